What follows belongs to an exercise in optimizing a design on an open flow for small area; a production flow would make more cautious choices. Only simulation tests tie the RTL to the original design; equivalence was not proved. Runs are listed by start time; runs that overlapped did not see each other's results, and the first one shown may already differ from the original design. Some runs may be left out. An edit can pass the tests and still lose a function that they never use. Power and IR drop assume default switching activity. No driver is modelled on the clock port, so clocking that relies on it looks cheaper here than on a real chip.

`flow/design.v`:
```
package aftabExecutePkg;
    localparam int xlenDefault   = 32;
    localparam int instrWidth    = 32;
    localparam int regIndexWidth = 5;
    localparam logic [1:0] immSelI = 2'd0;
    localparam logic [1:0] immSelS = 2'd1;
    localparam logic [1:0] immSelU = 2'd2;
    localparam logic [1:0] logicAnd = 2'd0;
    localparam logic [1:0] logicOr  = 2'd1;
    localparam logic [1:0] logicXor = 2'd2;
    localparam logic [1:0] shiftLeft         = 2'd0;
    localparam logic [1:0] shiftRightLogical = 2'd1;
    localparam logic [1:0] shiftRightArith   = 2'd2;
    localparam logic [1:0] resultArith = 2'd0;
    localparam logic [1:0] resultLogic = 2'd1;
    localparam logic [1:0] resultShift = 2'd2;
    localparam logic [1:0] resultImm   = 2'd3;
    typedef union packed {
        struct packed {
            logic [11:0] immHigh;
            logic [4:0]  rs1;
            logic [2:0]  funct3;
            logic [4:0]  rd;
            logic [6:0]  opcode;
        } iView;
        struct packed {
            logic [6:0] immUpper;
            logic [4:0] rs2;
            logic [4:0] rs1;
            logic [2:0] funct3;
            logic [4:0] immLower;
            logic [6:0] opcode;
        } sView;
    } instrWord_u;
endpackage
`timescale 1ns/1ps
module executeUnit (
    input  logic [31:0] opA,
    input  logic [31:0] opB,
    input  logic [31:0] imm,
    input  logic        addSubBar,
    input  logic        compareSigned,
    input  logic [1:0]  selLogic,
    input  logic [1:0]  selShift,
    input  logic [1:0]  resultSel,
    output logic [31:0] writeData,
    output logic        lt,
    output logic        eq,
    output logic        gt
);
    logic [31:0] sum;
    assign sum = opA + (opB ^ {32{addSubBar}}) + 32'(addSubBar);
    logic [31:0] x;
    assign x = opA ^ opB;
    logic ltu;
    always_comb begin
        ltu = 1'b0;
        for (int i = 0; i < 32; i++) ltu = x[i] ? opB[i] : ltu;
    end
    assign eq = ~|x;
    assign lt = ltu ^ (compareSigned & x[31]);
    assign gt = ~lt & ~eq;
    logic [31:0] lg;
    always_comb begin
        case (selLogic)
            2'd0:    lg = opA & opB;
            2'd1:    lg = opA | opB;
            2'd2:    lg = x;
            default: lg = '0;
        endcase
    end
    logic        left;
    logic [4:0]  sh;
    logic        fill;
    logic [31:0] sIn, sOut, shr, opARev, shrRev;
    assign left = (selShift == 2'd0);
    assign sh   = opB[4:0] & {5{~(selShift == 2'd3)}};
    assign fill = (selShift == 2'd2) & opA[31];
    for (genvar i = 0; i < 32; i++) begin : g_rev
        assign opARev[i] = opA[31-i];
        assign shrRev[i] = shr[31-i];
    end
    assign sIn  = left ? opARev : opA;
    assign shr  = 32'($signed({fill, sIn}) >>> sh);
    assign sOut = left ? shrRev : shr;
    always_comb begin
        case (resultSel)
            2'd0:    writeData = sum;
            2'd1:    writeData = lg;
            2'd2:    writeData = sOut;
            default: writeData = imm;
        endcase
    end
endmodule
`timescale 1ns/1ps
module aftabExecute (
    input  logic        clk,
    input  logic        reset,
    input  logic        ldIR,
    input  logic        writeRegFile,
    input  logic        selImm,
    input  logic        addSubBar,
    input  logic        compareSigned,
    input  logic [31:0] instrIn,
    input  logic [1:0]  immSel,
    input  logic [1:0]  selLogic,
    input  logic [1:0]  selShift,
    input  logic [1:0]  resultSel,
    output logic [31:0] writeData,
    output logic        lt,
    output logic        eq,
    output logic        gt
);
    logic [31:7] ir;
    always_ff @(posedge clk) begin
        if (reset | ldIR) ir <= instrIn[31:7] & {25{~reset}};
    end
    logic [31:1][31:0] rf;
    logic [31:0] wdIn;
    assign wdIn = writeData & {32{~reset}};
    for (genvar i = 1; i < 32; i++) begin : g_reg
        logic en;
        assign en = reset | (writeRegFile & (ir[11:7] == 5'(i)));
        always_ff @(posedge clk) begin
            if (en) rf[i] <= wdIn;
        end
    end
    logic [31:0] imm, opA, opB;
    logic [31:1] selA, selB;
    immGen u_imm (.ir(ir[31:7]), .immSel(immSel), .imm(imm));
    readDecode u_decA (.idx(ir[19:15]), .enable(1'b1),    .sel(selA));
    readDecode u_decB (.idx(ir[24:20]), .enable(~selImm), .sel(selB));
    readMux u_muxA (.sel(selA), .rf(rf), .extraSel(1'b0),   .extra(32'b0), .y(opA));
    readMux u_muxB (.sel(selB), .rf(rf), .extraSel(selImm), .extra(imm),   .y(opB));
    executeUnit u_exe (
        .opA(opA), .opB(opB), .imm(imm),
        .addSubBar(addSubBar), .compareSigned(compareSigned),
        .selLogic(selLogic), .selShift(selShift), .resultSel(resultSel),
        .writeData(writeData), .lt(lt), .eq(eq), .gt(gt)
    );
endmodule
module immGen (
    input  logic [31:7] ir,
    input  logic [1:0]  immSel,
    output logic [31:0] imm
);
    always_comb begin
        case (immSel)
            2'd0:    imm = {{20{ir[31]}}, ir[31:20]};
            2'd1:    imm = {{20{ir[31]}}, ir[31:25], ir[11:7]};
            2'd2:    imm = {ir[31:12], 12'b0};
            default: imm = '0;
        endcase
    end
endmodule
module readDecode (
    input  logic [4:0]  idx,
    input  logic        enable,
    output logic [31:1] sel
);
    for (genvar i = 1; i < 32; i++) begin : g_sel
        assign sel[i] = enable & (idx == 5'(i));
    end
endmodule
module readMux (
    input  logic [31:1]       sel,
    input  logic [31:1][31:0] rf,
    input  logic              extraSel,
    input  logic [31:0]       extra,
    output logic [31:0]       y
);
    always_comb begin
        y = extra & {32{extraSel}};
        for (int i = 1; i < 32; i++) y = y | (rf[i] & {32{sel[i]}});
    end
endmodule
```
`flow/run.sh`:
```
#!/bin/bash
# synth_recipe.tcl (not shown) runs the flow's synth.tcl, then flattens the netlist and writes it again
# the make line also repeats each setting of config.mk as NAME=value (left out here)
make -C /OpenROAD-flow-scripts/flow DESIGN_CONFIG=/design/flow/config.mk WORK_HOME=/design/flow/orfs CLKGATE_MAP_FILE= SYNTH_SCRIPT=/design/flow/synth_recipe.tcl finish
```
`flow/config.mk`:
```
export PLATFORM = sky130hd
export DESIGN_NAME = aftabExecute
export DESIGN_NICKNAME = aftabExecute
export VERILOG_FILES = /design/flow/design.v
export SDC_FILE = /design/flow/constraint.sdc
export NUM_CORES = 4
export LEC_CHECK = 0
export CAP_MARGIN = 20
export CORE_MARGIN = 2
export CORE_UTILIZATION = 40
export PLACE_DENSITY = 0.6
export SLEW_MARGIN = 20
export SYNTH_HIERARCHICAL = 1
```
`flow/constraint.sdc`:
```
create_clock -name core_clock -period 12.0 [get_ports {clk}]
set_input_delay 2.4000 -clock core_clock [delete_from_list [all_inputs] [get_ports {clk}]]
set_output_delay 2.4000 -clock core_clock [all_outputs]
set_load 0.01 [all_outputs]
```
==> results of run 1 <==
[flip-flops by register name, indices dropped and copies added (netlist names)]
name	count
ir	25
rf	992
[synth_stat cells (6+ instances only)]
cell type | number | share of area
a22oi_1 | 1032 | 0.15
edfxtp_1 | 1017 | 0.61
nand4_1 | 263 | 0.033
clkbuf_1 | 147 | 0.011
nor2_1 | 140 | 0.010
ha_1 | 95 | 0.024
nand2_1 | 93 | 0.0069
buf_2 | 89 | 0.0088
a21oi_1 | 80 | 0.0080
inv_1 | 79 | 0.0059
mux2i_1 | 71 | 0.014
or4_1 | 66 | 0.0098
o21ai_0 | 65 | 0.0065
nor2b_1 | 64 | 0.0080
xor2_1 | 41 | 0.0071
mux4_2 | 37 | 0.017
o22ai_1 | 32 | 0.0040
buf_6 | 30 | 0.0067
a21o_1 | 27 | 0.0040
nand3_1 | 26 | 0.0026
o221ai_1 | 25 | 0.0043
a211oi_1 | 23 | 0.0034
nor3_1 | 21 | 0.0021
nand2b_1 | 15 | 0.0019
xnor2_1 | 14 | 0.0024
o211ai_1 | 11 | 0.0016
a31oi_1 | 10 | 0.0012
a221o_1 | 9 | 0.0018
buf_1 | 9 | 0.00067
nand4b_1 | 9 | 0.0016
o21a_1 | 9 | 0.0013
and3_1 | 8 | 0.00099
nand3b_1 | 8 | 0.0012
o31ai_1 | 8 | 0.0012
or3_1 | 8 | 0.00099
a221oi_1 | 7 | 0.0012
buf_4 | 7 | 0.0010
a31o_2 | 6 | 0.0010
nand4bb_1 | 6 | 0.0013
nor3b_1 | 6 | 0.00089
nor4_1 | 6 | 0.00075
or2_2 | 6 | 0.00075
[worst max-delay path, stage by stage]
cell	delay [ns]
clkdlybuf4s50_1	0.65
inv_1	0.22
nand4bb_1	0.39
nor2_4	0.24
a22oi_1	0.27
nand4_1	0.60
or4_1	0.91
xor2_1	0.24
ha_1	0.37
o21a_1	0.21
o31a_1	0.17
o2111ai_1	0.35
nand2_1	0.13
a221oi_1	0.52
a21oi_1	0.16
a211oi_1	0.80
clkdlybuf4s50_1	0.69
[power by group through the flow]
stage	sequential, W	combinational, W	clock (W)
after CTS	0.00485	0.00229	0.00323
after global routing	0.00492	0.00247	0.00337
final	0.00487	0.00236	0.00320
after detailed placement	0.00492	0.00228	0
after floorplan	0.00486	0.00132	0
after global placement	0.00490	0.00227	0
[routing by layer]
| layer | wire length (um) | part of all wire |
|---|---|---|
| met5 | 26 | 0.00013 |
| met4 | 14500 | 0.071 |
| met3 | 27100 | 0.13 |
| met2 | 85900 | 0.42 |
| met1 | 75700 | 0.37 |
[path summary, 6_finish.rpt]
path	cells after the start	slack, ns	end
max reg2reg	17	3.98	rf[730]
min reg2reg	1	1.33	rf[551]
min	1	1.33	rf[551]
max	17	0.23	writeData[20]
[modules after synthesis, one instance, submodules excluded]
module        cell area [um^2]  flops+latches  cells inside
aftabExecute             31400           1017          1143
executeUnit               7410              0          1005
readMux                   5380              0           768
immGen                     362              0            49
readDecode                 230              0            46
[stage by stage]
stage | setup WS [ns] | util | instance area [um^2] | power (W) | cells
after global placement | 0.644 | 0.429 | 53800 | 0.00718 | 5473
after floorplan | 3.27 | - | 50500 | 0.00618 | 3868
final | 0.231 | 0.457 | 57200 | 0.0104 | 5697
after CTS | 0.640 | 0.456 | 57100 | 0.0104 | 5662
after global routing | 0.0525 | 0.457 | 57200 | 0.0108 | 5690
after detailed placement | 0.645 | 0.429 | 53800 | 0.00721 | 5473
[area by class of cell]
| type | count | area (um^2) | area share |
|---|---|---|---|
| sequential | 1017 | 30500 | 0.534 |
| antenna | 33 | 82.6 | 0.00144 |
| clock inverter | 60 | 581 | 0.0101 |
| tap | 1650 | 2060 | 0.0361 |
| inverter | 81 | 307 | 0.00536 |
| multi-input combinational | 2488 | 18900 | 0.330 |
| timing repair buffer | 239 | 2020 | 0.0354 |
| clock buffer | 129 | 2740 | 0.0479 |
[cell families after synthesis]
| kind of cell | count (synthesis) |
|---|---|
| other | 2 |
| XOR/XNOR | 55 |
| AO/OA/AOI/OAI | 1408 |
| adder cells (fa/ha/maj) | 96 |
| multiplexers | 115 |
| buffers and inverters | 363 |
| flip-flops | 1017 |
| AND/OR/NAND/NOR | 769 |
==> flow_metrics.py, run 1 <==
metrics = {
    "route": {
        "drt_wl_total_mm": 203,
        "vias": 39600,
        "drt_iter0_drc": 6447,
        "drc": 0,
        "first_pass_iters": 6,
        "ant_nets": 0,
        "via_per_inst": 6.95,
        "wl_per_cell_um": 35.7,
    },
    "yosys": {
        "ys_seq_area_frac": 0.607,
        "ys_types": 90,
        "yosys_warnings": 10,
        "synthArstFlopShare": 0,
        "synth_xor_area_frac": 0.00957,
        "ys_seq_elements": 1017,
        "synth_ff_type": "edfxtp_1",
        "synth_compound_area_frac": 0.205,
        "synth_fa_ha_area_frac": 0.0240,
        "yosys.area_share.simple": 0.0875,
        "synth_comb_area_leader": "compound AO/OA/AOI/OAI gates",
        "muxShareOfSynthArea": 0.0327,
        "synthCells": 3825,
        "avgSynthCellArea_um2": 13.2,
        "synth-edff-count": 1017,
        "syn_area_um2": 50300,
    },
    "global_route": {
        "met2_usage": 0.442,
        "grt_use_met3": 0.0901,
        "grt_pass1_wl_mm": 279,
        "grt_overflow": 0,
        "grt_busiest_layer": "met2",
        "use_met1": 0.406,
        "grt_max_degree": 44,
        "antenna_found_initial": 21,
        "first_global_vias": 36200,
        "gr-usage-all-layers": 0.307,
    },
    "sta": {
        "hold_violations": 0,
        "tns_ns": 0,
        "finalCriticalPeriod_ns": 11.77,
        "maxSlewViolCount": 0,
        "fin_crit_sh": 0.981,
        "fin_skew_ns": 0.0521,
        "setup_viol": 0,
        "maxSlewHeadroom": 0.147,
        "hold_slack_ns": 1.33,
        "grt_setup_unrepaired": "false",
        "fmax_ghz": 0.0850,
        "worst_pin_slew_ns": 1.27,
    },
    "clocking": {
        "h-tree-depth": 3,
        "hold_buffers": 0,
        "cts_setup_buffers": 0,
        "clkSlewWorstSetupHoldPaths_ns": 0.06,
        "cts_tree": "built",
        "cts_buffers": 103,
        "clock_latency_ns": 0.74,
        "ctsLongestPathBuffers": 3,
        "clock_sinks": 1017,
        "cts_root_buffer": "clkbuf_16",
        "ctsResizeCount": 0,
    },
    "critical_path": {
        "cp_max_fo": 18,
        "r2r_start": "ir[16]",
        "worstPathRequired_ns": 9.60,
        "cp.arrival_ns": 9.37,
        "worst-setup-path-type": "input port to primary output",
        "end_kind": "primary output",
        "startpoint_type": "input port",
        "worstSetupStartpoint": "selImm",
    },
    "pwr": {
        "netSwitchingPower_w": 0.00326,
        "switching_share": 0.313,
        "pwr-share-clk": 0.307,
        "pwr-share-seq": 0.467,
        "leakage_nw": 19.4,
        "powerDensity_nw_per_um2": 182,
        "pwr-share-comb": 0.226,
        "p_int_w": 0.00718,
        "peakVddDrop_mv": 0.112,
    },
    "run": {
        "cap_viol_max_count": 0,
    },
    "cells_and_area": {
        "nNetsFinal": 4073,
        "syn2layout_area_growth_pct": 13.7,
        "fill_cells": 11100,
        "final_common_cell": "a22oi_1",
        "layout-drive-gt1-share": 0.126,
        "final_cell_mix": "a22oi_1 (1,032), edfxtp_1 (1,017), nand4_1 (263), buf_4 (161), clkbuf_16 (106)",
    },
    "status": {
        "status": "timing/DRC/antenna clean",
    },
    "floorplanning": {
        "fp.dieH_um": 359,
        "core_um2": 125000,
        "die_w_um": 359,
        "start_util": 0.402,
        "die-area_um2": 129000,
        "io_pins": 82,
        "std_cell_rows": 130,
    },
    "placed_design": {
        "dp_hpwl_mm": 134,
        "gp_congestion": 1.01,
        "portBuffers": 74,
    },
    "worst_hold_path": {
        "hp-start": "ir[8]",
        "hold_path.class": "flop to flop",
    },
}
==> run 2, diff against run 1 <==
==> flow/design.v (replaced) <==
`timescale 1ns/1ps
module gAoi222 (
    input  logic a1, a2, b1, b2, c1, c2,
    output logic y
);
    assign y = ~((a1 & a2) | (b1 & b2) | (c1 & c2));
endmodule
module gAoi22 (
    input  logic a1, a2, b1, b2,
    output logic y
);
    assign y = ~((a1 & a2) | (b1 & b2));
endmodule
module gAoi32 (
    input  logic a1, a2, a3, b1, b2,
    output logic y
);
    assign y = ~((a1 & a2 & a3) | (b1 & b2));
endmodule
module gNand2 (
    input  logic a, b,
    output logic y
);
    assign y = ~(a & b);
endmodule
module gNand3 (
    input  logic a, b, c,
    output logic y
);
    assign y = ~(a & b & c);
endmodule
module gNand4 (
    input  logic a, b, c, d,
    output logic y
);
    assign y = ~(a & b & c & d);
endmodule
module gOr3 (
    input  logic a, b, c,
    output logic y
);
    assign y = a | b | c;
endmodule
module gNor2 (
    input  logic a, b,
    output logic y
);
    assign y = ~(a | b);
endmodule
module gInv (
    input  logic a,
    output logic y
);
    assign y = ~a;
endmodule
module gMux2i (
    input  logic s, a, b,
    output logic y
);
    assign y = ~(s ? b : a);
endmodule
module gXor2 (
    input  logic a, b,
    output logic y
);
    assign y = a ^ b;
endmodule
module gXnor2 (
    input  logic a, b,
    output logic y
);
    assign y = ~(a ^ b);
endmodule
module gO32a (
    input  logic a1, a2, a3, b1, b2,
    output logic y
);
    assign y = (a1 | a2 | a3) & (b1 | b2);
endmodule
`timescale 1ns/1ps
module immGen (
    input  logic [31:7] ir,
    input  logic [1:0]  immSel,
    output logic [31:0] imm
);
    always_comb begin
        case (immSel)
            2'd0:    imm = {{20{ir[31]}}, ir[31:20]};
            2'd1:    imm = {{20{ir[31]}}, ir[31:25], ir[11:7]};
            2'd2:    imm = {ir[31:12], 12'b0};
            default: imm = '0;
        endcase
    end
endmodule
`timescale 1ns/1ps
module readDecode (
    input  logic [4:0]  idx,
    output logic [31:1] sel
);
    for (genvar i = 1; i < 32; i++) begin : g_sel
        assign sel[i] = (idx == 5'(i));
    end
endmodule
module readBitImm (
    input  logic [31:1] sel,
    input  logic [31:1] d,
    input  logic        selImm,
    input  logic        selImmN,
    input  logic        imm,
    output logic        y
);
    logic [10:0] low;
    logic [2:0]  part;
    for (genvar g = 0; g < 10; g++) begin : g_aoi
        gAoi222 u (.a1(sel[3*g+1]), .a2(d[3*g+1]), .b1(sel[3*g+2]), .b2(d[3*g+2]),
                   .c1(sel[3*g+3]), .c2(d[3*g+3]), .y(low[g]));
    end
    gNand2 u_last (.a(sel[31]), .b(d[31]), .y(low[10]));
    gNand4 u_p0 (.a(low[0]), .b(low[1]), .c(low[2]), .d(low[3]), .y(part[0]));
    gNand4 u_p1 (.a(low[4]), .b(low[5]), .c(low[6]), .d(low[7]), .y(part[1]));
    gNand4 u_p2 (.a(low[8]), .b(low[9]), .c(low[10]), .d(selImmN), .y(part[2]));
    gO32a  u_y  (.a1(part[0]), .a2(part[1]), .a3(part[2]), .b1(imm), .b2(selImmN), .y(y));
endmodule
module readBitNoExtra (
    input  logic [31:1] sel,
    input  logic [31:1] d,
    output logic        y
);
    logic [10:0] low;
    logic [2:0]  part;
    for (genvar g = 0; g < 10; g++) begin : g_aoi
        gAoi222 u (.a1(sel[3*g+1]), .a2(d[3*g+1]), .b1(sel[3*g+2]), .b2(d[3*g+2]),
                   .c1(sel[3*g+3]), .c2(d[3*g+3]), .y(low[g]));
    end
    gNand2 u_last (.a(sel[31]), .b(d[31]), .y(low[10]));
    gNand4 u_p0 (.a(low[0]), .b(low[1]), .c(low[2]), .d(low[3]), .y(part[0]));
    gNand4 u_p1 (.a(low[4]), .b(low[5]), .c(low[6]), .d(low[7]), .y(part[1]));
    gNand3 u_p2 (.a(low[8]), .b(low[9]), .c(low[10]), .y(part[2]));
    gOr3   u_or (.a(part[0]), .b(part[1]), .c(part[2]), .y(y));
endmodule
`timescale 1ns/1ps
module executeUnit (
    input  logic [31:0] opA,
    input  logic [31:0] opB,
    input  logic [31:0] imm,
    input  logic        reset,
    input  logic        addSubBar,
    input  logic        compareSigned,
    input  logic [1:0]  selLogic,
    input  logic [1:0]  selShift,
    input  logic [1:0]  resultSel,
    output logic [31:0] writeData,
    output logic        lt,
    output logic        eq,
    output logic        gt
);
    logic [31:0] x;
    assign x = opA ^ opB;
    logic [31:0] sum, shr;
    logic        left;
    addSub     u_add (.a(opA), .x(x), .sub(addSubBar), .s(sum));
    comparator u_cmp (.a(opA), .b(opB), .x(x), .signedCmp(compareSigned),
                      .lt(lt), .eq(eq), .gt(gt));
    logic [4:0] sh;
    logic       fill;
    assign left = (selShift == 2'd0);
    assign sh   = opB[4:0] & {5{selShift != 2'd3}};
    assign fill = (selShift == 2'd2) & opA[31];
    logic [3:0] dA, dB;
    for (genvar k = 0; k < 4; k++) begin : g_dec
        assign dA[k] = (sh[1:0] == 2'(k));
        assign dB[k] = (sh[3:2] == 2'(k));
    end
    shiftCore  u_sh  (.a(opA), .left(left), .dA(dA), .dB(dB), .sh4(sh[4]), .fill(fill),
                      .fillN(~fill), .y(shr));
    logic tAb, tX, tSum, tShr, tShl, tImm;
    assign tAb  = ~reset & (resultSel == 2'd1) & ~selLogic[1];
    assign tX   = ~reset & (resultSel == 2'd1) & (selLogic[1] ^ selLogic[0]);
    assign tSum = ~reset & (resultSel == 2'd0);
    assign tShr = ~reset & (resultSel == 2'd2) & ~left;
    assign tShl = ~reset & (resultSel == 2'd2) & left;
    assign tImm = ~reset & (resultSel == 2'd3);
    for (genvar i = 0; i < 32; i++) begin : g_res
        resultBit u (.a(opA[i]), .b(opB[i]), .x(x[i]), .s(sum[i]), .shr(shr[i]),
                     .shl(shr[31-i]), .imm(imm[i]), .tAb(tAb), .tX(tX), .tSum(tSum),
                     .tShr(tShr), .tShl(tShl), .tImm(tImm), .y(writeData[i]));
    end
endmodule
module resultBit (
    input  logic a, b, x, s, shr, shl, imm,
    input  logic tAb, tX, tSum, tShr, tShl, tImm,
    output logic y
);
    logic y1, y2, y3;
    gAoi32  u1 (.a1(a), .a2(b), .a3(tAb), .b1(x), .b2(tX), .y(y1));
    gAoi222 u2 (.a1(tSum), .a2(s), .b1(tShr), .b2(shr), .c1(tShl), .c2(shl), .y(y2));
    gNand2  u3 (.a(tImm), .b(imm), .y(y3));
    gNand3  u4 (.a(y1), .b(y2), .c(y3), .y(y));
endmodule
module comparator (
    input  logic [31:0] a,
    input  logic [31:0] b,
    input  logic [31:0] x,
    input  logic        signedCmp,
    output logic        lt,
    output logic        eq,
    output logic        gt
);
    logic [3:0] blkLt, blkEq;
    always_comb begin
        for (int j = 0; j < 4; j++) begin
            blkLt[j] = ~a[8*j] & b[8*j];
            for (int i = 8 * j + 1; i < 8 * j + 8; i++) blkLt[j] = x[i] ? b[i] : blkLt[j];
            blkEq[j] = ~|x[8*j +: 8];
        end
    end
    logic lt10, lt32, eq10, eq32, ltu;
    assign lt10 = blkLt[1] | (blkEq[1] & blkLt[0]);
    assign lt32 = blkLt[3] | (blkEq[3] & blkLt[2]);
    assign eq10 = blkEq[1] & blkEq[0];
    assign eq32 = blkEq[3] & blkEq[2];
    assign ltu  = lt32 | (eq32 & lt10);
    assign eq = eq32 & eq10;
    assign lt = ltu ^ (signedCmp & x[31]);
    assign gt = ~lt & ~eq;
endmodule
`timescale 1ns/1ps
module addSub (
    input  logic [31:0] a,
    input  logic [31:0] x,
    input  logic        sub,
    output logic [31:0] s
);
    logic x1, x2, x3, x4, x5, x6, x7, x8, x9, x10, x11, x12;
    logic x13, x14, x15, x16, x17, x18, x19, x20, x21, x22, x23, x24;
    logic x25, x26, x27, x28, x29, x30, x31, x32, m33, i34, m35, m36;
    logic p37, m38, p39, m40, p41, m42, p43, m44, p45, m46, p47, m48;
    logic p49, m50, p51, m52, p53, m54, p55, m56, p57, m58, p59, m60;
    logic p61, m62, p63, m64, m65, p66, m67, p68, m69, p70, m71, p72;
    logic m73, p74, m75, p76, m77, m78, p79, m80, p81, m82, i83, m84;
    logic i85, m86, m87, i88, m89, i90, m91, m92, m93, i94, m95, m96;
    logic m97, m98, i99, m100, m101, i102, m103, i104, m105, m106, i107, m108;
    logic m109, m110, i111, m112, i113, m114, m115, i116, m117, m118, i119, m120;
    logic m121;
    gXor2 g1 (.a(x[0]), .b(sub), .y(x1));
    gXor2 g2 (.a(x[1]), .b(sub), .y(x2));
    gXor2 g3 (.a(x[2]), .b(sub), .y(x3));
    gXor2 g4 (.a(x[3]), .b(sub), .y(x4));
    gXor2 g5 (.a(x[4]), .b(sub), .y(x5));
    gXor2 g6 (.a(x[5]), .b(sub), .y(x6));
    gXor2 g7 (.a(x[6]), .b(sub), .y(x7));
    gXor2 g8 (.a(x[7]), .b(sub), .y(x8));
    gXor2 g9 (.a(x[8]), .b(sub), .y(x9));
    gXor2 g10 (.a(x[9]), .b(sub), .y(x10));
    gXor2 g11 (.a(x[10]), .b(sub), .y(x11));
    gXor2 g12 (.a(x[11]), .b(sub), .y(x12));
    gXor2 g13 (.a(x[12]), .b(sub), .y(x13));
    gXor2 g14 (.a(x[13]), .b(sub), .y(x14));
    gXor2 g15 (.a(x[14]), .b(sub), .y(x15));
    gXor2 g16 (.a(x[15]), .b(sub), .y(x16));
    gXor2 g17 (.a(x[16]), .b(sub), .y(x17));
    gXor2 g18 (.a(x[17]), .b(sub), .y(x18));
    gXor2 g19 (.a(x[18]), .b(sub), .y(x19));
    gXor2 g20 (.a(x[19]), .b(sub), .y(x20));
    gXor2 g21 (.a(x[20]), .b(sub), .y(x21));
    gXor2 g22 (.a(x[21]), .b(sub), .y(x22));
    gXor2 g23 (.a(x[22]), .b(sub), .y(x23));
    gXor2 g24 (.a(x[23]), .b(sub), .y(x24));
    gXor2 g25 (.a(x[24]), .b(sub), .y(x25));
    gXor2 g26 (.a(x[25]), .b(sub), .y(x26));
    gXor2 g27 (.a(x[26]), .b(sub), .y(x27));
    gXor2 g28 (.a(x[27]), .b(sub), .y(x28));
    gXor2 g29 (.a(x[28]), .b(sub), .y(x29));
    gXor2 g30 (.a(x[29]), .b(sub), .y(x30));
    gXor2 g31 (.a(x[30]), .b(sub), .y(x31));
    gXor2 g32 (.a(x[31]), .b(sub), .y(x32));
    gMux2i g33 (.s(x1), .a(a[0]), .b(sub), .y(m33));
    gInv g34 (.a(m33), .y(i34));
    gMux2i g35 (.s(x2), .a(a[1]), .b(i34), .y(m35));
    gMux2i g36 (.s(x4), .a(a[3]), .b(a[2]), .y(m36));
    gNand2 g37 (.a(x4), .b(x3), .y(p37));
    gMux2i g38 (.s(x6), .a(a[5]), .b(a[4]), .y(m38));
    gNand2 g39 (.a(x6), .b(x5), .y(p39));
    gMux2i g40 (.s(x8), .a(a[7]), .b(a[6]), .y(m40));
    gNand2 g41 (.a(x8), .b(x7), .y(p41));
    gMux2i g42 (.s(x10), .a(a[9]), .b(a[8]), .y(m42));
    gNand2 g43 (.a(x10), .b(x9), .y(p43));
    gMux2i g44 (.s(x12), .a(a[11]), .b(a[10]), .y(m44));
    gNand2 g45 (.a(x12), .b(x11), .y(p45));
    gMux2i g46 (.s(x14), .a(a[13]), .b(a[12]), .y(m46));
    gNand2 g47 (.a(x14), .b(x13), .y(p47));
    gMux2i g48 (.s(x16), .a(a[15]), .b(a[14]), .y(m48));
    gNand2 g49 (.a(x16), .b(x15), .y(p49));
    gMux2i g50 (.s(x18), .a(a[17]), .b(a[16]), .y(m50));
    gNand2 g51 (.a(x18), .b(x17), .y(p51));
    gMux2i g52 (.s(x20), .a(a[19]), .b(a[18]), .y(m52));
    gNand2 g53 (.a(x20), .b(x19), .y(p53));
    gMux2i g54 (.s(x22), .a(a[21]), .b(a[20]), .y(m54));
    gNand2 g55 (.a(x22), .b(x21), .y(p55));
    gMux2i g56 (.s(x24), .a(a[23]), .b(a[22]), .y(m56));
    gNand2 g57 (.a(x24), .b(x23), .y(p57));
    gMux2i g58 (.s(x26), .a(a[25]), .b(a[24]), .y(m58));
    gNand2 g59 (.a(x26), .b(x25), .y(p59));
    gMux2i g60 (.s(x28), .a(a[27]), .b(a[26]), .y(m60));
    gNand2 g61 (.a(x28), .b(x27), .y(p61));
    gMux2i g62 (.s(x30), .a(a[29]), .b(a[28]), .y(m62));
    gNand2 g63 (.a(x30), .b(x29), .y(p63));
    gMux2i g64 (.s(p37), .a(m35), .b(m36), .y(m64));
    gMux2i g65 (.s(p41), .a(m38), .b(m40), .y(m65));
    gNor2 g66 (.a(p41), .b(p39), .y(p66));
    gMux2i g67 (.s(p45), .a(m42), .b(m44), .y(m67));
    gNor2 g68 (.a(p45), .b(p43), .y(p68));
    gMux2i g69 (.s(p49), .a(m46), .b(m48), .y(m69));
    gNor2 g70 (.a(p49), .b(p47), .y(p70));
    gMux2i g71 (.s(p53), .a(m50), .b(m52), .y(m71));
    gNor2 g72 (.a(p53), .b(p51), .y(p72));
    gMux2i g73 (.s(p57), .a(m54), .b(m56), .y(m73));
    gNor2 g74 (.a(p57), .b(p55), .y(p74));
    gMux2i g75 (.s(p61), .a(m58), .b(m60), .y(m75));
    gNor2 g76 (.a(p61), .b(p59), .y(p76));
    gMux2i g77 (.s(p66), .a(m65), .b(m64), .y(m77));
    gMux2i g78 (.s(p70), .a(m69), .b(m67), .y(m78));
    gNand2 g79 (.a(p70), .b(p68), .y(p79));
    gMux2i g80 (.s(p74), .a(m73), .b(m71), .y(m80));
    gNand2 g81 (.a(p74), .b(p72), .y(p81));
    gMux2i g82 (.s(p79), .a(m77), .b(m78), .y(m82));
    gInv g83 (.a(m80), .y(i83));
    gMux2i g84 (.s(p81), .a(m82), .b(i83), .y(m84));
    gInv g85 (.a(m77), .y(i85));
    gMux2i g86 (.s(p68), .a(m67), .b(i85), .y(m86));
    gMux2i g87 (.s(p72), .a(m71), .b(m82), .y(m87));
    gInv g88 (.a(m84), .y(i88));
    gMux2i g89 (.s(p76), .a(m75), .b(i88), .y(m89));
    gInv g90 (.a(m38), .y(i90));
    gMux2i g91 (.s(p39), .a(m64), .b(i90), .y(m91));
    gMux2i g92 (.s(p43), .a(m77), .b(m42), .y(m92));
    gMux2i g93 (.s(p47), .a(m86), .b(m46), .y(m93));
    gInv g94 (.a(m50), .y(i94));
    gMux2i g95 (.s(p51), .a(m82), .b(i94), .y(m95));
    gMux2i g96 (.s(p55), .a(m87), .b(m54), .y(m96));
    gMux2i g97 (.s(p59), .a(m84), .b(m58), .y(m97));
    gMux2i g98 (.s(p63), .a(m89), .b(m62), .y(m98));
    gInv g99 (.a(m35), .y(i99));
    gMux2i g100 (.s(x3), .a(a[2]), .b(i99), .y(m100));
    gMux2i g101 (.s(x5), .a(a[4]), .b(m64), .y(m101));
    gInv g102 (.a(m91), .y(i102));
    gMux2i g103 (.s(x7), .a(a[6]), .b(i102), .y(m103));
    gInv g104 (.a(m77), .y(i104));
    gMux2i g105 (.s(x9), .a(a[8]), .b(i104), .y(m105));
    gMux2i g106 (.s(x11), .a(a[10]), .b(m92), .y(m106));
    gInv g107 (.a(m86), .y(i107));
    gMux2i g108 (.s(x13), .a(a[12]), .b(i107), .y(m108));
    gMux2i g109 (.s(x15), .a(a[14]), .b(m93), .y(m109));
    gMux2i g110 (.s(x17), .a(a[16]), .b(m82), .y(m110));
    gInv g111 (.a(m95), .y(i111));
    gMux2i g112 (.s(x19), .a(a[18]), .b(i111), .y(m112));
    gInv g113 (.a(m87), .y(i113));
    gMux2i g114 (.s(x21), .a(a[20]), .b(i113), .y(m114));
    gMux2i g115 (.s(x23), .a(a[22]), .b(m96), .y(m115));
    gInv g116 (.a(m84), .y(i116));
    gMux2i g117 (.s(x25), .a(a[24]), .b(i116), .y(m117));
    gMux2i g118 (.s(x27), .a(a[26]), .b(m97), .y(m118));
    gInv g119 (.a(m89), .y(i119));
    gMux2i g120 (.s(x29), .a(a[28]), .b(i119), .y(m120));
    gMux2i g121 (.s(x31), .a(a[30]), .b(m98), .y(m121));
    gXor2 g122 (.a(x1), .b(sub), .y(s[0]));
    gXnor2 g123 (.a(x2), .b(m33), .y(s[1]));
    gXnor2 g124 (.a(x3), .b(m35), .y(s[2]));
    gXnor2 g125 (.a(x4), .b(m100), .y(s[3]));
    gXor2 g126 (.a(x5), .b(m64), .y(s[4]));
    gXnor2 g127 (.a(x6), .b(m101), .y(s[5]));
    gXnor2 g128 (.a(x7), .b(m91), .y(s[6]));
    gXnor2 g129 (.a(x8), .b(m103), .y(s[7]));
    gXnor2 g130 (.a(x9), .b(m77), .y(s[8]));
    gXnor2 g131 (.a(x10), .b(m105), .y(s[9]));
    gXor2 g132 (.a(x11), .b(m92), .y(s[10]));
    gXnor2 g133 (.a(x12), .b(m106), .y(s[11]));
    gXnor2 g134 (.a(x13), .b(m86), .y(s[12]));
    gXnor2 g135 (.a(x14), .b(m108), .y(s[13]));
    gXor2 g136 (.a(x15), .b(m93), .y(s[14]));
    gXnor2 g137 (.a(x16), .b(m109), .y(s[15]));
    gXor2 g138 (.a(x17), .b(m82), .y(s[16]));
    gXnor2 g139 (.a(x18), .b(m110), .y(s[17]));
    gXnor2 g140 (.a(x19), .b(m95), .y(s[18]));
    gXnor2 g141 (.a(x20), .b(m112), .y(s[19]));
    gXnor2 g142 (.a(x21), .b(m87), .y(s[20]));
    gXnor2 g143 (.a(x22), .b(m114), .y(s[21]));
    gXor2 g144 (.a(x23), .b(m96), .y(s[22]));
    gXnor2 g145 (.a(x24), .b(m115), .y(s[23]));
    gXnor2 g146 (.a(x25), .b(m84), .y(s[24]));
    gXnor2 g147 (.a(x26), .b(m117), .y(s[25]));
    gXor2 g148 (.a(x27), .b(m97), .y(s[26]));
    gXnor2 g149 (.a(x28), .b(m118), .y(s[27]));
    gXnor2 g150 (.a(x29), .b(m89), .y(s[28]));
    gXnor2 g151 (.a(x30), .b(m120), .y(s[29]));
    gXor2 g152 (.a(x31), .b(m98), .y(s[30]));
    gXnor2 g153 (.a(x32), .b(m121), .y(s[31]));
endmodule
module shiftCore (
    input  logic [31:0] a,
    input  logic        left,
    input  logic [3:0]  dA,
    input  logic [3:0]  dB,
    input  logic        sh4,
    input  logic        fill,
    input  logic        fillN,
    output logic [31:0] y
);
    logic m1, m2, m3, m4, m5, m6, m7, m8, m9, m10, m11, m12;
    logic m13, m14, m15, m16, m17, m18, m19, m20, m21, m22, m23, m24;
    logic m25, m26, m27, m28, m29, m30, m31, m32, l33, l34, o35, l36;
    logic l37, o38, l39, l40, o41, l42, l43, o44, l45, l46, o47, l48;
    logic l49, o50, l51, l52, o53, l54, l55, o56, l57, l58, o59, l60;
    logic l61, o62, l63, l64, o65, l66, l67, o68, l69, l70, o71, l72;
    logic l73, o74, l75, l76, o77, l78, l79, o80, l81, l82, o83, l84;
    logic l85, o86, l87, l88, o89, l90, l91, o92, l93, l94, o95, l96;
    logic l97, o98, l99, l100, o101, l102, l103, o104, l105, l106, o107, l108;
    logic l109, o110, l111, l112, o113, l114, l115, o116, l117, l118, o119, l120;
    logic l121, o122, l123, l124, o125, l126, l127, o128, l129, l130, o131, l132;
    logic l133, o134, l135, l136, o137, l138, l139, o140, l141, l142, o143, l144;
    logic l145, o146, l147, l148, o149, l150, l151, o152, l153, l154, o155, l156;
    logic l157, o158, l159, l160, o161, l162, l163, o164, l165, l166, o167, l168;
    logic l169, o170, l171, l172, o173, l174, l175, o176, l177, l178, o179, l180;
    logic l181, o182, l183, l184, o185, l186, l187, o188, l189, l190, o191, l192;
    logic l193, o194, l195, l196, o197, l198, l199, o200, l201, l202, o203, l204;
    logic l205, o206, l207, l208, o209, l210, l211, o212, l213, l214, o215, l216;
    logic l217, o218, l219, l220, o221, l222, l223, o224;
    gMux2i g1 (.s(left), .a(a[0]), .b(a[31]), .y(m1));
    gMux2i g2 (.s(left), .a(a[1]), .b(a[30]), .y(m2));
    gMux2i g3 (.s(left), .a(a[2]), .b(a[29]), .y(m3));
    gMux2i g4 (.s(left), .a(a[3]), .b(a[28]), .y(m4));
    gMux2i g5 (.s(left), .a(a[4]), .b(a[27]), .y(m5));
    gMux2i g6 (.s(left), .a(a[5]), .b(a[26]), .y(m6));
    gMux2i g7 (.s(left), .a(a[6]), .b(a[25]), .y(m7));
    gMux2i g8 (.s(left), .a(a[7]), .b(a[24]), .y(m8));
    gMux2i g9 (.s(left), .a(a[8]), .b(a[23]), .y(m9));
    gMux2i g10 (.s(left), .a(a[9]), .b(a[22]), .y(m10));
    gMux2i g11 (.s(left), .a(a[10]), .b(a[21]), .y(m11));
    gMux2i g12 (.s(left), .a(a[11]), .b(a[20]), .y(m12));
    gMux2i g13 (.s(left), .a(a[12]), .b(a[19]), .y(m13));
    gMux2i g14 (.s(left), .a(a[13]), .b(a[18]), .y(m14));
    gMux2i g15 (.s(left), .a(a[14]), .b(a[17]), .y(m15));
    gMux2i g16 (.s(left), .a(a[15]), .b(a[16]), .y(m16));
    gMux2i g17 (.s(left), .a(a[16]), .b(a[15]), .y(m17));
    gMux2i g18 (.s(left), .a(a[17]), .b(a[14]), .y(m18));
    gMux2i g19 (.s(left), .a(a[18]), .b(a[13]), .y(m19));
    gMux2i g20 (.s(left), .a(a[19]), .b(a[12]), .y(m20));
    gMux2i g21 (.s(left), .a(a[20]), .b(a[11]), .y(m21));
    gMux2i g22 (.s(left), .a(a[21]), .b(a[10]), .y(m22));
    gMux2i g23 (.s(left), .a(a[22]), .b(a[9]), .y(m23));
    gMux2i g24 (.s(left), .a(a[23]), .b(a[8]), .y(m24));
    gMux2i g25 (.s(left), .a(a[24]), .b(a[7]), .y(m25));
    gMux2i g26 (.s(left), .a(a[25]), .b(a[6]), .y(m26));
    gMux2i g27 (.s(left), .a(a[26]), .b(a[5]), .y(m27));
    gMux2i g28 (.s(left), .a(a[27]), .b(a[4]), .y(m28));
    gMux2i g29 (.s(left), .a(a[28]), .b(a[3]), .y(m29));
    gMux2i g30 (.s(left), .a(a[29]), .b(a[2]), .y(m30));
    gMux2i g31 (.s(left), .a(a[30]), .b(a[1]), .y(m31));
    gMux2i g32 (.s(left), .a(a[31]), .b(a[0]), .y(m32));
    gAoi222 g33 (.a1(dA[0]), .a2(m1), .b1(dA[1]), .b2(m2), .c1(dA[2]), .c2(m3), .y(l33));
    gNand2 g34 (.a(dA[3]), .b(m4), .y(l34));
    gNand2 g35 (.a(l33), .b(l34), .y(o35));
    gAoi222 g36 (.a1(dA[0]), .a2(m2), .b1(dA[1]), .b2(m3), .c1(dA[2]), .c2(m4), .y(l36));
    gNand2 g37 (.a(dA[3]), .b(m5), .y(l37));
    gNand2 g38 (.a(l36), .b(l37), .y(o38));
    gAoi222 g39 (.a1(dA[0]), .a2(m3), .b1(dA[1]), .b2(m4), .c1(dA[2]), .c2(m5), .y(l39));
    gNand2 g40 (.a(dA[3]), .b(m6), .y(l40));
    gNand2 g41 (.a(l39), .b(l40), .y(o41));
    gAoi222 g42 (.a1(dA[0]), .a2(m4), .b1(dA[1]), .b2(m5), .c1(dA[2]), .c2(m6), .y(l42));
    gNand2 g43 (.a(dA[3]), .b(m7), .y(l43));
    gNand2 g44 (.a(l42), .b(l43), .y(o44));
    gAoi222 g45 (.a1(dA[0]), .a2(m5), .b1(dA[1]), .b2(m6), .c1(dA[2]), .c2(m7), .y(l45));
    gNand2 g46 (.a(dA[3]), .b(m8), .y(l46));
    gNand2 g47 (.a(l45), .b(l46), .y(o47));
    gAoi222 g48 (.a1(dA[0]), .a2(m6), .b1(dA[1]), .b2(m7), .c1(dA[2]), .c2(m8), .y(l48));
    gNand2 g49 (.a(dA[3]), .b(m9), .y(l49));
    gNand2 g50 (.a(l48), .b(l49), .y(o50));
    gAoi222 g51 (.a1(dA[0]), .a2(m7), .b1(dA[1]), .b2(m8), .c1(dA[2]), .c2(m9), .y(l51));
    gNand2 g52 (.a(dA[3]), .b(m10), .y(l52));
    gNand2 g53 (.a(l51), .b(l52), .y(o53));
    gAoi222 g54 (.a1(dA[0]), .a2(m8), .b1(dA[1]), .b2(m9), .c1(dA[2]), .c2(m10), .y(l54));
    gNand2 g55 (.a(dA[3]), .b(m11), .y(l55));
    gNand2 g56 (.a(l54), .b(l55), .y(o56));
    gAoi222 g57 (.a1(dA[0]), .a2(m9), .b1(dA[1]), .b2(m10), .c1(dA[2]), .c2(m11), .y(l57));
    gNand2 g58 (.a(dA[3]), .b(m12), .y(l58));
    gNand2 g59 (.a(l57), .b(l58), .y(o59));
    gAoi222 g60 (.a1(dA[0]), .a2(m10), .b1(dA[1]), .b2(m11), .c1(dA[2]), .c2(m12), .y(l60));
    gNand2 g61 (.a(dA[3]), .b(m13), .y(l61));
    gNand2 g62 (.a(l60), .b(l61), .y(o62));
    gAoi222 g63 (.a1(dA[0]), .a2(m11), .b1(dA[1]), .b2(m12), .c1(dA[2]), .c2(m13), .y(l63));
    gNand2 g64 (.a(dA[3]), .b(m14), .y(l64));
    gNand2 g65 (.a(l63), .b(l64), .y(o65));
    gAoi222 g66 (.a1(dA[0]), .a2(m12), .b1(dA[1]), .b2(m13), .c1(dA[2]), .c2(m14), .y(l66));
    gNand2 g67 (.a(dA[3]), .b(m15), .y(l67));
    gNand2 g68 (.a(l66), .b(l67), .y(o68));
    gAoi222 g69 (.a1(dA[0]), .a2(m13), .b1(dA[1]), .b2(m14), .c1(dA[2]), .c2(m15), .y(l69));
    gNand2 g70 (.a(dA[3]), .b(m16), .y(l70));
    gNand2 g71 (.a(l69), .b(l70), .y(o71));
    gAoi222 g72 (.a1(dA[0]), .a2(m14), .b1(dA[1]), .b2(m15), .c1(dA[2]), .c2(m16), .y(l72));
    gNand2 g73 (.a(dA[3]), .b(m17), .y(l73));
    gNand2 g74 (.a(l72), .b(l73), .y(o74));
    gAoi222 g75 (.a1(dA[0]), .a2(m15), .b1(dA[1]), .b2(m16), .c1(dA[2]), .c2(m17), .y(l75));
    gNand2 g76 (.a(dA[3]), .b(m18), .y(l76));
    gNand2 g77 (.a(l75), .b(l76), .y(o77));
    gAoi222 g78 (.a1(dA[0]), .a2(m16), .b1(dA[1]), .b2(m17), .c1(dA[2]), .c2(m18), .y(l78));
    gNand2 g79 (.a(dA[3]), .b(m19), .y(l79));
    gNand2 g80 (.a(l78), .b(l79), .y(o80));
    gAoi222 g81 (.a1(dA[0]), .a2(m17), .b1(dA[1]), .b2(m18), .c1(dA[2]), .c2(m19), .y(l81));
    gNand2 g82 (.a(dA[3]), .b(m20), .y(l82));
    gNand2 g83 (.a(l81), .b(l82), .y(o83));
    gAoi222 g84 (.a1(dA[0]), .a2(m18), .b1(dA[1]), .b2(m19), .c1(dA[2]), .c2(m20), .y(l84));
    gNand2 g85 (.a(dA[3]), .b(m21), .y(l85));
    gNand2 g86 (.a(l84), .b(l85), .y(o86));
    gAoi222 g87 (.a1(dA[0]), .a2(m19), .b1(dA[1]), .b2(m20), .c1(dA[2]), .c2(m21), .y(l87));
    gNand2 g88 (.a(dA[3]), .b(m22), .y(l88));
    gNand2 g89 (.a(l87), .b(l88), .y(o89));
    gAoi222 g90 (.a1(dA[0]), .a2(m20), .b1(dA[1]), .b2(m21), .c1(dA[2]), .c2(m22), .y(l90));
    gNand2 g91 (.a(dA[3]), .b(m23), .y(l91));
    gNand2 g92 (.a(l90), .b(l91), .y(o92));
    gAoi222 g93 (.a1(dA[0]), .a2(m21), .b1(dA[1]), .b2(m22), .c1(dA[2]), .c2(m23), .y(l93));
    gNand2 g94 (.a(dA[3]), .b(m24), .y(l94));
    gNand2 g95 (.a(l93), .b(l94), .y(o95));
    gAoi222 g96 (.a1(dA[0]), .a2(m22), .b1(dA[1]), .b2(m23), .c1(dA[2]), .c2(m24), .y(l96));
    gNand2 g97 (.a(dA[3]), .b(m25), .y(l97));
    gNand2 g98 (.a(l96), .b(l97), .y(o98));
    gAoi222 g99 (.a1(dA[0]), .a2(m23), .b1(dA[1]), .b2(m24), .c1(dA[2]), .c2(m25), .y(l99));
    gNand2 g100 (.a(dA[3]), .b(m26), .y(l100));
    gNand2 g101 (.a(l99), .b(l100), .y(o101));
    gAoi222 g102 (.a1(dA[0]), .a2(m24), .b1(dA[1]), .b2(m25), .c1(dA[2]), .c2(m26), .y(l102));
    gNand2 g103 (.a(dA[3]), .b(m27), .y(l103));
    gNand2 g104 (.a(l102), .b(l103), .y(o104));
    gAoi222 g105 (.a1(dA[0]), .a2(m25), .b1(dA[1]), .b2(m26), .c1(dA[2]), .c2(m27), .y(l105));
    gNand2 g106 (.a(dA[3]), .b(m28), .y(l106));
    gNand2 g107 (.a(l105), .b(l106), .y(o107));
    gAoi222 g108 (.a1(dA[0]), .a2(m26), .b1(dA[1]), .b2(m27), .c1(dA[2]), .c2(m28), .y(l108));
    gNand2 g109 (.a(dA[3]), .b(m29), .y(l109));
    gNand2 g110 (.a(l108), .b(l109), .y(o110));
    gAoi222 g111 (.a1(dA[0]), .a2(m27), .b1(dA[1]), .b2(m28), .c1(dA[2]), .c2(m29), .y(l111));
    gNand2 g112 (.a(dA[3]), .b(m30), .y(l112));
    gNand2 g113 (.a(l111), .b(l112), .y(o113));
    gAoi222 g114 (.a1(dA[0]), .a2(m28), .b1(dA[1]), .b2(m29), .c1(dA[2]), .c2(m30), .y(l114));
    gNand2 g115 (.a(dA[3]), .b(m31), .y(l115));
    gNand2 g116 (.a(l114), .b(l115), .y(o116));
    gAoi222 g117 (.a1(dA[0]), .a2(m29), .b1(dA[1]), .b2(m30), .c1(dA[2]), .c2(m31), .y(l117));
    gNand2 g118 (.a(dA[3]), .b(m32), .y(l118));
    gNand2 g119 (.a(l117), .b(l118), .y(o119));
    gAoi222 g120 (.a1(dA[0]), .a2(m30), .b1(dA[1]), .b2(m31), .c1(dA[2]), .c2(m32), .y(l120));
    gNand2 g121 (.a(dA[3]), .b(fillN), .y(l121));
    gNand2 g122 (.a(l120), .b(l121), .y(o122));
    gAoi222 g123 (.a1(dA[0]), .a2(m31), .b1(dA[1]), .b2(m32), .c1(dA[2]), .c2(fillN), .y(l123));
    gNand2 g124 (.a(dA[3]), .b(fillN), .y(l124));
    gNand2 g125 (.a(l123), .b(l124), .y(o125));
    gAoi222 g126 (.a1(dA[0]), .a2(m32), .b1(dA[1]), .b2(fillN), .c1(dA[2]), .c2(fillN), .y(l126));
    gNand2 g127 (.a(dA[3]), .b(fillN), .y(l127));
    gNand2 g128 (.a(l126), .b(l127), .y(o128));
    gAoi222 g129 (.a1(dB[0]), .a2(o35), .b1(dB[1]), .b2(o47), .c1(dB[2]), .c2(o59), .y(l129));
    gNand2 g130 (.a(dB[3]), .b(o71), .y(l130));
    gNand2 g131 (.a(l129), .b(l130), .y(o131));
    gAoi222 g132 (.a1(dB[0]), .a2(o38), .b1(dB[1]), .b2(o50), .c1(dB[2]), .c2(o62), .y(l132));
    gNand2 g133 (.a(dB[3]), .b(o74), .y(l133));
    gNand2 g134 (.a(l132), .b(l133), .y(o134));
    gAoi222 g135 (.a1(dB[0]), .a2(o41), .b1(dB[1]), .b2(o53), .c1(dB[2]), .c2(o65), .y(l135));
    gNand2 g136 (.a(dB[3]), .b(o77), .y(l136));
    gNand2 g137 (.a(l135), .b(l136), .y(o137));
    gAoi222 g138 (.a1(dB[0]), .a2(o44), .b1(dB[1]), .b2(o56), .c1(dB[2]), .c2(o68), .y(l138));
    gNand2 g139 (.a(dB[3]), .b(o80), .y(l139));
    gNand2 g140 (.a(l138), .b(l139), .y(o140));
    gAoi222 g141 (.a1(dB[0]), .a2(o47), .b1(dB[1]), .b2(o59), .c1(dB[2]), .c2(o71), .y(l141));
    gNand2 g142 (.a(dB[3]), .b(o83), .y(l142));
    gNand2 g143 (.a(l141), .b(l142), .y(o143));
    gAoi222 g144 (.a1(dB[0]), .a2(o50), .b1(dB[1]), .b2(o62), .c1(dB[2]), .c2(o74), .y(l144));
    gNand2 g145 (.a(dB[3]), .b(o86), .y(l145));
    gNand2 g146 (.a(l144), .b(l145), .y(o146));
    gAoi222 g147 (.a1(dB[0]), .a2(o53), .b1(dB[1]), .b2(o65), .c1(dB[2]), .c2(o77), .y(l147));
    gNand2 g148 (.a(dB[3]), .b(o89), .y(l148));
    gNand2 g149 (.a(l147), .b(l148), .y(o149));
    gAoi222 g150 (.a1(dB[0]), .a2(o56), .b1(dB[1]), .b2(o68), .c1(dB[2]), .c2(o80), .y(l150));
    gNand2 g151 (.a(dB[3]), .b(o92), .y(l151));
    gNand2 g152 (.a(l150), .b(l151), .y(o152));
    gAoi222 g153 (.a1(dB[0]), .a2(o59), .b1(dB[1]), .b2(o71), .c1(dB[2]), .c2(o83), .y(l153));
    gNand2 g154 (.a(dB[3]), .b(o95), .y(l154));
    gNand2 g155 (.a(l153), .b(l154), .y(o155));
    gAoi222 g156 (.a1(dB[0]), .a2(o62), .b1(dB[1]), .b2(o74), .c1(dB[2]), .c2(o86), .y(l156));
    gNand2 g157 (.a(dB[3]), .b(o98), .y(l157));
    gNand2 g158 (.a(l156), .b(l157), .y(o158));
    gAoi222 g159 (.a1(dB[0]), .a2(o65), .b1(dB[1]), .b2(o77), .c1(dB[2]), .c2(o89), .y(l159));
    gNand2 g160 (.a(dB[3]), .b(o101), .y(l160));
    gNand2 g161 (.a(l159), .b(l160), .y(o161));
    gAoi222 g162 (.a1(dB[0]), .a2(o68), .b1(dB[1]), .b2(o80), .c1(dB[2]), .c2(o92), .y(l162));
    gNand2 g163 (.a(dB[3]), .b(o104), .y(l163));
    gNand2 g164 (.a(l162), .b(l163), .y(o164));
    gAoi222 g165 (.a1(dB[0]), .a2(o71), .b1(dB[1]), .b2(o83), .c1(dB[2]), .c2(o95), .y(l165));
    gNand2 g166 (.a(dB[3]), .b(o107), .y(l166));
    gNand2 g167 (.a(l165), .b(l166), .y(o167));
    gAoi222 g168 (.a1(dB[0]), .a2(o74), .b1(dB[1]), .b2(o86), .c1(dB[2]), .c2(o98), .y(l168));
    gNand2 g169 (.a(dB[3]), .b(o110), .y(l169));
    gNand2 g170 (.a(l168), .b(l169), .y(o170));
    gAoi222 g171 (.a1(dB[0]), .a2(o77), .b1(dB[1]), .b2(o89), .c1(dB[2]), .c2(o101), .y(l171));
    gNand2 g172 (.a(dB[3]), .b(o113), .y(l172));
    gNand2 g173 (.a(l171), .b(l172), .y(o173));
    gAoi222 g174 (.a1(dB[0]), .a2(o80), .b1(dB[1]), .b2(o92), .c1(dB[2]), .c2(o104), .y(l174));
    gNand2 g175 (.a(dB[3]), .b(o116), .y(l175));
    gNand2 g176 (.a(l174), .b(l175), .y(o176));
    gAoi222 g177 (.a1(dB[0]), .a2(o83), .b1(dB[1]), .b2(o95), .c1(dB[2]), .c2(o107), .y(l177));
    gNand2 g178 (.a(dB[3]), .b(o119), .y(l178));
    gNand2 g179 (.a(l177), .b(l178), .y(o179));
    gAoi222 g180 (.a1(dB[0]), .a2(o86), .b1(dB[1]), .b2(o98), .c1(dB[2]), .c2(o110), .y(l180));
    gNand2 g181 (.a(dB[3]), .b(o122), .y(l181));
    gNand2 g182 (.a(l180), .b(l181), .y(o182));
    gAoi222 g183 (.a1(dB[0]), .a2(o89), .b1(dB[1]), .b2(o101), .c1(dB[2]), .c2(o113), .y(l183));
    gNand2 g184 (.a(dB[3]), .b(o125), .y(l184));
    gNand2 g185 (.a(l183), .b(l184), .y(o185));
    gAoi222 g186 (.a1(dB[0]), .a2(o92), .b1(dB[1]), .b2(o104), .c1(dB[2]), .c2(o116), .y(l186));
    gNand2 g187 (.a(dB[3]), .b(o128), .y(l187));
    gNand2 g188 (.a(l186), .b(l187), .y(o188));
    gAoi222 g189 (.a1(dB[0]), .a2(o95), .b1(dB[1]), .b2(o107), .c1(dB[2]), .c2(o119), .y(l189));
    gNand2 g190 (.a(dB[3]), .b(fillN), .y(l190));
    gNand2 g191 (.a(l189), .b(l190), .y(o191));
    gAoi222 g192 (.a1(dB[0]), .a2(o98), .b1(dB[1]), .b2(o110), .c1(dB[2]), .c2(o122), .y(l192));
    gNand2 g193 (.a(dB[3]), .b(fillN), .y(l193));
    gNand2 g194 (.a(l192), .b(l193), .y(o194));
    gAoi222 g195 (.a1(dB[0]), .a2(o101), .b1(dB[1]), .b2(o113), .c1(dB[2]), .c2(o125), .y(l195));
    gNand2 g196 (.a(dB[3]), .b(fillN), .y(l196));
    gNand2 g197 (.a(l195), .b(l196), .y(o197));
    gAoi222 g198 (.a1(dB[0]), .a2(o104), .b1(dB[1]), .b2(o116), .c1(dB[2]), .c2(o128), .y(l198));
    gNand2 g199 (.a(dB[3]), .b(fillN), .y(l199));
    gNand2 g200 (.a(l198), .b(l199), .y(o200));
    gAoi222 g201 (.a1(dB[0]), .a2(o107), .b1(dB[1]), .b2(o119), .c1(dB[2]), .c2(fillN), .y(l201));
    gNand2 g202 (.a(dB[3]), .b(fillN), .y(l202));
    gNand2 g203 (.a(l201), .b(l202), .y(o203));
    gAoi222 g204 (.a1(dB[0]), .a2(o110), .b1(dB[1]), .b2(o122), .c1(dB[2]), .c2(fillN), .y(l204));
    gNand2 g205 (.a(dB[3]), .b(fillN), .y(l205));
    gNand2 g206 (.a(l204), .b(l205), .y(o206));
    gAoi222 g207 (.a1(dB[0]), .a2(o113), .b1(dB[1]), .b2(o125), .c1(dB[2]), .c2(fillN), .y(l207));
    gNand2 g208 (.a(dB[3]), .b(fillN), .y(l208));
    gNand2 g209 (.a(l207), .b(l208), .y(o209));
    gAoi222 g210 (.a1(dB[0]), .a2(o116), .b1(dB[1]), .b2(o128), .c1(dB[2]), .c2(fillN), .y(l210));
    gNand2 g211 (.a(dB[3]), .b(fillN), .y(l211));
    gNand2 g212 (.a(l210), .b(l211), .y(o212));
    gAoi222 g213 (.a1(dB[0]), .a2(o119), .b1(dB[1]), .b2(fillN), .c1(dB[2]), .c2(fillN), .y(l213));
    gNand2 g214 (.a(dB[3]), .b(fillN), .y(l214));
    gNand2 g215 (.a(l213), .b(l214), .y(o215));
    gAoi222 g216 (.a1(dB[0]), .a2(o122), .b1(dB[1]), .b2(fillN), .c1(dB[2]), .c2(fillN), .y(l216));
    gNand2 g217 (.a(dB[3]), .b(fillN), .y(l217));
    gNand2 g218 (.a(l216), .b(l217), .y(o218));
    gAoi222 g219 (.a1(dB[0]), .a2(o125), .b1(dB[1]), .b2(fillN), .c1(dB[2]), .c2(fillN), .y(l219));
    gNand2 g220 (.a(dB[3]), .b(fillN), .y(l220));
    gNand2 g221 (.a(l219), .b(l220), .y(o221));
    gAoi222 g222 (.a1(dB[0]), .a2(o128), .b1(dB[1]), .b2(fillN), .c1(dB[2]), .c2(fillN), .y(l222));
    gNand2 g223 (.a(dB[3]), .b(fillN), .y(l223));
    gNand2 g224 (.a(l222), .b(l223), .y(o224));
    gMux2i g225 (.s(sh4), .a(o131), .b(o179), .y(y[0]));
    gMux2i g226 (.s(sh4), .a(o134), .b(o182), .y(y[1]));
    gMux2i g227 (.s(sh4), .a(o137), .b(o185), .y(y[2]));
    gMux2i g228 (.s(sh4), .a(o140), .b(o188), .y(y[3]));
    gMux2i g229 (.s(sh4), .a(o143), .b(o191), .y(y[4]));
    gMux2i g230 (.s(sh4), .a(o146), .b(o194), .y(y[5]));
    gMux2i g231 (.s(sh4), .a(o149), .b(o197), .y(y[6]));
    gMux2i g232 (.s(sh4), .a(o152), .b(o200), .y(y[7]));
    gMux2i g233 (.s(sh4), .a(o155), .b(o203), .y(y[8]));
    gMux2i g234 (.s(sh4), .a(o158), .b(o206), .y(y[9]));
    gMux2i g235 (.s(sh4), .a(o161), .b(o209), .y(y[10]));
    gMux2i g236 (.s(sh4), .a(o164), .b(o212), .y(y[11]));
    gMux2i g237 (.s(sh4), .a(o167), .b(o215), .y(y[12]));
    gMux2i g238 (.s(sh4), .a(o170), .b(o218), .y(y[13]));
    gMux2i g239 (.s(sh4), .a(o173), .b(o221), .y(y[14]));
    gMux2i g240 (.s(sh4), .a(o176), .b(o224), .y(y[15]));
    gMux2i g241 (.s(sh4), .a(o179), .b(fillN), .y(y[16]));
    gMux2i g242 (.s(sh4), .a(o182), .b(fillN), .y(y[17]));
    gMux2i g243 (.s(sh4), .a(o185), .b(fillN), .y(y[18]));
    gMux2i g244 (.s(sh4), .a(o188), .b(fillN), .y(y[19]));
    gMux2i g245 (.s(sh4), .a(o191), .b(fillN), .y(y[20]));
    gMux2i g246 (.s(sh4), .a(o194), .b(fillN), .y(y[21]));
    gMux2i g247 (.s(sh4), .a(o197), .b(fillN), .y(y[22]));
    gMux2i g248 (.s(sh4), .a(o200), .b(fillN), .y(y[23]));
    gMux2i g249 (.s(sh4), .a(o203), .b(fillN), .y(y[24]));
    gMux2i g250 (.s(sh4), .a(o206), .b(fillN), .y(y[25]));
    gMux2i g251 (.s(sh4), .a(o209), .b(fillN), .y(y[26]));
    gMux2i g252 (.s(sh4), .a(o212), .b(fillN), .y(y[27]));
    gMux2i g253 (.s(sh4), .a(o215), .b(fillN), .y(y[28]));
    gMux2i g254 (.s(sh4), .a(o218), .b(fillN), .y(y[29]));
    gMux2i g255 (.s(sh4), .a(o221), .b(fillN), .y(y[30]));
    gMux2i g256 (.s(sh4), .a(o224), .b(fillN), .y(y[31]));
endmodule
`timescale 1ns/1ps
module aftabExecute (
    input  logic        clk,
    input  logic        reset,
    input  logic        ldIR,
    input  logic        writeRegFile,
    input  logic        selImm,
    input  logic        addSubBar,
    input  logic        compareSigned,
    input  logic [31:0] instrIn,
    input  logic [1:0]  immSel,
    input  logic [1:0]  selLogic,
    input  logic [1:0]  selShift,
    input  logic [1:0]  resultSel,
    output logic [31:0] writeData,
    output logic        lt,
    output logic        eq,
    output logic        gt
);
    logic [31:7] ir;
    always_ff @(posedge clk) begin
        if (reset | ldIR) ir <= instrIn[31:7] & {25{~reset}};
    end
    logic [31:1][31:0] rf;
    for (genvar i = 1; i < 32; i++) begin : g_reg
        logic en;
        assign en = reset | (writeRegFile & (ir[11:7] == 5'(i)));
        always_ff @(posedge clk) begin
            if (en) rf[i] <= writeData;
        end
    end
    logic [31:0] imm, opA, opB;
    logic [31:1] selA, selB;
    immGen u_imm (.ir(ir[31:7]), .immSel(immSel), .imm(imm));
    readDecode u_decA (.idx(ir[19:15]), .sel(selA));
    readDecode u_decB (.idx(ir[24:20]), .sel(selB));
    for (genvar b = 0; b < 32; b++) begin : g_read
        logic [31:1] col;
        for (genvar i = 1; i < 32; i++) begin : g_col
            assign col[i] = rf[i][b];
        end
        readBitNoExtra u_a (.sel(selA), .d(col), .y(opA[b]));
        readBitImm     u_b (.sel(selB), .d(col), .selImm(selImm), .selImmN(~selImm), .imm(imm[b]), .y(opB[b]));
    end
    executeUnit u_exe (
        .opA(opA), .opB(opB), .imm(imm),
        .reset(reset), .addSubBar(addSubBar), .compareSigned(compareSigned),
        .selLogic(selLogic), .selShift(selShift), .resultSel(resultSel),
        .writeData(writeData), .lt(lt), .eq(eq), .gt(gt)
    );
endmodule
--- a/flow/config.mk
+++ b/flow/config.mk
@@ -8,6 +8,10 @@
 export CAP_MARGIN = 20
 export CORE_MARGIN = 2
-export CORE_UTILIZATION = 40
-export PLACE_DENSITY = 0.6
+export CORE_UTILIZATION = 55
+export CTS_BUF_LIST = sky130_fd_sc_hd__clkbuf_8 sky130_fd_sc_hd__clkbuf_16
+export CTS_CLUSTER_DIAMETER = 100
+export CTS_CLUSTER_SIZE = 30
+export PLACE_DENSITY = 0.7
+export SETUP_SLACK_MARGIN = 0.25
 export SLEW_MARGIN = 20
 export SYNTH_HIERARCHICAL = 1
==> run 2 against run 1 <==
Worst setup slack improved by 0.19 ns; clock-buffer cell count fell by 86; sequential share of layout area rose by 7.8 points; routed wire length fell by 14%; die area fell by 35%; clock skew rose by 0.015 ns; sequential power rose by about 10%; hold slack got worse by 0.28 ns; sequential cell count did not move; clock power fell by 46%; via count fell by 9.6%; largest cell class unchanged; largest power group unchanged; highest routed layer unchanged.
==> flow_metrics.py, run 2 <==
metrics = {
    "status": {
        "status": "timing/DRC/antenna clean",
    },
    "clocking": {
        "h-tree-depth": 2,
        "clock_sinks": 1017,
        "ctsResizeCount": 0,
        "cts_setup_buffers": 0,
        "cts_root_buffer": "clkbuf_16",
        "clock_latency_ns": 0.65,
        "ctsLongestPathBuffers": 3,
        "clkSlewWorstSetupHoldPaths_ns": 0.11,
        "cts_buffers": 41,
        "hold_buffers": 0,
        "cts_tree": "built",
    },
    "critical_path": {
        "path_common_cell": "mux2i_1",
        "r2r_slack_ns": 4.00,
        "worst-setup-path-type": "input port to primary output",
        "cp.arrival_ns": 9.18,
        "worst_path_dominant_cell_family": "buffers and inverters",
        "worstPathRequired_ns": 9.60,
        "end_kind": "primary output",
        "cp_max_fo": 12,
        "cp_num_buf_inv": 10,
        "critical_path.max_stage_delay_ns": 1.10,
        "slowest_stage": "clkdlybuf4s50_1",
        "startpoint_type": "input port",
    },
    "global_route": {
        "grt_pass1_wl_mm": 245,
        "gr-usage-all-layers": 0.405,
        "antenna_found_initial": 3,
        "grt_overflow": 0,
        "grt_max_degree": 47,
        "first_global_vias": 34000,
    },
    "sta": {
        "maxSlewHeadroom": 0.230,
        "fmax_ghz": 0.0864,
        "grt_setup_unrepaired": "false",
        "finalCriticalPeriod_ns": 11.58,
        "worst_pin_slew_ns": 1.15,
        "fin_crit_sh": 0.965,
        "hold_violations": 0,
        "maxSlewViolCount": 0,
        "tns_ns": 0,
        "setup_viol": 0,
        "fin_skew_ns": 0.0676,
    },
    "cells_and_area": {
        "syn2layout_area_growth_pct": 11.0,
        "regMostFlops": "rf",
        "final_common_cell": "edfxtp_1",
        "nNetsFinal": 3192,
        "final_area_um2": 49900,
        "reg_top3": "rf (992), ir (25)",
        "fin_cells": 4211,
        "final_cell_mix": "edfxtp_1 (1,017), a222oi_1 (736), nand2_1 (258), buf_4 (179), nand4_1 (162)",
        "largest_register_ffs": 992,
        "layout-drive-gt1-share": 0.113,
    },
    "yosys": {
        "yosys_warnings": 9,
        "avgSynthCellArea_um2": 15.7,
        "synthCells": 2867,
        "syn_area_um2": 45000,
    },
    "route": {
        "ant_nets": 0,
        "vias": 35800,
        "drt_wl_total_mm": 175,
        "first_pass_iters": 13,
        "drc": 0,
        "via_per_inst": 8.49,
        "drt_iter0_drc": 9986,
        "wl_per_cell_um": 41.7,
    },
    "worst_hold_path": {
        "hold_path.class": "flop to flop",
    },
    "floorplanning": {
        "start_util": 0.557,
        "die-area_um2": 84100,
        "io_pins": 82,
        "fp.dieH_um": 290,
        "die_w_um": 290,
        "core_um2": 80700,
        "std_cell_rows": 104,
    },
    "placed_design": {
        "portBuffers": 74,
        "placed_cell_area_um2": 48700,
        "dp_hpwl_mm": 113,
        "dp.cells": 4161,
        "gp_congestion": 1.04,
    },
    "run": {
        "cap_viol_max_count": 0,
    },
    "pwr": {
        "peakVddDrop_mv": 0.131,
        "leakage_nw": 16.8,
        "powerDensity_nw_per_um2": 196,
        "finalPower_w": 0.00977,
    },
}
-- run 2: worst min-delay path: cells and delay by family (launching register included) --
family / cells / cell delay (ns)
AND/OR/NAND/NOR: 2 / 0.31
AO/OA/AOI/OAI: 1 / 0.16
flip-flops: 1 / 0.41
-- run 2: power by group --
group          internal (W)  switching (W)
Combinational      0.000806        0.00187
Sequential          0.00498       0.000389
Clock              0.000663        0.00106
Total               0.00645        0.00332
-- run 2: layer usage --
| metal | track usage | vias to the layer above | part of all wire |
|---|---|---|---|
| met5 | 0 | - | 0.00015 |
| met4 | 0.252 | 4 | 0.079 |
| met3 | 0.0905 | 595 | 0.16 |
| met2 | 0.593 | 3754 | 0.43 |
| met1 | 0.554 | 17400 | 0.33 |
| li1 | - | 14100 | - |
-- run 2: final cells by class --
class	count	area (um^2)
diodes	1	2.50
clock buffers	43	1080
clock inverters	5	78.8
fillers	6032	30800
inverters	26	100
multi-input cells	1804	14700
flip-flops and latches	1017	30500
well taps	1060	1330
repair buffers	255	2100
-- run 2: path summary, 6_finish.rpt --
check,start,endpoint,cells past startpoint
max,immSel[0],writeData[29],26
max reg2reg,ir[18],rf[223],28
min reg2reg,ir[25],rf[569],3
min,ir[25],rf[569],3
-- run 2: per-stage QoR --
step	hold WS, ns	utilization	setup WS, ns
final	1.06	0.619	0.422
after CTS	1.03	0.618	0.686
after global routing	1.09	0.619	0.325
after detailed placement	1.00	0.604	0.750
after floorplan	1.10	-	2.15
after global placement	0.983	0.604	0.869
==> run 3, diff against run 2 <==
==> flow/flow/run.sh (new file) <==
#!/bin/bash
# The standard layout (standard.sh: the standard flow's synthesis and ORFS steps), with two changes:
# the port buffers are buf_2 cells instead of delay cells, and clock tree synthesis
# uses larger sink clusters and inserts no dummy loads.
set -euo pipefail
bash standard.sh \
  "BUFFER_PORTS_ARGS=-buffer_cell sky130_fd_sc_hd__buf_2" \
  "CTS_ARGS=-sink_clustering_enable -repair_clock_nets -dont_use_dummy_load -sink_clustering_size 25 -sink_clustering_max_diameter 90 -buf_list {sky130_fd_sc_hd__clkbuf_8 sky130_fd_sc_hd__clkbuf_16}" \
  finish > standard.log 2>&1
==> flow/standard.sh (new file) <==
#!/bin/bash
# synth_recipe.tcl (not shown) runs the flow's synth.tcl, then flattens the netlist and writes it again
# the make line also repeats each setting of config.mk as NAME=value (left out here)
make -C /OpenROAD-flow-scripts/flow DESIGN_CONFIG=/design/flow/config.mk WORK_HOME=/design/flow/orfs CLKGATE_MAP_FILE= SYNTH_SCRIPT=/design/flow/synth_recipe.tcl "${@:-finish}"
--- a/flow/config.mk
+++ b/flow/config.mk
@@ -9,9 +9,6 @@
 export CORE_MARGIN = 2
 export CORE_UTILIZATION = 55
-export CTS_BUF_LIST = sky130_fd_sc_hd__clkbuf_8 sky130_fd_sc_hd__clkbuf_16
-export CTS_CLUSTER_DIAMETER = 100
-export CTS_CLUSTER_SIZE = 30
 export PLACE_DENSITY = 0.7
-export SETUP_SLACK_MARGIN = 0.25
+export SETUP_SLACK_MARGIN = 0.2
 export SLEW_MARGIN = 20
 export SYNTH_HIERARCHICAL = 1
removed: flow/run.sh
==> run 3 against run 2 <==
Highest routed layer unchanged; clock-buffer cell count is 5 higher; via count is 0.91% higher; non-clock buffer count is 29 lower; critical endpoint unchanged; register-to-register slack worse by 0.89 ns; critical path depth is 3 lower; die area stayed put; global-route usage is 2.1 points higher.
==> flow_metrics.py, run 3 <==
metrics = {
    "yosys": {
        "avgSynthCellArea_um2": 15.7,
        "yosys_warnings": 9,
        "syn_area_um2": 45000,
        "synthCells": 2867,
    },
    "route": {
        "vias": 36100,
        "drt_iter0_drc": 9995,
        "first_pass_iters": 14,
        "drc": 0,
        "via_per_inst": 8.63,
        "drt_wl_total_mm": 184,
        "wl_per_cell_um": 44.1,
        "ant_nets": 0,
    },
    "floorplanning": {
        "core_um2": 80700,
        "std_cell_rows": 104,
        "die-area_um2": 84100,
        "fp.dieH_um": 290,
        "io_pins": 82,
        "die_w_um": 290,
        "start_util": 0.557,
    },
    "global_route": {
        "grt_pass1_wl_mm": 254,
        "grt_overflow": 0,
        "antenna_found_initial": 14,
        "grt_max_degree": 47,
        "gr-usage-all-layers": 0.425,
        "first_global_vias": 34200,
    },
    "critical_path": {
        "startpoint_type": "flop",
        "critical_path.max_stage_delay_ns": 0.89,
        "worst_path_dominant_cell_family": "multiplexers",
        "crit_chain": "or3_1 > nor2_2 > a222oi_1 > nand4_1 > o32a_1 > xor2_1 > xor2_1 > mux2i_1 > inv_1 > mux2i_1 > mux2i_1 > mux2i_1 > buf_4 > mux2i_1 > mux2i_1 > inv_1 > mux2i_1 > inv_1 > mux2i_1 > xnor2_1 > a222oi_1 > nand3_1 > buf_2",
        "cp.depth": 23,
        "cp_max_fo": 15,
        "slowest_stage": "nor2_2",
        "cp.arrival_ns": 9.09,
        "path_common_cell": "mux2i_1",
        "end_kind": "primary output",
        "r2r_end": "rf[861]",
        "r2r_slack_ns": 3.11,
        "r2r_start": "ir[22]",
        "worst-setup-path-type": "flop to primary output",
        "ff2ff_path_depth": 23,
        "worstPathRequired_ns": 9.60,
        "cp_num_buf_inv": 5,
    },
    "clocking": {
        "clock_sinks": 1017,
        "cts_tree": "built",
        "ctsResizeCount": 0,
        "cts_root_buffer": "clkbuf_16",
        "clock_latency_ns": 0.69,
        "cts_buffers": 48,
        "hold_buffers": 0,
        "h-tree-depth": 2,
        "ctsLongestPathBuffers": 3,
        "clkSlewWorstSetupHoldPaths_ns": 0.10,
        "cts_setup_buffers": 0,
    },
    "sta": {
        "fin_skew_ns": 0.100,
        "maxSlewViolCount": 0,
        "finalCriticalPeriod_ns": 11.49,
        "timing.final.ws_setup_ns": 0.513,
        "setup_viol": 0,
        "fin_crit_sh": 0.957,
        "hold_violations": 0,
        "grt_setup_unrepaired": "false",
        "fmax_ghz": 0.0871,
        "maxSlewHeadroom": 0.190,
        "tns_ns": 0,
        "worst_pin_slew_ns": 1.21,
    },
    "pwr": {
        "peakVddDrop_mv": 0.156,
        "powerDensity_nw_per_um2": 200,
        "leakage_nw": 16.7,
    },
    "run": {
        "cap_viol_max_count": 0,
    },
    "placed_design": {
        "gp_congestion": 0.982,
        "portBuffers": 74,
        "pre_cts_ws_ns": 0.933,
        "dp_hpwl_mm": 118,
        "dp.cells": 4133,
    },
    "cells_and_area": {
        "nNetsFinal": 3170,
        "final_cell_mix": "edfxtp_1 (1,017), a222oi_1 (736), nand2_1 (258), nand4_1 (162), buf_4 (152)",
        "reg_top3": "rf (992), ir (25)",
        "layout-drive-gt1-share": 0.128,
        "final_common_cell": "edfxtp_1",
        "syn2layout_area_growth_pct": 9.73,
        "fin_util": 0.612,
        "regMostFlops": "rf",
        "largest_register_ffs": 992,
        "fin_cells": 4184,
    },
    "worst_hold_path": {
        "hold_depth": 3,
        "hold_path_end": "rf[890]",
        "hp-start": "ir[26]",
        "hold_path.class": "flop to flop",
    },
    "status": {
        "status": "timing/DRC/antenna clean",
    },
}
run 3: cell count changes in the layout (fill, tap and decap cells not counted), moves of 2 or more:
| cell | previous run | this run |
|---|---|---|
| buf_2 | 2 | 74 |
| a21o_2 | 5 | 7 |
| clkbuf_16 | 43 | 48 |
| buf_4 | 179 | 152 |
| diode_2 | 1 | 3 |
| a21o_4 | 3 | 1 |
| clkdlybuf4s50_1 | 72 | 0 |
run 3: stage by stage:
| stage | instance area [um^2] | power [W] | hold slack [ns] |
|---|---|---|---|
| after CTS | 49300 | 0.00973 | 0.864 |
| after global routing | 49300 | 0.0101 | 0.925 |
| after floorplan | 45000 | 0.00677 | 1.10 |
| final | 49300 | 0.00988 | 0.891 |
| after detailed placement | 48100 | 0.00803 | 0.832 |
| after global placement | 48100 | 0.00791 | 0.837 |
run 3: where the power goes:
part / internal (W) / leakage, nW / switching [W] / total, W
logic: 0.000738 / 5.68 / 0.00198 / 0.00272
clock network: 0.000714 / 0.592 / 0.00106 / 0.00177
registers: 0.00499 / 10.5 / 0.000397 / 0.00538
run 3: worst max path at each step:
stage	start	endpoint	slack, ns
finish	ir[22]	writeData[29]	0.51
global route	ir[22]	writeData[29]	0.22
CTS	ir[22]	writeData[29]	0.85
detailed placement	selImm	writeData[29]	0.93
global placement	selImm	writeData[29]	1.06
floorplan	selImm	writeData[31]	2.15
run 3: routing by layer:
metal | wire [um] | global-route usage | vias to the layer above
li1 | - | - | 14000
met1 | 60400 | 0.560 | 17600
met2 | 79500 | 0.629 | 3806
met3 | 30600 | 0.127 | 664
met4 | 13600 | 0.252 | 14
met5 | 232 | 0.0130 | -
run 3: area by class of cell:
| class | count | area (um^2) |
|---|---|---|
| inverters | 26 | 100 |
| repair buffers | 226 | 1510 |
| diodes | 3 | 7.51 |
| clock buffers | 48 | 1200 |
| fillers | 6110 | 31300 |
| flip-flops and latches | 1017 | 30500 |
| multi-input cells | 1804 | 14700 |
| well taps | 1060 | 1330 |
run 3: worst reg2reg max path, stage by stage, from the launching register on:
cell and delay [ns]:
edfxtp_1 0.60, or3_1 0.55, nor2_2 0.89, a222oi_1 0.29, nand4_1 0.23, o32a_1 0.45, xor2_1 0.32, xor2_1 0.29
mux2i_1 0.31, inv_1 0.06, mux2i_1 0.27, mux2i_1 0.32, mux2i_1 0.31, buf_4 0.20, mux2i_1 0.21, mux2i_1 0.62
inv_1 0.10, mux2i_1 0.54, inv_1 0.12, mux2i_1 0.20, xnor2_1 0.10, a222oi_1 0.34, nand3_1 0.69, buf_4 0.51
==> run 4, diff against run 3 <==
--- a/flow/design.v
+++ b/flow/design.v
@@ -81,9 +81,10 @@
 module immGen (
     input  logic [31:7] ir,
+    input  logic        valid,
     input  logic [1:0]  immSel,
     output logic [31:0] imm
 );
     always_comb begin
-        case (immSel)
+        case (immSel | {2{~valid}})
             2'd0:    imm = {{20{ir[31]}}, ir[31:20]};
             2'd1:    imm = {{20{ir[31]}}, ir[31:25], ir[11:7]};
@@ -96,8 +97,9 @@
 module readDecode (
     input  logic [4:0]  idx,
+    input  logic        enable,
     output logic [31:1] sel
 );
     for (genvar i = 1; i < 32; i++) begin : g_sel
-        assign sel[i] = (idx == 5'(i));
+        assign sel[i] = enable & (idx == 5'(i));
     end
 endmodule
@@ -167,11 +169,5 @@
     assign sh   = opB[4:0] & {5{selShift != 2'd3}};
     assign fill = (selShift == 2'd2) & opA[31];
-    logic [3:0] dA, dB;
-    for (genvar k = 0; k < 4; k++) begin : g_dec
-        assign dA[k] = (sh[1:0] == 2'(k));
-        assign dB[k] = (sh[3:2] == 2'(k));
-    end
-    shiftCore  u_sh  (.a(opA), .left(left), .dA(dA), .dB(dB), .sh4(sh[4]), .fill(fill),
-                      .fillN(~fill), .y(shr));
+    shiftCore  u_sh  (.a(opA), .left(left), .sh(sh), .fill(fill), .fillN(~fill), .y(shr));
     logic tAb, tX, tSum, tShr, tShl, tImm;
     assign tAb  = ~reset & (resultSel == 2'd1) & ~selLogic[1];
@@ -400,7 +396,5 @@
     input  logic [31:0] a,
     input  logic        left,
-    input  logic [3:0]  dA,
-    input  logic [3:0]  dB,
-    input  logic        sh4,
+    input  logic [4:0]  sh,
     input  logic        fill,
     input  logic        fillN,
@@ -409,21 +403,16 @@
     logic m1, m2, m3, m4, m5, m6, m7, m8, m9, m10, m11, m12;
     logic m13, m14, m15, m16, m17, m18, m19, m20, m21, m22, m23, m24;
-    logic m25, m26, m27, m28, m29, m30, m31, m32, l33, l34, o35, l36;
-    logic l37, o38, l39, l40, o41, l42, l43, o44, l45, l46, o47, l48;
-    logic l49, o50, l51, l52, o53, l54, l55, o56, l57, l58, o59, l60;
-    logic l61, o62, l63, l64, o65, l66, l67, o68, l69, l70, o71, l72;
-    logic l73, o74, l75, l76, o77, l78, l79, o80, l81, l82, o83, l84;
-    logic l85, o86, l87, l88, o89, l90, l91, o92, l93, l94, o95, l96;
-    logic l97, o98, l99, l100, o101, l102, l103, o104, l105, l106, o107, l108;
-    logic l109, o110, l111, l112, o113, l114, l115, o116, l117, l118, o119, l120;
-    logic l121, o122, l123, l124, o125, l126, l127, o128, l129, l130, o131, l132;
-    logic l133, o134, l135, l136, o137, l138, l139, o140, l141, l142, o143, l144;
-    logic l145, o146, l147, l148, o149, l150, l151, o152, l153, l154, o155, l156;
-    logic l157, o158, l159, l160, o161, l162, l163, o164, l165, l166, o167, l168;
-    logic l169, o170, l171, l172, o173, l174, l175, o176, l177, l178, o179, l180;
-    logic l181, o182, l183, l184, o185, l186, l187, o188, l189, l190, o191, l192;
-    logic l193, o194, l195, l196, o197, l198, l199, o200, l201, l202, o203, l204;
-    logic l205, o206, l207, l208, o209, l210, l211, o212, l213, l214, o215, l216;
-    logic l217, o218, l219, l220, o221, l222, l223, o224;
+    logic m25, m26, m27, m28, m29, m30, m31, m32, m33, m34, m35, m36;
+    logic m37, m38, m39, m40, m41, m42, m43, m44, m45, m46, m47, m48;
+    logic m49, m50, m51, m52, m53, m54, m55, m56, m57, m58, m59, m60;
+    logic m61, m62, m63, m64, m65, m66, m67, m68, m69, m70, m71, m72;
+    logic m73, m74, m75, m76, m77, m78, m79, m80, m81, m82, m83, m84;
+    logic m85, m86, m87, m88, m89, m90, m91, m92, m93, m94, m95, m96;
+    logic m97, m98, m99, m100, m101, m102, m103, m104, m105, m106, m107, m108;
+    logic m109, m110, m111, m112, m113, m114, m115, m116, m117, m118, m119, m120;
+    logic m121, m122, m123, m124, m125, m126, m127, m128, m129, m130, m131, m132;
+    logic m133, m134, m135, m136, m137, m138, m139, m140, m141, m142, m143, m144;
+    logic m145, m146, m147, m148, m149, m150, m151, m152, m153, m154, m155, m156;
+    logic m157, m158, m159, m160;
     gMux2i g1 (.s(left), .a(a[0]), .b(a[31]), .y(m1));
     gMux2i g2 (.s(left), .a(a[1]), .b(a[30]), .y(m2));
@@ -458,228 +447,164 @@
     gMux2i g31 (.s(left), .a(a[30]), .b(a[1]), .y(m31));
     gMux2i g32 (.s(left), .a(a[31]), .b(a[0]), .y(m32));
-    gAoi222 g33 (.a1(dA[0]), .a2(m1), .b1(dA[1]), .b2(m2), .c1(dA[2]), .c2(m3), .y(l33));
-    gNand2 g34 (.a(dA[3]), .b(m4), .y(l34));
-    gNand2 g35 (.a(l33), .b(l34), .y(o35));
-    gAoi222 g36 (.a1(dA[0]), .a2(m2), .b1(dA[1]), .b2(m3), .c1(dA[2]), .c2(m4), .y(l36));
-    gNand2 g37 (.a(dA[3]), .b(m5), .y(l37));
-    gNand2 g38 (.a(l36), .b(l37), .y(o38));
-    gAoi222 g39 (.a1(dA[0]), .a2(m3), .b1(dA[1]), .b2(m4), .c1(dA[2]), .c2(m5), .y(l39));
-    gNand2 g40 (.a(dA[3]), .b(m6), .y(l40));
-    gNand2 g41 (.a(l39), .b(l40), .y(o41));
-    gAoi222 g42 (.a1(dA[0]), .a2(m4), .b1(dA[1]), .b2(m5), .c1(dA[2]), .c2(m6), .y(l42));
-    gNand2 g43 (.a(dA[3]), .b(m7), .y(l43));
-    gNand2 g44 (.a(l42), .b(l43), .y(o44));
-    gAoi222 g45 (.a1(dA[0]), .a2(m5), .b1(dA[1]), .b2(m6), .c1(dA[2]), .c2(m7), .y(l45));
-    gNand2 g46 (.a(dA[3]), .b(m8), .y(l46));
-    gNand2 g47 (.a(l45), .b(l46), .y(o47));
-    gAoi222 g48 (.a1(dA[0]), .a2(m6), .b1(dA[1]), .b2(m7), .c1(dA[2]), .c2(m8), .y(l48));
-    gNand2 g49 (.a(dA[3]), .b(m9), .y(l49));
-    gNand2 g50 (.a(l48), .b(l49), .y(o50));
-    gAoi222 g51 (.a1(dA[0]), .a2(m7), .b1(dA[1]), .b2(m8), .c1(dA[2]), .c2(m9), .y(l51));
-    gNand2 g52 (.a(dA[3]), .b(m10), .y(l52));
-    gNand2 g53 (.a(l51), .b(l52), .y(o53));
-    gAoi222 g54 (.a1(dA[0]), .a2(m8), .b1(dA[1]), .b2(m9), .c1(dA[2]), .c2(m10), .y(l54));
-    gNand2 g55 (.a(dA[3]), .b(m11), .y(l55));
-    gNand2 g56 (.a(l54), .b(l55), .y(o56));
-    gAoi222 g57 (.a1(dA[0]), .a2(m9), .b1(dA[1]), .b2(m10), .c1(dA[2]), .c2(m11), .y(l57));
-    gNand2 g58 (.a(dA[3]), .b(m12), .y(l58));
-    gNand2 g59 (.a(l57), .b(l58), .y(o59));
-    gAoi222 g60 (.a1(dA[0]), .a2(m10), .b1(dA[1]), .b2(m11), .c1(dA[2]), .c2(m12), .y(l60));
-    gNand2 g61 (.a(dA[3]), .b(m13), .y(l61));
-    gNand2 g62 (.a(l60), .b(l61), .y(o62));
-    gAoi222 g63 (.a1(dA[0]), .a2(m11), .b1(dA[1]), .b2(m12), .c1(dA[2]), .c2(m13), .y(l63));
-    gNand2 g64 (.a(dA[3]), .b(m14), .y(l64));
-    gNand2 g65 (.a(l63), .b(l64), .y(o65));
-    gAoi222 g66 (.a1(dA[0]), .a2(m12), .b1(dA[1]), .b2(m13), .c1(dA[2]), .c2(m14), .y(l66));
-    gNand2 g67 (.a(dA[3]), .b(m15), .y(l67));
-    gNand2 g68 (.a(l66), .b(l67), .y(o68));
-    gAoi222 g69 (.a1(dA[0]), .a2(m13), .b1(dA[1]), .b2(m14), .c1(dA[2]), .c2(m15), .y(l69));
-    gNand2 g70 (.a(dA[3]), .b(m16), .y(l70));
-    gNand2 g71 (.a(l69), .b(l70), .y(o71));
-    gAoi222 g72 (.a1(dA[0]), .a2(m14), .b1(dA[1]), .b2(m15), .c1(dA[2]), .c2(m16), .y(l72));
-    gNand2 g73 (.a(dA[3]), .b(m17), .y(l73));
-    gNand2 g74 (.a(l72), .b(l73), .y(o74));
-    gAoi222 g75 (.a1(dA[0]), .a2(m15), .b1(dA[1]), .b2(m16), .c1(dA[2]), .c2(m17), .y(l75));
-    gNand2 g76 (.a(dA[3]), .b(m18), .y(l76));
-    gNand2 g77 (.a(l75), .b(l76), .y(o77));
-    gAoi222 g78 (.a1(dA[0]), .a2(m16), .b1(dA[1]), .b2(m17), .c1(dA[2]), .c2(m18), .y(l78));
-    gNand2 g79 (.a(dA[3]), .b(m19), .y(l79));
-    gNand2 g80 (.a(l78), .b(l79), .y(o80));
-    gAoi222 g81 (.a1(dA[0]), .a2(m17), .b1(dA[1]), .b2(m18), .c1(dA[2]), .c2(m19), .y(l81));
-    gNand2 g82 (.a(dA[3]), .b(m20), .y(l82));
-    gNand2 g83 (.a(l81), .b(l82), .y(o83));
-    gAoi222 g84 (.a1(dA[0]), .a2(m18), .b1(dA[1]), .b2(m19), .c1(dA[2]), .c2(m20), .y(l84));
-    gNand2 g85 (.a(dA[3]), .b(m21), .y(l85));
-    gNand2 g86 (.a(l84), .b(l85), .y(o86));
-    gAoi222 g87 (.a1(dA[0]), .a2(m19), .b1(dA[1]), .b2(m20), .c1(dA[2]), .c2(m21), .y(l87));
-    gNand2 g88 (.a(dA[3]), .b(m22), .y(l88));
-    gNand2 g89 (.a(l87), .b(l88), .y(o89));
-    gAoi222 g90 (.a1(dA[0]), .a2(m20), .b1(dA[1]), .b2(m21), .c1(dA[2]), .c2(m22), .y(l90));
-    gNand2 g91 (.a(dA[3]), .b(m23), .y(l91));
-    gNand2 g92 (.a(l90), .b(l91), .y(o92));
-    gAoi222 g93 (.a1(dA[0]), .a2(m21), .b1(dA[1]), .b2(m22), .c1(dA[2]), .c2(m23), .y(l93));
-    gNand2 g94 (.a(dA[3]), .b(m24), .y(l94));
-    gNand2 g95 (.a(l93), .b(l94), .y(o95));
-    gAoi222 g96 (.a1(dA[0]), .a2(m22), .b1(dA[1]), .b2(m23), .c1(dA[2]), .c2(m24), .y(l96));
-    gNand2 g97 (.a(dA[3]), .b(m25), .y(l97));
-    gNand2 g98 (.a(l96), .b(l97), .y(o98));
-    gAoi222 g99 (.a1(dA[0]), .a2(m23), .b1(dA[1]), .b2(m24), .c1(dA[2]), .c2(m25), .y(l99));
-    gNand2 g100 (.a(dA[3]), .b(m26), .y(l100));
-    gNand2 g101 (.a(l99), .b(l100), .y(o101));
-    gAoi222 g102 (.a1(dA[0]), .a2(m24), .b1(dA[1]), .b2(m25), .c1(dA[2]), .c2(m26), .y(l102));
-    gNand2 g103 (.a(dA[3]), .b(m27), .y(l103));
-    gNand2 g104 (.a(l102), .b(l103), .y(o104));
-    gAoi222 g105 (.a1(dA[0]), .a2(m25), .b1(dA[1]), .b2(m26), .c1(dA[2]), .c2(m27), .y(l105));
-    gNand2 g106 (.a(dA[3]), .b(m28), .y(l106));
-    gNand2 g107 (.a(l105), .b(l106), .y(o107));
-    gAoi222 g108 (.a1(dA[0]), .a2(m26), .b1(dA[1]), .b2(m27), .c1(dA[2]), .c2(m28), .y(l108));
-    gNand2 g109 (.a(dA[3]), .b(m29), .y(l109));
-    gNand2 g110 (.a(l108), .b(l109), .y(o110));
-    gAoi222 g111 (.a1(dA[0]), .a2(m27), .b1(dA[1]), .b2(m28), .c1(dA[2]), .c2(m29), .y(l111));
-    gNand2 g112 (.a(dA[3]), .b(m30), .y(l112));
-    gNand2 g113 (.a(l111), .b(l112), .y(o113));
-    gAoi222 g114 (.a1(dA[0]), .a2(m28), .b1(dA[1]), .b2(m29), .c1(dA[2]), .c2(m30), .y(l114));
-    gNand2 g115 (.a(dA[3]), .b(m31), .y(l115));
-    gNand2 g116 (.a(l114), .b(l115), .y(o116));
-    gAoi222 g117 (.a1(dA[0]), .a2(m29), .b1(dA[1]), .b2(m30), .c1(dA[2]), .c2(m31), .y(l117));
-    gNand2 g118 (.a(dA[3]), .b(m32), .y(l118));
-    gNand2 g119 (.a(l117), .b(l118), .y(o119));
-    gAoi222 g120 (.a1(dA[0]), .a2(m30), .b1(dA[1]), .b2(m31), .c1(dA[2]), .c2(m32), .y(l120));
-    gNand2 g121 (.a(dA[3]), .b(fillN), .y(l121));
-    gNand2 g122 (.a(l120), .b(l121), .y(o122));
-    gAoi222 g123 (.a1(dA[0]), .a2(m31), .b1(dA[1]), .b2(m32), .c1(dA[2]), .c2(fillN), .y(l123));
-    gNand2 g124 (.a(dA[3]), .b(fillN), .y(l124));
-    gNand2 g125 (.a(l123), .b(l124), .y(o125));
-    gAoi222 g126 (.a1(dA[0]), .a2(m32), .b1(dA[1]), .b2(fillN), .c1(dA[2]), .c2(fillN), .y(l126));
-    gNand2 g127 (.a(dA[3]), .b(fillN), .y(l127));
-    gNand2 g128 (.a(l126), .b(l127), .y(o128));
-    gAoi222 g129 (.a1(dB[0]), .a2(o35), .b1(dB[1]), .b2(o47), .c1(dB[2]), .c2(o59), .y(l129));
-    gNand2 g130 (.a(dB[3]), .b(o71), .y(l130));
-    gNand2 g131 (.a(l129), .b(l130), .y(o131));
-    gAoi222 g132 (.a1(dB[0]), .a2(o38), .b1(dB[1]), .b2(o50), .c1(dB[2]), .c2(o62), .y(l132));
-    gNand2 g133 (.a(dB[3]), .b(o74), .y(l133));
-    gNand2 g134 (.a(l132), .b(l133), .y(o134));
-    gAoi222 g135 (.a1(dB[0]), .a2(o41), .b1(dB[1]), .b2(o53), .c1(dB[2]), .c2(o65), .y(l135));
-    gNand2 g136 (.a(dB[3]), .b(o77), .y(l136));
-    gNand2 g137 (.a(l135), .b(l136), .y(o137));
-    gAoi222 g138 (.a1(dB[0]), .a2(o44), .b1(dB[1]), .b2(o56), .c1(dB[2]), .c2(o68), .y(l138));
-    gNand2 g139 (.a(dB[3]), .b(o80), .y(l139));
-    gNand2 g140 (.a(l138), .b(l139), .y(o140));
-    gAoi222 g141 (.a1(dB[0]), .a2(o47), .b1(dB[1]), .b2(o59), .c1(dB[2]), .c2(o71), .y(l141));
-    gNand2 g142 (.a(dB[3]), .b(o83), .y(l142));
-    gNand2 g143 (.a(l141), .b(l142), .y(o143));
-    gAoi222 g144 (.a1(dB[0]), .a2(o50), .b1(dB[1]), .b2(o62), .c1(dB[2]), .c2(o74), .y(l144));
-    gNand2 g145 (.a(dB[3]), .b(o86), .y(l145));
-    gNand2 g146 (.a(l144), .b(l145), .y(o146));
-    gAoi222 g147 (.a1(dB[0]), .a2(o53), .b1(dB[1]), .b2(o65), .c1(dB[2]), .c2(o77), .y(l147));
-    gNand2 g148 (.a(dB[3]), .b(o89), .y(l148));
-    gNand2 g149 (.a(l147), .b(l148), .y(o149));
-    gAoi222 g150 (.a1(dB[0]), .a2(o56), .b1(dB[1]), .b2(o68), .c1(dB[2]), .c2(o80), .y(l150));
-    gNand2 g151 (.a(dB[3]), .b(o92), .y(l151));
-    gNand2 g152 (.a(l150), .b(l151), .y(o152));
-    gAoi222 g153 (.a1(dB[0]), .a2(o59), .b1(dB[1]), .b2(o71), .c1(dB[2]), .c2(o83), .y(l153));
-    gNand2 g154 (.a(dB[3]), .b(o95), .y(l154));
-    gNand2 g155 (.a(l153), .b(l154), .y(o155));
-    gAoi222 g156 (.a1(dB[0]), .a2(o62), .b1(dB[1]), .b2(o74), .c1(dB[2]), .c2(o86), .y(l156));
-    gNand2 g157 (.a(dB[3]), .b(o98), .y(l157));
-    gNand2 g158 (.a(l156), .b(l157), .y(o158));
-    gAoi222 g159 (.a1(dB[0]), .a2(o65), .b1(dB[1]), .b2(o77), .c1(dB[2]), .c2(o89), .y(l159));
-    gNand2 g160 (.a(dB[3]), .b(o101), .y(l160));
-    gNand2 g161 (.a(l159), .b(l160), .y(o161));
-    gAoi222 g162 (.a1(dB[0]), .a2(o68), .b1(dB[1]), .b2(o80), .c1(dB[2]), .c2(o92), .y(l162));
-    gNand2 g163 (.a(dB[3]), .b(o104), .y(l163));
-    gNand2 g164 (.a(l162), .b(l163), .y(o164));
-    gAoi222 g165 (.a1(dB[0]), .a2(o71), .b1(dB[1]), .b2(o83), .c1(dB[2]), .c2(o95), .y(l165));
-    gNand2 g166 (.a(dB[3]), .b(o107), .y(l166));
-    gNand2 g167 (.a(l165), .b(l166), .y(o167));
-    gAoi222 g168 (.a1(dB[0]), .a2(o74), .b1(dB[1]), .b2(o86), .c1(dB[2]), .c2(o98), .y(l168));
-    gNand2 g169 (.a(dB[3]), .b(o110), .y(l169));
-    gNand2 g170 (.a(l168), .b(l169), .y(o170));
-    gAoi222 g171 (.a1(dB[0]), .a2(o77), .b1(dB[1]), .b2(o89), .c1(dB[2]), .c2(o101), .y(l171));
-    gNand2 g172 (.a(dB[3]), .b(o113), .y(l172));
-    gNand2 g173 (.a(l171), .b(l172), .y(o173));
-    gAoi222 g174 (.a1(dB[0]), .a2(o80), .b1(dB[1]), .b2(o92), .c1(dB[2]), .c2(o104), .y(l174));
-    gNand2 g175 (.a(dB[3]), .b(o116), .y(l175));
-    gNand2 g176 (.a(l174), .b(l175), .y(o176));
-    gAoi222 g177 (.a1(dB[0]), .a2(o83), .b1(dB[1]), .b2(o95), .c1(dB[2]), .c2(o107), .y(l177));
-    gNand2 g178 (.a(dB[3]), .b(o119), .y(l178));
-    gNand2 g179 (.a(l177), .b(l178), .y(o179));
-    gAoi222 g180 (.a1(dB[0]), .a2(o86), .b1(dB[1]), .b2(o98), .c1(dB[2]), .c2(o110), .y(l180));
-    gNand2 g181 (.a(dB[3]), .b(o122), .y(l181));
-    gNand2 g182 (.a(l180), .b(l181), .y(o182));
-    gAoi222 g183 (.a1(dB[0]), .a2(o89), .b1(dB[1]), .b2(o101), .c1(dB[2]), .c2(o113), .y(l183));
-    gNand2 g184 (.a(dB[3]), .b(o125), .y(l184));
-    gNand2 g185 (.a(l183), .b(l184), .y(o185));
-    gAoi222 g186 (.a1(dB[0]), .a2(o92), .b1(dB[1]), .b2(o104), .c1(dB[2]), .c2(o116), .y(l186));
-    gNand2 g187 (.a(dB[3]), .b(o128), .y(l187));
-    gNand2 g188 (.a(l186), .b(l187), .y(o188));
-    gAoi222 g189 (.a1(dB[0]), .a2(o95), .b1(dB[1]), .b2(o107), .c1(dB[2]), .c2(o119), .y(l189));
-    gNand2 g190 (.a(dB[3]), .b(fillN), .y(l190));
-    gNand2 g191 (.a(l189), .b(l190), .y(o191));
-    gAoi222 g192 (.a1(dB[0]), .a2(o98), .b1(dB[1]), .b2(o110), .c1(dB[2]), .c2(o122), .y(l192));
-    gNand2 g193 (.a(dB[3]), .b(fillN), .y(l193));
-    gNand2 g194 (.a(l192), .b(l193), .y(o194));
-    gAoi222 g195 (.a1(dB[0]), .a2(o101), .b1(dB[1]), .b2(o113), .c1(dB[2]), .c2(o125), .y(l195));
-    gNand2 g196 (.a(dB[3]), .b(fillN), .y(l196));
-    gNand2 g197 (.a(l195), .b(l196), .y(o197));
-    gAoi222 g198 (.a1(dB[0]), .a2(o104), .b1(dB[1]), .b2(o116), .c1(dB[2]), .c2(o128), .y(l198));
-    gNand2 g199 (.a(dB[3]), .b(fillN), .y(l199));
-    gNand2 g200 (.a(l198), .b(l199), .y(o200));
-    gAoi222 g201 (.a1(dB[0]), .a2(o107), .b1(dB[1]), .b2(o119), .c1(dB[2]), .c2(fillN), .y(l201));
-    gNand2 g202 (.a(dB[3]), .b(fillN), .y(l202));
-    gNand2 g203 (.a(l201), .b(l202), .y(o203));
-    gAoi222 g204 (.a1(dB[0]), .a2(o110), .b1(dB[1]), .b2(o122), .c1(dB[2]), .c2(fillN), .y(l204));
-    gNand2 g205 (.a(dB[3]), .b(fillN), .y(l205));
-    gNand2 g206 (.a(l204), .b(l205), .y(o206));
-    gAoi222 g207 (.a1(dB[0]), .a2(o113), .b1(dB[1]), .b2(o125), .c1(dB[2]), .c2(fillN), .y(l207));
-    gNand2 g208 (.a(dB[3]), .b(fillN), .y(l208));
-    gNand2 g209 (.a(l207), .b(l208), .y(o209));
-    gAoi222 g210 (.a1(dB[0]), .a2(o116), .b1(dB[1]), .b2(o128), .c1(dB[2]), .c2(fillN), .y(l210));
-    gNand2 g211 (.a(dB[3]), .b(fillN), .y(l211));
-    gNand2 g212 (.a(l210), .b(l211), .y(o212));
-    gAoi222 g213 (.a1(dB[0]), .a2(o119), .b1(dB[1]), .b2(fillN), .c1(dB[2]), .c2(fillN), .y(l213));
-    gNand2 g214 (.a(dB[3]), .b(fillN), .y(l214));
-    gNand2 g215 (.a(l213), .b(l214), .y(o215));
-    gAoi222 g216 (.a1(dB[0]), .a2(o122), .b1(dB[1]), .b2(fillN), .c1(dB[2]), .c2(fillN), .y(l216));
-    gNand2 g217 (.a(dB[3]), .b(fillN), .y(l217));
-    gNand2 g218 (.a(l216), .b(l217), .y(o218));
-    gAoi222 g219 (.a1(dB[0]), .a2(o125), .b1(dB[1]), .b2(fillN), .c1(dB[2]), .c2(fillN), .y(l219));
-    gNand2 g220 (.a(dB[3]), .b(fillN), .y(l220));
-    gNand2 g221 (.a(l219), .b(l220), .y(o221));
-    gAoi222 g222 (.a1(dB[0]), .a2(o128), .b1(dB[1]), .b2(fillN), .c1(dB[2]), .c2(fillN), .y(l222));
-    gNand2 g223 (.a(dB[3]), .b(fillN), .y(l223));
-    gNand2 g224 (.a(l222), .b(l223), .y(o224));
-    gMux2i g225 (.s(sh4), .a(o131), .b(o179), .y(y[0]));
-    gMux2i g226 (.s(sh4), .a(o134), .b(o182), .y(y[1]));
-    gMux2i g227 (.s(sh4), .a(o137), .b(o185), .y(y[2]));
-    gMux2i g228 (.s(sh4), .a(o140), .b(o188), .y(y[3]));
-    gMux2i g229 (.s(sh4), .a(o143), .b(o191), .y(y[4]));
-    gMux2i g230 (.s(sh4), .a(o146), .b(o194), .y(y[5]));
-    gMux2i g231 (.s(sh4), .a(o149), .b(o197), .y(y[6]));
-    gMux2i g232 (.s(sh4), .a(o152), .b(o200), .y(y[7]));
-    gMux2i g233 (.s(sh4), .a(o155), .b(o203), .y(y[8]));
-    gMux2i g234 (.s(sh4), .a(o158), .b(o206), .y(y[9]));
-    gMux2i g235 (.s(sh4), .a(o161), .b(o209), .y(y[10]));
-    gMux2i g236 (.s(sh4), .a(o164), .b(o212), .y(y[11]));
-    gMux2i g237 (.s(sh4), .a(o167), .b(o215), .y(y[12]));
-    gMux2i g238 (.s(sh4), .a(o170), .b(o218), .y(y[13]));
-    gMux2i g239 (.s(sh4), .a(o173), .b(o221), .y(y[14]));
-    gMux2i g240 (.s(sh4), .a(o176), .b(o224), .y(y[15]));
-    gMux2i g241 (.s(sh4), .a(o179), .b(fillN), .y(y[16]));
-    gMux2i g242 (.s(sh4), .a(o182), .b(fillN), .y(y[17]));
-    gMux2i g243 (.s(sh4), .a(o185), .b(fillN), .y(y[18]));
-    gMux2i g244 (.s(sh4), .a(o188), .b(fillN), .y(y[19]));
-    gMux2i g245 (.s(sh4), .a(o191), .b(fillN), .y(y[20]));
-    gMux2i g246 (.s(sh4), .a(o194), .b(fillN), .y(y[21]));
-    gMux2i g247 (.s(sh4), .a(o197), .b(fillN), .y(y[22]));
-    gMux2i g248 (.s(sh4), .a(o200), .b(fillN), .y(y[23]));
-    gMux2i g249 (.s(sh4), .a(o203), .b(fillN), .y(y[24]));
-    gMux2i g250 (.s(sh4), .a(o206), .b(fillN), .y(y[25]));
-    gMux2i g251 (.s(sh4), .a(o209), .b(fillN), .y(y[26]));
-    gMux2i g252 (.s(sh4), .a(o212), .b(fillN), .y(y[27]));
-    gMux2i g253 (.s(sh4), .a(o215), .b(fillN), .y(y[28]));
-    gMux2i g254 (.s(sh4), .a(o218), .b(fillN), .y(y[29]));
-    gMux2i g255 (.s(sh4), .a(o221), .b(fillN), .y(y[30]));
-    gMux2i g256 (.s(sh4), .a(o224), .b(fillN), .y(y[31]));
+    gMux2i g33 (.s(sh[0]), .a(m1), .b(m2), .y(m33));
+    gMux2i g34 (.s(sh[0]), .a(m2), .b(m3), .y(m34));
+    gMux2i g35 (.s(sh[0]), .a(m3), .b(m4), .y(m35));
+    gMux2i g36 (.s(sh[0]), .a(m4), .b(m5), .y(m36));
+    gMux2i g37 (.s(sh[0]), .a(m5), .b(m6), .y(m37));
+    gMux2i g38 (.s(sh[0]), .a(m6), .b(m7), .y(m38));
+    gMux2i g39 (.s(sh[0]), .a(m7), .b(m8), .y(m39));
+    gMux2i g40 (.s(sh[0]), .a(m8), .b(m9), .y(m40));
+    gMux2i g41 (.s(sh[0]), .a(m9), .b(m10), .y(m41));
+    gMux2i g42 (.s(sh[0]), .a(m10), .b(m11), .y(m42));
+    gMux2i g43 (.s(sh[0]), .a(m11), .b(m12), .y(m43));
+    gMux2i g44 (.s(sh[0]), .a(m12), .b(m13), .y(m44));
+    gMux2i g45 (.s(sh[0]), .a(m13), .b(m14), .y(m45));
+    gMux2i g46 (.s(sh[0]), .a(m14), .b(m15), .y(m46));
+    gMux2i g47 (.s(sh[0]), .a(m15), .b(m16), .y(m47));
+    gMux2i g48 (.s(sh[0]), .a(m16), .b(m17), .y(m48));
+    gMux2i g49 (.s(sh[0]), .a(m17), .b(m18), .y(m49));
+    gMux2i g50 (.s(sh[0]), .a(m18), .b(m19), .y(m50));
+    gMux2i g51 (.s(sh[0]), .a(m19), .b(m20), .y(m51));
+    gMux2i g52 (.s(sh[0]), .a(m20), .b(m21), .y(m52));
+    gMux2i g53 (.s(sh[0]), .a(m21), .b(m22), .y(m53));
+    gMux2i g54 (.s(sh[0]), .a(m22), .b(m23), .y(m54));
+    gMux2i g55 (.s(sh[0]), .a(m23), .b(m24), .y(m55));
+    gMux2i g56 (.s(sh[0]), .a(m24), .b(m25), .y(m56));
+    gMux2i g57 (.s(sh[0]), .a(m25), .b(m26), .y(m57));
+    gMux2i g58 (.s(sh[0]), .a(m26), .b(m27), .y(m58));
+    gMux2i g59 (.s(sh[0]), .a(m27), .b(m28), .y(m59));
+    gMux2i g60 (.s(sh[0]), .a(m28), .b(m29), .y(m60));
+    gMux2i g61 (.s(sh[0]), .a(m29), .b(m30), .y(m61));
+    gMux2i g62 (.s(sh[0]), .a(m30), .b(m31), .y(m62));
+    gMux2i g63 (.s(sh[0]), .a(m31), .b(m32), .y(m63));
+    gMux2i g64 (.s(sh[0]), .a(m32), .b(fillN), .y(m64));
+    gMux2i g65 (.s(sh[1]), .a(m33), .b(m35), .y(m65));
+    gMux2i g66 (.s(sh[1]), .a(m34), .b(m36), .y(m66));
+    gMux2i g67 (.s(sh[1]), .a(m35), .b(m37), .y(m67));
+    gMux2i g68 (.s(sh[1]), .a(m36), .b(m38), .y(m68));
+    gMux2i g69 (.s(sh[1]), .a(m37), .b(m39), .y(m69));
+    gMux2i g70 (.s(sh[1]), .a(m38), .b(m40), .y(m70));
+    gMux2i g71 (.s(sh[1]), .a(m39), .b(m41), .y(m71));
+    gMux2i g72 (.s(sh[1]), .a(m40), .b(m42), .y(m72));
+    gMux2i g73 (.s(sh[1]), .a(m41), .b(m43), .y(m73));
+    gMux2i g74 (.s(sh[1]), .a(m42), .b(m44), .y(m74));
+    gMux2i g75 (.s(sh[1]), .a(m43), .b(m45), .y(m75));
+    gMux2i g76 (.s(sh[1]), .a(m44), .b(m46), .y(m76));
+    gMux2i g77 (.s(sh[1]), .a(m45), .b(m47), .y(m77));
+    gMux2i g78 (.s(sh[1]), .a(m46), .b(m48), .y(m78));
+    gMux2i g79 (.s(sh[1]), .a(m47), .b(m49), .y(m79));
+    gMux2i g80 (.s(sh[1]), .a(m48), .b(m50), .y(m80));
+    gMux2i g81 (.s(sh[1]), .a(m49), .b(m51), .y(m81));
+    gMux2i g82 (.s(sh[1]), .a(m50), .b(m52), .y(m82));
+    gMux2i g83 (.s(sh[1]), .a(m51), .b(m53), .y(m83));
+    gMux2i g84 (.s(sh[1]), .a(m52), .b(m54), .y(m84));
+    gMux2i g85 (.s(sh[1]), .a(m53), .b(m55), .y(m85));
+    gMux2i g86 (.s(sh[1]), .a(m54), .b(m56), .y(m86));
+    gMux2i g87 (.s(sh[1]), .a(m55), .b(m57), .y(m87));
+    gMux2i g88 (.s(sh[1]), .a(m56), .b(m58), .y(m88));
+    gMux2i g89 (.s(sh[1]), .a(m57), .b(m59), .y(m89));
+    gMux2i g90 (.s(sh[1]), .a(m58), .b(m60), .y(m90));
+    gMux2i g91 (.s(sh[1]), .a(m59), .b(m61), .y(m91));
+    gMux2i g92 (.s(sh[1]), .a(m60), .b(m62), .y(m92));
+    gMux2i g93 (.s(sh[1]), .a(m61), .b(m63), .y(m93));
+    gMux2i g94 (.s(sh[1]), .a(m62), .b(m64), .y(m94));
+    gMux2i g95 (.s(sh[1]), .a(m63), .b(fill), .y(m95));
+    gMux2i g96 (.s(sh[1]), .a(m64), .b(fill), .y(m96));
+    gMux2i g97 (.s(sh[2]), .a(m65), .b(m69), .y(m97));
+    gMux2i g98 (.s(sh[2]), .a(m66), .b(m70), .y(m98));
+    gMux2i g99 (.s(sh[2]), .a(m67), .b(m71), .y(m99));
+    gMux2i g100 (.s(sh[2]), .a(m68), .b(m72), .y(m100));
+    gMux2i g101 (.s(sh[2]), .a(m69), .b(m73), .y(m101));
+    gMux2i g102 (.s(sh[2]), .a(m70), .b(m74), .y(m102));
+    gMux2i g103 (.s(sh[2]), .a(m71), .b(m75), .y(m103));
+    gMux2i g104 (.s(sh[2]), .a(m72), .b(m76), .y(m104));
+    gMux2i g105 (.s(sh[2]), .a(m73), .b(m77), .y(m105));
+    gMux2i g106 (.s(sh[2]), .a(m74), .b(m78), .y(m106));
+    gMux2i g107 (.s(sh[2]), .a(m75), .b(m79), .y(m107));
+    gMux2i g108 (.s(sh[2]), .a(m76), .b(m80), .y(m108));
+    gMux2i g109 (.s(sh[2]), .a(m77), .b(m81), .y(m109));
+    gMux2i g110 (.s(sh[2]), .a(m78), .b(m82), .y(m110));
+    gMux2i g111 (.s(sh[2]), .a(m79), .b(m83), .y(m111));
+    gMux2i g112 (.s(sh[2]), .a(m80), .b(m84), .y(m112));
+    gMux2i g113 (.s(sh[2]), .a(m81), .b(m85), .y(m113));
+    gMux2i g114 (.s(sh[2]), .a(m82), .b(m86), .y(m114));
+    gMux2i g115 (.s(sh[2]), .a(m83), .b(m87), .y(m115));
+    gMux2i g116 (.s(sh[2]), .a(m84), .b(m88), .y(m116));
+    gMux2i g117 (.s(sh[2]), .a(m85), .b(m89), .y(m117));
+    gMux2i g118 (.s(sh[2]), .a(m86), .b(m90), .y(m118));
+    gMux2i g119 (.s(sh[2]), .a(m87), .b(m91), .y(m119));
+    gMux2i g120 (.s(sh[2]), .a(m88), .b(m92), .y(m120));
+    gMux2i g121 (.s(sh[2]), .a(m89), .b(m93), .y(m121));
+    gMux2i g122 (.s(sh[2]), .a(m90), .b(m94), .y(m122));
+    gMux2i g123 (.s(sh[2]), .a(m91), .b(m95), .y(m123));
+    gMux2i g124 (.s(sh[2]), .a(m92), .b(m96), .y(m124));
+    gMux2i g125 (.s(sh[2]), .a(m93), .b(fillN), .y(m125));
+    gMux2i g126 (.s(sh[2]), .a(m94), .b(fillN), .y(m126));
+    gMux2i g127 (.s(sh[2]), .a(m95), .b(fillN), .y(m127));
+    gMux2i g128 (.s(sh[2]), .a(m96), .b(fillN), .y(m128));
+    gMux2i g129 (.s(sh[3]), .a(m97), .b(m105), .y(m129));
+    gMux2i g130 (.s(sh[3]), .a(m98), .b(m106), .y(m130));
+    gMux2i g131 (.s(sh[3]), .a(m99), .b(m107), .y(m131));
+    gMux2i g132 (.s(sh[3]), .a(m100), .b(m108), .y(m132));
+    gMux2i g133 (.s(sh[3]), .a(m101), .b(m109), .y(m133));
+    gMux2i g134 (.s(sh[3]), .a(m102), .b(m110), .y(m134));
+    gMux2i g135 (.s(sh[3]), .a(m103), .b(m111), .y(m135));
+    gMux2i g136 (.s(sh[3]), .a(m104), .b(m112), .y(m136));
+    gMux2i g137 (.s(sh[3]), .a(m105), .b(m113), .y(m137));
+    gMux2i g138 (.s(sh[3]), .a(m106), .b(m114), .y(m138));
+    gMux2i g139 (.s(sh[3]), .a(m107), .b(m115), .y(m139));
+    gMux2i g140 (.s(sh[3]), .a(m108), .b(m116), .y(m140));
+    gMux2i g141 (.s(sh[3]), .a(m109), .b(m117), .y(m141));
+    gMux2i g142 (.s(sh[3]), .a(m110), .b(m118), .y(m142));
+    gMux2i g143 (.s(sh[3]), .a(m111), .b(m119), .y(m143));
+    gMux2i g144 (.s(sh[3]), .a(m112), .b(m120), .y(m144));
+    gMux2i g145 (.s(sh[3]), .a(m113), .b(m121), .y(m145));
+    gMux2i g146 (.s(sh[3]), .a(m114), .b(m122), .y(m146));
+    gMux2i g147 (.s(sh[3]), .a(m115), .b(m123), .y(m147));
+    gMux2i g148 (.s(sh[3]), .a(m116), .b(m124), .y(m148));
+    gMux2i g149 (.s(sh[3]), .a(m117), .b(m125), .y(m149));
+    gMux2i g150 (.s(sh[3]), .a(m118), .b(m126), .y(m150));
+    gMux2i g151 (.s(sh[3]), .a(m119), .b(m127), .y(m151));
+    gMux2i g152 (.s(sh[3]), .a(m120), .b(m128), .y(m152));
+    gMux2i g153 (.s(sh[3]), .a(m121), .b(fill), .y(m153));
+    gMux2i g154 (.s(sh[3]), .a(m122), .b(fill), .y(m154));
+    gMux2i g155 (.s(sh[3]), .a(m123), .b(fill), .y(m155));
+    gMux2i g156 (.s(sh[3]), .a(m124), .b(fill), .y(m156));
+    gMux2i g157 (.s(sh[3]), .a(m125), .b(fill), .y(m157));
+    gMux2i g158 (.s(sh[3]), .a(m126), .b(fill), .y(m158));
+    gMux2i g159 (.s(sh[3]), .a(m127), .b(fill), .y(m159));
+    gMux2i g160 (.s(sh[3]), .a(m128), .b(fill), .y(m160));
+    gMux2i g161 (.s(sh[4]), .a(m129), .b(m145), .y(y[0]));
+    gMux2i g162 (.s(sh[4]), .a(m130), .b(m146), .y(y[1]));
+    gMux2i g163 (.s(sh[4]), .a(m131), .b(m147), .y(y[2]));
+    gMux2i g164 (.s(sh[4]), .a(m132), .b(m148), .y(y[3]));
+    gMux2i g165 (.s(sh[4]), .a(m133), .b(m149), .y(y[4]));
+    gMux2i g166 (.s(sh[4]), .a(m134), .b(m150), .y(y[5]));
+    gMux2i g167 (.s(sh[4]), .a(m135), .b(m151), .y(y[6]));
+    gMux2i g168 (.s(sh[4]), .a(m136), .b(m152), .y(y[7]));
+    gMux2i g169 (.s(sh[4]), .a(m137), .b(m153), .y(y[8]));
+    gMux2i g170 (.s(sh[4]), .a(m138), .b(m154), .y(y[9]));
+    gMux2i g171 (.s(sh[4]), .a(m139), .b(m155), .y(y[10]));
+    gMux2i g172 (.s(sh[4]), .a(m140), .b(m156), .y(y[11]));
+    gMux2i g173 (.s(sh[4]), .a(m141), .b(m157), .y(y[12]));
+    gMux2i g174 (.s(sh[4]), .a(m142), .b(m158), .y(y[13]));
+    gMux2i g175 (.s(sh[4]), .a(m143), .b(m159), .y(y[14]));
+    gMux2i g176 (.s(sh[4]), .a(m144), .b(m160), .y(y[15]));
+    gMux2i g177 (.s(sh[4]), .a(m145), .b(fillN), .y(y[16]));
+    gMux2i g178 (.s(sh[4]), .a(m146), .b(fillN), .y(y[17]));
+    gMux2i g179 (.s(sh[4]), .a(m147), .b(fillN), .y(y[18]));
+    gMux2i g180 (.s(sh[4]), .a(m148), .b(fillN), .y(y[19]));
+    gMux2i g181 (.s(sh[4]), .a(m149), .b(fillN), .y(y[20]));
+    gMux2i g182 (.s(sh[4]), .a(m150), .b(fillN), .y(y[21]));
+    gMux2i g183 (.s(sh[4]), .a(m151), .b(fillN), .y(y[22]));
+    gMux2i g184 (.s(sh[4]), .a(m152), .b(fillN), .y(y[23]));
+    gMux2i g185 (.s(sh[4]), .a(m153), .b(fillN), .y(y[24]));
+    gMux2i g186 (.s(sh[4]), .a(m154), .b(fillN), .y(y[25]));
+    gMux2i g187 (.s(sh[4]), .a(m155), .b(fillN), .y(y[26]));
+    gMux2i g188 (.s(sh[4]), .a(m156), .b(fillN), .y(y[27]));
+    gMux2i g189 (.s(sh[4]), .a(m157), .b(fillN), .y(y[28]));
+    gMux2i g190 (.s(sh[4]), .a(m158), .b(fillN), .y(y[29]));
+    gMux2i g191 (.s(sh[4]), .a(m159), .b(fillN), .y(y[30]));
+    gMux2i g192 (.s(sh[4]), .a(m160), .b(fillN), .y(y[31]));
 endmodule
 `timescale 1ns/1ps
@@ -703,11 +628,15 @@
 );
     logic [31:7] ir;
+    logic        irValid;
+    always_ff @(posedge clk) begin
+        if (ldIR) ir <= instrIn[31:7];
+    end
     always_ff @(posedge clk) begin
-        if (reset | ldIR) ir <= instrIn[31:7] & {25{~reset}};
+        if (reset | ldIR) irValid <= ~reset;
     end
     logic [31:1][31:0] rf;
     for (genvar i = 1; i < 32; i++) begin : g_reg
         logic en;
-        assign en = reset | (writeRegFile & (ir[11:7] == 5'(i)));
+        assign en = reset | (writeRegFile & irValid & (ir[11:7] == 5'(i)));
         always_ff @(posedge clk) begin
             if (en) rf[i] <= writeData;
@@ -716,7 +645,7 @@
     logic [31:0] imm, opA, opB;
     logic [31:1] selA, selB;
-    immGen u_imm (.ir(ir[31:7]), .immSel(immSel), .imm(imm));
-    readDecode u_decA (.idx(ir[19:15]), .sel(selA));
-    readDecode u_decB (.idx(ir[24:20]), .sel(selB));
+    immGen u_imm (.ir(ir[31:7]), .valid(irValid), .immSel(immSel), .imm(imm));
+    readDecode u_decA (.idx(ir[19:15]), .enable(irValid),    .sel(selA));
+    readDecode u_decB (.idx(ir[24:20]), .enable(irValid), .sel(selB));
     for (genvar b = 0; b < 32; b++) begin : g_read
         logic [31:1] col;
--- a/flow/flow/run.sh
+++ b/flow/flow/run.sh
@@ -6,4 +6,4 @@
 bash standard.sh \
   "BUFFER_PORTS_ARGS=-buffer_cell sky130_fd_sc_hd__buf_2" \
-  "CTS_ARGS=-sink_clustering_enable -repair_clock_nets -dont_use_dummy_load -sink_clustering_size 25 -sink_clustering_max_diameter 90 -buf_list {sky130_fd_sc_hd__clkbuf_8 sky130_fd_sc_hd__clkbuf_16}" \
+  "CTS_ARGS=-sink_clustering_enable -repair_clock_nets -dont_use_dummy_load -sink_clustering_size 30 -sink_clustering_max_diameter 100 -buf_list {sky130_fd_sc_hd__clkbuf_8 sky130_fd_sc_hd__clkbuf_16}" \
   finish > standard.log 2>&1
--- a/flow/config.mk
+++ b/flow/config.mk
@@ -9,6 +9,8 @@
 export CORE_MARGIN = 2
 export CORE_UTILIZATION = 55
+export CTS_BUF_LIST = sky130_fd_sc_hd__clkbuf_8 sky130_fd_sc_hd__clkbuf_16
+export CTS_CLUSTER_DIAMETER = 100
+export CTS_CLUSTER_SIZE = 30
 export PLACE_DENSITY = 0.7
-export SETUP_SLACK_MARGIN = 0.2
 export SLEW_MARGIN = 20
 export SYNTH_HIERARCHICAL = 1
==> run 4 against run 3 <==
Still clean on timing, DRC and antenna; routed wire length is 4.5% lower; sequential power is 9.3% lower; synthesized area is 0.14% higher; design area is 0.77% lower; sequential share of layout area is 0.54 points higher; register-to-register slack better by 0.07 ns.
==> flow_metrics.py, run 4 <==
metrics = {
    "status": {
        "status": "timing/DRC/antenna clean",
    },
    "clocking": {
        "clock_sinks": 1018,
        "h-tree-depth": 2,
        "cts_tree": "built",
        "ctsResizeCount": 0,
        "hold_buffers": 0,
        "clock_latency_ns": 0.68,
        "clkSlewWorstSetupHoldPaths_ns": 0.11,
        "ctsLongestPathBuffers": 3,
        "cts_setup_buffers": 0,
        "cts_root_buffer": "clkbuf_16",
        "cts_buffers": 42,
    },
    "sta": {
        "maxSlewViolCount": 0,
        "maxSlewHeadroom": 0.236,
        "timing.final.ws_setup_ns": 0.605,
        "hold_violations": 0,
        "fin_crit_sh": 0.950,
        "setup_viol": 0,
        "tns_ns": 0,
        "grt_setup_unrepaired": "false",
        "fin_skew_ns": 0.130,
        "finalCriticalPeriod_ns": 11.39,
        "worst_pin_slew_ns": 1.15,
        "fmax_ghz": 0.0878,
    },
    "yosys": {
        "synth_area_leader_cell": "edfxtp_1",
        "yosys_warnings": 9,
        "synth_area_leaders": "edfxtp_1 (68%), a222oi_1 (15%), mux2i_1 (5.5%), nand4_1 (2.3%), xor2_1 (1.4%)",
        "synthCells": 2791,
        "synth-edff-count": 1018,
        "synthTopCellsByCount": "edfxtp_1 (1,018), a222oi_1 (672), mux2i_1 (246)",
        "ys_seq_area_frac": 0.679,
        "ys_types": 59,
        "synth_most_common_cell": "edfxtp_1",
        "ys_seq_elements": 1018,
        "synth_top_area_frac": 0.679,
        "synthArstFlopShare": 0,
        "avgSynthCellArea_um2": 16.1,
        "synth_ff_type": "edfxtp_1",
        "syn_area_um2": 45000,
    },
    "route": {
        "ant_nets": 0,
        "via_per_inst": 8.70,
        "drt_iter0_drc": 10000,
        "drt_wl_total_mm": 176,
        "first_pass_iters": 11,
        "vias": 35500,
        "wl_per_cell_um": 43.2,
        "drc": 0,
    },
    "floorplanning": {
        "die-area_um2": 84200,
        "start_util": 0.557,
        "core_um2": 80800,
        "fp.dieH_um": 290,
        "die_w_um": 290,
        "std_cell_rows": 104,
        "io_pins": 82,
    },
    "global_route": {
        "grt_max_degree": 53,
        "grt_pass1_wl_mm": 243,
        "grt_overflow": 0,
        "antenna_found_initial": 22,
        "gr-usage-all-layers": 0.404,
        "first_global_vias": 33600,
    },
    "pwr": {
        "peakVddDrop_mv": 0.109,
        "powerDensity_nw_per_um2": 166,
        "leakage_nw": 16.4,
    },
    "critical_path": {
        "end_kind": "primary output",
        "cp.arrival_ns": 8.99,
        "critical_path.max_stage_delay_ns": 0.78,
        "cp_max_fo": 18,
        "path_common_cell": "mux2i_1",
        "slowest_stage": "nor2_2",
        "startpoint_type": "flop",
        "worst-setup-path-type": "flop to primary output",
        "crit_chain": "buf_4 > or4b_4 > nor2_2 > a222oi_1 > nand4_1 > or3_1 > xor2_1 > xor2_1 > mux2i_1 > inv_1 > mux2i_1 > mux2i_1 > buf_4 > mux2i_1 > mux2i_1 > mux2i_1 > mux2i_1 > mux2i_1 > xnor2_1 > a222oi_1 > nand3_1 > buf_2",
        "worstPathRequired_ns": 9.60,
    },
    "cells_and_area": {
        "largest_register_ffs": 992,
        "fill_cells": 5972,
        "regMostFlops": "rf",
        "final_cell_mix": "edfxtp_1 (1,018), a222oi_1 (672), mux2i_1 (246), nand4_1 (164), nand2_1 (145)",
        "final_common_cell": "edfxtp_1",
        "reg_top3": "rf (992), ir (25), irValid (1)",
        "nNetsFinal": 3057,
        "final_area_um2": 49000,
        "layout-drive-gt1-share": 0.120,
        "syn2layout_area_growth_pct": 8.73,
    },
    "placed_design": {
        "portBuffers": 74,
        "pre_cts_ws_ns": 1.44,
        "placed_cell_area_um2": 47900,
        "dp_hpwl_mm": 109,
        "gp_congestion": 1.03,
    },
    "worst_hold_path": {
        "hold_path.class": "flop to flop",
    },
    "run": {
        "cap_viol_max_count": 0,
    },
}
==> run 4: logic make-up (layout without fill, tap and decap cells) <==
kind of cell | Yosys count | after routing | synth area share
compound gates | 819 | 819 | 0.176
xor+xnor | 97 | 97 | 0.0189
buf+inv | 52 | 269 | 0.00572
flops | 1018 | 1018 | 0.679
mux | 246 | 246 | 0.0547
other cells | 0 | 11 | 0
simple gates | 559 | 559 | 0.0655
==> run 4: final timing paths <==
| check | slack [ns] | to | cells past startpoint | from |
|---|---|---|---|---|
| max | 0.61 | writeData[27] | 22 | irValid |
| min | 1.13 | rf[813] | 5 | ir[13] |
| min reg2reg | 1.13 | rf[813] | 5 | ir[13] |
| max reg2reg | 3.18 | rf[795] | 22 | irValid |
==> run 4: report_power, final <==
part	switching, W	internal (W)	total, W	leakage, nW
logic	0.00114	0.000426	0.00156	5.46
clock network	0.00103	0.000631	0.00167	0.518
registers	0.000274	0.00460	0.00488	10.4
==> run 4: layer usage <==
metal | vias to the layer above | track usage | part of all wire
met1 | 17300 | 0.527 | 0.32
met4 | 18 | 0.245 | 0.072
met2 | 3818 | 0.578 | 0.42
li1 | 13600 | - | -
met3 | 683 | 0.150 | 0.18
met5 | - | 0 | 0.00064
==> run 4: area by class of cell <==
type,instances,area [um^2],area share
Multi-Input combinational cell,1721,14500,0.297
Sequential cell,1018,30600,0.624
Clock buffer,42,1050,0.0215
Tap cell,1060,1330,0.0271
Antenna cell,11,27.5,0.000562
Inverter,25,93.8,0.00192
Timing Repair Buffer,202,1370,0.0280
==> run 4: per-module statistics from Yosys, one instance, submodules excluded, a selection <==
| module | flops+latches | times used |
|---|---|---|
| comparator | 0 | 1 |
| gAoi222 | 0 | 672 |
| executeUnit | 0 | 1 |
| gNand3 | 0 | 64 |
| aftabExecute | 1018 | 1 |
| gAoi32 | 0 | 32 |
| gO32a | 0 | 32 |
| gInv | 0 | 14 |
| immGen | 0 | 1 |
| gMux2i | 0 | 245 |
==> run 4: worst max-delay path: cells and delay by family (launching register included) <==
family / cells / cell delay, ns
DFF: 1 / 0.73
AOI/OAI and AO/OA: 2 / 0.71
muxes: 8 / 2.44
buffers and inverters: 4 / 0.99
xor gates and xnor gates: 3 / 0.71
and+or+nand+nor: 5 / 2.72
==> run 4: per-stage QoR <==
stage | utilization | total power (W) | hold WS [ns] | cells
6_report | 0.606 | 0.00810 | 1.13 | 4079
3_3_place_gp | 0.592 | 0.00634 | 1.07 | 4024
4_1_cts | 0.605 | 0.00800 | 1.07 | 4067
5_1_grt | 0.606 | 0.00828 | 1.15 | 4070
3_5_place_dp | 0.592 | 0.00642 | 1.07 | 4025
2_1_floorplan | - | 0.00572 | 1.18 | 2791
==> run 5, diff against run 4 <==
--- a/flow/design.v
+++ b/flow/design.v
@@ -78,18 +78,37 @@
     assign y = (a1 | a2 | a3) & (b1 | b2);
 endmodule
+module gAnd2 (
+    input  logic a, b,
+    output logic y
+);
+    assign y = a & b;
+endmodule
+module gA22o (
+    input  logic a1, a2, b1, b2,
+    output logic y
+);
+    assign y = (a1 & a2) | (b1 & b2);
+endmodule
 `timescale 1ns/1ps
 module immGen (
     input  logic [31:7] ir,
-    input  logic        valid,
     input  logic [1:0]  immSel,
     output logic [31:0] imm
 );
-    always_comb begin
-        case (immSel | {2{~valid}})
-            2'd0:    imm = {{20{ir[31]}}, ir[31:20]};
-            2'd1:    imm = {{20{ir[31]}}, ir[31:25], ir[11:7]};
-            2'd2:    imm = {ir[31:12], 12'b0};
-            default: imm = '0;
-        endcase
+    logic tI, tS, tIS, tU, tNZ;
+    assign tI  = (immSel == 2'd0);
+    assign tS  = (immSel == 2'd1);
+    assign tIS = ~immSel[1];
+    assign tU  = (immSel == 2'd2);
+    assign tNZ = ~(immSel == 2'd3);
+    gAnd2 u_b31 (.a(tNZ), .b(ir[31]), .y(imm[31]));
+    for (genvar k = 12; k < 31; k++) begin : g_hi
+        gA22o u (.a1(tU), .a2(ir[k]), .b1(tIS), .b2(ir[31]), .y(imm[k]));
+    end
+    for (genvar k = 5; k < 12; k++) begin : g_mid
+        gAnd2 u (.a(tIS), .b(ir[k+20]), .y(imm[k]));
+    end
+    for (genvar k = 0; k < 5; k++) begin : g_lo
+        gA22o u (.a1(tI), .a2(ir[k+20]), .b1(tS), .b2(ir[k+7]), .y(imm[k]));
     end
 endmodule
@@ -97,9 +116,8 @@
 module readDecode (
     input  logic [4:0]  idx,
-    input  logic        enable,
     output logic [31:1] sel
 );
     for (genvar i = 1; i < 32; i++) begin : g_sel
-        assign sel[i] = enable & (idx == 5'(i));
+        assign sel[i] = (idx == 5'(i));
     end
 endmodule
@@ -169,5 +187,11 @@
     assign sh   = opB[4:0] & {5{selShift != 2'd3}};
     assign fill = (selShift == 2'd2) & opA[31];
-    shiftCore  u_sh  (.a(opA), .left(left), .sh(sh), .fill(fill), .fillN(~fill), .y(shr));
+    logic [3:0] dA, dB;
+    for (genvar k = 0; k < 4; k++) begin : g_dec
+        assign dA[k] = (sh[1:0] == 2'(k));
+        assign dB[k] = (sh[3:2] == 2'(k));
+    end
+    shiftCore  u_sh  (.a(opA), .left(left), .dA(dA), .dB(dB), .sh4(sh[4]), .fill(fill),
+                      .fillN(~fill), .y(shr));
     logic tAb, tX, tSum, tShr, tShl, tImm;
     assign tAb  = ~reset & (resultSel == 2'd1) & ~selLogic[1];
@@ -396,5 +420,7 @@
     input  logic [31:0] a,
     input  logic        left,
-    input  logic [4:0]  sh,
+    input  logic [3:0]  dA,
+    input  logic [3:0]  dB,
+    input  logic        sh4,
     input  logic        fill,
     input  logic        fillN,
@@ -403,16 +429,21 @@
     logic m1, m2, m3, m4, m5, m6, m7, m8, m9, m10, m11, m12;
     logic m13, m14, m15, m16, m17, m18, m19, m20, m21, m22, m23, m24;
-    logic m25, m26, m27, m28, m29, m30, m31, m32, m33, m34, m35, m36;
-    logic m37, m38, m39, m40, m41, m42, m43, m44, m45, m46, m47, m48;
-    logic m49, m50, m51, m52, m53, m54, m55, m56, m57, m58, m59, m60;
-    logic m61, m62, m63, m64, m65, m66, m67, m68, m69, m70, m71, m72;
-    logic m73, m74, m75, m76, m77, m78, m79, m80, m81, m82, m83, m84;
-    logic m85, m86, m87, m88, m89, m90, m91, m92, m93, m94, m95, m96;
-    logic m97, m98, m99, m100, m101, m102, m103, m104, m105, m106, m107, m108;
-    logic m109, m110, m111, m112, m113, m114, m115, m116, m117, m118, m119, m120;
-    logic m121, m122, m123, m124, m125, m126, m127, m128, m129, m130, m131, m132;
-    logic m133, m134, m135, m136, m137, m138, m139, m140, m141, m142, m143, m144;
-    logic m145, m146, m147, m148, m149, m150, m151, m152, m153, m154, m155, m156;
-    logic m157, m158, m159, m160;
+    logic m25, m26, m27, m28, m29, m30, m31, m32, l33, l34, o35, l36;
+    logic l37, o38, l39, l40, o41, l42, l43, o44, l45, l46, o47, l48;
+    logic l49, o50, l51, l52, o53, l54, l55, o56, l57, l58, o59, l60;
+    logic l61, o62, l63, l64, o65, l66, l67, o68, l69, l70, o71, l72;
+    logic l73, o74, l75, l76, o77, l78, l79, o80, l81, l82, o83, l84;
+    logic l85, o86, l87, l88, o89, l90, l91, o92, l93, l94, o95, l96;
+    logic l97, o98, l99, l100, o101, l102, l103, o104, l105, l106, o107, l108;
+    logic l109, o110, l111, l112, o113, l114, l115, o116, l117, l118, o119, l120;
+    logic l121, o122, l123, l124, o125, l126, l127, o128, l129, l130, o131, l132;
+    logic l133, o134, l135, l136, o137, l138, l139, o140, l141, l142, o143, l144;
+    logic l145, o146, l147, l148, o149, l150, l151, o152, l153, l154, o155, l156;
+    logic l157, o158, l159, l160, o161, l162, l163, o164, l165, l166, o167, l168;
+    logic l169, o170, l171, l172, o173, l174, l175, o176, l177, l178, o179, l180;
+    logic l181, o182, l183, l184, o185, l186, l187, o188, l189, l190, o191, l192;
+    logic l193, o194, l195, l196, o197, l198, l199, o200, l201, l202, o203, l204;
+    logic l205, o206, l207, l208, o209, l210, l211, o212, l213, l214, o215, l216;
+    logic l217, o218, l219, l220, o221, l222, l223, o224;
     gMux2i g1 (.s(left), .a(a[0]), .b(a[31]), .y(m1));
     gMux2i g2 (.s(left), .a(a[1]), .b(a[30]), .y(m2));
@@ -447,164 +478,228 @@
     gMux2i g31 (.s(left), .a(a[30]), .b(a[1]), .y(m31));
     gMux2i g32 (.s(left), .a(a[31]), .b(a[0]), .y(m32));
-    gMux2i g33 (.s(sh[0]), .a(m1), .b(m2), .y(m33));
-    gMux2i g34 (.s(sh[0]), .a(m2), .b(m3), .y(m34));
-    gMux2i g35 (.s(sh[0]), .a(m3), .b(m4), .y(m35));
-    gMux2i g36 (.s(sh[0]), .a(m4), .b(m5), .y(m36));
-    gMux2i g37 (.s(sh[0]), .a(m5), .b(m6), .y(m37));
-    gMux2i g38 (.s(sh[0]), .a(m6), .b(m7), .y(m38));
-    gMux2i g39 (.s(sh[0]), .a(m7), .b(m8), .y(m39));
-    gMux2i g40 (.s(sh[0]), .a(m8), .b(m9), .y(m40));
-    gMux2i g41 (.s(sh[0]), .a(m9), .b(m10), .y(m41));
-    gMux2i g42 (.s(sh[0]), .a(m10), .b(m11), .y(m42));
-    gMux2i g43 (.s(sh[0]), .a(m11), .b(m12), .y(m43));
-    gMux2i g44 (.s(sh[0]), .a(m12), .b(m13), .y(m44));
-    gMux2i g45 (.s(sh[0]), .a(m13), .b(m14), .y(m45));
-    gMux2i g46 (.s(sh[0]), .a(m14), .b(m15), .y(m46));
-    gMux2i g47 (.s(sh[0]), .a(m15), .b(m16), .y(m47));
-    gMux2i g48 (.s(sh[0]), .a(m16), .b(m17), .y(m48));
-    gMux2i g49 (.s(sh[0]), .a(m17), .b(m18), .y(m49));
-    gMux2i g50 (.s(sh[0]), .a(m18), .b(m19), .y(m50));
-    gMux2i g51 (.s(sh[0]), .a(m19), .b(m20), .y(m51));
-    gMux2i g52 (.s(sh[0]), .a(m20), .b(m21), .y(m52));
-    gMux2i g53 (.s(sh[0]), .a(m21), .b(m22), .y(m53));
-    gMux2i g54 (.s(sh[0]), .a(m22), .b(m23), .y(m54));
-    gMux2i g55 (.s(sh[0]), .a(m23), .b(m24), .y(m55));
-    gMux2i g56 (.s(sh[0]), .a(m24), .b(m25), .y(m56));
-    gMux2i g57 (.s(sh[0]), .a(m25), .b(m26), .y(m57));
-    gMux2i g58 (.s(sh[0]), .a(m26), .b(m27), .y(m58));
-    gMux2i g59 (.s(sh[0]), .a(m27), .b(m28), .y(m59));
-    gMux2i g60 (.s(sh[0]), .a(m28), .b(m29), .y(m60));
-    gMux2i g61 (.s(sh[0]), .a(m29), .b(m30), .y(m61));
-    gMux2i g62 (.s(sh[0]), .a(m30), .b(m31), .y(m62));
-    gMux2i g63 (.s(sh[0]), .a(m31), .b(m32), .y(m63));
-    gMux2i g64 (.s(sh[0]), .a(m32), .b(fillN), .y(m64));
-    gMux2i g65 (.s(sh[1]), .a(m33), .b(m35), .y(m65));
-    gMux2i g66 (.s(sh[1]), .a(m34), .b(m36), .y(m66));
-    gMux2i g67 (.s(sh[1]), .a(m35), .b(m37), .y(m67));
-    gMux2i g68 (.s(sh[1]), .a(m36), .b(m38), .y(m68));
-    gMux2i g69 (.s(sh[1]), .a(m37), .b(m39), .y(m69));
-    gMux2i g70 (.s(sh[1]), .a(m38), .b(m40), .y(m70));
-    gMux2i g71 (.s(sh[1]), .a(m39), .b(m41), .y(m71));
-    gMux2i g72 (.s(sh[1]), .a(m40), .b(m42), .y(m72));
-    gMux2i g73 (.s(sh[1]), .a(m41), .b(m43), .y(m73));
-    gMux2i g74 (.s(sh[1]), .a(m42), .b(m44), .y(m74));
-    gMux2i g75 (.s(sh[1]), .a(m43), .b(m45), .y(m75));
-    gMux2i g76 (.s(sh[1]), .a(m44), .b(m46), .y(m76));
-    gMux2i g77 (.s(sh[1]), .a(m45), .b(m47), .y(m77));
-    gMux2i g78 (.s(sh[1]), .a(m46), .b(m48), .y(m78));
-    gMux2i g79 (.s(sh[1]), .a(m47), .b(m49), .y(m79));
-    gMux2i g80 (.s(sh[1]), .a(m48), .b(m50), .y(m80));
-    gMux2i g81 (.s(sh[1]), .a(m49), .b(m51), .y(m81));
-    gMux2i g82 (.s(sh[1]), .a(m50), .b(m52), .y(m82));
-    gMux2i g83 (.s(sh[1]), .a(m51), .b(m53), .y(m83));
-    gMux2i g84 (.s(sh[1]), .a(m52), .b(m54), .y(m84));
-    gMux2i g85 (.s(sh[1]), .a(m53), .b(m55), .y(m85));
-    gMux2i g86 (.s(sh[1]), .a(m54), .b(m56), .y(m86));
-    gMux2i g87 (.s(sh[1]), .a(m55), .b(m57), .y(m87));
-    gMux2i g88 (.s(sh[1]), .a(m56), .b(m58), .y(m88));
-    gMux2i g89 (.s(sh[1]), .a(m57), .b(m59), .y(m89));
-    gMux2i g90 (.s(sh[1]), .a(m58), .b(m60), .y(m90));
-    gMux2i g91 (.s(sh[1]), .a(m59), .b(m61), .y(m91));
-    gMux2i g92 (.s(sh[1]), .a(m60), .b(m62), .y(m92));
-    gMux2i g93 (.s(sh[1]), .a(m61), .b(m63), .y(m93));
-    gMux2i g94 (.s(sh[1]), .a(m62), .b(m64), .y(m94));
-    gMux2i g95 (.s(sh[1]), .a(m63), .b(fill), .y(m95));
-    gMux2i g96 (.s(sh[1]), .a(m64), .b(fill), .y(m96));
-    gMux2i g97 (.s(sh[2]), .a(m65), .b(m69), .y(m97));
-    gMux2i g98 (.s(sh[2]), .a(m66), .b(m70), .y(m98));
-    gMux2i g99 (.s(sh[2]), .a(m67), .b(m71), .y(m99));
-    gMux2i g100 (.s(sh[2]), .a(m68), .b(m72), .y(m100));
-    gMux2i g101 (.s(sh[2]), .a(m69), .b(m73), .y(m101));
-    gMux2i g102 (.s(sh[2]), .a(m70), .b(m74), .y(m102));
-    gMux2i g103 (.s(sh[2]), .a(m71), .b(m75), .y(m103));
-    gMux2i g104 (.s(sh[2]), .a(m72), .b(m76), .y(m104));
-    gMux2i g105 (.s(sh[2]), .a(m73), .b(m77), .y(m105));
-    gMux2i g106 (.s(sh[2]), .a(m74), .b(m78), .y(m106));
-    gMux2i g107 (.s(sh[2]), .a(m75), .b(m79), .y(m107));
-    gMux2i g108 (.s(sh[2]), .a(m76), .b(m80), .y(m108));
-    gMux2i g109 (.s(sh[2]), .a(m77), .b(m81), .y(m109));
-    gMux2i g110 (.s(sh[2]), .a(m78), .b(m82), .y(m110));
-    gMux2i g111 (.s(sh[2]), .a(m79), .b(m83), .y(m111));
-    gMux2i g112 (.s(sh[2]), .a(m80), .b(m84), .y(m112));
-    gMux2i g113 (.s(sh[2]), .a(m81), .b(m85), .y(m113));
-    gMux2i g114 (.s(sh[2]), .a(m82), .b(m86), .y(m114));
-    gMux2i g115 (.s(sh[2]), .a(m83), .b(m87), .y(m115));
-    gMux2i g116 (.s(sh[2]), .a(m84), .b(m88), .y(m116));
-    gMux2i g117 (.s(sh[2]), .a(m85), .b(m89), .y(m117));
-    gMux2i g118 (.s(sh[2]), .a(m86), .b(m90), .y(m118));
-    gMux2i g119 (.s(sh[2]), .a(m87), .b(m91), .y(m119));
-    gMux2i g120 (.s(sh[2]), .a(m88), .b(m92), .y(m120));
-    gMux2i g121 (.s(sh[2]), .a(m89), .b(m93), .y(m121));
-    gMux2i g122 (.s(sh[2]), .a(m90), .b(m94), .y(m122));
-    gMux2i g123 (.s(sh[2]), .a(m91), .b(m95), .y(m123));
-    gMux2i g124 (.s(sh[2]), .a(m92), .b(m96), .y(m124));
-    gMux2i g125 (.s(sh[2]), .a(m93), .b(fillN), .y(m125));
-    gMux2i g126 (.s(sh[2]), .a(m94), .b(fillN), .y(m126));
-    gMux2i g127 (.s(sh[2]), .a(m95), .b(fillN), .y(m127));
-    gMux2i g128 (.s(sh[2]), .a(m96), .b(fillN), .y(m128));
-    gMux2i g129 (.s(sh[3]), .a(m97), .b(m105), .y(m129));
-    gMux2i g130 (.s(sh[3]), .a(m98), .b(m106), .y(m130));
-    gMux2i g131 (.s(sh[3]), .a(m99), .b(m107), .y(m131));
-    gMux2i g132 (.s(sh[3]), .a(m100), .b(m108), .y(m132));
-    gMux2i g133 (.s(sh[3]), .a(m101), .b(m109), .y(m133));
-    gMux2i g134 (.s(sh[3]), .a(m102), .b(m110), .y(m134));
-    gMux2i g135 (.s(sh[3]), .a(m103), .b(m111), .y(m135));
-    gMux2i g136 (.s(sh[3]), .a(m104), .b(m112), .y(m136));
-    gMux2i g137 (.s(sh[3]), .a(m105), .b(m113), .y(m137));
-    gMux2i g138 (.s(sh[3]), .a(m106), .b(m114), .y(m138));
-    gMux2i g139 (.s(sh[3]), .a(m107), .b(m115), .y(m139));
-    gMux2i g140 (.s(sh[3]), .a(m108), .b(m116), .y(m140));
-    gMux2i g141 (.s(sh[3]), .a(m109), .b(m117), .y(m141));
-    gMux2i g142 (.s(sh[3]), .a(m110), .b(m118), .y(m142));
-    gMux2i g143 (.s(sh[3]), .a(m111), .b(m119), .y(m143));
-    gMux2i g144 (.s(sh[3]), .a(m112), .b(m120), .y(m144));
-    gMux2i g145 (.s(sh[3]), .a(m113), .b(m121), .y(m145));
-    gMux2i g146 (.s(sh[3]), .a(m114), .b(m122), .y(m146));
-    gMux2i g147 (.s(sh[3]), .a(m115), .b(m123), .y(m147));
-    gMux2i g148 (.s(sh[3]), .a(m116), .b(m124), .y(m148));
-    gMux2i g149 (.s(sh[3]), .a(m117), .b(m125), .y(m149));
-    gMux2i g150 (.s(sh[3]), .a(m118), .b(m126), .y(m150));
-    gMux2i g151 (.s(sh[3]), .a(m119), .b(m127), .y(m151));
-    gMux2i g152 (.s(sh[3]), .a(m120), .b(m128), .y(m152));
-    gMux2i g153 (.s(sh[3]), .a(m121), .b(fill), .y(m153));
-    gMux2i g154 (.s(sh[3]), .a(m122), .b(fill), .y(m154));
-    gMux2i g155 (.s(sh[3]), .a(m123), .b(fill), .y(m155));
-    gMux2i g156 (.s(sh[3]), .a(m124), .b(fill), .y(m156));
-    gMux2i g157 (.s(sh[3]), .a(m125), .b(fill), .y(m157));
-    gMux2i g158 (.s(sh[3]), .a(m126), .b(fill), .y(m158));
-    gMux2i g159 (.s(sh[3]), .a(m127), .b(fill), .y(m159));
-    gMux2i g160 (.s(sh[3]), .a(m128), .b(fill), .y(m160));
-    gMux2i g161 (.s(sh[4]), .a(m129), .b(m145), .y(y[0]));
-    gMux2i g162 (.s(sh[4]), .a(m130), .b(m146), .y(y[1]));
-    gMux2i g163 (.s(sh[4]), .a(m131), .b(m147), .y(y[2]));
-    gMux2i g164 (.s(sh[4]), .a(m132), .b(m148), .y(y[3]));
-    gMux2i g165 (.s(sh[4]), .a(m133), .b(m149), .y(y[4]));
-    gMux2i g166 (.s(sh[4]), .a(m134), .b(m150), .y(y[5]));
-    gMux2i g167 (.s(sh[4]), .a(m135), .b(m151), .y(y[6]));
-    gMux2i g168 (.s(sh[4]), .a(m136), .b(m152), .y(y[7]));
-    gMux2i g169 (.s(sh[4]), .a(m137), .b(m153), .y(y[8]));
-    gMux2i g170 (.s(sh[4]), .a(m138), .b(m154), .y(y[9]));
-    gMux2i g171 (.s(sh[4]), .a(m139), .b(m155), .y(y[10]));
-    gMux2i g172 (.s(sh[4]), .a(m140), .b(m156), .y(y[11]));
-    gMux2i g173 (.s(sh[4]), .a(m141), .b(m157), .y(y[12]));
-    gMux2i g174 (.s(sh[4]), .a(m142), .b(m158), .y(y[13]));
-    gMux2i g175 (.s(sh[4]), .a(m143), .b(m159), .y(y[14]));
-    gMux2i g176 (.s(sh[4]), .a(m144), .b(m160), .y(y[15]));
-    gMux2i g177 (.s(sh[4]), .a(m145), .b(fillN), .y(y[16]));
-    gMux2i g178 (.s(sh[4]), .a(m146), .b(fillN), .y(y[17]));
-    gMux2i g179 (.s(sh[4]), .a(m147), .b(fillN), .y(y[18]));
-    gMux2i g180 (.s(sh[4]), .a(m148), .b(fillN), .y(y[19]));
-    gMux2i g181 (.s(sh[4]), .a(m149), .b(fillN), .y(y[20]));
-    gMux2i g182 (.s(sh[4]), .a(m150), .b(fillN), .y(y[21]));
-    gMux2i g183 (.s(sh[4]), .a(m151), .b(fillN), .y(y[22]));
-    gMux2i g184 (.s(sh[4]), .a(m152), .b(fillN), .y(y[23]));
-    gMux2i g185 (.s(sh[4]), .a(m153), .b(fillN), .y(y[24]));
-    gMux2i g186 (.s(sh[4]), .a(m154), .b(fillN), .y(y[25]));
-    gMux2i g187 (.s(sh[4]), .a(m155), .b(fillN), .y(y[26]));
-    gMux2i g188 (.s(sh[4]), .a(m156), .b(fillN), .y(y[27]));
-    gMux2i g189 (.s(sh[4]), .a(m157), .b(fillN), .y(y[28]));
-    gMux2i g190 (.s(sh[4]), .a(m158), .b(fillN), .y(y[29]));
-    gMux2i g191 (.s(sh[4]), .a(m159), .b(fillN), .y(y[30]));
-    gMux2i g192 (.s(sh[4]), .a(m160), .b(fillN), .y(y[31]));
+    gAoi222 g33 (.a1(dA[0]), .a2(m1), .b1(dA[1]), .b2(m2), .c1(dA[2]), .c2(m3), .y(l33));
+    gNand2 g34 (.a(dA[3]), .b(m4), .y(l34));
+    gNand2 g35 (.a(l33), .b(l34), .y(o35));
+    gAoi222 g36 (.a1(dA[0]), .a2(m2), .b1(dA[1]), .b2(m3), .c1(dA[2]), .c2(m4), .y(l36));
+    gNand2 g37 (.a(dA[3]), .b(m5), .y(l37));
+    gNand2 g38 (.a(l36), .b(l37), .y(o38));
+    gAoi222 g39 (.a1(dA[0]), .a2(m3), .b1(dA[1]), .b2(m4), .c1(dA[2]), .c2(m5), .y(l39));
+    gNand2 g40 (.a(dA[3]), .b(m6), .y(l40));
+    gNand2 g41 (.a(l39), .b(l40), .y(o41));
+    gAoi222 g42 (.a1(dA[0]), .a2(m4), .b1(dA[1]), .b2(m5), .c1(dA[2]), .c2(m6), .y(l42));
+    gNand2 g43 (.a(dA[3]), .b(m7), .y(l43));
+    gNand2 g44 (.a(l42), .b(l43), .y(o44));
+    gAoi222 g45 (.a1(dA[0]), .a2(m5), .b1(dA[1]), .b2(m6), .c1(dA[2]), .c2(m7), .y(l45));
+    gNand2 g46 (.a(dA[3]), .b(m8), .y(l46));
+    gNand2 g47 (.a(l45), .b(l46), .y(o47));
+    gAoi222 g48 (.a1(dA[0]), .a2(m6), .b1(dA[1]), .b2(m7), .c1(dA[2]), .c2(m8), .y(l48));
+    gNand2 g49 (.a(dA[3]), .b(m9), .y(l49));
+    gNand2 g50 (.a(l48), .b(l49), .y(o50));
+    gAoi222 g51 (.a1(dA[0]), .a2(m7), .b1(dA[1]), .b2(m8), .c1(dA[2]), .c2(m9), .y(l51));
+    gNand2 g52 (.a(dA[3]), .b(m10), .y(l52));
+    gNand2 g53 (.a(l51), .b(l52), .y(o53));
+    gAoi222 g54 (.a1(dA[0]), .a2(m8), .b1(dA[1]), .b2(m9), .c1(dA[2]), .c2(m10), .y(l54));
+    gNand2 g55 (.a(dA[3]), .b(m11), .y(l55));
+    gNand2 g56 (.a(l54), .b(l55), .y(o56));
+    gAoi222 g57 (.a1(dA[0]), .a2(m9), .b1(dA[1]), .b2(m10), .c1(dA[2]), .c2(m11), .y(l57));
+    gNand2 g58 (.a(dA[3]), .b(m12), .y(l58));
+    gNand2 g59 (.a(l57), .b(l58), .y(o59));
+    gAoi222 g60 (.a1(dA[0]), .a2(m10), .b1(dA[1]), .b2(m11), .c1(dA[2]), .c2(m12), .y(l60));
+    gNand2 g61 (.a(dA[3]), .b(m13), .y(l61));
+    gNand2 g62 (.a(l60), .b(l61), .y(o62));
+    gAoi222 g63 (.a1(dA[0]), .a2(m11), .b1(dA[1]), .b2(m12), .c1(dA[2]), .c2(m13), .y(l63));
+    gNand2 g64 (.a(dA[3]), .b(m14), .y(l64));
+    gNand2 g65 (.a(l63), .b(l64), .y(o65));
+    gAoi222 g66 (.a1(dA[0]), .a2(m12), .b1(dA[1]), .b2(m13), .c1(dA[2]), .c2(m14), .y(l66));
+    gNand2 g67 (.a(dA[3]), .b(m15), .y(l67));
+    gNand2 g68 (.a(l66), .b(l67), .y(o68));
+    gAoi222 g69 (.a1(dA[0]), .a2(m13), .b1(dA[1]), .b2(m14), .c1(dA[2]), .c2(m15), .y(l69));
+    gNand2 g70 (.a(dA[3]), .b(m16), .y(l70));
+    gNand2 g71 (.a(l69), .b(l70), .y(o71));
+    gAoi222 g72 (.a1(dA[0]), .a2(m14), .b1(dA[1]), .b2(m15), .c1(dA[2]), .c2(m16), .y(l72));
+    gNand2 g73 (.a(dA[3]), .b(m17), .y(l73));
+    gNand2 g74 (.a(l72), .b(l73), .y(o74));
+    gAoi222 g75 (.a1(dA[0]), .a2(m15), .b1(dA[1]), .b2(m16), .c1(dA[2]), .c2(m17), .y(l75));
+    gNand2 g76 (.a(dA[3]), .b(m18), .y(l76));
+    gNand2 g77 (.a(l75), .b(l76), .y(o77));
+    gAoi222 g78 (.a1(dA[0]), .a2(m16), .b1(dA[1]), .b2(m17), .c1(dA[2]), .c2(m18), .y(l78));
+    gNand2 g79 (.a(dA[3]), .b(m19), .y(l79));
+    gNand2 g80 (.a(l78), .b(l79), .y(o80));
+    gAoi222 g81 (.a1(dA[0]), .a2(m17), .b1(dA[1]), .b2(m18), .c1(dA[2]), .c2(m19), .y(l81));
+    gNand2 g82 (.a(dA[3]), .b(m20), .y(l82));
+    gNand2 g83 (.a(l81), .b(l82), .y(o83));
+    gAoi222 g84 (.a1(dA[0]), .a2(m18), .b1(dA[1]), .b2(m19), .c1(dA[2]), .c2(m20), .y(l84));
+    gNand2 g85 (.a(dA[3]), .b(m21), .y(l85));
+    gNand2 g86 (.a(l84), .b(l85), .y(o86));
+    gAoi222 g87 (.a1(dA[0]), .a2(m19), .b1(dA[1]), .b2(m20), .c1(dA[2]), .c2(m21), .y(l87));
+    gNand2 g88 (.a(dA[3]), .b(m22), .y(l88));
+    gNand2 g89 (.a(l87), .b(l88), .y(o89));
+    gAoi222 g90 (.a1(dA[0]), .a2(m20), .b1(dA[1]), .b2(m21), .c1(dA[2]), .c2(m22), .y(l90));
+    gNand2 g91 (.a(dA[3]), .b(m23), .y(l91));
+    gNand2 g92 (.a(l90), .b(l91), .y(o92));
+    gAoi222 g93 (.a1(dA[0]), .a2(m21), .b1(dA[1]), .b2(m22), .c1(dA[2]), .c2(m23), .y(l93));
+    gNand2 g94 (.a(dA[3]), .b(m24), .y(l94));
+    gNand2 g95 (.a(l93), .b(l94), .y(o95));
+    gAoi222 g96 (.a1(dA[0]), .a2(m22), .b1(dA[1]), .b2(m23), .c1(dA[2]), .c2(m24), .y(l96));
+    gNand2 g97 (.a(dA[3]), .b(m25), .y(l97));
+    gNand2 g98 (.a(l96), .b(l97), .y(o98));
+    gAoi222 g99 (.a1(dA[0]), .a2(m23), .b1(dA[1]), .b2(m24), .c1(dA[2]), .c2(m25), .y(l99));
+    gNand2 g100 (.a(dA[3]), .b(m26), .y(l100));
+    gNand2 g101 (.a(l99), .b(l100), .y(o101));
+    gAoi222 g102 (.a1(dA[0]), .a2(m24), .b1(dA[1]), .b2(m25), .c1(dA[2]), .c2(m26), .y(l102));
+    gNand2 g103 (.a(dA[3]), .b(m27), .y(l103));
+    gNand2 g104 (.a(l102), .b(l103), .y(o104));
+    gAoi222 g105 (.a1(dA[0]), .a2(m25), .b1(dA[1]), .b2(m26), .c1(dA[2]), .c2(m27), .y(l105));
+    gNand2 g106 (.a(dA[3]), .b(m28), .y(l106));
+    gNand2 g107 (.a(l105), .b(l106), .y(o107));
+    gAoi222 g108 (.a1(dA[0]), .a2(m26), .b1(dA[1]), .b2(m27), .c1(dA[2]), .c2(m28), .y(l108));
+    gNand2 g109 (.a(dA[3]), .b(m29), .y(l109));
+    gNand2 g110 (.a(l108), .b(l109), .y(o110));
+    gAoi222 g111 (.a1(dA[0]), .a2(m27), .b1(dA[1]), .b2(m28), .c1(dA[2]), .c2(m29), .y(l111));
+    gNand2 g112 (.a(dA[3]), .b(m30), .y(l112));
+    gNand2 g113 (.a(l111), .b(l112), .y(o113));
+    gAoi222 g114 (.a1(dA[0]), .a2(m28), .b1(dA[1]), .b2(m29), .c1(dA[2]), .c2(m30), .y(l114));
+    gNand2 g115 (.a(dA[3]), .b(m31), .y(l115));
+    gNand2 g116 (.a(l114), .b(l115), .y(o116));
+    gAoi222 g117 (.a1(dA[0]), .a2(m29), .b1(dA[1]), .b2(m30), .c1(dA[2]), .c2(m31), .y(l117));
+    gNand2 g118 (.a(dA[3]), .b(m32), .y(l118));
+    gNand2 g119 (.a(l117), .b(l118), .y(o119));
+    gAoi222 g120 (.a1(dA[0]), .a2(m30), .b1(dA[1]), .b2(m31), .c1(dA[2]), .c2(m32), .y(l120));
+    gNand2 g121 (.a(dA[3]), .b(fillN), .y(l121));
+    gNand2 g122 (.a(l120), .b(l121), .y(o122));
+    gAoi222 g123 (.a1(dA[0]), .a2(m31), .b1(dA[1]), .b2(m32), .c1(dA[2]), .c2(fillN), .y(l123));
+    gNand2 g124 (.a(dA[3]), .b(fillN), .y(l124));
+    gNand2 g125 (.a(l123), .b(l124), .y(o125));
+    gAoi222 g126 (.a1(dA[0]), .a2(m32), .b1(dA[1]), .b2(fillN), .c1(dA[2]), .c2(fillN), .y(l126));
+    gNand2 g127 (.a(dA[3]), .b(fillN), .y(l127));
+    gNand2 g128 (.a(l126), .b(l127), .y(o128));
+    gAoi222 g129 (.a1(dB[0]), .a2(o35), .b1(dB[1]), .b2(o47), .c1(dB[2]), .c2(o59), .y(l129));
+    gNand2 g130 (.a(dB[3]), .b(o71), .y(l130));
+    gNand2 g131 (.a(l129), .b(l130), .y(o131));
+    gAoi222 g132 (.a1(dB[0]), .a2(o38), .b1(dB[1]), .b2(o50), .c1(dB[2]), .c2(o62), .y(l132));
+    gNand2 g133 (.a(dB[3]), .b(o74), .y(l133));
+    gNand2 g134 (.a(l132), .b(l133), .y(o134));
+    gAoi222 g135 (.a1(dB[0]), .a2(o41), .b1(dB[1]), .b2(o53), .c1(dB[2]), .c2(o65), .y(l135));
+    gNand2 g136 (.a(dB[3]), .b(o77), .y(l136));
+    gNand2 g137 (.a(l135), .b(l136), .y(o137));
+    gAoi222 g138 (.a1(dB[0]), .a2(o44), .b1(dB[1]), .b2(o56), .c1(dB[2]), .c2(o68), .y(l138));
+    gNand2 g139 (.a(dB[3]), .b(o80), .y(l139));
+    gNand2 g140 (.a(l138), .b(l139), .y(o140));
+    gAoi222 g141 (.a1(dB[0]), .a2(o47), .b1(dB[1]), .b2(o59), .c1(dB[2]), .c2(o71), .y(l141));
+    gNand2 g142 (.a(dB[3]), .b(o83), .y(l142));
+    gNand2 g143 (.a(l141), .b(l142), .y(o143));
+    gAoi222 g144 (.a1(dB[0]), .a2(o50), .b1(dB[1]), .b2(o62), .c1(dB[2]), .c2(o74), .y(l144));
+    gNand2 g145 (.a(dB[3]), .b(o86), .y(l145));
+    gNand2 g146 (.a(l144), .b(l145), .y(o146));
+    gAoi222 g147 (.a1(dB[0]), .a2(o53), .b1(dB[1]), .b2(o65), .c1(dB[2]), .c2(o77), .y(l147));
+    gNand2 g148 (.a(dB[3]), .b(o89), .y(l148));
+    gNand2 g149 (.a(l147), .b(l148), .y(o149));
+    gAoi222 g150 (.a1(dB[0]), .a2(o56), .b1(dB[1]), .b2(o68), .c1(dB[2]), .c2(o80), .y(l150));
+    gNand2 g151 (.a(dB[3]), .b(o92), .y(l151));
+    gNand2 g152 (.a(l150), .b(l151), .y(o152));
+    gAoi222 g153 (.a1(dB[0]), .a2(o59), .b1(dB[1]), .b2(o71), .c1(dB[2]), .c2(o83), .y(l153));
+    gNand2 g154 (.a(dB[3]), .b(o95), .y(l154));
+    gNand2 g155 (.a(l153), .b(l154), .y(o155));
+    gAoi222 g156 (.a1(dB[0]), .a2(o62), .b1(dB[1]), .b2(o74), .c1(dB[2]), .c2(o86), .y(l156));
+    gNand2 g157 (.a(dB[3]), .b(o98), .y(l157));
+    gNand2 g158 (.a(l156), .b(l157), .y(o158));
+    gAoi222 g159 (.a1(dB[0]), .a2(o65), .b1(dB[1]), .b2(o77), .c1(dB[2]), .c2(o89), .y(l159));
+    gNand2 g160 (.a(dB[3]), .b(o101), .y(l160));
+    gNand2 g161 (.a(l159), .b(l160), .y(o161));
+    gAoi222 g162 (.a1(dB[0]), .a2(o68), .b1(dB[1]), .b2(o80), .c1(dB[2]), .c2(o92), .y(l162));
+    gNand2 g163 (.a(dB[3]), .b(o104), .y(l163));
+    gNand2 g164 (.a(l162), .b(l163), .y(o164));
+    gAoi222 g165 (.a1(dB[0]), .a2(o71), .b1(dB[1]), .b2(o83), .c1(dB[2]), .c2(o95), .y(l165));
+    gNand2 g166 (.a(dB[3]), .b(o107), .y(l166));
+    gNand2 g167 (.a(l165), .b(l166), .y(o167));
+    gAoi222 g168 (.a1(dB[0]), .a2(o74), .b1(dB[1]), .b2(o86), .c1(dB[2]), .c2(o98), .y(l168));
+    gNand2 g169 (.a(dB[3]), .b(o110), .y(l169));
+    gNand2 g170 (.a(l168), .b(l169), .y(o170));
+    gAoi222 g171 (.a1(dB[0]), .a2(o77), .b1(dB[1]), .b2(o89), .c1(dB[2]), .c2(o101), .y(l171));
+    gNand2 g172 (.a(dB[3]), .b(o113), .y(l172));
+    gNand2 g173 (.a(l171), .b(l172), .y(o173));
+    gAoi222 g174 (.a1(dB[0]), .a2(o80), .b1(dB[1]), .b2(o92), .c1(dB[2]), .c2(o104), .y(l174));
+    gNand2 g175 (.a(dB[3]), .b(o116), .y(l175));
+    gNand2 g176 (.a(l174), .b(l175), .y(o176));
+    gAoi222 g177 (.a1(dB[0]), .a2(o83), .b1(dB[1]), .b2(o95), .c1(dB[2]), .c2(o107), .y(l177));
+    gNand2 g178 (.a(dB[3]), .b(o119), .y(l178));
+    gNand2 g179 (.a(l177), .b(l178), .y(o179));
+    gAoi222 g180 (.a1(dB[0]), .a2(o86), .b1(dB[1]), .b2(o98), .c1(dB[2]), .c2(o110), .y(l180));
+    gNand2 g181 (.a(dB[3]), .b(o122), .y(l181));
+    gNand2 g182 (.a(l180), .b(l181), .y(o182));
+    gAoi222 g183 (.a1(dB[0]), .a2(o89), .b1(dB[1]), .b2(o101), .c1(dB[2]), .c2(o113), .y(l183));
+    gNand2 g184 (.a(dB[3]), .b(o125), .y(l184));
+    gNand2 g185 (.a(l183), .b(l184), .y(o185));
+    gAoi222 g186 (.a1(dB[0]), .a2(o92), .b1(dB[1]), .b2(o104), .c1(dB[2]), .c2(o116), .y(l186));
+    gNand2 g187 (.a(dB[3]), .b(o128), .y(l187));
+    gNand2 g188 (.a(l186), .b(l187), .y(o188));
+    gAoi222 g189 (.a1(dB[0]), .a2(o95), .b1(dB[1]), .b2(o107), .c1(dB[2]), .c2(o119), .y(l189));
+    gNand2 g190 (.a(dB[3]), .b(fillN), .y(l190));
+    gNand2 g191 (.a(l189), .b(l190), .y(o191));
+    gAoi222 g192 (.a1(dB[0]), .a2(o98), .b1(dB[1]), .b2(o110), .c1(dB[2]), .c2(o122), .y(l192));
+    gNand2 g193 (.a(dB[3]), .b(fillN), .y(l193));
+    gNand2 g194 (.a(l192), .b(l193), .y(o194));
+    gAoi222 g195 (.a1(dB[0]), .a2(o101), .b1(dB[1]), .b2(o113), .c1(dB[2]), .c2(o125), .y(l195));
+    gNand2 g196 (.a(dB[3]), .b(fillN), .y(l196));
+    gNand2 g197 (.a(l195), .b(l196), .y(o197));
+    gAoi222 g198 (.a1(dB[0]), .a2(o104), .b1(dB[1]), .b2(o116), .c1(dB[2]), .c2(o128), .y(l198));
+    gNand2 g199 (.a(dB[3]), .b(fillN), .y(l199));
+    gNand2 g200 (.a(l198), .b(l199), .y(o200));
+    gAoi222 g201 (.a1(dB[0]), .a2(o107), .b1(dB[1]), .b2(o119), .c1(dB[2]), .c2(fillN), .y(l201));
+    gNand2 g202 (.a(dB[3]), .b(fillN), .y(l202));
+    gNand2 g203 (.a(l201), .b(l202), .y(o203));
+    gAoi222 g204 (.a1(dB[0]), .a2(o110), .b1(dB[1]), .b2(o122), .c1(dB[2]), .c2(fillN), .y(l204));
+    gNand2 g205 (.a(dB[3]), .b(fillN), .y(l205));
+    gNand2 g206 (.a(l204), .b(l205), .y(o206));
+    gAoi222 g207 (.a1(dB[0]), .a2(o113), .b1(dB[1]), .b2(o125), .c1(dB[2]), .c2(fillN), .y(l207));
+    gNand2 g208 (.a(dB[3]), .b(fillN), .y(l208));
+    gNand2 g209 (.a(l207), .b(l208), .y(o209));
+    gAoi222 g210 (.a1(dB[0]), .a2(o116), .b1(dB[1]), .b2(o128), .c1(dB[2]), .c2(fillN), .y(l210));
+    gNand2 g211 (.a(dB[3]), .b(fillN), .y(l211));
+    gNand2 g212 (.a(l210), .b(l211), .y(o212));
+    gAoi222 g213 (.a1(dB[0]), .a2(o119), .b1(dB[1]), .b2(fillN), .c1(dB[2]), .c2(fillN), .y(l213));
+    gNand2 g214 (.a(dB[3]), .b(fillN), .y(l214));
+    gNand2 g215 (.a(l213), .b(l214), .y(o215));
+    gAoi222 g216 (.a1(dB[0]), .a2(o122), .b1(dB[1]), .b2(fillN), .c1(dB[2]), .c2(fillN), .y(l216));
+    gNand2 g217 (.a(dB[3]), .b(fillN), .y(l217));
+    gNand2 g218 (.a(l216), .b(l217), .y(o218));
+    gAoi222 g219 (.a1(dB[0]), .a2(o125), .b1(dB[1]), .b2(fillN), .c1(dB[2]), .c2(fillN), .y(l219));
+    gNand2 g220 (.a(dB[3]), .b(fillN), .y(l220));
+    gNand2 g221 (.a(l219), .b(l220), .y(o221));
+    gAoi222 g222 (.a1(dB[0]), .a2(o128), .b1(dB[1]), .b2(fillN), .c1(dB[2]), .c2(fillN), .y(l222));
+    gNand2 g223 (.a(dB[3]), .b(fillN), .y(l223));
+    gNand2 g224 (.a(l222), .b(l223), .y(o224));
+    gMux2i g225 (.s(sh4), .a(o131), .b(o179), .y(y[0]));
+    gMux2i g226 (.s(sh4), .a(o134), .b(o182), .y(y[1]));
+    gMux2i g227 (.s(sh4), .a(o137), .b(o185), .y(y[2]));
+    gMux2i g228 (.s(sh4), .a(o140), .b(o188), .y(y[3]));
+    gMux2i g229 (.s(sh4), .a(o143), .b(o191), .y(y[4]));
+    gMux2i g230 (.s(sh4), .a(o146), .b(o194), .y(y[5]));
+    gMux2i g231 (.s(sh4), .a(o149), .b(o197), .y(y[6]));
+    gMux2i g232 (.s(sh4), .a(o152), .b(o200), .y(y[7]));
+    gMux2i g233 (.s(sh4), .a(o155), .b(o203), .y(y[8]));
+    gMux2i g234 (.s(sh4), .a(o158), .b(o206), .y(y[9]));
+    gMux2i g235 (.s(sh4), .a(o161), .b(o209), .y(y[10]));
+    gMux2i g236 (.s(sh4), .a(o164), .b(o212), .y(y[11]));
+    gMux2i g237 (.s(sh4), .a(o167), .b(o215), .y(y[12]));
+    gMux2i g238 (.s(sh4), .a(o170), .b(o218), .y(y[13]));
+    gMux2i g239 (.s(sh4), .a(o173), .b(o221), .y(y[14]));
+    gMux2i g240 (.s(sh4), .a(o176), .b(o224), .y(y[15]));
+    gMux2i g241 (.s(sh4), .a(o179), .b(fillN), .y(y[16]));
+    gMux2i g242 (.s(sh4), .a(o182), .b(fillN), .y(y[17]));
+    gMux2i g243 (.s(sh4), .a(o185), .b(fillN), .y(y[18]));
+    gMux2i g244 (.s(sh4), .a(o188), .b(fillN), .y(y[19]));
+    gMux2i g245 (.s(sh4), .a(o191), .b(fillN), .y(y[20]));
+    gMux2i g246 (.s(sh4), .a(o194), .b(fillN), .y(y[21]));
+    gMux2i g247 (.s(sh4), .a(o197), .b(fillN), .y(y[22]));
+    gMux2i g248 (.s(sh4), .a(o200), .b(fillN), .y(y[23]));
+    gMux2i g249 (.s(sh4), .a(o203), .b(fillN), .y(y[24]));
+    gMux2i g250 (.s(sh4), .a(o206), .b(fillN), .y(y[25]));
+    gMux2i g251 (.s(sh4), .a(o209), .b(fillN), .y(y[26]));
+    gMux2i g252 (.s(sh4), .a(o212), .b(fillN), .y(y[27]));
+    gMux2i g253 (.s(sh4), .a(o215), .b(fillN), .y(y[28]));
+    gMux2i g254 (.s(sh4), .a(o218), .b(fillN), .y(y[29]));
+    gMux2i g255 (.s(sh4), .a(o221), .b(fillN), .y(y[30]));
+    gMux2i g256 (.s(sh4), .a(o224), .b(fillN), .y(y[31]));
 endmodule
 `timescale 1ns/1ps
@@ -628,15 +723,11 @@
 );
     logic [31:7] ir;
-    logic        irValid;
-    always_ff @(posedge clk) begin
-        if (ldIR) ir <= instrIn[31:7];
-    end
     always_ff @(posedge clk) begin
-        if (reset | ldIR) irValid <= ~reset;
+        if (reset | ldIR) ir <= instrIn[31:7] & {25{~reset}};
     end
     logic [31:1][31:0] rf;
     for (genvar i = 1; i < 32; i++) begin : g_reg
         logic en;
-        assign en = reset | (writeRegFile & irValid & (ir[11:7] == 5'(i)));
+        assign en = reset | (writeRegFile & (ir[11:7] == 5'(i)));
         always_ff @(posedge clk) begin
             if (en) rf[i] <= writeData;
@@ -645,7 +736,7 @@
     logic [31:0] imm, opA, opB;
     logic [31:1] selA, selB;
-    immGen u_imm (.ir(ir[31:7]), .valid(irValid), .immSel(immSel), .imm(imm));
-    readDecode u_decA (.idx(ir[19:15]), .enable(irValid),    .sel(selA));
-    readDecode u_decB (.idx(ir[24:20]), .enable(irValid), .sel(selB));
+    immGen u_imm (.ir(ir[31:7]), .immSel(immSel), .imm(imm));
+    readDecode u_decA (.idx(ir[19:15]), .sel(selA));
+    readDecode u_decB (.idx(ir[24:20]), .sel(selB));
     for (genvar b = 0; b < 32; b++) begin : g_read
         logic [31:1] col;
--- a/flow/config.mk
+++ b/flow/config.mk
@@ -9,7 +9,4 @@
 export CORE_MARGIN = 2
 export CORE_UTILIZATION = 55
-export CTS_BUF_LIST = sky130_fd_sc_hd__clkbuf_8 sky130_fd_sc_hd__clkbuf_16
-export CTS_CLUSTER_DIAMETER = 100
-export CTS_CLUSTER_SIZE = 30
 export PLACE_DENSITY = 0.7
 export SLEW_MARGIN = 20
==> run 5 against run 4 <==
First-iteration DRC count is 3.6% higher; combinational power is 69% higher; hold slack better by 0.030 ns.
==> flow_metrics.py, run 5 <==
metrics = {
    "floorplanning": {
        "start_util": 0.556,
        "core_um2": 80700,
        "std_cell_rows": 104,
        "die-area_um2": 83900,
        "fp.dieH_um": 290,
        "die_w_um": 290,
        "io_pins": 82,
    },
    "cells_and_area": {
        "fill_cells": 6019,
        "nNetsFinal": 3162,
        "final_cell_mix": "edfxtp_1 (1,017), a222oi_1 (736), nand2_1 (254), nand4_1 (162), buf_4 (156)",
        "layout-drive-gt1-share": 0.128,
        "reg_top3": "rf (992), ir (25)",
        "largest_register_ffs": 992,
        "syn2layout_area_growth_pct": 9.76,
        "regMostFlops": "rf",
        "fin_cells": 4180,
        "final_common_cell": "edfxtp_1",
    },
    "route": {
        "drt_iter0_drc": 10400,
        "drc": 0,
        "drt_wl_total_mm": 179,
        "ant_nets": 0,
        "wl_per_cell_um": 42.9,
        "via_per_inst": 8.69,
        "vias": 36300,
        "first_pass_iters": 14,
    },
    "worst_hold_path": {
        "hold_path.class": "flop to flop",
    },
    "placed_design": {
        "portBuffers": 74,
        "dp.cells": 4131,
        "pre_cts_ws_ns": 1.01,
        "dp_hpwl_mm": 110,
        "gp_congestion": 1.02,
    },
    "sta": {
        "fin_skew_ns": 0.116,
        "finalCriticalPeriod_ns": 11.54,
        "maxSlewViolCount": 0,
        "maxSlewHeadroom": 0.224,
        "worst_pin_slew_ns": 1.16,
        "fmax_ghz": 0.0867,
        "setup_viol": 0,
        "tns_ns": 0,
        "grt_setup_unrepaired": "false",
        "timing.final.ws_setup_ns": 0.463,
        "fin_crit_sh": 0.961,
        "hold_violations": 0,
    },
    "clocking": {
        "hold_buffers": 0,
        "ctsLongestPathBuffers": 3,
        "ctsResizeCount": 0,
        "cts_tree": "built",
        "cts_setup_buffers": 0,
        "cts_root_buffer": "clkbuf_16",
        "cts_buffers": 41,
        "clock_latency_ns": 0.67,
        "clock_sinks": 1017,
        "clkSlewWorstSetupHoldPaths_ns": 0.12,
        "h-tree-depth": 2,
    },
    "pwr": {
        "p_int_w": 0.00634,
        "switching_share": 0.344,
        "pwr-share-comb": 0.272,
        "netSwitchingPower_w": 0.00332,
        "leakage_nw": 16.6,
        "peakVddDrop_mv": 0.174,
        "pwr-share-seq": 0.557,
        "pwr-share-clk": 0.171,
        "powerDensity_nw_per_um2": 196,
    },
    "critical_path": {
        "worst_path_dominant_cell_family": "multiplexers",
        "cp_max_fo": 32,
        "cp.arrival_ns": 9.14,
        "path_common_cell": "mux2i_1",
        "worstPathRequired_ns": 9.60,
        "slowest_stage": "edfxtp_1",
        "critical_path.max_stage_delay_ns": 0.69,
        "worst-setup-path-type": "flop to primary output",
        "crit_chain": "nand2b_1 > nor2_2 > buf_4 > a222oi_1 > nand4_1 > o32a_1 > xor2_1 > xor2_1 > mux2i_1 > inv_1 > mux2i_1 > mux2i_1 > mux2i_1 > mux2i_1 > mux2i_1 > buf_4 > inv_1 > mux2i_1 > mux2i_1 > mux2i_1 > xnor2_1 > a222oi_1 > nand3_1 > buf_2",
        "end_kind": "primary output",
        "cp_num_buf_inv": 5,
        "startpoint_type": "flop",
    },
    "global_route": {
        "grt_max_degree": 47,
        "gr-usage-all-layers": 0.418,
        "grt_pass1_wl_mm": 248,
        "antenna_found_initial": 14,
        "grt_overflow": 0,
        "first_global_vias": 34000,
    },
    "status": {
        "status": "timing/DRC/antenna clean",
    },
    "yosys": {
        "yosys_warnings": 8,
        "avgSynthCellArea_um2": 15.7,
        "syn_area_um2": 44900,
        "synthCells": 2855,
    },
    "run": {
        "cap_viol_max_count": 0,
    },
}
-- run 5: metrics by stage --
| stage | instance area (um^2) | hold WS (ns) | power [W] | util |
|---|---|---|---|---|
| 5_1_grt | 49300 | 1.17 | 0.00989 | 0.611 |
| 3_3_place_gp | 48200 | 1.11 | 0.00781 | 0.597 |
| 2_1_floorplan | 44900 | 1.10 | 0.00677 | - |
| 6_report | 49300 | 1.16 | 0.00967 | 0.611 |
| 4_1_cts | 49200 | 1.13 | 0.00950 | 0.610 |
| 3_5_place_dp | 48200 | 1.12 | 0.00793 | 0.597 |
-- run 5: worst register-to-register path, delay by kind of cell (launching register included) --
kind            cells  cell delay (ns)
flops               1             0.69
compound gates      3             1.59
simple gates        4             1.48
xor+xnor            3             0.71
buf+inv             5             1.07
mux                 9             3.06
-- run 5: power by group through the flow --
stage	Clock, W	Sequential, W	Combinational (W)
after floorplan	0	0.00532	0.00145
after global placement	0	0.00536	0.00245
after detailed placement	0	0.00544	0.00249
after CTS	0.00165	0.00536	0.00250
after global routing	0.00175	0.00545	0.00269
final	0.00166	0.00538	0.00263
-- run 5: final timing paths --
check,startpoint,endpoint,slack [ns],depth (start not counted)
worst min-delay path,ir[9],rf[352],1.16,2
worst min register to register,ir[9],rf[352],1.16,2
worst max register to register,ir[24],rf[831],3.04,24
worst max-delay path,ir[24],writeData[31],0.46,24
-- run 5: layer usage --
metal	wire length [um]	global-route usage	vias to the layer above
li1	-	-	14000
met1	57500	0.546	17500
met2	74500	0.600	4000
met3	32700	0.151	814
met4	14600	0.254	14
met5	87	0.000568	-
-- run 5: final cells by class --
cell class	count	area (um^2)	area share
diodes	7	17.5	0.000355
clock buffers	41	1030	0.0208
inverters	26	97.6	0.00198
multi-input cells	1797	14700	0.298
flip-flops and latches	1017	30500	0.620
well taps	1060	1330	0.0269
repair buffers	232	1580	0.0321
==> run 6, diff against run 5 <==
==> flow/flow/run.sh (replaced) <==
#!/bin/bash
# The standard layout (standard.sh: the standard flow's synthesis and ORFS steps), with two changes:
# the port buffers are buf_1 cells instead of delay cells, and clock tree synthesis
# uses larger sink clusters and inserts no dummy loads.
set -euo pipefail
bash standard.sh \
  "BUFFER_PORTS_ARGS=-buffer_cell sky130_fd_sc_hd__buf_1" \
  "CTS_ARGS=-sink_clustering_enable -repair_clock_nets -dont_use_dummy_load -sink_clustering_size 30 -sink_clustering_max_diameter 100 -buf_list {sky130_fd_sc_hd__clkbuf_8 sky130_fd_sc_hd__clkbuf_16}" \
  finish > standard.log 2>&1
==> run 6 against run 5 <==
Worst setup slack got worse by 0.099 ns; synthesized area stayed put; critical path type unchanged; synthesized cell count unchanged; largest power group unchanged; hold slack gained 0.030 ns; critical endpoint unchanged.
==> flow_metrics.py, run 6 <==
metrics = {
    "critical_path": {
        "cp.arrival_ns": 9.24,
        "r2r_end": "rf[799]",
        "ff2ff_path_depth": 23,
        "cp_max_fo": 32,
        "end_kind": "primary output",
        "r2r_slack_ns": 2.92,
        "worstSetupStartpoint": "ir[23]",
        "startpoint_type": "flop",
        "worst-setup-path-type": "flop to primary output",
        "r2r_start": "ir[23]",
        "worstPathRequired_ns": 9.60,
    },
    "worst_hold_path": {
        "hp-start": "ir[26]",
        "hold_path.class": "flop to flop",
        "hold_path_end": "rf[422]",
        "hold_depth": 4,
    },
    "pwr": {
        "leakage_nw": 16.3,
        "powerDensity_nw_per_um2": 196,
        "peakVddDrop_mv": 0.152,
    },
    "clocking": {
        "cts_root_buffer": "clkbuf_16",
        "clkSlewWorstSetupHoldPaths_ns": 0.11,
        "clock_latency_ns": 0.64,
        "cts_buffers": 40,
        "ctsResizeCount": 0,
        "h-tree-depth": 2,
        "ctsLongestPathBuffers": 3,
        "clock_sinks": 1017,
        "hold_buffers": 0,
        "cts_setup_buffers": 0,
        "cts_tree": "built",
    },
    "yosys": {
        "syn_area_um2": 44900,
        "yosys_warnings": 8,
        "synthCells": 2855,
        "avgSynthCellArea_um2": 15.7,
    },
    "run": {
        "cap_viol_max_count": 0,
    },
    "floorplanning": {
        "core_um2": 80700,
        "die-area_um2": 83900,
        "io_pins": 82,
        "fp.dieH_um": 290,
        "std_cell_rows": 104,
        "die_w_um": 290,
        "start_util": 0.556,
    },
    "sta": {
        "setup_viol": 0,
        "finalCriticalPeriod_ns": 11.64,
        "fmax_ghz": 0.0859,
        "fin_skew_ns": 0.102,
        "maxSlewHeadroom": 0.202,
        "hold_violations": 0,
        "worst_pin_slew_ns": 1.20,
        "grt_setup_unrepaired": "false",
        "tns_ns": 0,
        "maxSlewViolCount": 0,
        "fin_crit_sh": 0.970,
    },
    "global_route": {
        "grt_overflow": 0,
        "grt_max_degree": 57,
        "gr-usage-all-layers": 0.414,
        "antenna_found_initial": 16,
        "grt_pass1_wl_mm": 245,
        "first_global_vias": 34000,
    },
    "route": {
        "drt_wl_total_mm": 178,
        "vias": 35900,
        "wl_per_cell_um": 42.6,
        "drt_iter0_drc": 10100,
        "via_per_inst": 8.60,
        "first_pass_iters": 15,
        "ant_nets": 0,
        "drc": 0,
    },
    "status": {
        "status": "timing/DRC/antenna clean",
    },
    "cells_and_area": {
        "syn2layout_area_growth_pct": 9.39,
        "regMostFlops": "rf",
        "largest_register_ffs": 992,
        "nNetsFinal": 3159,
        "layout-drive-gt1-share": 0.104,
        "final_cell_mix": "edfxtp_1 (1,017), a222oi_1 (736), nand2_1 (254), nand4_1 (162), buf_4 (153)",
        "reg_top3": "rf (992), ir (25)",
        "fin_cells": 4174,
        "final_common_cell": "edfxtp_1",
    },
    "placed_design": {
        "dp.cells": 4129,
        "portBuffers": 74,
        "gp_congestion": 1.04,
        "dp_hpwl_mm": 111,
    },
}
run 6: power breakdown:
part / switching, W / internal [W] / total, W
Clock: 0.00101 / 0.000603 / 0.00161
Combinational: 0.00190 / 0.000721 / 0.00262
Sequential: 0.000400 / 0.00498 / 0.00538
run 6: worst max path at each step:
| stage | to | slack [ns] | cells after the start |
|---|---|---|---|
| floorplan | writeData[31] | 2.15 | 19 |
| global placement | writeData[31] | 0.98 | 21 |
| detailed placement | writeData[31] | 0.94 | 21 |
| CTS | writeData[31] | 0.81 | 23 |
| global route | writeData[31] | 0.19 | 22 |
| finish | writeData[31] | 0.36 | 23 |
run 6: critical path: stages, from the launching register on:
cell      delay (ns)
edfxtp_1        0.73
nand2b_1        0.57
nor2_2          0.05
buf_4           0.32
a222oi_1        0.51
nand4_1         0.33
o32a_1          0.61
xor2_1          0.41
xor2_1          0.31
mux2i_1         0.30
inv_1           0.07
mux2i_1         0.27
mux2i_1         0.26
mux2i_1         0.51
mux2i_1         0.31
mux2i_1         0.68
inv_1           0.09
mux2i_1         0.52
mux2i_1         0.22
mux2i_1         0.23
xnor2_1         0.10
a222oi_1        0.55
nand3_1         0.38
buf_1           0.23
run 6: layout make-up:
cell class | count | area (um^2)
Multi-Input combinational cell | 1797 | 14700
Tap cell | 1060 | 1330
Fill cell | 6081 | 31600
Sequential cell | 1017 | 30500
Clock buffer | 40 | 1000
Antenna cell | 4 | 10.0
Inverter | 26 | 97.6
Timing Repair Buffer | 230 | 1480
run 6: per-stage QoR:
step | util | power (W) | hold WS [ns] | worst slack (ns) | area (um^2)
floorplan | - | 0.00677 | 1.10 | 2.15 | 44900
global placement | 0.596 | 0.00780 | 1.18 | 0.979 | 48100
detailed placement | 0.596 | 0.00792 | 1.20 | 0.939 | 48100
CTS | 0.608 | 0.00946 | 1.19 | 0.813 | 49100
global route | 0.609 | 0.00985 | 1.24 | 0.187 | 49100
finish | 0.609 | 0.00961 | 1.19 | 0.365 | 49100
run 6: routing by layer:
metal,GRT usage,wire [um]
met5,0,107
met4,0.247,13500
met3,0.137,32300
met2,0.604,75500
met1,0.543,56500
==> run 7, diff against run 6 <==
==> flow/design.v: back to that of run 4 <==
--- a/flow/config.mk
+++ b/flow/config.mk
@@ -9,4 +9,7 @@
 export CORE_MARGIN = 2
 export CORE_UTILIZATION = 55
+export CTS_BUF_LIST = sky130_fd_sc_hd__clkbuf_8 sky130_fd_sc_hd__clkbuf_16
+export CTS_CLUSTER_DIAMETER = 100
+export CTS_CLUSTER_SIZE = 30
 export PLACE_DENSITY = 0.7
 export SLEW_MARGIN = 20
==> run 7 against run 6 <==
Routed wire length down 1.9%; final cell count is 2.3% lower; fmax is 0.76% higher; synthesized area is 0.31% higher; non-clock buffer count fell by 30; via count down 1.7%; sequential cell count increased by 1; sequential share of layout area is 0.43 points higher; clock-buffer cell count increased by 2; worst setup slack improved by 0.088 ns; die area up 0.30%; largest power group unchanged.
==> flow_metrics.py, run 7 <==
metrics = {
    "status": {
        "status": "timing/DRC/antenna clean",
    },
    "clocking": {
        "ctsLongestPathBuffers": 3,
        "hold_buffers": 0,
        "cts_tree": "built",
        "cts_setup_buffers": 0,
        "ctsResizeCount": 0,
        "h-tree-depth": 2,
        "clock_latency_ns": 0.68,
        "clock_sinks": 1018,
        "cts_root_buffer": "clkbuf_16",
        "clkSlewWorstSetupHoldPaths_ns": 0.11,
        "cts_buffers": 42,
    },
    "cells_and_area": {
        "final_common_cell": "edfxtp_1",
        "syn2layout_area_growth_pct": 8.42,
        "reg_top3": "rf (992), ir (25), irValid (1)",
        "regMostFlops": "rf",
        "layout-drive-gt1-share": 0.0961,
        "nNetsFinal": 3055,
        "final_cell_mix": "edfxtp_1 (1,018), a222oi_1 (672), mux2i_1 (246), nand4_1 (164), nand2_1 (145)",
        "largest_register_ffs": 992,
    },
    "critical_path": {
        "slowest_stage": "edfxtp_1",
        "critical_path.max_stage_delay_ns": 0.74,
        "cp_max_fo": 32,
        "cp.arrival_ns": 9.15,
        "end_kind": "primary output",
        "worst-setup-path-type": "flop to primary output",
        "r2r_start": "irValid",
        "worstPathRequired_ns": 9.60,
        "crit_chain": "buf_4 > nand4b_1 > nor2_2 > buf_4 > a222oi_1 > nand4_1 > o32a_1 > xor2_1 > xor2_1 > mux2i_1 > inv_1 > mux2i_1 > mux2i_1 > mux2i_1 > mux2i_1 > mux2i_1 > inv_1 > mux2i_1 > mux2i_1 > xor2_1 > a222oi_1 > nand3_1 > buf_1",
        "ff2ff_path_depth": 23,
        "path_common_cell": "mux2i_1",
        "startpoint_type": "flop",
        "r2r_end": "rf[574]",
        "r2r_slack_ns": 3.03,
        "worstSetupStartpoint": "irValid",
    },
    "yosys": {
        "synth_top_area_frac": 0.679,
        "syn_area_um2": 45000,
        "synthTopCellsByCount": "edfxtp_1 (1,018), a222oi_1 (672), mux2i_1 (246)",
        "ys_seq_elements": 1018,
        "synth-edff-count": 1018,
        "ys_types": 59,
        "ys_seq_area_frac": 0.679,
        "synth_area_leaders": "edfxtp_1 (68%), a222oi_1 (15%), mux2i_1 (5.5%), nand4_1 (2.3%), xor2_1 (1.4%)",
        "synth_area_leader_cell": "edfxtp_1",
        "synthArstFlopShare": 0,
        "synth_ff_type": "edfxtp_1",
        "avgSynthCellArea_um2": 16.1,
        "yosys_warnings": 9,
        "synthCells": 2791,
        "synth_most_common_cell": "edfxtp_1",
    },
    "global_route": {
        "grt_pass1_wl_mm": 240,
        "antenna_found_initial": 17,
        "first_global_vias": 33100,
        "grt_max_degree": 37,
        "gr-usage-all-layers": 0.401,
        "grt_overflow": 0,
    },
    "worst_hold_path": {
        "hold_path.class": "flop to flop",
        "hold_depth": 5,
        "hp-start": "ir[26]",
        "hold_path_end": "rf[762]",
    },
    "sta": {
        "worst_pin_slew_ns": 1.20,
        "maxSlewViolCount": 0,
        "setup_viol": 0,
        "fmax_ghz": 0.0866,
        "hold_slack_ns": 1.16,
        "maxSlewHeadroom": 0.203,
        "fin_crit_sh": 0.962,
        "finalCriticalPeriod_ns": 11.55,
        "hold_violations": 0,
        "tns_ns": 0,
        "fin_skew_ns": 0.139,
        "grt_setup_unrepaired": "false",
    },
    "floorplanning": {
        "io_pins": 82,
        "fp.dieH_um": 290,
        "std_cell_rows": 104,
        "core_um2": 80800,
        "start_util": 0.557,
        "die-area_um2": 84200,
        "die_w_um": 290,
    },
    "route": {
        "met2WireLength_mm": 72.9,
        "wl_per_cell_um": 42.8,
        "drt_iter0_drc": 9774,
        "drt-met1-wl_mm": 56.1,
        "first_pass_iters": 13,
        "drt_wl_total_mm": 175,
        "via_per_inst": 8.65,
        "highest_layer": "met5",
        "vias": 35300,
        "drc": 0,
        "met3_length_mm": 32.0,
        "ant_nets": 0,
    },
    "pwr": {
        "peakVddDrop_mv": 0.158,
        "pwr-share-clk": 0.205,
        "pwr-share-seq": 0.604,
        "pwr-share-comb": 0.192,
        "leakage_nw": 16.2,
        "switching_share": 0.300,
        "powerDensity_nw_per_um2": 165,
        "netSwitchingPower_w": 0.00243,
        "p_int_w": 0.00565,
    },
    "placed_design": {
        "dp_hpwl_mm": 106,
        "gp_congestion": 1.07,
        "portBuffers": 74,
    },
    "run": {
        "cap_viol_max_count": 0,
    },
}
[run 7: final cells by class]
cell class              instances  area (um^2)
diodes                         11         27.5
clock buffers                  42         1050
fillers                      5982        32000
inverters                      25         93.8
multi-input cells            1721        14500
flip-flops and latches       1018        30600
well taps                    1060         1330
repair buffers                200         1230
[run 7: per-stage QoR]
stage	worst slack [ns]	power, W	util	area, um^2	cells
after floorplan	2.16	0.00572	-	45000	2791
after global placement	1.30	0.00632	0.591	47700	4024
after detailed placement	1.18	0.00640	0.591	47700	4024
after CTS	1.03	0.00797	0.604	48800	4066
after global routing	0.337	0.00826	0.604	48800	4067
final	0.452	0.00808	0.604	48800	4077
[run 7: kinds of logic (layout without fill, tap and decap cells)]
family          Yosys count  after routing  synth area share
compound gates          819            819             0.176
mux                     246            246            0.0547
simple gates            559            559            0.0655
flops                  1018           1018             0.679
xor+xnor                 97             97            0.0189
other cells               0             11                 0
buf+inv                  52            267           0.00572
[run 7: layer usage]
metal,global-route usage,vias up
met2,0.577,3787
met4,0.244,16
met3,0.144,709
li1,-,13600
met1,0.521,17100
met5,0.0108,-
[run 7: power groups by stage]
stage,sequential [W],combinational [W],clock (W)
3_5_place_dp,0.00494,0.00146,0
5_1_grt,0.00492,0.00159,0.00176
3_3_place_gp,0.00488,0.00143,0
4_1_cts,0.00486,0.00147,0.00165
6_report,0.00488,0.00155,0.00165
2_1_floorplan,0.00485,0.000865,0
[run 7: per-module statistics from Yosys (local to each module, per instance), excerpt]
module,flops+latches,cells
gXor2,0,1
readDecode,0,46
gXnor2,0,1
gInv,0,1
immGen,0,68
comparator,0,70
gOr3,0,1
gO32a,0,1
[run 7: worst max-delay path: cells and delay by family, from the launching register on]
kind | cells | cell delay (ns)
mux | 8 | 2.91
simple gates | 4 | 1.25
buf+inv | 5 | 1.41
xor+xnor | 3 | 0.83
compound gates | 3 | 1.35
flops | 1 | 0.74
[run 7: worst max-delay path by stage]
| stage | slack [ns] | cells after the start | endpoint |
|---|---|---|---|
| 4_1_cts | 1.03 | 24 | writeData[31] |
| 6_report | 0.45 | 23 | writeData[30] |
| 2_1_floorplan | 2.16 | 19 | writeData[31] |
| 5_1_grt | 0.34 | 24 | writeData[31] |
| 3_3_place_gp | 1.30 | 20 | writeData[30] |
| 3_5_place_dp | 1.18 | 21 | writeData[31] |

-- what the ideal ports hide --
In the flow no input, the clock included, has a driving cell. The finished layouts below were timed again as built, in two steps. Step 1 (the two cells are an assumption about what drives the block):
set clk [get_ports {clk}]
set_driving_cell -lib_cell sky130_fd_sc_hd__clkbuf_16 $clk
set_driving_cell -lib_cell sky130_fd_sc_hd__buf_2 [delete_from_list [all_inputs] $clk]
Step 2, shift: input delay + t, output delay - t, t = (earliest + latest rising clock arrival at the registers) / 2. This alone moves slack from input paths to output paths. a / b / c = no drivers / after step 1 / after step 2; a / b = the first two.
run | shift t [ns] | setup WS [ns] | hold WS [ns]
run 1 | 0.781 | 0.231 / 0.202 / 0.202 | 1.333 / 1.333 / 1.333
run 2 | 0.691 | 0.422 / 0.396 / 0.396 | 1.056 / 1.056 / 1.056
run 3 | 0.712 | 0.513 / 0.441 / 0.582 | 0.891 / 0.891 / 0.891
run 4 | 0.682 | 0.605 / 0.533 / 1.195 | 1.134 / 1.134 / 1.134
run 5 | 0.680 | 0.463 / 0.391 / 0.638 | 1.163 / 1.163 / 1.163
run 6 | 0.659 | 0.365 / 0.293 / 0.435 | 1.193 / 1.193 / 1.193
run 7 | 0.677 | 0.452 / 0.383 / 0.711 | 1.159 / 1.159 / 1.159
After both steps setup and hold are still met in every run listed. The setup slack of run 1, which loses most, moves by -0.029 ns with the drivers and by -0.029 ns with both steps.
